This design comes from an exercise in tuning for small area on the open sky130 flow, not from production work.
Only simulation tests tie the RTL to the original design; equivalence was not proved.
The runs stand in the order in which they began. Some may have run side by side, so a run need not build on the results above it, and the first need not be the original design.
Some runs may be left out. An edit can pass the tests and still lose a function that they never use.
Power figures rest on the tool's default switching activity, not on a simulated workload.

==> flow/design.v <==
package gpu_pkg;
  localparam logic [1:0] RESP_OKAY   = 2'b00;
  localparam logic [1:0] RESP_SLVERR = 2'b10;
endpackage
`timescale 1ns/1ns
module gpu_top (
  input  logic                         Clk,
  input  logic                         rst_n,
  input  logic [13-1:0]   s_axi_awaddr,
  input  logic [2:0]                   s_axi_awprot,
  input  logic                         s_axi_awvalid,
  output logic                         s_axi_awready,
  input  logic [32-1:0]   s_axi_wdata,
  input  logic [32/8-1:0] s_axi_wstrb,
  input  logic                         s_axi_wvalid,
  output logic                         s_axi_wready,
  output logic [1:0]                   s_axi_bresp,
  output logic                         s_axi_bvalid,
  input  logic                         s_axi_bready,
  input  logic [13-1:0]   s_axi_araddr,
  input  logic [2:0]                   s_axi_arprot,
  input  logic                         s_axi_arvalid,
  output logic                         s_axi_arready,
  output logic [32-1:0]   s_axi_rdata,
  output logic [1:0]                   s_axi_rresp,
  output logic                         s_axi_rvalid,
  input  logic                         s_axi_rready,
  output logic [3:0]                   red,
  output logic [3:0]                   green,
  output logic [3:0]                   blue,
  output logic                         hsync,
  output logic                         vsync,
  output logic                         vde
);
  function automatic logic [3:0] tile_slot(input logic [3:0] c);
    tile_slot = {~c[0] ^ (c[3:1] == 3'd0), c[3:1]};
  endfunction
  logic [7:0]  h;             
  logic [7:0]  v;             
  logic [15:0] frame_count;
  logic [1:0]  fc_we;
  logic        line_end;
  assign line_end = (h == 8'd143);
  always_ff @(posedge Clk) begin
    if (!rst_n) begin
      h <= '0;
      v <= '0;
      frame_count <= '0;
    end else begin
      h <= line_end ? 8'd0 : h + 8'd1;
      if (line_end) v <= (v == 8'd133) ? 8'd0 : v + 8'd1;
      if (line_end && v == 8'd133) frame_count <= frame_count + 16'd1;
      if (fc_we[0]) frame_count[7:0]  <= s_axi_wdata[7:0];
      if (fc_we[1]) frame_count[15:8] <= s_axi_wdata[15:8];
    end
  end
  assign vde   = (h >= 8'd2) && (h <= 8'd129) && !v[7];
  assign hsync = !((h >= 8'd134) && (h <= 8'd141));
  assign vsync = (h >= 8'd2) ? !((v == 8'd130) || (v == 8'd131))
                             : !((v == 8'd131) || (v == 8'd132));
  logic [15:0]  ring_we;
  logic [11:0]  row_out;
  logic [3:0]   row_sel;
  logic [191:0] heads;
  for (genvar r = 0; r < 16; r++) begin : g_row
    for (genvar k = 0; k < 12; k++) begin : g_bit
      logic [15:0] q;
      always_ff @(posedge Clk) begin
        q <= {ring_we[r] ? s_axi_wdata[k] : q[0], q[15:1]};
      end
      assign heads[12*r + k] = q[0];
    end
  end
  assign row_out = heads[12*row_sel +: 12];
  logic [7:0]  hw;
  logic [4:0]  win;
  logic        disp_load;
  logic [11:0] pre;
  logic [11:0] cur;
  assign hw        = (h >= 8'd137) ? h - 8'd137 : h + 8'd7;
  assign win       = hw[7:3];
  assign disp_load = !win[4] && (tile_slot(win[3:0]) == h[3:0]);
  always_ff @(posedge Clk) begin
    if (disp_load) pre <= enable ? row_out : bg_color;
  end
  always_ff @(posedge Clk) begin
    if (!rst_n) begin
      cur <= '0;
    end else if (h[2:0] == 3'd1) begin
      cur <= (!h[7] && !v[7]) ? pre : 12'd0;
    end
  end
  assign {red, green, blue} = cur;
  logic        enable;
  logic [11:0] bg_color;
  logic        aw_ctrl, aw_bg, aw_status, aw_tile;
  logic        ar_ctrl, ar_bg, ar_status, ar_tile;
  logic        wr_pend, wr_match, wr_armed, wr_fire;
  logic        rd_ok, rd_fire;
  assign aw_ctrl   = (s_axi_awaddr == 13'h000);
  assign aw_bg     = (s_axi_awaddr == 13'h004);
  assign aw_status = (s_axi_awaddr == 13'h008);
  assign aw_tile   = (s_axi_awaddr[12:10] == 3'b100);
  assign ar_ctrl   = (s_axi_araddr == 13'h000);
  assign ar_bg     = (s_axi_araddr == 13'h004);
  assign ar_status = (s_axi_araddr == 13'h008);
  assign ar_tile   = (s_axi_araddr[12:10] == 3'b100);
  assign wr_pend  = s_axi_awvalid && s_axi_wvalid && !s_axi_bvalid;
  assign wr_match = wr_pend && (tile_slot(s_axi_awaddr[5:2]) == h[3:0]);
  assign wr_fire  = wr_match && wr_armed;
  assign s_axi_awready = wr_fire;
  assign s_axi_wready  = wr_fire;
  for (genvar r = 0; r < 16; r++) begin : g_we
    assign ring_we[r] = wr_match && aw_tile && (s_axi_wstrb[1:0] == 2'b11) &&
                        (s_axi_awaddr[9:6] == r);
  end
  assign fc_we = {2{wr_fire && aw_status}} & s_axi_wstrb[1:0];
  always_ff @(posedge Clk) begin
    if (!rst_n) begin
      wr_armed       <= 1'b0;
      s_axi_bvalid   <= 1'b0;
      enable         <= 1'b0;
      bg_color       <= '0;
    end else begin
      if (wr_match) wr_armed <= !wr_armed;
      if (wr_fire) s_axi_bvalid <= 1'b1;
      else if (s_axi_bready) s_axi_bvalid <= 1'b0;
      if (wr_match && aw_ctrl && s_axi_wstrb[0]) enable <= s_axi_wdata[0];
      if (wr_match && aw_bg && s_axi_wstrb[0]) bg_color[7:0]  <= s_axi_wdata[7:0];
      if (wr_match && aw_bg && s_axi_wstrb[1]) bg_color[11:8] <= s_axi_wdata[11:8];
    end
  end
  logic bresp_err;
  always_ff @(posedge Clk) begin
    if (wr_fire) bresp_err <= !(aw_ctrl || aw_bg || aw_status || aw_tile);
  end
  assign s_axi_bresp = {bresp_err, 1'b0};
  logic ar_wait;
  assign rd_ok   = !ar_tile || ((tile_slot(s_axi_araddr[5:2]) == h[3:0]) && !disp_load);
  assign s_axi_arready = ar_wait && rd_ok;
  assign rd_fire = s_axi_arready && s_axi_arvalid;
  assign row_sel = disp_load ? v[6:3] : s_axi_araddr[9:6];
  logic [16:0] rdata_q;
  logic        rresp_err;
  always_ff @(posedge Clk) begin
    if (!rst_n) ar_wait <= 1'b0;
    else        ar_wait <= s_axi_arvalid && !rd_fire;
  end
  always_ff @(posedge Clk) begin
    if (!rst_n) begin
      s_axi_rvalid <= 1'b0;
    end else if (rd_fire) begin
      s_axi_rvalid <= 1'b1;
    end else if (s_axi_rready) begin
      s_axi_rvalid <= 1'b0;
    end
  end
  always_ff @(posedge Clk) begin
    if (rd_fire) begin
      rresp_err <= !(ar_ctrl || ar_bg || ar_status || ar_tile);
      rdata_q   <= ar_tile   ? {5'd0, row_out} :
                   ar_ctrl   ? {16'd0, enable} :
                   ar_bg     ? {5'd0, bg_color} :
                   ar_status ? {v >= 8'd128, frame_count} : 17'd0;
    end
  end
  assign s_axi_rdata = {15'd0, rdata_q};
  assign s_axi_rresp = {rresp_err, 1'b0};
endmodule
==> flow/run.sh <==
#!/bin/bash
# synth_recipe.tcl (not shown) runs the flow's synth.tcl, then flattens the netlist and writes it again
# the make line also repeats each setting of config.mk as NAME=value (left out here)
make -C /OpenROAD-flow-scripts/flow DESIGN_CONFIG=/design/flow/config.mk WORK_HOME=/design/flow/orfs CLKGATE_MAP_FILE= SYNTH_SCRIPT=/design/flow/synth_recipe.tcl finish
==> flow/config.mk <==
export PLATFORM = sky130hd
export DESIGN_NAME = gpu_top
export DESIGN_NICKNAME = gpu_top
export VERILOG_FILES = /design/flow/design.v
export SDC_FILE = /design/flow/constraint.sdc
export NUM_CORES = 4
export LEC_CHECK = 0
export CAP_MARGIN = 20
export CORE_MARGIN = 2
export CORE_UTILIZATION = 40
export SLEW_MARGIN = 20
==> flow/constraint.sdc <==
create_clock -name core_clock -period 10.0 [get_ports {Clk}]
set_input_delay 2.0000 -clock core_clock [delete_from_list [all_inputs] [get_ports {Clk}]]
set_output_delay 2.0000 -clock core_clock [all_outputs]
set_load 0.01 [all_outputs]
==> results of run 1 <==
==> logic make-up after synthesis <==
logic type                 Yosys count  synth area share, %
AOI/OAI and AO/OA                  318                3.025
adders and majority gates            9               0.1573
other                                1             0.005237
muxes                              229                3.510
buffers and inverters              184                1.176
xor gates and xnor gates            34               0.4159
DFF                               3164                88.89
and+or+nand+nor                    388                2.822
==> power by group <==
part / leakage (nW) / switching, W / total (W) / internal, W
combinational: 3.77 / 0.000201 / 0.000284 / 0.0000826
clock: 4.45 / 0.00426 / 0.0104 / 0.00611
sequential: 25.6 / 0.0000127 / 0.0126 / 0.0126
==> per-stage QoR <==
stage | cell area, sq um | std cells | hold slack, ps | setup WS (ps) | utilization, %
finish | 84340 | 7180 | 276.0 | 3377 | 47.32
global route | 84330 | 7178 | 282.6 | 3087 | 47.32
CTS | 84320 | 7176 | 273.8 | 3394 | 47.31
detailed placement | 75290 | 6703 | 312.1 | 3601 | 42.24
global placement | 75260 | 6701 | 309.6 | 3614 | 42.23
floorplan | 71670 | 4343 | 309.6 | 4767 | -
==> how the worst min path moves through the flow <==
stage / start / to / slack (ps) / cells after the start
floorplan: g_row[0].g_bit[0].q[1] / g_row[0].g_bit[0].q[0] / 310 / 0
global placement: g_row[9].g_bit[9].q[14] / g_row[9].g_bit[9].q[13] / 310 / 0
detailed placement: g_row[4].g_bit[3].q[1] / g_row[4].g_bit[3].q[0] / 310 / 0
CTS: g_row[13].g_bit[6].q[7] / g_row[13].g_bit[6].q[6] / 270 / 0
global route: g_row[13].g_bit[6].q[7] / g_row[13].g_bit[6].q[6] / 280 / 0
finish: g_row[13].g_bit[6].q[7] / g_row[13].g_bit[6].q[6] / 280 / 0
==> critical path: stages (launching register included) <==
cell and delay [ps]:
dfxtp_1 740, inv_1 150, ha_1 270, nor3b_2 290, a2bb2oi_1 320, o221ai_1 200
o311ai_1 130, and3_1 500, nand2_4 220, inv_2 150, o21ai_0 110, and2_1 180
clkdlybuf4s50_1 490
==> flip-flops by register name, summed over array words and instances (netlist names), 8 cells and up <==
name and count:
bg_color 12, cur 12, frame_count 16, g_row.g_bit.q 3072, h 8, pre 12
rdata_q 17, v 8
==> metal layers <==
metal | wire (um) | up-vias
li1 | - | 14715
met1 | 56280 | 14436
met2 | 52150 | 677
met3 | 5216 | 343
met4 | 6652 | 0
met5 | 0 | -
==> cells in the mapped netlist, drive strengths merged, types with 9 or more instances <==
cell type	count	area share [%]
nor3	16	0.12
ha	9	0.16
edfxtp	31	1.3
a211o	12	0.15
nand3	18	0.13
nor2b	39	0.34
a21oi	42	0.31
dfxtp	3133	88
nand4	30	0.26
a221oi	18	0.22
nand2b	22	0.19
or3	13	0.12
and2	14	0.13
nand2	116	0.62
xnor2	18	0.22
mux2	177	2.8
o21ai	103	0.72
xor2	16	0.20
clkbuf	69	0.36
a22oi	20	0.21
and3	19	0.17
inv	57	0.30
o211ai	50	0.52
a211oi	13	0.14
mux2i	52	0.73
nor2	65	0.34
buf	58	0.52
==> area by class of cell <==
type | count | area (sq um) | area share [%]
flip-flops and latches | 3164 | 63650 | 75.47
clock buffers | 415 | 8391 | 9.949
multi-input cells | 995 | 7264 | 8.614
well taps | 2355 | 2947 | 3.494
repair buffers | 132 | 1219 | 1.445
clock inverters | 58 | 640.6 | 0.7596
inverters | 57 | 214.0 | 0.2537
diodes | 4 | 10.01 | 0.01187
==> key figures, run 1 <==
Status
  – Status: finished clean

Power
  – Worst vdd ir: about 140 uV
  – Power Density: approximately 280 nW/um^2
  – Leakage: around 34 nW
  – Tot Pwr: 0.02330 W

Clock tree
  – # hold bufs at CTS: 0
  – Deepest clock path buffer count: 4
  – CTS tree: built
  – CTS HTree Levels: 5
  – Num CTS Buffers: 285
  – # clock sinks: 3,164
  – Post-CTS sizing: 0
  – Post-CTS Setup Repair Bufs: 0
  – Clk latency of the worst-skew pair: 880 ps
  – Clock slew at reported path FFs: 60 ps
  – Clock root buffer: clkbuf_16

Detailed routing
  – WL final: 120,300 um
  – ANT nets after route: 0
  – Via count: 30,171
  – DR DRC count: 0
  – Drt pass-1 iters: 7
  – DR iter-0 viols: around 1,800
  – Per-cell routed wire length: 16.75 um
  – Vias/cell: between 4 and 5

Layout
  – Area Overhead vs Synth: 17.78%
  – Filler instances: 14,874
  – Share of layout cells above drive strength 1: 13.90%
  – Commonest non-fill, non-tap cell in the layout: dfxtp_1
  – NumNets Final: 4,719
  – Most frequent cells in the layout: 3,133 x dfxtp_1, 293 x clkbuf_16, 177 x mux2_2

Timing
  – Sum of negative setup slack: 0 ps
  – Clk_skew: 53.63 ps
  – Worst-margin pin slew: 1161 ps
  – RSZ-0062 raised after global routing: false
  – Slew HR: 22.51%
  – Tcrit/Tclk final: 66.23%
  – Final setup violation count: 0
  – Max Transition Viols Final: 0
  – Hold Violations, Final: 0
  – Final min period: 6623 ps
  – Fmax: 151.0 MHz

Hold path
  – Hold WC Path Type: reg2reg

Synthesis
  – Post-synth ARST share: 0%
  – Synth Area per Inst: 16.55 sq um
  – Yosys warning count: 1
  – Synthesized area: 71,610 sq um
  – Syn Inst Count: 4,327
  – Sequential area share after synthesis: 88.89%
  – Top_reg_cell synth: dfxtp_1
  – EDFF count, synth: 31
  – Count of different cell masters after synthesis: 71
  – FF+latch count, synth: 3,164

Floorplanning
  – Die width: 427.1 um
  – Core Box Area: around 180,000 sq um
  – Die area: 182,400 sq um
  – Die height: 427.1 um
  – Starting Density: 40.18%
  – Top-Level Pins: 131
  – Num rows: 155

Global routing
  – Grt peak-use layer: met2
  – Initial antenna violation count: 9
  – M2 GR Usage: 19.70%
  – First-pass GRT wire length: about 180,000 um
  – M3 GR Usage: between 2 and 3%
  – Met1 Track Usage GR: 17.56%
  – Grt total ovfl: 0
  – Vias in the first global route: 29,645
  – Largest net degree at the start of global routing: between 40 and 50
  – Global Route Usage Sum: 13.17%

Job
  – Max-Cap Viols: 0

Worst setup path
  – Reg-to-Reg Start: h[1]
  – CP Class: reg2out
  – Critical path peak fanout: 11
  – Crit path to: s_axi_arready
  – Crit end category: output pin
  – CP Launch Type: flop
  – Critical path data required time: 8000 ps
  – Reg2Reg Setup Slack: 4270 ps
  – Reg2Reg Depth: 14
  – Critical path launch point: h[1]
  – Worst reg2reg path endpoint: rdata_q[4]
  – WP data arrival: approximately 4600 ps

Placement
  – PortBufs: between 80 and 90
  – Dpl hpwl: 72,780 um
  – GP Congestion: 0.8732
==> run 2, diff against run 1 <==
--- a/flow/config.mk
+++ b/flow/config.mk
@@ -7,5 +7,8 @@
 export LEC_CHECK = 0
 export CAP_MARGIN = 20
 export CORE_MARGIN = 2
-export CORE_UTILIZATION = 40
+export CORE_UTILIZATION = 60
+export CTS_BUF_LIST = sky130_fd_sc_hd__clkbuf_8
+export CTS_CLUSTER_DIAMETER = 60
+export CTS_CLUSTER_SIZE = 20
 export SLEW_MARGIN = 20
==> key figures, run 2 <==
Status
  – Status: finished clean

Floorplanning
  – Die height: 349.5 um (-18%)
  – Die width: 349.5 um (-18%)
  – Num rows: 126 (-19%)
  – Die area: 122,100 sq um (-33%)
  – Top-Level Pins: 131 (unchanged)
  – Core Box Area: 118,200 sq um (-34%)
  – Starting Density: 60.56% (+20 points)

Clock tree
  – Deepest clock path buffer count: 3 (-1)
  – Num CTS Buffers: 179 (-37%)
  – Post-CTS Setup Repair Bufs: 0 (unchanged)
  – # hold bufs at CTS: 0 (unchanged)
  – # clock sinks: 3,164 (unchanged)
  – Clock slew at reported path FFs: 110 ps (+50 ps)
  – Clock root buffer: clkbuf_8
  – CTS HTree Levels: 4 (-1)
  – Clk latency of the worst-skew pair: 920 ps (+40 ps)
  – CTS tree: built
  – Post-CTS sizing: 0 (unchanged)

Timing
  – Final setup violation count: 0 (unchanged)
  – Fmax: 145.5 MHz (-3.6%)
  – Max Transition Viols Final: 0 (unchanged)
  – Tcrit/Tclk final: 68.72% (+2.5 points)
  – Final min period: 6872 ps (+248.8 ps)
  – Worst-margin pin slew: 1116 ps (-45.23 ps)
  – RSZ-0062 raised after global routing: false
  – Sum of negative setup slack: 0 ps (unchanged)
  – Clk_skew: 32.11 ps (-21.52 ps)
  – Slew HR: 25.38% (+2.9 points)
  – Final Worst Setup Slack: 3128 ps (-248.8 ps)
  – Hold Violations, Final: 0 (unchanged)

Worst setup path
  – Reg2Reg Depth: 14 (unchanged)
  – Crit end category: output pin
  – Buf/Inv on CP: 3 (unchanged)
  – CP top delay family: compound AO/OA/AOI/OAI gates
  – CP Class: reg2out
  – WP depth: 12 (unchanged)
  – CP max stage cell: dfxtp_1
  – Critical path data required time: 8000 ps (about the same)
  – CP cell instances: inv_1 -> ha_1 -> nor2b_1 -> o31a_1 -> o221ai_1 -> o311ai_1 -> and3_1 -> nand2_4 -> inv_2 -> o21ai_0 -> and2_1 -> clkdlybuf4s50_1
  – CP Launch Type: flop
  – Reg2Reg Setup Slack: 4640 ps (+370 ps)
  – WP data arrival: 4870 ps (+250 ps)
  – CP max stage delay: 750 ps (about the same)
  – Critical path peak fanout: 11 (unchanged)

Detailed routing
  – Per-cell routed wire length: 18.90 um (+13%)
  – Vias/cell: 4.764 (+13%)
  – DR DRC count: 0 (unchanged)
  – M1 WL: 60,380 um (+7.3%)
  – DR top layer: met5
  – DR iter-0 viols: 2,132 (+16%)
  – Drt pass-1 iters: 7 (unchanged)
  – Via count: 29,118 (-3.5%)
  – ANT nets after route: 0 (unchanged)
  – WL final: 115,500 um (-4.0%)
  – Met2 wire len: 45,350 um (-13%)
  – WL met3: 5832 um (+12%)

Layout
  – Filler instances: 8,509 (-43%)
  – Share of layout cells above drive strength 1: 10.11% (-3.8 points)
  – Max reg flops: 3,072 (unchanged)
  – Top Registers: g_row.g_bit.q (3072), rdata_q (17), frame_count (16)
  – NumNets Final: 4,614 (-2.2%)
  – Commonest non-fill, non-tap cell in the layout: dfxtp_1
  – Post-route insts no fill: 6,112 (-15%)
  – Most frequent cells in the layout: 3,133 x dfxtp_1, 185 x clkbuf_8, 177 x mux2_2
  – Area Overhead vs Synth: 7.606%
  – Top reg by flops: g_row.g_bit.q

Synthesis
  – Synth area leader: dfxtp_1
  – Synth cell count leaders: 3,133 x dfxtp_1, 177 x mux2_2, 115 x nand2_1
  – Synthesized area: 71,610 sq um (unchanged)
  – Syn Inst Count: 4,327 (unchanged)
  – Synth Area per Inst: 16.55 sq um (unchanged)
  – Synth top area cells: dfxtp_1 88%, mux2_2 2.8%, edfxtp_1 1.3%, mux2i_1 0.73%, o21ai_0 0.71%
  – Yosys warning count: 1 (unchanged)
  – Sequential area share after synthesis: 88.89% (unchanged)
  – Count of different cell masters after synthesis: 71 (unchanged)
  – Top-count cell post-synth: dfxtp_1
  – EDFF count, synth: 31 (unchanged)
  – Post-synth ARST share: 0% (unchanged)
  – FF+latch count, synth: 3,164 (unchanged)
  – Post-synth top area share: 87.59% (unchanged)
  – Top_reg_cell synth: dfxtp_1

Global routing
  – Grt total ovfl: 0 (unchanged)
  – First-pass GRT wire length: 170,400 um (-4.4%)
  – Global Route Usage Sum: 19.11% (+5.9 points)
  – Initial antenna violation count: 10 (+1)
  – Vias in the first global route: 27,739 (-6.4%)
  – Largest net degree at the start of global routing: 46 (unchanged)

Hold path
  – Worst Hold Path Cells: 0 (unchanged)
  – Hold WC Path Type: reg2reg

Placement
  – GP Congestion: 0.8227 (-5.8%)
  – Placed insts: 5,885 (-12%)
  – Dpl hpwl: 71,770 um (-1.4%)
  – Place WS: 3587 ps (-14.17 ps)
  – PortBufs: 89 (unchanged)

Power
  – Power Density: 234.9 nW/um^2 (-15%)
  – Leakage: 30.81 nW (-8.8%)
  – Worst vdd ir: 179.9 uV (+30%)

Job
  – Max-Cap Viols: 0 (unchanged)
run 2: layer usage:
| metal | vias up | track usage, % |
|---|---|---|
| li1 | 14307 | - |
| met1 | 13944 | 29.57 |
| met2 | 638 | 26.26 |
| met3 | 223 | 3.689 |
| met4 | 6 | 7.794 |
| met5 | - | 0 |
run 2: through the flow:
| stage | area (sq um) | total power [W] | hold slack, ps | util (%) |
|---|---|---|---|---|
| after global placement | 74220 | 0.01320 | 309.5 | 62.77 |
| after floorplan | 71670 | 0.01306 | 309.6 | - |
| final | 77050 | 0.01810 | 319.3 | 65.17 |
| after detailed placement | 74240 | 0.01321 | 312.1 | 62.79 |
| after CTS | 77040 | 0.01831 | 321.8 | 65.16 |
| after global routing | 77050 | 0.01877 | 325.2 | 65.16 |
run 2: worst paths after layout:
check	from	to
max	h[1]	s_axi_arready
min reg2reg	g_row[1].g_bit[5].q[12]	g_row[1].g_bit[5].q[11]
max reg2reg	h[1]	rdata_q[4]
min	g_row[1].g_bit[5].q[12]	g_row[1].g_bit[5].q[11]
run 2: power breakdown:
part | internal [W] | switching, W | total (W)
registers | 0.0126 | 0.0000143 | 0.0126
clock network | 0.00173 | 0.00345 | 0.00518
logic | 0.0000807 | 0.000196 | 0.000277
total | 0.0144 | 0.00366 | 0.0181
run 2: cell type report:
class | instances | area, sq um | area share, %
clock inverters | 36 | 255.2 | 0.3313
diodes | 6 | 15.01 | 0.01949
well taps | 1536 | 1922 | 2.494
inverters | 57 | 214.0 | 0.2777
flip-flops and latches | 3164 | 63650 | 82.61
clock buffers | 185 | 2546 | 3.304
repair buffers | 133 | 1219 | 1.582
multi-input cells | 995 | 7232 | 9.386
run 2: cell families (layout without fill, tap and decap cells):
| logic type | Yosys count | in the layout | share of synthesized area, % |
|---|---|---|---|
| flops | 3164 | 3164 | 88.89 |
| simple gates | 388 | 388 | 2.822 |
| compound gates | 318 | 318 | 3.025 |
| mux | 229 | 229 | 3.510 |
| buf+inv | 184 | 411 | 1.176 |
| xor+xnor | 34 | 34 | 0.4159 |
| fa+ha+maj | 9 | 9 | 0.1573 |
| other cells | 1 | 23 | 0.005237 |
run 2: worst reg2reg max path, cell delays in order, from the launching register on:
cell       delay [ps]
dfxtp_1           750
inv_1             150
ha_1              270
nor3b_2           280
a2bb2oi_1         320
o221ai_1          180
o311ai_1          130
and3_1            450
nand2_4           220
a21oi_4           190
buf_4             380
buf_4             610
mux2i_1           490
a221oi_1          160
or4b_1            530
==> run 3, diff against run 2 <==
--- a/flow/config.mk
+++ b/flow/config.mk
@@ -8,7 +8,7 @@
 export CAP_MARGIN = 20
 export CORE_MARGIN = 2
 export CORE_UTILIZATION = 60
-export CTS_BUF_LIST = sky130_fd_sc_hd__clkbuf_8
+export CTS_BUF_LIST = sky130_fd_sc_hd__clkbuf_16
 export CTS_CLUSTER_DIAMETER = 60
-export CTS_CLUSTER_SIZE = 20
+export CTS_CLUSTER_SIZE = 28
 export SLEW_MARGIN = 20
==> key figures, run 3 <==
Status
  – Status: finished clean

Power
  – Leakage: 31.53 nW (+2.3%)
  – Tot Pwr: 0.01957 W (+8.1%)
  – Power Density: 248.6 nW/um^2 (+5.9%)
  – Worst vdd ir: 203.6 uV (+13%)

Worst setup path
  – CP max stage cell: dfxtp_1
  – WP data arrival: 4710 ps (-160 ps)
  – CP top delay family: compound AO/OA/AOI/OAI gates
  – Critical path peak fanout: 11 (unchanged)
  – CP Launch Type: flop
  – CP cell instances: inv_1 -> ha_1 -> nor2b_1 -> o31a_1 -> o221ai_1 -> o311ai_1 -> and3_1 -> nand2_4 -> inv_2 -> o21ai_0 -> and2_1 -> clkdlybuf4s50_1
  – CP Class: reg2out
  – CP max stage delay: 750 ps (about the same)
  – Critical path data required time: 8000 ps (about the same)
  – Crit end category: output pin
  – Buf/Inv on CP: 3 (unchanged)

Clock tree
  – Clock root buffer: clkbuf_16
  – Post-CTS Setup Repair Bufs: 0 (unchanged)
  – Clock slew at reported path FFs: 90 ps (-20 ps)
  – # clock sinks: 3,164 (unchanged)
  – Deepest clock path buffer count: 3 (unchanged)
  – Post-CTS sizing: 0 (unchanged)
  – CTS tree: built
  – Num CTS Buffers: 143 (-20%)
  – Clk latency of the worst-skew pair: 770 ps (-150 ps)
  – # hold bufs at CTS: 0 (unchanged)
  – CTS HTree Levels: 4 (unchanged)

Timing
  – RSZ-0062 raised after global routing: false
  – Final setup violation count: 0 (unchanged)
  – Tcrit/Tclk final: 67.05% (-1.7 points)
  – Final min period: 6705 ps (-166.2 ps)
  – Worst-margin pin slew: 1123 ps (+7.207 ps)
  – Clk_skew: 22.53 ps (-9.586 ps)
  – Max Transition Viols Final: 0 (unchanged)
  – Hold Violations, Final: 0 (unchanged)
  – Fmax: 149.1 MHz (+2.5%)
  – Slew HR: 24.90% (-0.48 points)
  – Sum of negative setup slack: 0 ps (unchanged)
  – Final Worst Setup Slack: 3295 ps (+166.2 ps)

Detailed routing
  – Vias/cell: 4.750 (-0.29%)
  – WL final: 115,400 um (about the same)
  – ANT nets after route: 0 (unchanged)
  – Per-cell routed wire length: 18.90 um (about the same)
  – Via count: 29,000 (-0.41%)
  – Drt pass-1 iters: 5 (-2)
  – DR iter-0 viols: 2,164 (+1.5%)
  – DR DRC count: 0 (unchanged)

Floorplanning
  – Top-Level Pins: 131 (unchanged)
  – Core Box Area: 118,200 sq um (unchanged)
  – Die area: 122,100 sq um (unchanged)
  – Starting Density: 60.56% (unchanged)
  – Die height: 349.5 um (unchanged)
  – Num rows: 126 (unchanged)
  – Die width: 349.5 um (unchanged)

Global routing
  – First-pass GRT wire length: 170,200 um (-0.15%)
  – Grt total ovfl: 0 (unchanged)
  – Vias in the first global route: 27,358 (-1.4%)
  – Global Route Usage Sum: 19.06% (-0.048 points)
  – Initial antenna violation count: 7 (-3)
  – Largest net degree at the start of global routing: 46 (unchanged)

Layout
  – Top reg by flops: g_row.g_bit.q
  – Fin util: 66.57% (+1.4 points)
  – Filler instances: 8,307 (-2.4%)
  – Area Overhead vs Synth: 9.914%
  – Share of layout cells above drive strength 1: 9.985% (-0.12 points)
  – NumNets Final: 4,578 (-0.78%)
  – Most frequent cells in the layout: 3,133 x dfxtp_1, 177 x mux2_2, 154 x clkbuf_16
  – Register Area: 63,650 sq um (unchanged)
  – Max reg flops: 3,072 (unchanged)
  – Top Registers: g_row.g_bit.q (3072), rdata_q (17), frame_count (16)
  – Multi-input gate area: 7232 sq um (unchanged)
  – Commonest non-fill, non-tap cell in the layout: dfxtp_1

Placement
  – Place WS: 3587 ps (unchanged)
  – PortBufs: 89 (unchanged)
  – GP Congestion: 0.8227 (unchanged)
  – Dpl hpwl: 71,770 um (unchanged)

Job
  – Max-Cap Viols: 0 (unchanged)

Synthesis
  – Syn Inst Count: 4,327 (unchanged)
  – Sequential area share after synthesis: 88.89% (unchanged)
  – Synthesized area: 71,610 sq um (unchanged)
  – Synth Area per Inst: 16.55 sq um (unchanged)
  – Count of different cell masters after synthesis: 71 (unchanged)
  – Post-synth top area share: 87.59% (unchanged)
  – Yosys warning count: 1 (unchanged)
  – Synth area leader: dfxtp_1
  – Top_reg_cell synth: dfxtp_1
  – Top-count cell post-synth: dfxtp_1
  – Synth top area cells: dfxtp_1 88%, mux2_2 2.8%, edfxtp_1 1.3%, mux2i_1 0.73%, o21ai_0 0.71%
  – FF+latch count, synth: 3,164 (unchanged)
  – Synth cell count leaders: 3,133 x dfxtp_1, 177 x mux2_2, 115 x nand2_1
  – Post-synth ARST share: 0% (unchanged)
  – EDFF count, synth: 31 (unchanged)

Hold path
  – Hold WC Path Type: reg2reg
[run 3: cell types whose count changed in the layout (fill, tap and decap cells not counted), sizes merged]
cell / before / now
clkbuf: 185 / 154
clkinv: 2 / 24
inv: 82 / 84
bufinv: 1 / 5
diode: 6 / 2
[run 3: cell families (layout without fill, tap and decap cells)]
kind of cell / after synthesis / in the layout / share of synthesized area [%]
fa+ha+maj: 9 / 9 / 0.1573
other cells: 1 / 19 / 0.005237
simple gates: 388 / 388 / 2.822
buf+inv: 184 / 408 / 1.176
xor+xnor: 34 / 34 / 0.4159
flops: 3164 / 3164 / 88.89
mux: 229 / 229 / 3.510
compound gates: 318 / 318 / 3.025
[run 3: path summary, 6_finish.rpt]
path | from | end | slack [ps] | depth (start not counted)
max | h[1] | s_axi_arready | 3290 | 12
min | g_row[0].g_bit[0].q[12] | g_row[0].g_bit[0].q[11] | 320 | 0
max reg2reg | h[1] | rdata_q[4] | 4610 | 14
min reg2reg | g_row[0].g_bit[0].q[12] | g_row[0].g_bit[0].q[11] | 320 | 0
[run 3: stage by stage]
| step | std cells | instance area, sq um | hold slack (ps) |
|---|---|---|---|
| after floorplan | 4343 | 71670 | 309.6 |
| after global placement | 5884 | 74220 | 309.5 |
| after detailed placement | 5885 | 74240 | 312.1 |
| after CTS | 6103 | 78700 | 317.0 |
| after global routing | 6103 | 78700 | 305.1 |
| final | 6105 | 78710 | 315.9 |
[run 3: cell type report]
class | count | share of cell area (%)
antenna | 2 | 0.006359
clock buffer | 154 | 4.896
clock inverter | 64 | 0.7758
inverter | 57 | 0.2718
multi-input combinational | 995 | 9.188
sequential | 3164 | 80.87
tap | 1536 | 2.442
timing repair buffer | 133 | 1.548
[run 3: metal layers]
metal / vias up / routed length (um) / global-route usage [%]
met5: - / 34 / 0
met4: 6 / 3404 / 6.949
met3: 186 / 5284 / 3.094
met2: 561 / 45850 / 26.47
met1: 13925 / 60820 / 29.99
li1: 14322 / - / -
[run 3: power breakdown]
part	internal, W	switching, W	leakage, nW	total [W]
Clock	0.00298	0.00368	2.21	0.00666
Combinational	0.0000807	0.000195	3.77	0.000276
Sequential	0.0126	0.0000143	25.6	0.0126
Total	0.0157	0.00389	31.5	0.0196
==> run 4, diff against run 3 <==
==> flow/config.mk (replaced) <==
export PLATFORM = sky130hd
export DESIGN_NAME = gpu_top
export DESIGN_NICKNAME = gpu_top
export VERILOG_FILES = /design/flow/design.v
export SDC_FILE = /design/flow/constraint.sdc
export NUM_CORES = 4
export LEC_CHECK = 0
export ABC_AREA = 1
export CAP_MARGIN = 20
export CORE_MARGIN = 2
export CORE_UTILIZATION = 75
export CTS_BUF_LIST = sky130_fd_sc_hd__clkbuf_8
export CTS_CLUSTER_DIAMETER = 60
export CTS_CLUSTER_SIZE = 20
export SLEW_MARGIN = 20
==> key figures, run 4 <==
Status
  – Status: finished clean

Global routing
  – Initial antenna violation count: 4 (-3)
  – Global Route Usage Sum: 23.68% (+4.6 points)
  – Largest net degree at the start of global routing: 44 (-4.3%)
  – Grt peak-use layer: met2
  – First-pass GRT wire length: 172,000 um (+1.1%)
  – Vias in the first global route: 30,266 (+11%)
  – M2 GR Usage: 35.87% (+9.4 points)
  – M3 GR Usage: 3.869% (+0.78 points)
  – Met1 Track Usage GR: 34.90% (+4.9 points)
  – Grt total ovfl: 0 (unchanged)

Clock tree
  – Clock root buffer: clkbuf_8
  – CTS HTree Levels: 4 (unchanged)
  – Post-CTS sizing: 0 (unchanged)
  – # hold bufs at CTS: 0 (unchanged)
  – Clk latency of the worst-skew pair: 860 ps (+90 ps)
  – # clock sinks: 3,164 (unchanged)
  – CTS tree: built
  – Clock slew at reported path FFs: 110 ps (+20 ps)
  – Num CTS Buffers: 177 (+24%)
  – Post-CTS Setup Repair Bufs: 0 (unchanged)
  – Deepest clock path buffer count: 3 (unchanged)

Synthesis
  – EDFF count, synth: 31 (unchanged)
  – Synth Area per Inst: 14.79 sq um (-11%)
  – Synth cell count leaders: 3,133 x dfxtp_1, 541 x nand2_1, 268 x inv_1
  – FF+latch count, synth: 3,164 (unchanged)
  – Synthesized area: 71,210 sq um (-0.56%)
  – Synth top area cells: dfxtp_1 88%, nand2_1 2.9%, nand3_1 1.8%, o21ai_0 1.5%, inv_1 1.4%
  – Top_reg_cell synth: dfxtp_1
  – Yosys warning count: 1 (unchanged)
  – Synth area leader: dfxtp_1
  – Sequential area share after synthesis: 89.39% (+0.50 points)
  – Top-count cell post-synth: dfxtp_1
  – Post-synth top area share: 88.08% (+0.49 points)
  – Post-synth ARST share: 0% (unchanged)
  – Count of different cell masters after synthesis: 46 (-35%)
  – Syn Inst Count: 4,815 (+11%)

Worst setup path
  – CP max stage cell: clkdlybuf4s50_1
  – CP top delay family: buffers and inverters
  – WP data arrival: 4730 ps (+20 ps)
  – Crit end category: output pin
  – Critical path data required time: 8000 ps (about the same)
  – CP Class: in2out
  – CP max stage delay: 760 ps (about the same)
  – Critical path launch point: s_axi_araddr[3]
  – CP Launch Type: primary input
  – CP cell instances: clkdlybuf4s50_1 -> inv_1 -> nand2_1 -> xnor2_1 -> nor2_1 -> nand3_1 -> o21ai_0 -> nand2_1 -> inv_1 -> clkdlybuf4s50_1
  – Buf/Inv on CP: 4 (+1)
  – Critical path peak fanout: 8 (-3)
  – Reg-to-Reg Start: h[1]

Detailed routing
  – Per-cell routed wire length: 18.15 um (-4.0%)
  – Via count: 30,695 (+5.8%)
  – WL final: 114,200 um (-1.0%)
  – Drt pass-1 iters: 6 (+1)
  – DR iter-0 viols: 2,627 (+21%)
  – Vias/cell: 4.876 (+2.7%)
  – ANT nets after route: 0 (unchanged)
  – DR DRC count: 0 (unchanged)

Hold path
  – Hold path start: g_row[1].g_bit[1].q[1]
  – Hold WC Path Type: reg2reg

Layout
  – Most frequent cells in the layout: 3,133 x dfxtp_1, 535 x nand2_1, 278 x inv_1
  – Max reg flops: 3,072 (unchanged)
  – Commonest non-fill, non-tap cell in the layout: dfxtp_1
  – Finished Cell Area: 76,030 sq um (-3.4%)
  – Share of layout cells above drive strength 1: 5.195% (-4.8 points)
  – Post-route insts no fill: 6,295 (+3.1%)
  – Area Overhead vs Synth: 6.781%
  – Top Registers: g_row.g_bit.q (3072), rdata_q (17), frame_count (16)
  – NumNets Final: 5,085 (+11%)
  – Top reg by flops: g_row.g_bit.q
  – Fin util: 80.39% (+14 points)

Power
  – Worst vdd ir: 211.9 uV (+4.1%)
  – Int Pwr: 0.01443 W (-8.0%)
  – Combinational fraction of design power: 2.1% (+0.7 points)
  – Power Density: 237.7 nW/um^2 (-4.4%)
  – Clock power share: 28.0% (-6.0 points)
  – Leakage: 30.18 nW (-4.3%)
  – Register share of total power: 69.9% (+5.3 points)
  – Sw frac: 20.16% (+0.30 points)
  – Switch Pwr: 0.003644 W (-6.3%)

Timing
  – Final min period: 6735 ps (+29.22 ps)
  – Hold Violations, Final: 0 (unchanged)
  – Clk_skew: 36.53 ps (+14.00 ps)
  – Max Transition Viols Final: 0 (unchanged)
  – Final hold slack: 309.8 ps (-6.186 ps)
  – Tcrit/Tclk final: 67.35% (+0.29 points)
  – Slew HR: 31.95% (+7.1 points)
  – Worst-margin pin slew: 1019 ps (-103.7 ps)
  – Final setup violation count: 0 (unchanged)
  – Sum of negative setup slack: 0 ps (unchanged)
  – Fmax: 148.5 MHz (-0.43%)
  – RSZ-0062 raised after global routing: false

Placement
  – GP Congestion: 0.8505 (+3.4%)
  – PortBufs: 89 (unchanged)
  – Placed Area: 73,340 sq um (-1.2%)
  – Placed insts: 6,087 (+3.4%)
  – Dpl hpwl: 69,450 um (-3.2%)

Floorplanning
  – Num rows: 113 (-10%)
  – Die area: 97,420 sq um (-20%)
  – Starting Density: 75.28% (+15 points)
  – Die width: 312.1 um (-11%)
  – Top-Level Pins: 131 (unchanged)
  – Die height: 312.1 um (-11%)
  – Core Box Area: 94,590 sq um (-20%)

Job
  – Max-Cap Viols: 0 (unchanged)
run 4: power groups by stage:
stage	Clock [W]	Sequential, W	Combinational [W]
after floorplan	0	0.0129	0.000205
after global placement	0	0.0129	0.000359
after detailed placement	0	0.0129	0.000367
after CTS	0.00518	0.0126	0.000369
after global routing	0.00561	0.0126	0.000396
final	0.00506	0.0126	0.000374
run 4: path summary, 6_finish.rpt:
kind              cells after the start                     end  slack [ps]
setup / recovery                     10           s_axi_arready        3270
hold / removal                        0  g_row[1].g_bit[1].q[0]         310
setup reg to reg                     22              rdata_q[7]        5240
hold reg to reg                       0  g_row[1].g_bit[1].q[0]         310
run 4: routing by layer:
layer / vias up / wire length [um] / share of wire (%)
met5: - / 14 / 0.012
met4: 4 / 3827 / 3.4
met3: 257 / 5344 / 4.7
met2: 774 / 49590 / 43
met1: 14501 / 55460 / 49
li1: 15159 / - / -
run 4: per-stage QoR:
| step | total power, W | worst slack (ps) |
|---|---|---|
| finish | 0.01807 | 3265 |
| global route | 0.01865 | 3151 |
| CTS | 0.01819 | 3258 |
| detailed placement | 0.01329 | 3296 |
| global placement | 0.01328 | 3312 |
| floorplan | 0.01313 | 4865 |
run 4: final cells by class:
type / count / area, sq um
Clock inverter: 18 / 140.1
Tap cell: 1265 / 1583
Multi-Input combinational cell: 1264 / 5983
Antenna cell: 6 / 15.01
Inverter: 280 / 1051
Clock buffer: 184 / 2532
Timing Repair Buffer: 114 / 1079
Sequential cell: 3164 / 63650
Fill cell: 5001 / 18550
run 4: cells by family after synthesis:
group | after synthesis | share of synthesized area, %
AOI/OAI and AO/OA | 283 | 2.153
buffers and inverters | 403 | 2.351
and+or+nand+nor | 931 | 5.648
DFF | 3164 | 89.39
xor gates and xnor gates | 24 | 0.2952
other | 1 | 0.005266
adders and majority gates | 9 | 0.1581
run 4: worst register-to-register path, stage by stage (launching register included):
cell and delay [ps]:
dfxtp_1 610, inv_1 150, ha_1 220, nand2_1 110
nand2_1 120, nand3_1 140, nand2_1 100, nand2_1 100
nand2_1 50, nand2_1 50, nand2_1 120, nor2_8 170
nand3_2 80, buf_4 280, nand2_2 640, buf_4 700
nand2_1 140, nand3_1 90, nand3_1 150, nand3_1 240
nand2_1 130, nand2_1 80, nand2_1 50
==> run 5, diff against run 4 <==
--- a/flow/design.v
+++ b/flow/design.v
@@ -58,20 +58,48 @@
   assign hsync = !((h >= 8'd134) && (h <= 8'd141));
   assign vsync = (h >= 8'd2) ? !((v == 8'd130) || (v == 8'd131))
                              : !((v == 8'd131) || (v == 8'd132));
-  logic [15:0]  ring_we;
+  logic [3:0]   ring_we;      
   logic [11:0]  row_out;
   logic [3:0]   row_sel;
-  logic [191:0] heads;
-  for (genvar r = 0; r < 16; r++) begin : g_row
-    for (genvar k = 0; k < 12; k++) begin : g_bit
-      logic [15:0] q;
-      always_ff @(posedge Clk) begin
-        q <= {ring_we[r] ? s_axi_wdata[k] : q[0], q[15:1]};
-      end
-      assign heads[12*r + k] = q[0];
-    end
-  end
-  assign row_out = heads[12*row_sel +: 12];
+  logic [3:0]   tap_sel;
+  logic [1:0]   a3;
+  logic [15:0]  taps [12];
+  for (genvar k = 0; k < 12; k++) begin : g_bit
+    logic [143:0] q0;
+    logic [47:0]  q1, q2;
+    logic [15:0]  q3;
+    always_ff @(posedge Clk) begin
+      q0 <= {ring_we[0] ? s_axi_wdata[k] : q0[0], q0[143:1]};
+      q1 <= {ring_we[1] ? s_axi_wdata[k] : q1[0], q1[47:1]};
+      q2 <= {ring_we[2] ? s_axi_wdata[k] : q2[0], q2[47:1]};
+      q3 <= {ring_we[3] ? s_axi_wdata[k] : q3[0], q3[15:1]};
+    end
+    assign taps[k] = {q3[0], q2[32], q2[16], q2[0], q1[32], q1[16], q1[0],
+                      q0[128], q0[112], q0[96], q0[80], q0[64], q0[48], q0[32], q0[16], q0[0]};
+    assign row_out[k] = taps[k][tap_sel];
+  end
+  always_comb begin
+    case (h[7:4])
+      4'd1, 4'd4, 4'd7: a3 = 2'd1;
+      4'd2, 4'd5, 4'd8: a3 = 2'd2;
+      default:          a3 = 2'd0;
+    endcase
+  end
+  function automatic logic [1:0] sub3(input logic [1:0] x, input logic [1:0] y);
+    logic [2:0] d;
+    d = {1'b0, x} + 3'd3 - {1'b0, y};
+    sub3 = (d >= 3'd3) ? 2'(d - 3'd3) : d[1:0];
+  endfunction
+  always_comb begin
+    if (row_sel <= 4'd8)
+      tap_sel = (row_sel >= h[7:4]) ? row_sel - h[7:4] : row_sel + 4'd9 - h[7:4];
+    else if (row_sel <= 4'd11)
+      tap_sel = 4'd9 + {2'd0, sub3(2'(row_sel - 4'd9), a3)};
+    else if (row_sel <= 4'd14)
+      tap_sel = 4'd12 + {2'd0, sub3(2'(row_sel - 4'd12), a3)};
+    else
+      tap_sel = 4'd15;
+  end
   logic [7:0]  hw;
   logic [4:0]  win;
   logic        disp_load;
@@ -105,15 +133,29 @@
   assign ar_bg     = (s_axi_araddr == 13'h004);
   assign ar_status = (s_axi_araddr == 13'h008);
   assign ar_tile   = (s_axi_araddr[12:10] == 3'b100);
+  logic [3:0] aw_row;
+  logic       row_at_head;
+  logic       wr_slot, wr_do;
+  assign aw_row   = s_axi_awaddr[9:6];
   assign wr_pend  = s_axi_awvalid && s_axi_wvalid && !s_axi_bvalid;
-  assign wr_match = wr_pend && (tile_slot(s_axi_awaddr[5:2]) == h[3:0]);
-  assign wr_fire  = wr_match && wr_armed;
+  assign wr_slot  = wr_pend && (tile_slot(s_axi_awaddr[5:2]) == h[3:0]);
+  assign wr_fire  = wr_slot && wr_armed;
+  always_comb begin
+    if (aw_row <= 4'd8)       row_at_head = (aw_row == h[7:4]);
+    else if (aw_row <= 4'd11) row_at_head = (2'(aw_row - 4'd9) == a3);
+    else if (aw_row <= 4'd14) row_at_head = (2'(aw_row - 4'd12) == a3);
+    else                      row_at_head = 1'b1;
+  end
+  assign wr_do    = wr_slot && (!aw_tile || row_at_head);
+  assign wr_match = wr_do;
   assign s_axi_awready = wr_fire;
   assign s_axi_wready  = wr_fire;
-  for (genvar r = 0; r < 16; r++) begin : g_we
-    assign ring_we[r] = wr_match && aw_tile && (s_axi_wstrb[1:0] == 2'b11) &&
-                        (s_axi_awaddr[9:6] == r);
-  end
+  logic tile_we;
+  assign tile_we    = wr_do && aw_tile && (s_axi_wstrb[1:0] == 2'b11);
+  assign ring_we[0] = tile_we && (aw_row <= 4'd8);
+  assign ring_we[1] = tile_we && (aw_row >= 4'd9) && (aw_row <= 4'd11);
+  assign ring_we[2] = tile_we && (aw_row >= 4'd12) && (aw_row <= 4'd14);
+  assign ring_we[3] = tile_we && (aw_row == 4'd15);
   assign fc_we = {2{wr_fire && aw_status}} & s_axi_wstrb[1:0];
   always_ff @(posedge Clk) begin
     if (!rst_n) begin
@@ -122,7 +164,8 @@
       enable         <= 1'b0;
       bg_color       <= '0;
     end else begin
-      if (wr_match) wr_armed <= !wr_armed;
+      if (wr_fire) wr_armed <= 1'b0;
+      else if (wr_do) wr_armed <= 1'b1;
       if (wr_fire) s_axi_bvalid <= 1'b1;
       else if (s_axi_bready) s_axi_bvalid <= 1'b0;
       if (wr_match && aw_ctrl && s_axi_wstrb[0]) enable <= s_axi_wdata[0];
--- a/flow/config.mk
+++ b/flow/config.mk
@@ -5,10 +5,9 @@
 export SDC_FILE = /design/flow/constraint.sdc
 export NUM_CORES = 4
 export LEC_CHECK = 0
-export ABC_AREA = 1
 export CAP_MARGIN = 20
 export CORE_MARGIN = 2
-export CORE_UTILIZATION = 75
+export CORE_UTILIZATION = 60
 export CTS_BUF_LIST = sky130_fd_sc_hd__clkbuf_8
 export CTS_CLUSTER_DIAMETER = 60
 export CTS_CLUSTER_SIZE = 20
==> key figures, run 5 <==
Status
  – Status: finished clean

Job
  – Max-Cap Viols: 0 (unchanged)

Timing
  – Sum of negative setup slack: 0 ps (unchanged)
  – Hold Violations, Final: 0 (unchanged)
  – Final setup violation count: 0 (unchanged)
  – Tcrit/Tclk final: 79.44% (+12 points)
  – RSZ-0062 raised after global routing: false
  – Clk_skew: 37.51 ps (+0.9773 ps)
  – Max Transition Viols Final: 0 (unchanged)
  – Final min period: 7944 ps (+1209 ps)
  – Final hold slack: 306.6 ps (-3.154 ps)
  – Fmax: 125.9 MHz (-15%)
  – Worst-margin pin slew: 1271 ps (+252.2 ps)
  – Slew HR: 15.23% (-17 points)

Power
  – Leakage: 30.13 nW (-0.17%)
  – Worst vdd ir: 184.2 uV (-13%)
  – Power Density: 239.6 nW/um^2 (+0.81%)

Worst setup path
  – Most frequent CP cell: ha_1
  – WP data arrival: 8570 ps (+3840 ps)
  – Critical path peak fanout: 19 (+11)
  – CP max stage delay: 830 ps (+70 ps)
  – CP max stage cell: or3_1
  – Critical path data required time: 10,630 ps (+2630 ps)
  – CP Launch Type: flop
  – Critical path launch point: h[0]
  – CP Class: reg2reg
  – Reg-to-Reg Start: h[0]
  – Crit end category: flop

Detailed routing
  – Per-cell routed wire length: 18.16 um (about the same)
  – WL final: 105,900 um (-7.3%)
  – Vias/cell: 4.681 (-4.0%)
  – M1 WL: 55,620 um (+0.30%)
  – Drt pass-1 iters: 6 (unchanged)
  – Via count: 27,291 (-11%)
  – Met2 wire len: 40,410 um (-19%)
  – WL met3: 5956 um (+11%)
  – DR iter-0 viols: 1,677 (-36%)
  – DR DRC count: 0 (unchanged)
  – DR top layer: met5
  – ANT nets after route: 0 (unchanged)

Layout
  – NumNets Final: 4,362 (-14%)
  – Top Registers: g_bit.q0 (1728), g_bit.q1 (576), g_bit.q2 (576)
  – Filler instances: 8,224 (+64%)
  – Multi-input gate area: 6529 sq um (+9.1%)
  – Max reg flops: 1,728 (-44%)
  – Most frequent cells in the layout: 3,133 x dfxtp_1, 185 x clkbuf_8, 88 x clkdlybuf4s50_1
  – Area Overhead vs Synth: 7.584%
  – Share of layout cells above drive strength 1: 8.814% (+3.6 points)
  – Commonest non-fill, non-tap cell in the layout: dfxtp_1
  – Register Area: 63,650 sq um (unchanged)
  – Top reg by flops: g_bit.q0

Clock tree
  – Num CTS Buffers: 180 (+1.7%)
  – # hold bufs at CTS: 0 (unchanged)
  – Deepest clock path buffer count: 3 (unchanged)
  – Post-CTS sizing: 0 (unchanged)
  – Clock root buffer: clkbuf_8
  – Post-CTS Setup Repair Bufs: 0 (unchanged)
  – Clk latency of the worst-skew pair: 890 ps (+30 ps)
  – Clock slew at reported path FFs: 120 ps (about the same)
  – CTS tree: built
  – # clock sinks: 3,164 (unchanged)
  – CTS HTree Levels: 4 (unchanged)

Synthesis
  – Count of different cell masters after synthesis: 88 (+91%)
  – Synthesized area: 70,740 sq um (-0.65%)
  – EDFF count, synth: 31 (unchanged)
  – Top-count cell post-synth: dfxtp_1
  – Sequential area share after synthesis: 89.98% (+0.59 points)
  – FF+latch count, synth: 3,164 (unchanged)
  – Synth Area per Inst: 17.54 sq um (+19%)
  – Top_reg_cell synth: dfxtp_1
  – Post-synth ARST share: 0% (unchanged)
  – Post-synth top area share: 88.66% (+0.58 points)
  – Syn Inst Count: 4,033 (-16%)
  – Yosys warning count: 2 (+1)
  – Synth cell count leaders: 3,133 x dfxtp_1, 79 x nand2_1, 64 x mux2_2
  – Synth area leader: dfxtp_1
  – Synth top area cells: dfxtp_1 89%, mux4_2 1.4%, edfxtp_1 1.3%, mux2_2 1.0%, mux2i_1 0.72%

Global routing
  – Largest net degree at the start of global routing: 55 (+25%)
  – Vias in the first global route: 25,850 (-15%)
  – Global Route Usage Sum: 17.72% (-6.0 points)
  – First-pass GRT wire length: 156,800 um (-8.8%)
  – Initial antenna violation count: 9 (+5)
  – Grt total ovfl: 0 (unchanged)

Floorplanning
  – Starting Density: 60.71% (-15 points)
  – Die height: 347.4 um (+11%)
  – Core Box Area: 116,500 sq um (+23%)
  – Die width: 347.4 um (+11%)
  – Die area: 120,700 sq um (+24%)
  – Num rows: 125 (+11%)
  – Top-Level Pins: 131 (unchanged)

Hold path
  – Hold WC Path Type: reg2reg
  – Hold path start: g_bit[6].q0[130]

Placement
  – Dpl hpwl: 65,790 um (-5.3%)
  – PortBufs: 89 (unchanged)
  – GP Congestion: 0.7978 (-6.2%)
run 5: critical path, delay by kind of cell (launching register included):
kind,cells,cell delay (ps)
and+or+nand+nor,6,1890
adders and majority gates,5,1640
muxes,3,1410
AOI/OAI and AO/OA,7,1320
buffers and inverters,4,730
DFF,1,640
run 5: final timing paths:
check	slack, ps	end	cells after the start
min	310	g_bit[6].q0[129]	0
max reg2reg	2060	rdata_q[4]	25
max	2060	rdata_q[4]	25
min reg2reg	310	g_bit[6].q0[129]	0
run 5: area by class of cell:
cell class	count	share of cell area [%]
Sequential cell	3164	83.64
Multi-Input combinational cell	769	8.579
Clock buffer	185	3.346
Tap cell	1524	2.506
Timing Repair Buffer	110	1.371
Clock inverter	39	0.3814
Inverter	33	0.1628
Antenna cell	6	0.01973
run 5: kinds of logic (layout without fill, tap and decap cells):
kind of cell | after synthesis | count (layout) | synth area share [%]
buffers and inverters | 116 | 367 | 0.9763
muxes | 181 | 181 | 3.575
xor gates and xnor gates | 40 | 40 | 0.4952
and+or+nand+nor | 321 | 321 | 2.413
adders and majority gates | 29 | 29 | 0.5660
other | 1 | 23 | 0.005301
AOI/OAI and AO/OA | 181 | 181 | 1.992
DFF | 3164 | 3164 | 89.98
run 5: power breakdown:
group / total [W] / internal (W) / switching, W / leakage, nW
combinational: 0.000421 / 0.000158 / 0.000263 / 3.09
clock: 0.00518 / 0.00174 / 0.00343 / 1.53
sequential: 0.0126 / 0.0126 / 0.0000164 / 25.5
total: 0.0182 / 0.0145 / 0.00371 / 30.1
run 5: per-stage QoR:
| step | power, W | std cells | utilization, % | cell area, sq um | setup slack, ps |
|---|---|---|---|---|---|
| after global routing | 0.01895 | 5826 | 65.31 | 76100 | 1559 |
| after floorplan | 0.01322 | 4049 | - | 70800 | 3740 |
| after global placement | 0.01335 | 5600 | 62.87 | 73250 | 2130 |
| final | 0.01824 | 5830 | 65.32 | 76110 | 2056 |
| after CTS | 0.01845 | 5824 | 65.30 | 76090 | 2035 |
| after detailed placement | 0.01336 | 5600 | 62.87 | 73250 | 2037 |
run 5: layer usage:
metal	GRT usage (%)	vias to the layer above
met2	23.47	555
li1	-	13381
met4	7.169	4
met3	4.243	237
met1	27.73	13114
met5	0.2801	-
==> run 6, diff against run 5 <==
--- a/flow/config.mk
+++ b/flow/config.mk
@@ -5,9 +5,10 @@
 export SDC_FILE = /design/flow/constraint.sdc
 export NUM_CORES = 4
 export LEC_CHECK = 0
+export ABC_AREA = 1
 export CAP_MARGIN = 20
 export CORE_MARGIN = 2
-export CORE_UTILIZATION = 60
+export CORE_UTILIZATION = 75
 export CTS_BUF_LIST = sky130_fd_sc_hd__clkbuf_8
 export CTS_CLUSTER_DIAMETER = 60
 export CTS_CLUSTER_SIZE = 20
==> key figures, run 6 <==
Status
  – Status: finished clean

Clock tree
  – Num CTS Buffers: 178 (-1.1%)
  – CTS tree: built
  – Clk latency of the worst-skew pair: 890 ps (about the same)
  – Post-CTS Setup Repair Bufs: 0 (unchanged)
  – Deepest clock path buffer count: 3 (unchanged)
  – CTS HTree Levels: 4 (unchanged)
  – Post-CTS sizing: 0 (unchanged)
  – # hold bufs at CTS: 0 (unchanged)
  – Clock slew at reported path FFs: 120 ps (about the same)
  – # clock sinks: 3,164 (unchanged)
  – Clock root buffer: clkbuf_8

Timing
  – RSZ-0062 raised after global routing: false
  – Final hold slack: 307.0 ps (+0.4080 ps)
  – Final setup violation count: 0 (unchanged)
  – Fmax: 141.1 MHz (+12%)
  – Clk_skew: 40.43 ps (+2.918 ps)
  – Hold Violations, Final: 0 (unchanged)
  – Worst-margin pin slew: 980.0 ps (-291.5 ps)
  – Slew HR: 34.67% (+19 points)
  – Final min period: 7085 ps (-858.4 ps)
  – Tcrit/Tclk final: 70.85% (-8.6 points)
  – Max Transition Viols Final: 0 (unchanged)
  – Sum of negative setup slack: 0 ps (unchanged)

Layout
  – NumNets Final: 4,875 (+12%)
  – Share of layout cells above drive strength 1: 5.198% (-3.6 points)
  – Most frequent cells in the layout: 3,133 x dfxtp_1, 449 x nand2_1, 251 x nand3_1
  – Finished Cell Area: 75,210 sq um (-1.2%)
  – Fin util: 80.71% (+15 points)
  – Max reg flops: 1,728 (unchanged)
  – Register Area: 63,650 sq um (unchanged)
  – Area Overhead vs Synth: 6.776%
  – Top Registers: g_bit.q0 (1728), g_bit.q1 (576), g_bit.q2 (576)
  – Commonest non-fill, non-tap cell in the layout: dfxtp_1
  – Top reg by flops: g_bit.q0
  – Multi-input gate area: 5489 sq um (-16%)
  – Filler instances: 4,773 (-42%)

Detailed routing
  – Per-cell routed wire length: 17.57 um (-3.3%)
  – Vias/cell: 4.788 (+2.3%)
  – DR DRC count: 0 (unchanged)
  – DR iter-0 viols: 1,900 (+13%)
  – WL final: 106,300 um (+0.38%)
  – ANT nets after route: 0 (unchanged)
  – Via count: 28,963 (+6.1%)
  – Drt pass-1 iters: 8 (+2)

Synthesis
  – Top-count cell post-synth: dfxtp_1
  – EDFF count, synth: 31 (unchanged)
  – Post-synth ARST share: 0% (unchanged)
  – Synth cell count leaders: 3,133 x dfxtp_1, 450 x nand2_1, 251 x nand3_1
  – Synth Area per Inst: 15.42 sq um (-12%)
  – FF+latch count, synth: 3,164 (unchanged)
  – Sequential area share after synthesis: 90.36% (+0.38 points)
  – Yosys warning count: 2 (unchanged)
  – Top_reg_cell synth: dfxtp_1
  – Synth top area cells: dfxtp_1 89%, nand2_1 2.4%, nand3_1 1.8%, edfxtp_1 1.3%, inv_1 1.1%
  – Post-synth top area share: 89.04% (+0.38 points)
  – Syn Inst Count: 4,567 (+13%)
  – Count of different cell masters after synthesis: 54 (-39%)
  – Synth area leader: dfxtp_1
  – Synthesized area: 70,440 sq um (-0.42%)

Floorplanning
  – Die width: 310.5 um (-11%)
  – Core Box Area: 93,190 sq um (-20%)
  – Starting Density: 75.59% (+15 points)
  – Die area: 96,390 sq um (-20%)
  – Die height: 310.5 um (-11%)
  – Top-Level Pins: 131 (unchanged)
  – Num rows: 112 (-10%)

Worst setup path
  – Critical path launch point: h[0]
  – CP top delay family: simple AND/OR/NAND/NOR gates
  – Reg-to-Reg Start: h[0]
  – Critical path peak fanout: 51 (+32)
  – Most frequent CP cell: nand2_1
  – Crit end category: flop
  – Reg2Reg Depth: 31 (+24%)
  – CP Class: reg2reg
  – Buf/Inv on CP: 4 (unchanged)
  – CP max stage cell: nand2_4
  – CP Launch Type: flop
  – WP depth: 31 (+24%)
  – Critical path data required time: 10,650 ps (+20 ps)
  – WP data arrival: 7730 ps (-840 ps)
  – CP max stage delay: 720 ps (-110 ps)

Global routing
  – First-pass GRT wire length: 160,600 um (+2.4%)
  – Grt total ovfl: 0 (unchanged)
  – Largest net degree at the start of global routing: 61 (+11%)
  – Vias in the first global route: 28,882 (+12%)
  – Global Route Usage Sum: 22.39% (+4.7 points)
  – Initial antenna violation count: 5 (-4)

Job
  – Max-Cap Viols: 0 (unchanged)

Power
  – Power Density: 243.9 nW/um^2 (+1.8%)
  – Leakage: 30.09 nW (-0.14%)
  – Tot Pwr: 0.01835 W (+0.60%)
  – Worst vdd ir: 179.9 uV (-2.3%)

Hold path
  – Worst Hold Path Cells: 0 (unchanged)
  – Hold WC Path Type: reg2reg
  – Hold path start: g_bit[4].q0[28]

Placement
  – Placed Area: 72,550 sq um (-0.95%)
  – GP Congestion: 0.9041 (+13%)
  – Dpl hpwl: 64,210 um (-2.4%)
  – PortBufs: 89 (unchanged)
## run 6: cell types whose count changed after synthesis, sizes merged, moves of 54 or more
cell   change
nand2    +382
nand3    +218
inv      +190
mux2      -83
o21ai     +57
mux2i     -54
## run 6: final cells by class
class	instances	area share, %
clock buffers	184	3.367
inverters	226	1.130
flip-flops and latches	3164	84.63
clock inverters	15	0.1514
repair buffers	103	1.324
diodes	5	0.01664
well taps	1254	2.086
multi-input cells	1098	7.298
## run 6: through the flow
stage                     cells  setup WS (ps)
final                      6049           2915
after floorplan            4583           4837
after global routing       6048           2289
after detailed placement   5845           2699
after global placement     5845           2808
after CTS                  6044           2897
## run 6: logic make-up after synthesis
| kind of cell | after synthesis | share of synthesized area [%] |
|---|---|---|
| and+or+nand+nor | 842 | 5.263 |
| other | 1 | 0.005324 |
| buffers and inverters | 321 | 1.998 |
| adders and majority gates | 29 | 0.5684 |
| AOI/OAI and AO/OA | 179 | 1.418 |
| DFF | 3164 | 90.36 |
| xor gates and xnor gates | 31 | 0.3854 |
## run 6: path summary, 6_finish.rpt
kind              slack, ps               to
setup / recovery       2910           pre[1]
hold / removal          310  g_bit[4].q0[27]
setup reg to reg       2910           pre[1]
hold reg to reg         310  g_bit[4].q0[27]
## run 6: report_power, final
| part | internal (W) | switching (W) |
|---|---|---|
| clock network | 0.00168 | 0.00338 |
| logic | 0.000157 | 0.000488 |
| registers | 0.0126 | 0.00000889 |
## run 6: routing by layer
metal / GRT usage [%] / vias up / wire, um
li1: - / 14449 / -
met1: 32.70 / 13721 / 51920
met2: 33.51 / 592 / 46240
met3: 4.271 / 199 / 4856
met4: 8.898 / 2 / 3262
met5: 0 / - / 11
==> run 7, diff against run 6 <==
==> flow/config.mk (replaced) <==
export PLATFORM = sky130hd
export DESIGN_NAME = gpu_top
export DESIGN_NICKNAME = gpu_top
export VERILOG_FILES = /design/flow/design.v
export SDC_FILE = /design/flow/constraint.sdc
export NUM_CORES = 4
export LEC_CHECK = 0
export ABC_AREA = 1
export CAP_MARGIN = 0
export CORE_MARGIN = 2
export CORE_UTILIZATION = 85
export CTS_BUF_LIST = sky130_fd_sc_hd__clkbuf_8
export CTS_CLUSTER_DIAMETER = 50
export CTS_CLUSTER_SIZE = 22
export SLEW_MARGIN = 0
==> key figures, run 7 <==
Status
  – Status: aborted with a tool error
  – Failing step: detailed placement (3_5_place_dp)
  – Tool Error: [ERROR DPL-0033] detailed placement checks failed during check placement.

Synthesis
  – Sequential area share after synthesis: 90.36% (unchanged)
  – Synth area leader: dfxtp_1
  – Count of different cell masters after synthesis: 54 (unchanged)
  – Syn Inst Count: 4,567 (unchanged)
  – Synth cell count leaders: 3,133 x dfxtp_1, 450 x nand2_1, 251 x nand3_1
  – EDFF count, synth: 31 (unchanged)
  – Yosys warning count: 2 (unchanged)
  – Top_reg_cell synth: dfxtp_1
  – Synth top area cells: dfxtp_1 89%, nand2_1 2.4%, nand3_1 1.8%, edfxtp_1 1.3%, inv_1 1.1%
  – Post-synth top area share: 89.04% (unchanged)
  – Synthesized area: 70,440 sq um (unchanged)
  – Top-count cell post-synth: dfxtp_1
  – Post-synth ARST share: 0% (unchanged)
  – Synth Area per Inst: 15.42 sq um (unchanged)
  – FF+latch count, synth: 3,164 (unchanged)

Placement
  – PortBufs: 89 (unchanged)
  – Dpl hpwl: 106,200 um (+65%)
  – GP Congestion: 0.8977 (-0.71%)

Floorplanning
  – Die width: 291.9 um (-6.0%)
  – Starting Density: 85.79% (+10 points)
  – Num rows: 105 (-6.3%)
  – Top-Level Pins: 131 (unchanged)
  – Die height: 291.9 um (-6.0%)
[run 7: cell counts after synthesis]
No cell type changed its count.
[run 7: cells by family after synthesis]
logic type,after synthesis,synth area share (%)
xor+xnor,31,0.3854
fa+ha+maj,29,0.5684
simple gates,842,5.263
compound gates,179,1.418
flops,3164,90.36
buf+inv,321,1.998
other cells,1,0.005324
[run 7: metrics by stage]
stage          power, W  cells  worst slack [ps]
2_1_floorplan   0.01330   4583              4837
3_3_place_gp    0.01352   5661              2813
[run 7: power groups by stage]
stage                   registers, W  logic, W  clock network (W)
after floorplan               0.0129  0.000378                  0
after global placement        0.0129  0.000595                  0
[run 7: worst max-delay path by stage]
stage / cells after the start / endpoint / startpoint / slack [ps]
global placement: 22 / pre[5] / s_axi_araddr[7] / 2810
floorplan: 21 / pre[10] / s_axi_araddr[7] / 4840
==> run 8, diff against run 7 <==
==> flow/config.mk (replaced) <==
export PLATFORM = sky130hd
export DESIGN_NAME = gpu_top
export DESIGN_NICKNAME = gpu_top
export VERILOG_FILES = /design/flow/design.v
export SDC_FILE = /design/flow/constraint.sdc
export NUM_CORES = 4
export LEC_CHECK = 0
export ABC_AREA = 0
export CAP_MARGIN = 20
export CORE_MARGIN = 2
export CORE_UTILIZATION = 75
export CTS_BUF_LIST = sky130_fd_sc_hd__clkbuf_8
export CTS_CLUSTER_DIAMETER = 60
export CTS_CLUSTER_SIZE = 20
export SLEW_MARGIN = 20
==> key figures, run 8 <==
Worst setup path
  – Critical path peak fanout: 24
  – Buf/Inv on CP: 6
  – CP Class: reg2reg
  – CP top delay family: simple AND/OR/NAND/NOR gates
  – Critical path data required time: about 11,000 ps
  – CP max stage cell: or3_1
  – WP data arrival: approximately 8600 ps
  – Crit end category: flop
  – CP Launch Type: flop
  – CP max stage delay: 780 ps

Floorplanning
  – Die width: 311.1 um (+6.6%)
  – Starting Density: 75.80% (-10 points)
  – Die height: 311.1 um (+6.6%)
  – Num rows: 112 (+6.7%)
  – Die area: between 90,000 and 100,000 sq um
  – Top-Level Pins: 131 (unchanged)
  – Core Box Area: ~93,000 sq um

Synthesis
  – Top_reg_cell synth: dfxtp_1
  – Synthesized area: 70,740 sq um (+0.43%)
  – FF+latch count, synth: 3,164 (unchanged)
  – Sequential area share after synthesis: 89.98% (-0.38 points)
  – Largest family of logic cells by synthesized area: multiplexers
  – Synth area leader: dfxtp_1
  – Syn Inst Count: 4,033 (-12%)
  – Post-synth ARST share: 0% (unchanged)
  – Synth cell count leaders: 3,133 x dfxtp_1, 79 x nand2_1, 64 x mux2_2
  – Synth Area per Inst: 17.54 sq um (+14%)
  – Mux cell area share after synthesis: 3.575% (+3.6 points)
  – Post-synth top area share: 88.66% (-0.38 points)
  – Top-count cell post-synth: dfxtp_1
  – Simple-gate portion of the synthesized area: 2.413% (-2.9 points)
  – Synth top area cells: dfxtp_1 89%, mux4_2 1.4%, edfxtp_1 1.3%, mux2_2 1.0%, mux2i_1 0.72%
  – Yosys warning count: 2 (unchanged)
  – Adder-cell area share of the yosys netlist: 0.5660% (-0.0024 points)
  – Count of different cell masters after synthesis: 88 (+63%)
  – Post-synthesis xor/xnor area fraction: 0.4952% (+0.11 points)
  – EDFF count, synth: 31 (unchanged)
  – Post-synthesis compound-gate area fraction: 1.992% (+0.57 points)

Clock tree
  – CTS tree: built
  – Num CTS Buffers: 177
  – # clock sinks: 3,164
  – Clock slew at reported path FFs: 120 ps
  – Clk latency of the worst-skew pair: ~890 ps
  – Post-CTS Setup Repair Bufs: 0
  – Clock root buffer: clkbuf_8
  – Deepest clock path buffer count: 3
  – CTS HTree Levels: 4
  – # hold bufs at CTS: 0
  – Post-CTS sizing: 0

Power
  – Leakage: between 30 and 40 nW
  – Worst vdd ir: between 200 and 250 uV
  – Power Density: 240.6 nW/um^2

Timing
  – Final setup violation count: 0
  – Max Transition Viols Final: 0
  – Tcrit/Tclk final: between 70 and 80%
  – Fmax: 125.4 MHz
  – Hold Violations, Final: 0
  – RSZ-0062 raised after global routing: false
  – Slew HR: 20.08%
  – Sum of negative setup slack: 0 ps
  – Final min period: approximately 8000 ps
  – Worst-margin pin slew: 1198 ps
  – Clk_skew: 40.67 ps

Layout
  – Top reg by flops: g_bit.q0
  – Commonest non-fill, non-tap cell in the layout: dfxtp_1
  – Share of layout cells above drive strength 1: 8.621%
  – Top Registers: g_bit.q0 (1728), g_bit.q1 (576), g_bit.q2 (576)
  – Filler instances: 4,572
  – Most frequent cells in the layout: 3,133 x dfxtp_1, 185 x clkbuf_8, 88 x clkdlybuf4s50_1
  – Max reg flops: approximately 1,700
  – Post-route insts no fill: ~5,600
  – NumNets Final: roughly 4,400
  – Area Overhead vs Synth: 7.013%

Detailed routing
  – Vias/cell: 4.961
  – Drt pass-1 iters: 6
  – DR iter-0 viols: 1,856
  – WL final: 111,900 um
  – Per-cell routed wire length: 20.15 um
  – DR DRC count: 0
  – ANT nets after route: 0
  – Via count: 27,552

Placement
  – GP Congestion: 0.8292 (-7.6%)
  – PortBufs: 89 (unchanged)
  – Dpl hpwl: 68,660 um (-35%)
  – Placed insts: around 5,300

Job
  – Max-Cap Viols: 0

Global routing
  – Grt total ovfl: 0
  – Vias in the first global route: 27,624
  – First-pass GRT wire length: 166,500 um
  – Initial antenna violation count: 6
  – Largest net degree at the start of global routing: slightly above 50
  – Global Route Usage Sum: 23.41%

Hold path
  – Hold WC Path Type: reg2reg

Status
  – Status: finished clean
run 8: cell types whose count changed after synthesis, moves of 31 or more:
cell     previous run  this run
nand2_1           450        79
nor2b_1             0        32
o21ai_0            68        26
mux2_2              0        64
a22oi_1             0        31
mux2i_1             0        51
mux4_2              0        44
a21oi_1            52        20
inv_1             215        32
nand3_1           251        36
run 8: final timing paths:
kind | start | end | slack (ps) | cells after the start
min reg2reg | g_bit[0].q0[100] | g_bit[0].q0[99] | 320 | 0
min | g_bit[0].q0[100] | g_bit[0].q0[99] | 320 | 0
max | h[0] | pre[1] | 2030 | 25
max reg2reg | h[0] | pre[1] | 2030 | 25
run 8: kinds of logic (layout without fill, tap and decap cells):
kind of cell             after synthesis  count (layout)
adder cells (fa/ha/maj)               29              29
AO/OA/AOI/OAI                        181             181
multiplexers                         181             181
AND/OR/NAND/NOR                      321             321
flip-flops                          3164            3164
other                                  1              25
XOR/XNOR                              40              40
buffers and inverters                116             359
run 8: power by group:
group	switching (W)	internal (W)	leakage, nW	total [W]
combinational	0.000261	0.000164	3.11	0.000425
clock	0.00340	0.00174	1.49	0.00515
sequential	0.0000187	0.0126	25.5	0.0126
run 8: final cells by class:
class	count	area, sq um	share of cell area [%]
sequential	3164	63650	84.08
clock inverter	28	196.4	0.2595
multi-input combinational	769	6513	8.603
timing repair buffer	113	1082	1.430
clock buffer	185	2546	3.363
antenna	8	20.02	0.02644
inverter	33	123.9	0.1636
tap	1254	1569	2.073
run 8: routing by layer:
layer	GRT usage [%]	wire length, um
met2	33.95	47320
met3	4.492	6122
met4	9.080	3807
met1	35.39	54670
met5	0	0
run 8: through the flow:
step	setup slack [ps]	total power [W]	area (sq um)	hold slack [ps]	util [%]
finish	2026	0.01822	75700	315.8	81.11
global route	1490	0.01878	75690	317.3	81.10
CTS	1913	0.01833	75660	313.4	81.07
detailed placement	1927	0.01335	72920	312.1	78.13
global placement	2058	0.01334	72910	309.5	78.12
floorplan	3740	0.01322	70800	309.6	-
==> run 9, diff against run 8 <==
==> flow/config.mk (replaced) <==
export PLATFORM = sky130hd
export DESIGN_NAME = gpu_top
export DESIGN_NICKNAME = gpu_top
export VERILOG_FILES = /design/flow/design.v
export SDC_FILE = /design/flow/constraint.sdc
export NUM_CORES = 4
export LEC_CHECK = 0
export ABC_AREA = 1
export CAP_MARGIN = 0
export CORE_MARGIN = 2
export CORE_UTILIZATION = 75
export CTS_BUF_LIST = sky130_fd_sc_hd__clkbuf_8
export CTS_CLUSTER_DIAMETER = 50
export CTS_CLUSTER_SIZE = 18
export SLEW_MARGIN = 0
==> key figures, run 9 <==
Detailed routing
  – WL final: 108,400 um (-3.1%)
  – Per-cell routed wire length: 17.84 um (-11%)
  – Vias/cell: 4.792 (-3.4%)
  – ANT nets after route: 0 (unchanged)
  – DR DRC count: 0 (unchanged)
  – Drt pass-1 iters: 7 (+1)
  – DR iter-0 viols: 1,997 (+7.6%)
  – Via count: 29,118 (+5.7%)

Placement
  – Dpl hpwl: 64,220 um (-6.5%)
  – PortBufs: 89 (unchanged)
  – GP Congestion: 0.9041 (+9.0%)

Clock tree
  – # hold bufs at CTS: 0 (unchanged)
  – CTS HTree Levels: 4 (unchanged)
  – Post-CTS Setup Repair Bufs: 0 (unchanged)
  – CTS tree: built
  – # clock sinks: 3,164 (unchanged)
  – Post-CTS sizing: 0 (unchanged)
  – Num CTS Buffers: 197 (+11%)
  – Clock root buffer: clkbuf_8
  – Deepest clock path buffer count: 3 (unchanged)
  – Clk latency of the worst-skew pair: 890 ps (about the same)
  – Clock slew at reported path FFs: 100 ps (-20 ps)

Synthesis
  – Top_reg_cell synth: dfxtp_1
  – Synth top area cells: dfxtp_1 89%, nand2_1 2.4%, nand3_1 1.8%, edfxtp_1 1.3%, inv_1 1.1%
  – FF+latch count, synth: 3,164 (unchanged)
  – Synth Area per Inst: 15.42 sq um (-12%)
  – EDFF count, synth: 31 (unchanged)
  – Synthesized area: 70,440 sq um (-0.42%)
  – Synth cell count leaders: 3,133 x dfxtp_1, 450 x nand2_1, 251 x nand3_1
  – Syn Inst Count: 4,567 (+13%)
  – Top-count cell post-synth: dfxtp_1
  – Post-synth top area share: 89.04% (+0.38 points)
  – Count of different cell masters after synthesis: 54 (-39%)
  – Sequential area share after synthesis: 90.36% (+0.38 points)
  – Yosys warning count: 2 (unchanged)
  – Synth area leader: dfxtp_1
  – Post-synth ARST share: 0% (unchanged)

Job
  – Max-Cap Viols: 0 (unchanged)

Worst setup path
  – Critical path peak fanout: 51 (+110%)
  – CP Class: reg2reg
  – Critical path data required time: 10,740 ps (+120 ps)
  – Reg2Reg Depth: 32 (+28%)
  – WP data arrival: 7880 ps (-710 ps)
  – Reg2Reg Setup Slack: 2860 ps (+830 ps)
  – CP Launch Type: flop
  – Worst reg2reg path endpoint: pre[1]
  – CP top delay family: simple AND/OR/NAND/NOR gates
  – Crit end category: flop
  – Buf/Inv on CP: 4 (-2)
  – Reg-to-Reg Start: h[1]
  – CP max stage cell: nand2_4
  – Most frequent CP cell: nand2_1
  – CP max stage delay: 750 ps (-30 ps)

Global routing
  – Global Route Usage Sum: 22.97% (-0.44 points)
  – Initial antenna violation count: 5 (-1)
  – Vias in the first global route: 29,483 (+6.7%)
  – Largest net degree at the start of global routing: 61 (+20%)
  – Grt total ovfl: 0 (unchanged)
  – First-pass GRT wire length: 164,500 um (-1.1%)

Layout
  – Top reg by flops: g_bit.q0
  – Filler instances: 4,653 (+1.8%)
  – Area Overhead vs Synth: 7.297%
  – NumNets Final: 4,894 (+12%)
  – Max reg flops: 1,728 (unchanged)
  – Fin util: 81.10% (about the same)
  – Commonest non-fill, non-tap cell in the layout: dfxtp_1
  – Most frequent cells in the layout: 3,133 x dfxtp_1, 449 x nand2_1, 251 x nand3_1
  – Top Registers: g_bit.q0 (1728), g_bit.q1 (576), g_bit.q2 (576)
  – Share of layout cells above drive strength 1: 5.707% (-2.9 points)

Timing
  – RSZ-0062 raised after global routing: false
  – Worst-margin pin slew: 1224 ps (+26.69 ps)
  – Slew HR: 18.30% (-1.8 points)
  – Final setup violation count: 0 (unchanged)
  – Final min period: 7144 ps (-830.2 ps)
  – Sum of negative setup slack: 0 ps (unchanged)
  – Hold Violations, Final: 0 (unchanged)
  – Max Transition Viols Final: 0 (unchanged)
  – Tcrit/Tclk final: 71.44% (-8.3 points)
  – Clk_skew: 36.37 ps (-4.300 ps)
  – Fmax: 140.0 MHz (+12%)

Floorplanning
  – Die area: 96,390 sq um (-0.42%)
  – Die width: 310.5 um (-0.21%)
  – Num rows: 112 (unchanged)
  – Die height: 310.5 um (-0.21%)
  – Top-Level Pins: 131 (unchanged)
  – Starting Density: 75.59% (-0.21 points)
  – Core Box Area: 93,190 sq um (-0.15%)

Power
  – Worst vdd ir: 185.0 uV (-12%)
  – Power Density: 246.6 nW/um^2 (+2.5%)
  – Leakage: 30.28 nW (+0.53%)

Hold path
  – Hold Path End: g_bit[11].q2[18]
  – Worst Hold Path Cells: 0 (unchanged)
  – Hold path start: g_bit[11].q2[19]
  – Hold WC Path Type: reg2reg

Status
  – Status: finished clean
==> run 9: final cells by class <==
class / instances / area, sq um / area share (%)
clock buffers: 204 / 2808 / 3.715
diodes: 3 / 7.507 / 0.009933
clock inverters: 24 / 215.2 / 0.2847
repair buffers: 103 / 996.0 / 1.318
inverters: 226 / 849.6 / 1.124
multi-input cells: 1098 / 5484 / 7.256
flip-flops and latches: 3164 / 63650 / 84.22
well taps: 1254 / 1569 / 2.076
==> run 9: stage by stage <==
stage | setup slack, ps | hold WS, ps | cells | power (W) | area (sq um)
after floorplan | 4837 | 309.6 | 4583 | 0.01330 | 70500
after global placement | 2808 | 309.6 | 5845 | 0.01355 | 72550
after detailed placement | 2709 | 312.1 | 5845 | 0.01356 | 72550
after CTS | 2880 | 301.8 | 6073 | 0.01878 | 75570
after global routing | 2324 | 309.9 | 6074 | 0.01926 | 75580
final | 2856 | 307.2 | 6076 | 0.01864 | 75580
==> run 9: worst reg2reg max path, delay by kind of cell, from the launching register on <==
| kind | cells | cell delay (ps) |
|---|---|---|
| AND/OR/NAND/NOR | 22 | 3940 |
| adder cells (fa/ha/maj) | 4 | 1250 |
| buffers and inverters | 4 | 870 |
| flip-flops | 1 | 560 |
| AO/OA/AOI/OAI | 1 | 210 |
| XOR/XNOR | 1 | 190 |
==> run 9: cells by family after synthesis <==
group,after synthesis,share of synthesized area [%]
compound gates,179,1.418
xor+xnor,31,0.3854
fa+ha+maj,29,0.5684
buf+inv,321,1.998
flops,3164,90.36
other cells,1,0.005324
simple gates,842,5.263
==> run 9: power breakdown <==
group	total, W	switching, W	leakage (nW)	internal, W
registers	0.0126	0.00000897	25.5	0.0126
logic	0.000644	0.000487	3.17	0.000157
clock network	0.00536	0.00347	1.58	0.00189
==> run 9: worst max-delay path by stage <==
| stage | cells after the start | to | startpoint | slack [ps] |
|---|---|---|---|---|
| floorplan | 21 | pre[10] | s_axi_araddr[7] | 4840 |
| global route | 31 | rdata_q[7] | h[0] | 2320 |
| global placement | 21 | rdata_q[7] | s_axi_araddr[7] | 2810 |
| finish | 32 | pre[1] | h[1] | 2860 |
| detailed placement | 21 | pre[1] | s_axi_araddr[7] | 2710 |
| CTS | 32 | pre[1] | h[0] | 2880 |
==> run 9: routing by layer <==
layer,track usage (%),part of all wire (%),vias to the layer above,wire (um)
met5,0,0.010,-,11
met4,8.257,3.1,2,3322
met3,4.339,4.3,247,4624
met2,35.47,45,601,48270
met1,32.97,48,13771,52160
li1,-,-,14497,-
==> run 10, diff against run 9 <==
==> flow/flow/run.sh (new file) <==
#!/bin/bash
# The standard layout (standard.sh), with two changes: the port buffers are
# the smallest buffer cell, and clock tree synthesis adds no dummy loads.
set -euo pipefail
export BUFFER_PORTS_ARGS="-buffer_cell sky130_fd_sc_hd__buf_1"
export CTS_ARGS="-sink_clustering_enable -repair_clock_nets -dont_use_dummy_load -sink_clustering_size 20 -sink_clustering_max_diameter 40 -buf_list sky130_fd_sc_hd__clkbuf_8"
bash standard.sh finish > standard_flow.log 2>&1
==> flow/standard.sh (new file) <==
#!/bin/bash
# synth_recipe.tcl (not shown) runs the flow's synth.tcl, then flattens the netlist and writes it again
# the make line also repeats each setting of config.mk as NAME=value (left out here)
make -C /OpenROAD-flow-scripts/flow DESIGN_CONFIG=/design/flow/config.mk WORK_HOME=/design/flow/orfs CLKGATE_MAP_FILE= SYNTH_SCRIPT=/design/flow/synth_recipe.tcl "${@:-finish}"
==> flow/config.mk (replaced) <==
export PLATFORM = sky130hd
export DESIGN_NAME = gpu_top
export DESIGN_NICKNAME = gpu_top
export VERILOG_FILES = /design/flow/design.v
export SDC_FILE = /design/flow/constraint.sdc
export NUM_CORES = 4
export LEC_CHECK = 0
export ABC_AREA = 1
export CAP_MARGIN = 20
export CORE_MARGIN = 2
export CORE_UTILIZATION = 75
export CTS_BUF_LIST = sky130_fd_sc_hd__clkbuf_8
export CTS_CLUSTER_DIAMETER = 40
export CTS_CLUSTER_SIZE = 20
export SLEW_MARGIN = 20
removed: flow/run.sh
==> key figures, run 10 <==
Floorplanning
  – Num rows: 112 (unchanged)
  – Die height: 310.5 um (unchanged)
  – Die area: 96,390 sq um (unchanged)
  – Starting Density: 75.59% (unchanged)
  – Die width: 310.5 um (unchanged)
  – Core Box Area: 93,190 sq um (unchanged)
  – Top-Level Pins: 131 (unchanged)

Layout
  – Share of layout cells above drive strength 1: 5.342% (-0.36 points)
  – Area Overhead vs Synth: 6.192%
  – NumNets Final: 4,898 (+0.082%)
  – Multi-input gate area: 5498 sq um (+0.25%)
  – Most frequent cells in the layout: 3,133 x dfxtp_1, 449 x nand2_1, 251 x nand3_1
  – Max reg flops: 1,728 (unchanged)
  – Register Area: 63,650 sq um (unchanged)
  – Finished Cell Area: 74,800 sq um (-1.0%)
  – Top Registers: g_bit.q0 (1728), g_bit.q1 (576), g_bit.q2 (576)
  – Commonest non-fill, non-tap cell in the layout: dfxtp_1
  – Fin util: 80.27% (-0.84 points)
  – Filler instances: 4,910 (+5.5%)
  – Top reg by flops: g_bit.q0

Worst setup path
  – Reg-to-Reg Start: h[0]
  – CP max stage cell: nand2_4
  – CP Launch Type: flop
  – Crit end category: flop
  – Reg2Reg Setup Slack: 2810 ps (-40 ps)
  – Reg2Reg Depth: 32 (unchanged)
  – Critical path launch point: h[0]
  – CP max stage delay: 650 ps (-100 ps)
  – Critical path peak fanout: 70 (+37%)
  – WP data arrival: 7810 ps (-70 ps)
  – Critical path data required time: 10,620 ps (-120 ps)
  – Most frequent CP cell: nand2_1
  – CP Class: reg2reg

Timing
  – Sum of negative setup slack: 0 ps (unchanged)
  – Final setup violation count: 0 (unchanged)
  – Clk_skew: 97.79 ps (+61.43 ps)
  – Slew HR: 32.15% (+14 points)
  – Final hold slack: 263.1 ps (-44.12 ps)
  – Final min period: 7186 ps (+41.71 ps)
  – Worst-margin pin slew: 1008 ps (-215.7 ps)
  – Hold Violations, Final: 0 (unchanged)
  – RSZ-0062 raised after global routing: false
  – Max Transition Viols Final: 0 (unchanged)
  – Final Worst Setup Slack: 2814 ps (-41.71 ps)
  – Fmax: 139.2 MHz (-0.58%)
  – Tcrit/Tclk final: 71.86% (+0.42 points)

Clock tree
  – Post-CTS sizing: 0 (unchanged)
  – Num CTS Buffers: 200 (+1.5%)
  – Clock slew at reported path FFs: 110 ps (about the same)
  – Clock root buffer: clkbuf_8
  – # clock sinks: 3,164 (unchanged)
  – Post-CTS Setup Repair Bufs: 0 (unchanged)
  – Deepest clock path buffer count: 3 (unchanged)
  – Clk latency of the worst-skew pair: 900 ps (about the same)
  – # hold bufs at CTS: 0 (unchanged)
  – CTS tree: built
  – CTS HTree Levels: 4 (unchanged)

Status
  – Status: finished clean

Synthesis
  – Count of different cell masters after synthesis: 54 (unchanged)
  – FF+latch count, synth: 3,164 (unchanged)
  – Sequential area share after synthesis: 90.36% (unchanged)
  – Synthesized area: 70,440 sq um (unchanged)
  – Yosys warning count: 2 (unchanged)
  – Synth Area per Inst: 15.42 sq um (unchanged)
  – Post-synth ARST share: 0% (unchanged)
  – Post-synth top area share: 89.04% (unchanged)
  – Top_reg_cell synth: dfxtp_1
  – Synth area leader: dfxtp_1
  – Top-count cell post-synth: dfxtp_1
  – Synth top area cells: dfxtp_1 89%, nand2_1 2.4%, nand3_1 1.8%, edfxtp_1 1.3%, inv_1 1.1%
  – EDFF count, synth: 31 (unchanged)
  – Synth cell count leaders: 3,133 x dfxtp_1, 450 x nand2_1, 251 x nand3_1
  – Syn Inst Count: 4,567 (unchanged)

Detailed routing
  – DR DRC count: 0 (unchanged)
  – DR iter-0 viols: 1,958 (-2.0%)
  – WL final: 104,300 um (-3.8%)
  – Drt pass-1 iters: 6 (-1)
  – Vias/cell: 4.815 (+0.47%)
  – ANT nets after route: 0 (unchanged)
  – Via count: 29,140 (+0.076%)
  – Per-cell routed wire length: 17.23 um (-3.4%)

Placement
  – Place WS: 2790 ps (+80.80 ps)
  – PortBufs: 89 (unchanged)
  – Dpl hpwl: 63,640 um (-0.91%)
  – Placed Area: 72,000 sq um (-0.76%)
  – GP Congestion: 0.8905 (-1.5%)

Global routing
  – Initial antenna violation count: 14 (+9)
  – First-pass GRT wire length: 157,700 um (-4.2%)
  – Largest net degree at the start of global routing: 71 (+16%)
  – Global Route Usage Sum: 21.96% (-1.0 points)
  – Grt total ovfl: 0 (unchanged)
  – Vias in the first global route: 28,732 (-2.5%)

Hold path
  – Hold path start: g_bit[6].q2[47]
  – Hold WC Path Type: reg2reg
  – Worst Hold Path Cells: 0 (unchanged)

Power
  – Power Density: 246.2 nW/um^2 (-0.18%)
  – Leakage: 29.92 nW (-1.2%)
  – Worst vdd ir: 182.6 uV (-1.3%)

Job
  – Max-Cap Viols: 0 (unchanged)
run 10: routing by layer:
| metal | GRT usage [%] | share of wire, % | vias to the layer above |
|---|---|---|---|
| met5 | 0 | 0.057 | - |
| li1 | - | - | 14476 |
| met4 | 9.224 | 3.5 | 10 |
| met1 | 31.80 | 49 | 13754 |
| met2 | 32.38 | 42 | 624 |
| met3 | 4.924 | 5.2 | 276 |
run 10: cells by family (layout without fill, tap and decap cells):
family          after synthesis  in the layout  share of synthesized area, %
simple gates                842            842                         5.263
other cells                   1             23                      0.005324
xor+xnor                     31             31                        0.3854
fa+ha+maj                    29             29                        0.5684
flops                      3164           3164                         90.36
buf+inv                     321            530                         1.998
compound gates              179            179                         1.418
run 10: path summary, 6_finish.rpt:
| path | end |
|---|---|
| hold reg to reg | g_bit[6].q2[46] |
| hold / removal | g_bit[6].q2[46] |
| setup reg to reg | rdata_q[7] |
| setup / recovery | rdata_q[7] |
run 10: through the flow:
step / power, W / instances
6_report: 0.01841 / 6052
3_5_place_dp: 0.01355 / 5845
3_3_place_gp: 0.01354 / 5845
5_1_grt: 0.01900 / 6051
2_1_floorplan: 0.01330 / 4583
4_1_cts: 0.01855 / 6045
run 10: area by class of cell:
class,instances,area share (%)
clock buffer,200,3.680
multi-input combinational,1098,7.350
inverter,226,1.136
sequential,3164,85.09
tap,1254,2.098
antenna,6,0.02007
timing repair buffer,104,0.6239
run 10: where the power goes:
| part | total (W) | internal [W] | switching [W] |
|---|---|---|---|
| Clock | 0.00515 | 0.00180 | 0.00335 |
| Combinational | 0.000630 | 0.000140 | 0.000490 |
| Sequential | 0.0126 | 0.0126 | 0.00000903 |
run 10: critical path: cells and delay by family, from the launching register on:
kind | cells | cell delay, ps
DFF | 1 | 540
and+or+nand+nor | 22 | 3990
buffers and inverters | 4 | 800
AOI/OAI and AO/OA | 1 | 110
xor gates and xnor gates | 1 | 240
adders and majority gates | 4 | 1270
==> run 11, diff against run 10 <==
==> flow/run.sh (new file) <==
#!/bin/bash
# synth_recipe.tcl (not shown) runs the flow's synth.tcl, then flattens the netlist and writes it again
# the make line also repeats each setting of config.mk as NAME=value (left out here)
make -C /OpenROAD-flow-scripts/flow DESIGN_CONFIG=/design/flow/config.mk WORK_HOME=/design/flow/orfs CLKGATE_MAP_FILE= SYNTH_SCRIPT=/design/flow/synth_recipe.tcl finish
removed: flow/flow/run.sh
removed: flow/standard.sh
==> key figures, run 11 <==
Status
  – Status: finished clean

Layout
  – Max reg flops: 1,728 (unchanged)
  – Top Registers: g_bit.q0 (1728), g_bit.q1 (576), g_bit.q2 (576)
  – Area Overhead vs Synth: 9.029%
  – Most frequent cells in the layout: 3,133 x dfxtp_1, 449 x nand2_1, 251 x nand3_1
  – Top reg by flops: g_bit.q0
  – NumNets Final: 4,898 (unchanged)
  – Commonest non-fill, non-tap cell in the layout: dfxtp_1
  – Share of layout cells above drive strength 1: 7.367% (+2.0 points)
  – Filler instances: 4,472 (-8.9%)

Worst setup path
  – CP Launch Type: flop
  – Worst reg2reg path endpoint: rdata_q[2]
  – Reg2Reg Depth: 31 (-3.1%)
  – Critical path peak fanout: 51 (-27%)
  – Most frequent CP cell: nand2_1
  – CP max stage cell: nand2_4
  – CP max stage delay: 780 ps (+130 ps)
  – WP data arrival: 7890 ps (+80 ps)
  – Crit end category: flop
  – CP Class: reg2reg
  – Reg2Reg Setup Slack: 2770 ps (-40 ps)
  – CP top delay family: simple AND/OR/NAND/NOR gates
  – Critical path launch point: h[1]
  – Critical path data required time: 10,670 ps (+50 ps)
  – Reg-to-Reg Start: h[1]
  – Buf/Inv on CP: 4 (unchanged)

Synthesis
  – Syn Inst Count: 4,567 (unchanged)
  – Sequential area share after synthesis: 90.36% (unchanged)
  – Synth top area cells: dfxtp_1 89%, nand2_1 2.4%, nand3_1 1.8%, edfxtp_1 1.3%, inv_1 1.1%
  – Synth Area per Inst: 15.42 sq um (unchanged)
  – Top_reg_cell synth: dfxtp_1
  – Count of different cell masters after synthesis: 54 (unchanged)
  – Synth cell count leaders: 3,133 x dfxtp_1, 450 x nand2_1, 251 x nand3_1
  – Yosys warning count: 2 (unchanged)
  – Synthesized area: 70,440 sq um (unchanged)
  – Post-synth ARST share: 0% (unchanged)
  – Post-synth top area share: 89.04% (unchanged)
  – EDFF count, synth: 31 (unchanged)
  – Top-count cell post-synth: dfxtp_1
  – FF+latch count, synth: 3,164 (unchanged)
  – Synth area leader: dfxtp_1

Clock tree
  – CTS tree: built
  – Num CTS Buffers: 201 (+0.50%)
  – Post-CTS sizing: 0 (unchanged)
  – # clock sinks: 3,164 (unchanged)
  – Clock slew at reported path FFs: 120 ps (about the same)
  – # hold bufs at CTS: 0 (unchanged)
  – Clk latency of the worst-skew pair: 920 ps (+20 ps)
  – Post-CTS Setup Repair Bufs: 0 (unchanged)
  – CTS HTree Levels: 4 (unchanged)
  – Deepest clock path buffer count: 3 (unchanged)
  – Clock root buffer: clkbuf_8

Floorplanning
  – Num rows: 112 (unchanged)
  – Die area: 96,390 sq um (unchanged)
  – Core Box Area: 93,190 sq um (unchanged)
  – Top-Level Pins: 131 (unchanged)
  – Die width: 310.5 um (unchanged)
  – Die height: 310.5 um (unchanged)
  – Starting Density: 75.59% (unchanged)

Timing
  – Fmax: 138.4 MHz (-0.54%)
  – RSZ-0062 raised after global routing: false
  – Worst-margin pin slew: 1040 ps (+31.88 ps)
  – Clk_skew: 40.12 ps (-57.67 ps)
  – Max Transition Viols Final: 0 (unchanged)
  – Sum of negative setup slack: 0 ps (unchanged)
  – Final setup violation count: 0 (unchanged)
  – Final Worst Setup Slack: 2775 ps (-39.27 ps)
  – Final hold slack: 306.6 ps (+43.53 ps)
  – Final min period: 7225 ps (+39.27 ps)
  – Hold Violations, Final: 0 (unchanged)
  – Slew HR: 30.54% (-1.6 points)
  – Tcrit/Tclk final: 72.25% (+0.39 points)

Power
  – Power Density: 256.3 nW/um^2 (+4.1%)
  – Tot Pwr: 0.01968 W (+6.9%)
  – Leakage: 30.88 nW (+3.2%)
  – Worst vdd ir: 212.2 uV (+16%)

Detailed routing
  – Per-cell routed wire length: 18.33 um (+6.4%)
  – DR iter-0 viols: 2,035 (+3.9%)
  – Drt pass-1 iters: 8 (+2)
  – DR DRC count: 0 (unchanged)
  – WL final: 113,100 um (+8.4%)
  – Vias/cell: 4.785 (-0.63%)
  – ANT nets after route: 0 (unchanged)
  – Via count: 29,521 (+1.3%)

Global routing
  – Grt total ovfl: 0 (unchanged)
  – Largest net degree at the start of global routing: 61 (-14%)
  – Global Route Usage Sum: 23.92% (+2.0 points)
  – Initial antenna violation count: 6 (-8)
  – Vias in the first global route: 30,351 (+5.6%)
  – First-pass GRT wire length: 171,100 um (+8.5%)

Placement
  – Dpl hpwl: 64,210 um (+0.90%)
  – PortBufs: 89 (unchanged)
  – Place WS: 2699 ps (-91.28 ps)
  – GP Congestion: 0.9041 (+1.5%)

Hold path
  – Hold Path End: g_bit[2].q3[9]
  – Hold WC Path Type: reg2reg
  – Hold path start: g_bit[2].q3[10]
  – Worst Hold Path Cells: 0 (unchanged)

Job
  – Max-Cap Viols: 0 (unchanged)
run 11: area by class of cell:
class                           count  area (sq um)  area share [%]
Antenna cell                        2         5.005        0.006517
Clock buffer                      224          3083           4.014
Clock inverter                     99          1157           1.507
Inverter                          226         849.6           1.106
Multi-Input combinational cell   1098          5489           7.147
Sequential cell                  3164         63650           82.88
Tap cell                         1254          1569           2.043
Timing Repair Buffer              103         996.0           1.297
run 11: stage by stage:
step	instance area [sq um]	cells	util, %
final	76800	6170	82.41
after global routing	76800	6170	82.41
after CTS	76790	6168	82.41
after detailed placement	72550	5845	77.86
after global placement	72550	5845	77.85
after floorplan	70500	4583	-
run 11: per-layer routing:
| metal | vias up | global-route usage, % | share of wire (%) |
|---|---|---|---|
| met3 | 210 | 4.529 | 4.5 |
| met4 | 2 | 8.662 | 2.7 |
| met5 | - | 0 | 0.011 |
| met1 | 14077 | 34.00 | 48 |
| met2 | 627 | 37.24 | 45 |
| li1 | 14605 | - | - |
run 11: worst max-delay path by stage:
stage | to | slack [ps] | depth (start not counted)
after floorplan | pre[10] | 4840 | 21
after global placement | rdata_q[7] | 2810 | 21
after detailed placement | pre[1] | 2700 | 21
after CTS | pre[1] | 2860 | 31
after global routing | pre[6] | 2290 | 31
final | rdata_q[2] | 2770 | 31
run 11: where the power goes:
part / total [W] / switching [W] / internal, W
Sequential: 0.0126 / 0.00000875 / 0.0126
Clock: 0.00639 / 0.00381 / 0.00258
Combinational: 0.000654 / 0.000497 / 0.000157
run 11: cell families after synthesis:
logic type                 synth area share, %
buffers and inverters                    1.998
DFF                                      90.36
other                                 0.005324
xor gates and xnor gates                0.3854
AOI/OAI and AO/OA                        1.418
and+or+nand+nor                          5.263
adders and majority gates               0.5684
run 11: worst reg2reg max path: cells and delay by family (launching register included):
kind | cells | cell delay [ps]
XOR/XNOR | 1 | 190
buffers and inverters | 4 | 870
flip-flops | 1 | 560
AND/OR/NAND/NOR | 21 | 3880
AO/OA/AOI/OAI | 1 | 220
adder cells (fa/ha/maj) | 4 | 1250
==> run 12, diff against run 11 <==
==> flow/flow/run.sh (new file) <==
#!/bin/bash
# The standard layout (standard.sh), with two changes: the port buffers are
# the smallest buffer cell, and clock tree synthesis adds no dummy loads.
set -euo pipefail
export BUFFER_PORTS_ARGS="-buffer_cell sky130_fd_sc_hd__buf_1"
export CTS_ARGS="-sink_clustering_enable -repair_clock_nets -dont_use_dummy_load -sink_clustering_size 20 -sink_clustering_max_diameter 60 -buf_list sky130_fd_sc_hd__clkbuf_8"
bash standard.sh finish > standard_flow.log 2>&1
==> flow/standard.sh (new file) <==
#!/bin/bash
# synth_recipe.tcl (not shown) runs the flow's synth.tcl, then flattens the netlist and writes it again
# the make line also repeats each setting of config.mk as NAME=value (left out here)
make -C /OpenROAD-flow-scripts/flow DESIGN_CONFIG=/design/flow/config.mk WORK_HOME=/design/flow/orfs CLKGATE_MAP_FILE= SYNTH_SCRIPT=/design/flow/synth_recipe.tcl "${@:-finish}"
--- a/flow/config.mk
+++ b/flow/config.mk
@@ -10,6 +10,6 @@
 export CORE_MARGIN = 2
 export CORE_UTILIZATION = 75
 export CTS_BUF_LIST = sky130_fd_sc_hd__clkbuf_8
-export CTS_CLUSTER_DIAMETER = 40
+export CTS_CLUSTER_DIAMETER = 60
 export CTS_CLUSTER_SIZE = 20
 export SLEW_MARGIN = 20
removed: flow/run.sh
==> key figures, run 12 <==
Detailed routing
  – Vias/cell: 4.802 (+0.36%)
  – DR iter-0 viols: 1,759 (-14%)
  – ANT nets after route: 0 (unchanged)
  – Drt pass-1 iters: 5 (-3)
  – WL final: 102,900 um (-9.0%)
  – DR DRC count: 0 (unchanged)
  – Via count: 28,959 (-1.9%)
  – Per-cell routed wire length: 17.06 um (-6.9%)

Power
  – Tot Pwr: 0.01817 W (-7.7%)
  – Worst vdd ir: 194.2 uV (-8.5%)
  – Power Density: 243.9 nW/um^2 (-4.8%)
  – Leakage: 29.76 nW (-3.6%)

Clock tree
  – Deepest clock path buffer count: 3 (unchanged)
  – CTS tree: built
  – # hold bufs at CTS: 0 (unchanged)
  – # clock sinks: 3,164 (unchanged)
  – CTS HTree Levels: 4 (unchanged)
  – Clock root buffer: clkbuf_8
  – Num CTS Buffers: 179 (-11%)
  – Post-CTS sizing: 0 (unchanged)
  – Clk latency of the worst-skew pair: 870 ps (-50 ps)
  – Clock slew at reported path FFs: 100 ps (-20 ps)
  – Post-CTS Setup Repair Bufs: 0 (unchanged)

Layout
  – Top reg by flops: g_bit.q0
  – Share of layout cells above drive strength 1: 4.926% (-2.4 points)
  – Max reg flops: 1,728 (unchanged)
  – Finished Cell Area: 74,510 sq um (-3.0%)
  – Area Overhead vs Synth: 5.782%
  – Most frequent cells in the layout: 3,133 x dfxtp_1, 449 x nand2_1, 251 x nand3_1
  – Commonest non-fill, non-tap cell in the layout: dfxtp_1
  – Top Registers: g_bit.q0 (1728), g_bit.q1 (576), g_bit.q2 (576)
  – NumNets Final: 4,877 (-0.43%)
  – Post-route insts no fill: 6,031 (-2.3%)

Worst setup path
  – Critical path peak fanout: 70 (+37%)
  – CP max stage cell: nand2_4
  – WP data arrival: 7780 ps (-110 ps)
  – CP Class: reg2reg
  – CP Launch Type: flop
  – Crit end category: flop
  – CP max stage delay: 640 ps (-140 ps)
  – Most frequent CP cell: nand2_1
  – Critical path data required time: 10,590 ps (-80 ps)

Floorplanning
  – Core Box Area: 93,190 sq um (unchanged)
  – Die width: 310.5 um (unchanged)
  – Top-Level Pins: 131 (unchanged)
  – Starting Density: 75.59% (unchanged)
  – Die height: 310.5 um (unchanged)
  – Die area: 96,390 sq um (unchanged)
  – Num rows: 112 (unchanged)

Timing
  – Final setup violation count: 0 (unchanged)
  – Tcrit/Tclk final: 71.82% (-0.44 points)
  – Final min period: 7182 ps (-43.57 ps)
  – RSZ-0062 raised after global routing: false
  – Max Transition Viols Final: 0 (unchanged)
  – Hold Violations, Final: 0 (unchanged)
  – Sum of negative setup slack: 0 ps (unchanged)
  – Worst-margin pin slew: 1008 ps (-32.82 ps)
  – Fmax: 139.2 MHz (+0.61%)
  – Final hold slack: 230.6 ps (-76.04 ps)
  – Slew HR: 32.21% (+1.7 points)
  – Clk_skew: 92.60 ps (+52.48 ps)

Placement
  – PortBufs: 89 (unchanged)
  – Placed insts: 5,845 (unchanged)
  – Dpl hpwl: 63,640 um (-0.90%)
  – Placed Area: 72,000 sq um (-0.76%)
  – GP Congestion: 0.8905 (-1.5%)

Global routing
  – Initial antenna violation count: 12 (+6)
  – First-pass GRT wire length: 155,600 um (-9.0%)
  – Grt total ovfl: 0 (unchanged)
  – Global Route Usage Sum: 21.69% (-2.2 points)
  – Vias in the first global route: 28,344 (-6.6%)
  – Largest net degree at the start of global routing: 71 (+16%)

Synthesis
  – Top-count cell post-synth: dfxtp_1
  – Sequential area share after synthesis: 90.36% (unchanged)
  – Synthesized area: 70,440 sq um (unchanged)
  – Syn Inst Count: 4,567 (unchanged)
  – Post-synth ARST share: 0% (unchanged)
  – Post-synth top area share: 89.04% (unchanged)
  – Synth top area cells: dfxtp_1 89%, nand2_1 2.4%, nand3_1 1.8%, edfxtp_1 1.3%, inv_1 1.1%
  – Count of different cell masters after synthesis: 54 (unchanged)
  – Synth area leader: dfxtp_1
  – Synth Area per Inst: 15.42 sq um (unchanged)
  – EDFF count, synth: 31 (unchanged)
  – FF+latch count, synth: 3,164 (unchanged)
  – Top_reg_cell synth: dfxtp_1
  – Yosys warning count: 2 (unchanged)
  – Synth cell count leaders: 3,133 x dfxtp_1, 450 x nand2_1, 251 x nand3_1

Status
  – Status: finished clean

Hold path
  – Hold WC Path Type: reg2reg

Job
  – Max-Cap Viols: 0 (unchanged)
run 12: cell counts after synthesis:
No cell type changed its count.
run 12: power breakdown:
| group | switching (W) | internal [W] | total, W |
|---|---|---|---|
| sequential | 0.00000897 | 0.0126 | 0.0126 |
| combinational | 0.000488 | 0.000140 | 0.000628 |
| clock | 0.00329 | 0.00162 | 0.00491 |
| total | 0.00379 | 0.0144 | 0.0182 |
run 12: per-layer routing:
| metal | wire length, um | GRT usage, % | vias to the layer above | part of all wire [%] |
|---|---|---|---|---|
| met1 | 50420 | 31.75 | 13631 | 49 |
| met3 | 5199 | 4.686 | 256 | 5.1 |
| met5 | 46 | 0 | - | 0.045 |
| li1 | - | - | 14431 | - |
| met4 | 3738 | 9.156 | 8 | 3.6 |
| met2 | 43500 | 31.72 | 633 | 42 |
run 12: worst paths after layout:
path,start,to,slack (ps),cells after the start
hold / removal,g_bit[9].q1[7],g_bit[9].q1[6],230,0
hold reg to reg,g_bit[9].q1[7],g_bit[9].q1[6],230,0
setup reg to reg,h[0],pre[2],2820,32
setup / recovery,h[0],pre[2],2820,32
run 12: critical path: cells and delay by family, from the launching register on:
kind / cells / cell delay (ps)
AOI/OAI and AO/OA: 1 / 110
xor gates and xnor gates: 1 / 240
adders and majority gates: 4 / 1280
buffers and inverters: 4 / 780
DFF: 1 / 540
and+or+nand+nor: 22 / 3940
run 12: layout make-up:
type	instances	area [sq um]
multi-input cells	1098	5498
clock buffers	179	2464
diodes	6	15.01
well taps	1254	1569
flip-flops and latches	3164	63650
inverters	226	849.6
repair buffers	104	466.7
fillers	4931	18680
run 12: cell families (layout without fill, tap and decap cells):
kind of cell	after synthesis	in the layout	synth area share [%]
AO/OA/AOI/OAI	179	179	1.418
AND/OR/NAND/NOR	842	842	5.263
XOR/XNOR	31	31	0.3854
buffers and inverters	321	509	1.998
flip-flops	3164	3164	90.36
other	1	23	0.005324
adder cells (fa/ha/maj)	29	29	0.5684
run 12: metrics by stage:
stage | setup slack, ps | utilization, %
2_1_floorplan | 4837 | -
6_report | 2818 | 79.96
3_5_place_dp | 2790 | 77.26
5_1_grt | 2336 | 79.95
3_3_place_gp | 2901 | 77.26
4_1_cts | 2793 | 79.91
==> run 13, diff against run 12 <==
--- a/flow/design.v
+++ b/flow/design.v
@@ -60,9 +60,7 @@
                              : !((v == 8'd131) || (v == 8'd132));
   logic [3:0]   ring_we;      
   logic [11:0]  row_out;
-  logic [3:0]   row_sel;
   logic [3:0]   tap_sel;
-  logic [1:0]   a3;
   logic [15:0]  taps [12];
   for (genvar k = 0; k < 12; k++) begin : g_bit
     logic [143:0] q0;
@@ -78,36 +76,15 @@
                       q0[128], q0[112], q0[96], q0[80], q0[64], q0[48], q0[32], q0[16], q0[0]};
     assign row_out[k] = taps[k][tap_sel];
   end
-  always_comb begin
-    case (h[7:4])
-      4'd1, 4'd4, 4'd7: a3 = 2'd1;
-      4'd2, 4'd5, 4'd8: a3 = 2'd2;
-      default:          a3 = 2'd0;
-    endcase
-  end
-  function automatic logic [1:0] sub3(input logic [1:0] x, input logic [1:0] y);
-    logic [2:0] d;
-    d = {1'b0, x} + 3'd3 - {1'b0, y};
-    sub3 = (d >= 3'd3) ? 2'(d - 3'd3) : d[1:0];
-  endfunction
-  always_comb begin
-    if (row_sel <= 4'd8)
-      tap_sel = (row_sel >= h[7:4]) ? row_sel - h[7:4] : row_sel + 4'd9 - h[7:4];
-    else if (row_sel <= 4'd11)
-      tap_sel = 4'd9 + {2'd0, sub3(2'(row_sel - 4'd9), a3)};
-    else if (row_sel <= 4'd14)
-      tap_sel = 4'd12 + {2'd0, sub3(2'(row_sel - 4'd12), a3)};
-    else
-      tap_sel = 4'd15;
-  end
-  logic [7:0]  hw;
-  logic [4:0]  win;
   logic        disp_load;
   logic [11:0] pre;
   logic [11:0] cur;
-  assign hw        = (h >= 8'd137) ? h - 8'd137 : h + 8'd7;
-  assign win       = hw[7:3];
-  assign disp_load = !win[4] && (tile_slot(win[3:0]) == h[3:0]);
+  function automatic logic loads(input logic [7:0] hh);
+    logic [7:0] w;
+    w = (hh >= 8'd137) ? hh - 8'd137 : hh + 8'd7;
+    loads = !w[7] && (tile_slot(w[6:3]) == hh[3:0]);
+  endfunction
+  assign disp_load = loads(h);
   always_ff @(posedge Clk) begin
     if (disp_load) pre <= enable ? row_out : bg_color;
   end
@@ -123,8 +100,6 @@
   logic [11:0] bg_color;
   logic        aw_ctrl, aw_bg, aw_status, aw_tile;
   logic        ar_ctrl, ar_bg, ar_status, ar_tile;
-  logic        wr_pend, wr_match, wr_armed, wr_fire;
-  logic        rd_ok, rd_fire;
   assign aw_ctrl   = (s_axi_awaddr == 13'h000);
   assign aw_bg     = (s_axi_awaddr == 13'h004);
   assign aw_status = (s_axi_awaddr == 13'h008);
@@ -133,21 +108,30 @@
   assign ar_bg     = (s_axi_araddr == 13'h004);
   assign ar_status = (s_axi_araddr == 13'h008);
   assign ar_tile   = (s_axi_araddr[12:10] == 3'b100);
-  logic [3:0] aw_row;
+  logic [3:0] aw_row, aw_g, wk;
+  logic       wk_ok;
   logic       row_at_head;
-  logic       wr_slot, wr_do;
-  assign aw_row   = s_axi_awaddr[9:6];
-  assign wr_pend  = s_axi_awvalid && s_axi_wvalid && !s_axi_bvalid;
-  assign wr_slot  = wr_pend && (tile_slot(s_axi_awaddr[5:2]) == h[3:0]);
-  assign wr_fire  = wr_slot && wr_armed;
+  logic       wr_pend, wr_slot, wr_do, wr_armed, wr_fire;
+  assign aw_row = s_axi_awaddr[9:6];
   always_comb begin
-    if (aw_row <= 4'd8)       row_at_head = (aw_row == h[7:4]);
-    else if (aw_row <= 4'd11) row_at_head = (2'(aw_row - 4'd9) == a3);
-    else if (aw_row <= 4'd14) row_at_head = (2'(aw_row - 4'd12) == a3);
-    else                      row_at_head = 1'b1;
-  end
-  assign wr_do    = wr_slot && (!aw_tile || row_at_head);
-  assign wr_match = wr_do;
+    if (aw_row <= 4'd8)       aw_g = aw_row;
+    else if (aw_row <= 4'd11) aw_g = aw_row - 4'd9;
+    else if (aw_row <= 4'd14) aw_g = aw_row - 4'd12;
+    else                      aw_g = 4'd0;
+  end
+  always_ff @(posedge Clk) begin
+    if (!wr_pend) begin
+      wk_ok <= 1'b0;
+    end else if (wr_slot) begin
+      wk_ok <= wk_ok || disp_load;
+      wk    <= disp_load ? 4'd1 : wk + 4'd1;
+    end
+  end
+  assign row_at_head = disp_load ? (aw_g == 4'd0) : (wk_ok && (wk == aw_g));
+  assign wr_pend = s_axi_awvalid && s_axi_wvalid && !s_axi_bvalid;
+  assign wr_slot = wr_pend && (tile_slot(s_axi_awaddr[5:2]) == h[3:0]);
+  assign wr_do   = wr_slot && (!aw_tile || row_at_head);
+  assign wr_fire = wr_slot && wr_armed;
   assign s_axi_awready = wr_fire;
   assign s_axi_wready  = wr_fire;
   logic tile_we;
@@ -168,9 +152,9 @@
       else if (wr_do) wr_armed <= 1'b1;
       if (wr_fire) s_axi_bvalid <= 1'b1;
       else if (s_axi_bready) s_axi_bvalid <= 1'b0;
-      if (wr_match && aw_ctrl && s_axi_wstrb[0]) enable <= s_axi_wdata[0];
-      if (wr_match && aw_bg && s_axi_wstrb[0]) bg_color[7:0]  <= s_axi_wdata[7:0];
-      if (wr_match && aw_bg && s_axi_wstrb[1]) bg_color[11:8] <= s_axi_wdata[11:8];
+      if (wr_do && aw_ctrl && s_axi_wstrb[0]) enable <= s_axi_wdata[0];
+      if (wr_do && aw_bg && s_axi_wstrb[0]) bg_color[7:0]  <= s_axi_wdata[7:0];
+      if (wr_do && aw_bg && s_axi_wstrb[1]) bg_color[11:8] <= s_axi_wdata[11:8];
     end
   end
   logic bresp_err;
@@ -178,11 +162,35 @@
     if (wr_fire) bresp_err <= !(aw_ctrl || aw_bg || aw_status || aw_tile);
   end
   assign s_axi_bresp = {bresp_err, 1'b0};
-  logic ar_wait;
-  assign rd_ok   = !ar_tile || ((tile_slot(s_axi_araddr[5:2]) == h[3:0]) && !disp_load);
+  logic [3:0]  ar_row;
+  logic [3:0]  bus_tap;
+  logic        ar_wait, rd_ok, rd_fire;
+  assign ar_row = s_axi_araddr[9:6];
+  always_comb begin
+    case (ar_row)
+      4'd0:    bus_tap = 4'd8;
+      4'd9:    bus_tap = 4'd11;
+      4'd12:   bus_tap = 4'd14;
+      4'd15:   bus_tap = 4'd15;
+      default: bus_tap = ar_row - 4'd1;
+    endcase
+  end
+  logic [7:0] h_next;
+  logic [3:0] drow_next;
+  assign h_next    = line_end ? 8'd0 : h + 8'd1;
+  assign drow_next = v[6:3] + {3'd0, line_end && (v[2:0] == 3'd7)};
+  always_ff @(posedge Clk) begin
+    tap_sel <= loads(h_next) ? drow_next : bus_tap;
+  end
+  logic rd_slot, rk;
+  assign rd_slot = ar_wait && (tile_slot(s_axi_araddr[5:2]) == h[3:0]);
+  always_ff @(posedge Clk) begin
+    if (!ar_wait)     rk <= 1'b0;
+    else if (rd_slot) rk <= disp_load;
+  end
+  assign rd_ok   = !ar_tile || (rd_slot && rk);
   assign s_axi_arready = ar_wait && rd_ok;
   assign rd_fire = s_axi_arready && s_axi_arvalid;
-  assign row_sel = disp_load ? v[6:3] : s_axi_araddr[9:6];
   logic [16:0] rdata_q;
   logic        rresp_err;
   always_ff @(posedge Clk) begin
==> flow/flow/run.sh (replaced) <==
#!/bin/bash
# The standard layout (standard.sh), with two changes: the port buffers are
# the smallest buffer cell, and clock tree synthesis adds no dummy loads.
set -euo pipefail
export BUFFER_PORTS_ARGS="-buffer_cell sky130_fd_sc_hd__buf_1"
export CTS_ARGS="-sink_clustering_enable -repair_clock_nets -dont_use_dummy_load -sink_clustering_size 20 -sink_clustering_max_diameter 45 -buf_list sky130_fd_sc_hd__clkbuf_8"
bash standard.sh finish > standard_flow.log 2>&1
--- a/flow/config.mk
+++ b/flow/config.mk
@@ -9,7 +9,4 @@
 export CAP_MARGIN = 20
 export CORE_MARGIN = 2
 export CORE_UTILIZATION = 75
-export CTS_BUF_LIST = sky130_fd_sc_hd__clkbuf_8
-export CTS_CLUSTER_DIAMETER = 60
-export CTS_CLUSTER_SIZE = 20
 export SLEW_MARGIN = 20
==> key figures, run 13 <==
Synthesis
  – EDFF count, synth: 35 (+13%)
  – Yosys warning count: 2 (unchanged)
  – Count of different cell masters after synthesis: 49 (-9.3%)
  – Synthesized area: 70,480 sq um (about the same)
  – Syn Inst Count: 4,417 (-3.3%)
  – Synth Area per Inst: 15.96 sq um (+3.4%)
  – Top-count cell post-synth: dfxtp_1
  – Mux cell area share after synthesis: 0.6817% (+0.68 points)
  – FF+latch count, synth: 3,174 (+0.32%)
  – Synth top area cells: dfxtp_1 89%, nand2_1 1.7%, edfxtp_1 1.5%, inv_1 0.89%, mux2i_1 0.68%
  – Post-synth ARST share: 0% (unchanged)
  – Largest family of logic cells by synthesized area: simple AND/OR/NAND/NOR gates
  – Simple-gate portion of the synthesized area: 3.812% (-1.5 points)
  – Post-synthesis compound-gate area fraction: 2.349% (+0.93 points)
  – Post-synthesis xor/xnor area fraction: 0.4119% (+0.026 points)
  – Post-synth top area share: 89.17% (+0.13 points)
  – Adder-cell area share of the yosys netlist: 0.4438% (-0.12 points)
  – Synth area leader: dfxtp_1
  – Sequential area share after synthesis: 90.66% (+0.30 points)
  – Synth cell count leaders: 3,139 x dfxtp_1, 316 x nand2_1, 168 x inv_1
  – Top_reg_cell synth: dfxtp_1

Timing
  – Max Transition Viols Final: 0 (unchanged)
  – Sum of negative setup slack: 0 ps (unchanged)
  – Clk_skew: 79.15 ps (-13.45 ps)
  – Final hold slack: 260.3 ps (+29.69 ps)
  – Worst-margin pin slew: 947.3 ps (-60.26 ps)
  – Tcrit/Tclk final: 55.50% (-16 points)
  – Hold Violations, Final: 0 (unchanged)
  – Fmax: 180.2 MHz (+29%)
  – RSZ-0062 raised after global routing: false
  – Final setup violation count: 0 (unchanged)
  – Final Worst Setup Slack: 4450 ps (+1632 ps)
  – Final min period: 5550 ps (-1632 ps)
  – Slew HR: 36.78% (+4.6 points)

Worst setup path
  – Critical path data required time: 8000 ps (-2590 ps)
  – Critical path launch point: s_axi_araddr[4]
  – CP Class: in2out
  – Critical path peak fanout: 3 (-96%)
  – Buf/Inv on CP: 2 (-2)
  – CP max stage delay: 300 ps (-340 ps)
  – CP Launch Type: primary input
  – Crit end category: output pin
  – CP top delay family: simple AND/OR/NAND/NOR gates
  – Most frequent CP cell: buf_1
  – Reg-to-Reg Start: tap_sel[1]
  – CP cell instances: buf_1 -> nor2_1 -> nand2_1 -> xor2_1 -> nand4_1 -> or2_2 -> a21oi_1 -> buf_1
  – CP max stage cell: or2_2
  – WP data arrival: 3550 ps (-4230 ps)

Layout
  – Share of layout cells above drive strength 1: 5.695% (+0.77 points)
  – Fin util: 80.11% (+0.15 points)
  – Top Registers: g_bit.q0 (1728), g_bit.q1 (576), g_bit.q2 (576)
  – Register Area: 63,900 sq um (+0.39%)
  – Filler instances: 4,944 (+0.26%)
  – Most frequent cells in the layout: 3,136 x dfxtp_1, 316 x nand2_1, 187 x clkbuf_8
  – Top reg by flops: g_bit.q0
  – NumNets Final: 4,738 (-2.9%)
  – Area Overhead vs Synth: 5.930%
  – Commonest non-fill, non-tap cell in the layout: dfxtp_1
  – Multi-input gate area: 5492 sq um (-0.11%)
  – Max reg flops: 1,728 (unchanged)

Clock tree
  – # hold bufs at CTS: 0 (unchanged)
  – Num CTS Buffers: 187 (+4.5%)
  – CTS HTree Levels: 4 (unchanged)
  – # clock sinks: 3,174 (+0.32%)
  – Clock root buffer: clkbuf_8
  – Clock slew at reported path FFs: 110 ps (about the same)
  – CTS tree: built
  – Post-CTS sizing: 0 (unchanged)
  – Deepest clock path buffer count: 3 (unchanged)
  – Clk latency of the worst-skew pair: 860 ps (about the same)
  – Post-CTS Setup Repair Bufs: 0 (unchanged)

Power
  – Leakage: 29.84 nW (+0.27%)
  – Worst vdd ir: 188.0 uV (-3.2%)
  – Int Pwr: 0.01444 W (+0.39%)
  – Combinational fraction of design power: 1.8% (-1.7 points)
  – Clock power share: 27.8% (+0.8 points)
  – Power Density: 241.6 nW/um^2 (-0.94%)
  – Switch Pwr: 0.003595 W (-5.1%)
  – Register share of total power: 70.4% (+0.9 points)
  – Sw frac: 19.93% (-0.92 points)

Status
  – Status: finished clean

Hold path
  – Hold path start: g_bit[3].q0[143]
  – Hold WC Path Type: reg2reg

Detailed routing
  – Via count: 28,154 (-2.8%)
  – ANT nets after route: 0 (unchanged)
  – WL final: 99,790 um (-3.0%)
  – DR iter-0 viols: 1,813 (+3.1%)
  – Per-cell routed wire length: 16.93 um (-0.75%)
  – DR DRC count: 0 (unchanged)
  – Vias/cell: 4.778 (-0.50%)
  – Drt pass-1 iters: 6 (+1)

Global routing
  – First-pass GRT wire length: 153,800 um (-1.2%)
  – Largest net degree at the start of global routing: 64 (-9.9%)
  – Vias in the first global route: 27,819 (-1.9%)
  – Global Route Usage Sum: 20.98% (-0.70 points)
  – Initial antenna violation count: 9 (-3)
  – Grt total ovfl: 0 (unchanged)

Floorplanning
  – Die area: 96,440 sq um (about the same)
  – Top-Level Pins: 131 (unchanged)
  – Die width: 310.5 um (about the same)
  – Die height: 310.5 um (about the same)
  – Core Box Area: 93,190 sq um (unchanged)
  – Starting Density: 75.63% (about the same)
  – Num rows: 112 (unchanged)

Placement
  – Dpl hpwl: 61,790 um (-2.9%)
  – PortBufs: 89 (unchanged)
  – GP Congestion: 0.8339 (-6.4%)
  – Place WS: 4485 ps (+1695 ps)

Job
  – Max-Cap Viols: 0 (unchanged)
-- run 13: changes by cell type after synthesis, sizes merged, moves of 13 or more --
| cell | before | now |
|---|---|---|
| inv | 223 | 178 |
| clkbuf | 25 | 38 |
| o21ai | 86 | 119 |
| nand3 | 254 | 81 |
| buf | 70 | 48 |
| nand4 | 7 | 34 |
| nor2 | 79 | 108 |
| o211ai | 5 | 52 |
| mux2i | 0 | 48 |
| nand2 | 462 | 330 |
| a21oi | 53 | 87 |
-- run 13: kinds of logic after synthesis --
logic type / count (synthesis)
AOI/OAI and AO/OA: 283
xor gates and xnor gates: 31
adders and majority gates: 25
buffers and inverters: 268
DFF: 3174
muxes: 48
other: 1
and+or+nand+nor: 587
-- run 13: metrics by stage --
stage	total power, W	instances	cell area, sq um
floorplan	0.01317	4433	70540
global placement	0.01331	5703	72070
detailed placement	0.01331	5703	72070
CTS	0.01818	5890	74650
global route	0.01863	5893	74650
finish	0.01804	5893	74650
-- run 13: power groups by stage --
stage	sequential [W]	clock, W	combinational [W]
after floorplan	0.0130	0	0.000197
after global placement	0.0130	0	0.000310
after detailed placement	0.0130	0	0.000316
after CTS	0.0127	0.00515	0.000319
after global routing	0.0127	0.00558	0.000343
final	0.0127	0.00502	0.000316
-- run 13: final timing paths --
| check | endpoint | slack (ps) | cells after the start |
|---|---|---|---|
| setup reg to reg | pre[1] | 6320 | 8 |
| hold reg to reg | g_bit[3].q0[142] | 260 | 0 |
| hold / removal | g_bit[3].q0[142] | 260 | 0 |
| setup / recovery | s_axi_arready | 4450 | 8 |
-- run 13: layout make-up --
class                   instances  share of cell area, %
repair buffers                102                 0.5782
well taps                    1254                  2.102
multi-input cells             991                  7.356
diodes                          3                0.01006
clock buffers                 187                  3.448
flip-flops and latches       3174                  85.59
inverters                     182                 0.9151
-- run 13: worst register-to-register path, delay by kind of cell (launching register included) --
kind	cells	cell delay [ps]
and+or+nand+nor	3	640
buffers and inverters	3	1390
AOI/OAI and AO/OA	2	490
DFF	1	890
-- run 13: layer usage --
layer,GRT usage (%),share of wire [%]
met1,32.00,51
met2,30.53,42
met3,4.272,5.1
met4,6.697,2.2
met5,0,0.074
==> run 14, diff against run 13 <==
--- a/flow/config.mk
+++ b/flow/config.mk
@@ -5,7 +5,7 @@
 export SDC_FILE = /design/flow/constraint.sdc
 export NUM_CORES = 4
 export LEC_CHECK = 0
-export ABC_AREA = 1
+export ABC_AREA = 0
 export CAP_MARGIN = 20
 export CORE_MARGIN = 2
 export CORE_UTILIZATION = 75
==> key figures, run 14 <==
Worst setup path
  – Reg2Reg Setup Slack: 5440 ps (-880 ps)
  – CP top delay family: simple AND/OR/NAND/NOR gates
  – Buf/Inv on CP: 2 (unchanged)
  – Critical path data required time: 8000 ps (about the same)
  – Crit end category: output pin
  – Most frequent CP cell: buf_1
  – Worst reg2reg path endpoint: g_bit[1].q2[47]
  – CP Class: in2out
  – Critical path peak fanout: 12 (+9)
  – CP Launch Type: primary input
  – Reg-to-Reg Start: h[0]
  – CP cell instances: buf_1 -> xor2_1 -> xnor2_1 -> nor4_4 -> and2_1 -> buf_1
  – Reg2Reg Depth: 12 (+4)
  – CP max stage cell: nor4_4
  – WP data arrival: 3780 ps (+230 ps)
  – CP max stage delay: 570 ps (+270 ps)

Hold path
  – Worst Hold Path Cells: 0 (unchanged)
  – Hold path start: g_bit[11].q2[18]
  – Hold WC Path Type: reg2reg
  – Hold Path End: g_bit[11].q2[17]

Detailed routing
  – WL final: 101,200 um (+1.4%)
  – M1 WL: 48,350 um (-4.5%)
  – Vias/cell: 4.856 (+1.6%)
  – DR iter-0 viols: 1,876 (+3.5%)
  – ANT nets after route: 0 (unchanged)
  – WL met3: 5917 um (+17%)
  – Via count: 26,115 (-7.2%)
  – Per-cell routed wire length: 18.81 um (+11%)
  – Met2 wire len: 44,420 um (+6.2%)
  – Drt pass-1 iters: 5 (-1)
  – DR top layer: met5
  – DR DRC count: 0 (unchanged)

Layout
  – Top Registers: g_bit.q0 (1728), g_bit.q1 (576), g_bit.q2 (576)
  – NumNets Final: 4,234 (-11%)
  – Share of layout cells above drive strength 1: 7.720% (+2.0 points)
  – Area Overhead vs Synth: 6.108%
  – Max reg flops: 1,728 (unchanged)
  – Top reg by flops: g_bit.q0
  – Commonest non-fill, non-tap cell in the layout: dfxtp_1
  – Most frequent cells in the layout: 3,136 x dfxtp_1, 188 x clkbuf_8, 88 x buf_1
  – Post-route insts no fill: 5,378 (-8.7%)

Timing
  – Clk_skew: 82.95 ps (+3.798 ps)
  – Max Transition Viols Final: 0 (unchanged)
  – Fmax: 172.9 MHz (-4.0%)
  – Tcrit/Tclk final: 57.83% (+2.3 points)
  – Sum of negative setup slack: 0 ps (unchanged)
  – Worst-margin pin slew: 1081 ps (+133.4 ps)
  – Hold Violations, Final: 0 (unchanged)
  – RSZ-0062 raised after global routing: false
  – Slew HR: 27.86% (-8.9 points)
  – Final min period: 5783 ps (+233.0 ps)
  – Final setup violation count: 0 (unchanged)

Floorplanning
  – Core Box Area: 91,940 sq um (-1.3%)
  – Die area: 95,560 sq um (-0.90%)
  – Top-Level Pins: 131 (unchanged)
  – Num rows: 111 (-0.89%)
  – Die width: 309.1 um (-0.45%)
  – Starting Density: 75.95% (+0.33 points)
  – Die height: 309.1 um (-0.45%)

Power
  – Power Density: 242.3 nW/um^2 (+0.31%)
  – Leakage: 29.35 nW (-1.6%)
  – Register share of total power: 70.8% (+0.4 points)
  – Clock power share: 28.1% (+0.3 points)
  – Switch Pwr: 0.003519 W (-2.1%)
  – Combinational fraction of design power: 1.1% (-0.7 points)
  – Int Pwr: 0.01444 W (about the same)
  – Sw frac: 19.60% (-0.33 points)
  – Worst vdd ir: 180.3 uV (-4.1%)

Global routing
  – First-pass GRT wire length: 156,900 um (+2.0%)
  – Global Route Usage Sum: 21.89% (+0.91 points)
  – Vias in the first global route: 27,239 (-2.1%)
  – Grt total ovfl: 0 (unchanged)
  – Largest net degree at the start of global routing: 54 (-16%)
  – Initial antenna violation count: 13 (+4)

Clock tree
  – Num CTS Buffers: 188 (+0.53%)
  – Post-CTS Setup Repair Bufs: 0 (unchanged)
  – # clock sinks: 3,174 (unchanged)
  – CTS tree: built
  – Clock root buffer: clkbuf_8
  – Post-CTS sizing: 0 (unchanged)
  – CTS HTree Levels: 4 (unchanged)
  – Deepest clock path buffer count: 3 (unchanged)
  – Clk latency of the worst-skew pair: 870 ps (about the same)
  – Clock slew at reported path FFs: 110 ps (about the same)
  – # hold bufs at CTS: 0 (unchanged)

Synthesis
  – EDFF count, synth: 35 (unchanged)
  – Syn Inst Count: 3,901 (-12%)
  – Top_reg_cell synth: dfxtp_1
  – Yosys warning count: 2 (unchanged)
  – Post-synth top area share: 89.99% (+0.82 points)
  – FF+latch count, synth: 3,174 (unchanged)
  – Synthesized area: 69,830 sq um (-0.91%)
  – Sequential area share after synthesis: 91.49% (+0.84 points)
  – Count of different cell masters after synthesis: 71 (+45%)
  – Post-synth ARST share: 0% (unchanged)
  – Synth Area per Inst: 17.90 sq um (+12%)
  – Synth area leader: dfxtp_1
  – Synth cell count leaders: 3,139 x dfxtp_1, 77 x nand2_1, 60 x mux4_2
  – Top-count cell post-synth: dfxtp_1
  – Synth top area cells: dfxtp_1 90%, mux4_2 1.9%, edfxtp_1 1.5%, mux2_2 0.69%, ha_1 0.45%

Job
  – Max-Cap Viols: 0 (unchanged)

Placement
  – GP Congestion: 0.8526 (+2.2%)
  – PortBufs: 89 (unchanged)
  – Placed insts: 5,186 (-9.1%)
  – Dpl hpwl: 59,470 um (-3.8%)

Status
  – Status: finished clean
==> run 14: cell count changes after synthesis, sizes merged, moves of 39 or more <==
cell and delta:
a21oi -66, nor2b +39, o21ai -91, nand2 -253, mux4 +60, o211ai -52, nand3 -61, mux2 +65
nor2 -53, inv -165
==> run 14: final cells by class <==
cell class / instances / area, sq um
Inverter: 13 / 48.80
Antenna cell: 3 / 7.507
Clock buffer: 188 / 2587
Fill cell: 4545 / 17840
Multi-Input combinational cell: 658 / 5589
Tap cell: 1243 / 1555
Timing Repair Buffer: 99 / 410.4
Sequential cell: 3174 / 63900
==> run 14: cell families after synthesis <==
| family | Yosys count | synth area share, % |
|---|---|---|
| fa+ha+maj | 25 | 0.4479 |
| other cells | 1 | 0.005370 |
| mux | 149 | 3.345 |
| flops | 3174 | 91.49 |
| simple gates | 291 | 2.181 |
| compound gates | 133 | 1.349 |
| xor+xnor | 43 | 0.5501 |
| buf+inv | 85 | 0.6271 |
==> run 14: layer usage <==
layer	GRT usage (%)	vias up
li1	-	12785
met1	31.82	12454
met2	33.23	653
met3	5.042	213
met4	6.909	10
met5	0	-
==> run 14: stage by stage <==
stage	hold slack, ps	instance area, sq um	total power (W)	util [%]	setup slack [ps]
2_1_floorplan	309.6	69890	0.01310	-	4746
3_3_place_gp	309.8	71490	0.01319	77.75	4263
3_5_place_dp	312.1	71490	0.01320	77.75	4238
4_1_cts	275.8	74070	0.01808	80.57	4229
5_1_grt	269.6	74090	0.01852	80.59	4095
6_report	282.5	74100	0.01796	80.59	4217
==> run 14: how the worst max path moves through the flow <==
stage	from	slack [ps]	cells after the start	to
floorplan	s_axi_awaddr[3]	4750	5	s_axi_wready
global placement	s_axi_awaddr[2]	4260	6	s_axi_awready
detailed placement	s_axi_awaddr[3]	4240	6	s_axi_wready
CTS	s_axi_awaddr[3]	4230	6	s_axi_wready
global route	s_axi_awaddr[2]	4100	6	s_axi_wready
finish	s_axi_awaddr[2]	4220	6	s_axi_wready
==> run 14: power groups by stage <==
stage | Sequential, W | Clock, W | Combinational [W]
floorplan | 0.0130 | 0 | 0.000136
global placement | 0.0130 | 0 | 0.000184
detailed placement | 0.0130 | 0 | 0.000190
CTS | 0.0127 | 0.00517 | 0.000191
global route | 0.0127 | 0.00559 | 0.000204
finish | 0.0127 | 0.00505 | 0.000192
==> run 15, diff against run 14 <==
--- a/flow/config.mk
+++ b/flow/config.mk
@@ -8,5 +8,5 @@
 export ABC_AREA = 0
 export CAP_MARGIN = 20
 export CORE_MARGIN = 2
-export CORE_UTILIZATION = 75
+export CORE_UTILIZATION = 80
 export SLEW_MARGIN = 20
==> key figures, run 15 <==
Status
  – Status: aborted with a tool error
  – Failing step: detailed placement (3_5_place_dp)
  – Tool Error: [ERROR DPL-0033] detailed placement checks failed during check placement.

Floorplanning
  – Num rows: 108 (-2.7%)
  – Starting Density: 80.62% (+4.7 points)
  – Top-Level Pins: 131 (unchanged)
  – Die height: 299.4 um (-3.1%)
  – Die width: 299.4 um (-3.1%)

Synthesis
  – Synth area leader: dfxtp_1
  – Count of different cell masters after synthesis: 71 (unchanged)
  – Post-synth top area share: 89.99% (unchanged)
  – Synth top area cells: dfxtp_1 90%, mux4_2 1.9%, edfxtp_1 1.5%, mux2_2 0.69%, ha_1 0.45%
  – Yosys warning count: 2 (unchanged)
  – EDFF count, synth: 35 (unchanged)
  – Top-count cell post-synth: dfxtp_1
  – Sequential area share after synthesis: 91.49% (unchanged)
  – Synthesized area: 69,830 sq um (unchanged)
  – FF+latch count, synth: 3,174 (unchanged)
  – Post-synth ARST share: 0% (unchanged)
  – Synth cell count leaders: 3,139 x dfxtp_1, 77 x nand2_1, 60 x mux4_2
  – Syn Inst Count: 3,901 (unchanged)
  – Top_reg_cell synth: dfxtp_1
  – Synth Area per Inst: 17.90 sq um (unchanged)

Placement
  – GP Congestion: 0.8301 (-2.6%)
  – PortBufs: 89 (unchanged)
  – Dpl hpwl: 69,920 um (+18%)
## run 15: cell counts after synthesis
Identical to the previous run, type by type.
## run 15: metrics by stage
step | instance area (sq um) | hold WS [ps] | instances
floorplan | 69890 | 309.6 | 3917
global placement | 71360 | 311.2 | 5096
## run 15: worst max-delay path by stage
| stage | endpoint | slack, ps | cells past startpoint |
|---|---|---|---|
| 2_1_floorplan | s_axi_wready | 4750 | 5 |
| 3_3_place_gp | s_axi_awready | 4440 | 6 |
## run 15: kinds of logic after synthesis
| logic type | share of synthesized area, % |
|---|---|
| buffers and inverters | 0.6271 |
| adder cells (fa/ha/maj) | 0.4479 |
| other | 0.005370 |
| AO/OA/AOI/OAI | 1.349 |
| AND/OR/NAND/NOR | 2.181 |
| multiplexers | 3.345 |
| flip-flops | 91.49 |
| XOR/XNOR | 0.5501 |
## run 15: power groups by stage
| stage | registers [W] | logic, W | clock network [W] |
|---|---|---|---|
| floorplan | 0.0130 | 0.000136 | 0 |
| global placement | 0.0130 | 0.000182 | 0 |
==> run 16, diff against run 15 <==
==> flow/flow/run.sh (replaced) <==
#!/bin/bash
# The standard layout (standard.sh), with two changes: the port buffers are
# the smallest buffer cell, and clock tree synthesis adds no dummy loads.
set -euo pipefail
export BUFFER_PORTS_ARGS="-buffer_cell sky130_fd_sc_hd__buf_1"
export CTS_ARGS="-sink_clustering_enable -repair_clock_nets -dont_use_dummy_load -sink_clustering_size 20 -sink_clustering_max_diameter 50 -buf_list sky130_fd_sc_hd__clkbuf_8"
bash standard.sh finish > standard_flow.log 2>&1
--- a/flow/config.mk
+++ b/flow/config.mk
@@ -8,5 +8,5 @@
 export ABC_AREA = 0
 export CAP_MARGIN = 20
 export CORE_MARGIN = 2
-export CORE_UTILIZATION = 80
+export CORE_UTILIZATION = 75
 export SLEW_MARGIN = 20
==> key figures, run 16 <==
Timing
  – Fmax: between 150 and 200 MHz
  – Slew HR: a little over a quarter
  – Final setup violation count: 0
  – RSZ-0062 raised after global routing: false
  – Worst-margin pin slew: about 1100 ps
  – Clk_skew: 106.6 ps
  – Sum of negative setup slack: 0 ps
  – Tcrit/Tclk final: 57.71%
  – Max Transition Viols Final: 0
  – Hold Violations, Final: 0
  – Final min period: ~5800 ps
  – Final Worst Setup Slack: 4229 ps

Detailed routing
  – WL final: a little over 100,000 um
  – Per-cell routed wire length: 19.23 um
  – Vias/cell: 4.878
  – ANT nets after route: 0
  – DR iter-0 viols: 1,976
  – Via count: 26,202
  – Drt pass-1 iters: 8
  – DR DRC count: 0

Synthesis
  – Synth top area cells: dfxtp_1 90%, mux4_2 1.9%, edfxtp_1 1.5%, mux2_2 0.69%, ha_1 0.45%
  – FF+latch count, synth: 3,174 (unchanged)
  – Post-synth ARST share: 0% (unchanged)
  – Post-synth top area share: 89.99% (unchanged)
  – Top-count cell post-synth: dfxtp_1
  – Synthesized area: 69,830 sq um (unchanged)
  – Count of different cell masters after synthesis: 71 (unchanged)
  – Top_reg_cell synth: dfxtp_1
  – Synth area leader: dfxtp_1
  – Synth cell count leaders: 3,139 x dfxtp_1, 77 x nand2_1, 60 x mux4_2
  – Yosys warning count: 2 (unchanged)
  – Synth Area per Inst: 17.90 sq um (unchanged)
  – Syn Inst Count: 3,901 (unchanged)
  – EDFF count, synth: 35 (unchanged)
  – Sequential area share after synthesis: 91.49% (unchanged)

Layout
  – Commonest non-fill, non-tap cell in the layout: dfxtp_1
  – Finished Cell Area: 74,010 sq um
  – Area Overhead vs Synth: 5.986%
  – Most frequent cells in the layout: 3,136 x dfxtp_1, 182 x clkbuf_8, 88 x buf_1
  – Post-route insts no fill: 5,371
  – Top Registers: g_bit.q0 (1728), g_bit.q1 (576), g_bit.q2 (576)
  – Top reg by flops: g_bit.q0
  – Share of layout cells above drive strength 1: 7.586%
  – NumNets Final: 4,228
  – Max reg flops: 1,728

Floorplanning
  – Die height: 309.1 um (+3.2%)
  – Core Box Area: 91,940 sq um
  – Top-Level Pins: 131 (unchanged)
  – Num rows: 111 (+2.8%)
  – Die area: 95,560 sq um
  – Die width: 309.1 um (+3.2%)
  – Starting Density: 75.95% (-4.7 points)

Power
  – Power Density: approximately 240 nW/um^2
  – Worst vdd ir: about 210 uV
  – Sw frac: between 10% and 20%
  – Tot Pwr: 0.01792 W
  – Leakage: 29.31 nW
  – Clock power share: 28.0%
  – Register share of total power: 71.0%
  – Int Pwr: 0.01439 W
  – Combinational fraction of design power: 1.1%
  – Switch Pwr: 0.003536 W

Worst setup path
  – CP max stage delay: just under 600 ps
  – Crit end category: output pin
  – Critical path peak fanout: 12
  – CP max stage cell: nor4_4
  – WP data arrival: 3770 ps
  – Most frequent CP cell: buf_1
  – CP Launch Type: primary input
  – Critical path data required time: 8000 ps
  – CP Class: in2out
  – CP cell instances: buf_1 -> xor2_1 -> xnor2_1 -> nor4_4 -> and2_1 -> buf_1

Global routing
  – Global Route Usage Sum: 22.41%
  – First-pass GRT wire length: 159,700 um
  – Grt total ovfl: 0
  – Initial antenna violation count: 12
  – Vias in the first global route: about 27,000
  – Largest net degree at the start of global routing: 54

Clock tree
  – # hold bufs at CTS: 0
  – # clock sinks: 3,174
  – CTS HTree Levels: 4
  – CTS tree: built
  – Clock slew at reported path FFs: 110 ps
  – Clk latency of the worst-skew pair: 880 ps
  – Post-CTS sizing: 0
  – Clock root buffer: clkbuf_8
  – Deepest clock path buffer count: 3
  – Post-CTS Setup Repair Bufs: 0
  – Num CTS Buffers: 182

Status
  – Status: finished clean

Hold path
  – Hold WC Path Type: reg2reg

Placement
  – GP Congestion: 0.8526 (+2.7%)
  – Dpl hpwl: 59,470 um (-15%)
  – Place WS: 4238 ps
  – Placed insts: 5,186
  – PortBufs: 89 (unchanged)
  – Placed Area: 71,490 sq um

Job
  – Max-Cap Viols: 0
[run 16: cell counts after synthesis]
No cell type changed its count.
[run 16: critical path: cells and delay by family]
| family | cells | cell delay, ps |
|---|---|---|
| xor gates and xnor gates | 2 | 340 |
| buffers and inverters | 2 | 430 |
| and+or+nand+nor | 2 | 1000 |
[run 16: through the flow]
stage / hold WS, ps / utilization [%]
floorplan: 309.6 / -
global placement: 309.8 / 77.75
detailed placement: 312.1 / 77.75
CTS: 263.8 / 80.48
global route: 265.8 / 80.50
finish: 261.5 / 80.50
[run 16: cells by family (layout without fill, tap and decap cells)]
| group | after synthesis | count (layout) | share of synthesized area, % |
|---|---|---|---|
| AO/OA/AOI/OAI | 133 | 133 | 1.349 |
| XOR/XNOR | 43 | 43 | 0.5501 |
| adder cells (fa/ha/maj) | 25 | 25 | 0.4479 |
| buffers and inverters | 85 | 294 | 0.6271 |
| flip-flops | 3174 | 3174 | 91.49 |
| multiplexers | 149 | 149 | 3.345 |
| other | 1 | 19 | 0.005370 |
| AND/OR/NAND/NOR | 291 | 291 | 2.181 |
[run 16: path summary, 6_finish.rpt]
check / from / cells after the start / to / slack [ps]
worst max register to register: h[0] / 12 / g_bit[1].q2[47] / 5430
worst min register to register: g_bit[7].q0[90] / 0 / g_bit[7].q0[89] / 260
worst max-delay path: s_axi_awaddr[2] / 6 / s_axi_wready / 4230
worst min-delay path: g_bit[7].q0[90] / 0 / g_bit[7].q0[89] / 260
[run 16: power by group through the flow]
stage               sequential [W]  clock (W)  combinational [W]
floorplan                   0.0130          0           0.000136
global placement            0.0130          0           0.000184
detailed placement          0.0130          0           0.000190
CTS                         0.0127    0.00513           0.000192
global route                0.0127    0.00555           0.000205
finish                      0.0127    0.00501           0.000193
[run 16: per-layer routing]
layer / GRT usage (%) / wire length, um / vias to the layer above
met2: 34.43 / 46090 / 654
met5: 0 / 73 / -
met4: 6.920 / 2433 / 10
met3: 5.255 / 5831 / 193
met1: 32.19 / 48880 / 12576
li1: - / - / 12769
[run 16: layout make-up]
cell class                 count  area (sq um)
inverter                      13         48.80
multi-input combinational    658          5589
tap                         1243          1555
timing repair buffer          99         410.4
fill                        4553         17930
clock buffer                 182          2505
sequential                  3174         63900
antenna                        2         5.005
==> run 17, diff against run 16 <==
==> flow/flow/run.sh (replaced) <==
#!/bin/bash
# The standard layout (standard.sh), with two changes: the port buffers are
# the smallest buffer cell, and clock tree synthesis adds no dummy loads.
set -euo pipefail
export BUFFER_PORTS_ARGS="-buffer_cell sky130_fd_sc_hd__buf_1"
export CTS_ARGS="-sink_clustering_enable -repair_clock_nets -dont_use_dummy_load -sink_clustering_size 21 -sink_clustering_max_diameter 45 -buf_list sky130_fd_sc_hd__clkbuf_8"
bash standard.sh finish > standard_flow.log 2>&1
==> key figures, run 17 <==
Worst setup path
  – WP data arrival: 3820 ps (+50 ps)
  – Crit end category: output pin
  – Critical path data required time: 8000 ps (about the same)
  – CP Class: in2out
  – Critical path peak fanout: 12 (unchanged)
  – CP Launch Type: primary input

Clock tree
  – # hold bufs at CTS: 0 (unchanged)
  – Clock slew at reported path FFs: 110 ps (about the same)
  – Clock root buffer: clkbuf_8
  – CTS tree: built
  – Deepest clock path buffer count: 3 (unchanged)
  – Num CTS Buffers: 181 (-0.55%)
  – CTS HTree Levels: 4 (unchanged)
  – # clock sinks: 3,174 (unchanged)
  – Post-CTS sizing: 0 (unchanged)
  – Post-CTS Setup Repair Bufs: 0 (unchanged)
  – Clk latency of the worst-skew pair: 880 ps (about the same)

Floorplanning
  – Top-Level Pins: 131 (unchanged)
  – Die area: 95,560 sq um (unchanged)
  – Die height: 309.1 um (unchanged)
  – Core Box Area: 91,940 sq um (unchanged)
  – Starting Density: 75.95% (unchanged)
  – Die width: 309.1 um (unchanged)
  – Num rows: 111 (unchanged)

Layout
  – Most frequent cells in the layout: 3,136 x dfxtp_1, 181 x clkbuf_8, 88 x buf_1
  – Top Registers: g_bit.q0 (1728), g_bit.q1 (576), g_bit.q2 (576)
  – Top reg by flops: g_bit.q0
  – Max reg flops: 1,728 (unchanged)
  – Post-route insts no fill: 5,371 (unchanged)
  – Area Overhead vs Synth: 5.970% (about the same)
  – Commonest non-fill, non-tap cell in the layout: dfxtp_1
  – Filler instances: 4,566 (+0.29%)
  – NumNets Final: 4,227 (-0.024%)
  – Share of layout cells above drive strength 1: 7.564% (-0.022 points)

Power
  – Worst vdd ir: 214.6 uV (+1.8%)
  – Power Density: 241.8 nW/um^2 (-0.18%)
  – Leakage: 29.30 nW (about the same)

Detailed routing
  – ANT nets after route: 0 (unchanged)
  – Via count: 26,148 (-0.21%)
  – Drt pass-1 iters: 5 (-3)
  – WL final: 101,700 um (-1.6%)
  – DR iter-0 viols: 1,852 (-6.3%)
  – Per-cell routed wire length: 18.93 um (-1.6%)
  – Vias/cell: 4.868 (-0.21%)
  – DR DRC count: 0 (unchanged)

Timing
  – Worst-margin pin slew: 1115 ps (+27.05 ps)
  – Tcrit/Tclk final: 58.20% (+0.49 points)
  – RSZ-0062 raised after global routing: false
  – Hold Violations, Final: 0 (unchanged)
  – Max Transition Viols Final: 0 (unchanged)
  – Fmax: 171.8 MHz (-0.85%)
  – Final setup violation count: 0 (unchanged)
  – Clk_skew: 94.01 ps (-12.55 ps)
  – Sum of negative setup slack: 0 ps (unchanged)
  – Final Worst Setup Slack: 4180 ps (-49.46 ps)
  – Final min period: 5820 ps (+49.46 ps)
  – Slew HR: 25.55% (-1.8 points)

Global routing
  – Grt total ovfl: 0 (unchanged)
  – Vias in the first global route: 27,106 (-1.2%)
  – Initial antenna violation count: 12 (unchanged)
  – Largest net degree at the start of global routing: 54 (unchanged)
  – First-pass GRT wire length: 156,900 um (-1.7%)
  – Global Route Usage Sum: 21.94% (-0.47 points)

Placement
  – Place WS: 4238 ps (unchanged)
  – Placed insts: 5,186 (unchanged)
  – GP Congestion: 0.8526 (unchanged)
  – PortBufs: 89 (unchanged)
  – Dpl hpwl: 59,470 um (unchanged)

Synthesis
  – Count of different cell masters after synthesis: 71 (unchanged)
  – Yosys warning count: 2 (unchanged)
  – Post-synth ARST share: 0% (unchanged)
  – Synth area leader: dfxtp_1
  – Synth cell count leaders: 3,139 x dfxtp_1, 77 x nand2_1, 60 x mux4_2
  – Synthesized area: 69,830 sq um (unchanged)
  – Top-count cell post-synth: dfxtp_1
  – Syn Inst Count: 3,901 (unchanged)
  – Synth Area per Inst: 17.90 sq um (unchanged)
  – FF+latch count, synth: 3,174 (unchanged)
  – EDFF count, synth: 35 (unchanged)
  – Sequential area share after synthesis: 91.49% (unchanged)
  – Synth top area cells: dfxtp_1 90%, mux4_2 1.9%, edfxtp_1 1.5%, mux2_2 0.69%, ha_1 0.45%
  – Top_reg_cell synth: dfxtp_1
  – Post-synth top area share: 89.99% (unchanged)

Hold path
  – Hold WC Path Type: reg2reg

Status
  – Status: finished clean

Job
  – Max-Cap Viols: 0 (unchanged)
run 17: cell counts after synthesis:
Identical to the previous run, type by type.
run 17: path summary, 6_finish.rpt:
check                    from          endpoint  slack (ps)  cells past startpoint
max           s_axi_awaddr[2]      s_axi_wready        4180                      6
min          g_bit[11].q2[18]  g_bit[11].q2[17]         280                      0
max reg2reg              h[0]   g_bit[1].q2[47]        5430                     12
min reg2reg  g_bit[11].q2[18]  g_bit[11].q2[17]         280                      0
run 17: layout make-up:
type / count / area [sq um] / area share [%]
inverter: 13 / 48.80 / 0.06594
sequential: 3174 / 63900 / 86.35
clock buffer: 181 / 2491 / 3.366
multi-input combinational: 658 / 5589 / 7.553
timing repair buffer: 99 / 410.4 / 0.5546
tap: 1243 / 1555 / 2.102
antenna: 3 / 7.507 / 0.01014
run 17: stage by stage:
step / hold slack (ps) / cell area (sq um) / utilization [%] / total power [W]
4_1_cts: 283.8 / 73980 / 80.46 / 0.01801
3_5_place_dp: 312.1 / 71490 / 77.75 / 0.01320
6_report: 280.6 / 74000 / 80.49 / 0.01789
5_1_grt: 294.6 / 74000 / 80.48 / 0.01843
3_3_place_gp: 309.8 / 71490 / 77.75 / 0.01319
2_1_floorplan: 309.6 / 69890 / - / 0.01310
run 17: cell families (layout without fill, tap and decap cells):
| family | after synthesis | in the layout | synth area share [%] |
|---|---|---|---|
| AOI/OAI and AO/OA | 133 | 133 | 1.349 |
| xor gates and xnor gates | 43 | 43 | 0.5501 |
| adders and majority gates | 25 | 25 | 0.4479 |
| buffers and inverters | 85 | 293 | 0.6271 |
| DFF | 3174 | 3174 | 91.49 |
| muxes | 149 | 149 | 3.345 |
| other | 1 | 20 | 0.005370 |
| and+or+nand+nor | 291 | 291 | 2.181 |
run 17: worst max-delay path, stage by stage:
cell,delay (ps)
buf_1,220
xor2_1,200
xnor2_1,140
nor4_4,600
and2_1,450
buf_1,200
run 17: per-layer routing:
layer,GRT usage (%),up-vias,part of all wire (%)
met2,33.13,648,44
li1,-,12772,-
met1,31.85,12508,48
met3,5.022,210,5.8
met4,7.428,10,2.6
met5,0,-,0.063
run 17: where the power goes:
part           internal, W  switching, W
clock              0.00164       0.00334
combinational    0.0000719      0.000121
sequential          0.0127     0.0000489

## separate check: timing with driven ports
In the flow no input, the clock included, has a driving cell. The finished layouts below were timed again as built, in two steps. Step 1, drivers: a clkbuf_16 drives Clk and a buf_2 each remaining input, both assumed. Step 2, shift: input delay + t, output delay - t, t = (earliest + latest rising clock arrival at the registers) / 2. This alone moves slack from input paths to output paths. a / b / c = no drivers / after step 1 / after step 2; a / b = the first two.
run | t (ns) | setup WS [ns] | worst setup path after step 2 | worst data-port slew with drivers (ns) | pins driven straight from the clock port
run 1 | 0.935 | 3.377 / 3.299 / 3.578 | input to output | 0.19 | 1
run 2 | 0.976 | 3.128 / 3.057 / 3.485 | input to output | 0.14 | 1
run 3 | 0.828 | 3.295 / 3.220 / 3.494 | input to output | 0.16 | 1
run 4 | 0.910 | 3.265 / 3.238 / 3.238 | input to output | 0.08 | 1
run 5 | 0.945 | 2.056 / 2.056 / 2.056 | register to register | 0.16 | 1
run 6 | 0.936 | 2.915 / 2.915 / 2.721 | input to register | 0.08 | 1
run 8 | 0.939 | 2.026 / 2.026 / 2.026 | register to register | 0.18 | 1
run 9 | 0.940 | 2.856 / 2.856 / 2.670 | input to register | 0.07 | 1
run 10 | 0.919 | 2.814 / 2.814 / 2.814 | register to register | 0.14 | 1
run 11 | 0.963 | 2.775 / 2.775 / 2.569 | input to register | 0.07 | 1
run 12 | 0.893 | 2.818 / 2.818 / 2.818 | register to register | 0.12 | 1
run 13 | 0.897 | 4.450 / 4.379 / 4.379 | input to output | 0.09 | 1
run 14 | 0.896 | 4.217 / 4.073 / 4.073 | input to output | 0.15 | 1
run 16 | 0.890 | 4.229 / 4.087 / 4.087 | input to output | 0.15 | 1
run 17 | 0.895 | 4.180 / 4.031 / 4.031 | input to output | 0.15 | 1
After both steps every run listed still meets setup and hold. For run 11, which loses most, drivers alone change the setup slack by 0.000 ns; drivers and shift together by -0.206 ns.
